Source: an optimization exercise on an open RTL-to-GDS flow (aim: small area, a short achievable clock period and few clock cycles per item). Production flows keep margins and buffers that such runs may drop.
RTL that was checked went through simulation tests only; none was proved equivalent to the original.
Runs are listed by start time; runs that overlapped did not see each other's results, and the first one shown may already differ from the original design.
The series may have gaps, and a smaller design here may also do less where the tests do not look.
No functional check of the RTL was part of runs 1 to 5 and 7 to 18.
Power is estimated from default activity; no workload was simulated. The clock port is modelled as an ideal driver; clocking choices that lean on that would not hold on a real chip.

--- flow/design.v ---
module sobel_stream_filter #(
  parameter int IMG_W  = 256,
  parameter int IMG_H  = 256,
  parameter int CH_W   = 8
) (
  input  logic                i_clk,
  input  logic                i_rst,
  input  logic                rgb_vld,
  input  logic [3*CH_W-1:0]   rgb_data,
  output logic                rgb_busy,
  output logic                result_vld,
  output logic [3*CH_W-1:0]   result_data,
  input  logic                result_busy
);
  localparam int CW   = $clog2(IMG_W);
  localparam int RW   = $clog2(IMG_H);
  localparam int NT   = 4;                 
  localparam int TW   = $clog2(NT);
  localparam int SEG  = IMG_W / NT;        
  localparam int QD   = 4;                 
  localparam int CAP  = QD + 1;            
  localparam int QW   = $clog2(QD + 1);
  typedef logic [CH_W-1:0] pix_t;
  logic [CW-1:0] col;
  logic [RW-1:0] row;
  logic [CW-1:0] dl;         
  logic [2:0]    cnt;        
  logic          vh;         
  pix_t          yh;         
  logic          fire;       
  logic [NT-1:0] wt;         
  logic          acc, hit, xfer;
  assign acc  = rgb_vld && !rgb_busy;
  assign xfer = result_vld && !result_busy;
  assign hit  = (row >= RW'(2)) && (col >= CW'(2));
  logic [CW-1:0] dl_n;
  logic [2:0]    cnt_n;
  logic          vh_n, fire_n;
  assign dl_n   = fire ? dl : dl + 1'b1;
  assign cnt_n  = cnt + {2'b00, fire && hit} - {2'b00, xfer};
  assign vh_n   = acc || (vh && !fire);
  assign fire_n = vh_n && (dl_n[CW-TW-1:0] == '0) && (cnt_n < 3'(CAP));
  always_ff @(posedge i_clk) begin
    if (i_rst) begin
      col      <= '0;
      row      <= '0;
      dl       <= '1;     
      cnt      <= '0;
      vh       <= 1'b0;
      fire     <= 1'b0;
      wt       <= '0;
      rgb_busy <= 1'b0;
    end else begin
      dl   <= dl_n;
      cnt  <= cnt_n;
      vh   <= vh_n;
      fire <= fire_n;
      for (int j = 0; j < NT; j++)
        wt[j] <= fire_n && (dl_n[CW-1 -: TW] == TW'(j));
      if (fire) begin
        if (col == CW'(IMG_W - 1)) begin
          col <= '0;
          row <= (row == RW'(IMG_H - 1)) ? '0 : row + 1'b1;
        end else begin
          col <= col + 1'b1;
        end
      end
      rgb_busy <= vh_n && !fire_n;
    end
  end
  logic [CH_W+1:0] y_sum;
  assign y_sum = {2'b00, rgb_data[3*CH_W-1 -: CH_W]}
               + {1'b0, rgb_data[2*CH_W-1 -: CH_W], 1'b0}
               + {2'b00, rgb_data[CH_W-1:0]};
  always_ff @(posedge i_clk) begin
    if (acc) yh <= y_sum[CH_W+1:2];
  end
  logic [2*CH_W-1:0] ring [IMG_W];
  logic [2*CH_W-1:0] tap  [NT];        
  always_comb begin
    for (int j = 0; j < NT; j++) tap[j] = ring[(j * SEG + IMG_W - 1) % IMG_W];
  end
  always_ff @(posedge i_clk) begin
    for (int i = 0; i < IMG_W; i++) begin
      if (i % SEG == 0) begin
        if (wt[i / SEG]) ring[i] <= {tap[i / SEG][CH_W-1:0], yh};
        else             ring[i] <= tap[i / SEG];
      end else begin
        ring[i] <= ring[i-1];
      end
    end
  end
  logic [2*CH_W-1:0] t_c, t_f;
  pix_t              y_f;
  logic              v_f, h_f;
  always_comb begin
    t_c = '0;
    for (int j = 0; j < NT; j++) if (wt[j]) t_c = t_c | tap[j];
  end
  always_ff @(posedge i_clk) begin
    t_f <= t_c;
    y_f <= yh;
    if (i_rst) begin
      v_f <= 1'b0;
      h_f <= 1'b0;
    end else begin
      v_f <= fire;
      h_f <= fire && hit;
    end
  end
  pix_t                   a_f, b_f;
  logic        [CH_W+1:0] s_c, s_s;
  logic signed [CH_W:0]   d_c, d_s;
  logic                   v_s, h_s;
  assign a_f = t_f[CH_W-1:0];
  assign b_f = t_f[2*CH_W-1:CH_W];
  assign s_c = {2'b00, b_f} + {1'b0, a_f, 1'b0} + {2'b00, y_f};
  assign d_c = $signed({1'b0, y_f}) - $signed({1'b0, b_f});
  always_ff @(posedge i_clk) begin
    s_s <= s_c;
    d_s <= d_c;
    if (i_rst) begin
      v_s <= 1'b0;
      h_s <= 1'b0;
    end else begin
      v_s <= v_f;
      h_s <= h_f;
    end
  end
  logic        [CH_W+1:0] s1, s2;
  logic signed [CH_W:0]   d1;
  logic signed [CH_W+2:0] e;
  logic signed [CH_W+2:0] gx, ngx, gy, ngy;
  pix_t                   ax_c, ay_c, ax_g, ay_g;
  logic                   ox_c, oy_c, ox_g, oy_g, h_g;
  assign gx  = $signed({1'b0, s_s}) - $signed({1'b0, s2});
  assign ngx = $signed({1'b0, s2}) - $signed({1'b0, s_s});
  assign gy  = d_s + e;
  assign ngy = -d_s - e;
  assign ax_c = gx[CH_W+2] ? ngx[CH_W-1:0] : gx[CH_W-1:0];
  assign ay_c = gy[CH_W+2] ? ngy[CH_W-1:0] : gy[CH_W-1:0];
  assign ox_c = gx[CH_W+2] ? (ngx[CH_W+1:CH_W] != 2'b00) : (gx[CH_W+1:CH_W] != 2'b00);
  assign oy_c = gy[CH_W+2] ? (ngy[CH_W+1:CH_W] != 2'b00) : (gy[CH_W+1:CH_W] != 2'b00);
  always_ff @(posedge i_clk) begin
    if (v_s) begin
      s1 <= s_s;
      s2 <= s1;
      d1 <= d_s;
      e  <= (d_s <<< 1) + d1;
    end
    ax_g <= ax_c;
    ay_g <= ay_c;
    ox_g <= ox_c;
    oy_g <= oy_c;
    if (i_rst) h_g <= 1'b0;
    else       h_g <= h_s;
  end
  logic [CH_W:0] msum;
  pix_t          m;
  assign msum = {1'b0, ax_g} + {1'b0, ay_g};
  assign m    = (ox_g || oy_g || msum[CH_W]) ? '1 : msum[CH_W-1:0];
  pix_t          q [QD];
  logic [QW-1:0] qn;                
  pix_t          out_d;
  logic          ld;                
  assign ld = !result_vld || !result_busy;
  always_ff @(posedge i_clk) begin
    if (i_rst) begin
      result_vld <= 1'b0;
      qn         <= '0;
    end else begin
      if (ld) begin
        if (qn != '0) begin
          result_vld <= 1'b1;
          qn         <= qn - 1'b1 + QW'(h_g);
        end else begin
          result_vld <= h_g;
        end
      end else begin
        qn <= qn + QW'(h_g);
      end
    end
  end
  always_ff @(posedge i_clk) begin
    if (ld) out_d <= (qn != '0) ? q[0] : m;
    for (int i = 0; i < QD; i++) begin
      if (ld && qn != '0) begin
        if (h_g && (QW'(i) == qn - 1'b1)) q[i] <= m;
        else if (i < QD - 1)              q[i] <= q[i+1];
      end else if (!ld) begin
        if (h_g && (QW'(i) == qn)) q[i] <= m;
      end
    end
  end
  assign result_data = {out_d, out_d, out_d};
endmodule
--- flow/constraint.sdc ---
create_clock -name core_clock -period 8.0 [get_ports {i_clk}]
set_input_delay 1.6000 -clock core_clock [delete_from_list [all_inputs] [get_ports {i_clk}]]
set_output_delay 1.6000 -clock core_clock [all_outputs]
set_load 0.01 [all_outputs]
--- flow/config.mk ---
export PLATFORM = sky130hd
export DESIGN_NAME = sobel_stream_filter
export DESIGN_NICKNAME = sobel_stream_filter
export VERILOG_FILES = /design/flow/design.v
export SDC_FILE = /design/flow/constraint.sdc
export NUM_CORES = 4
export LEC_CHECK = 0
export CAP_MARGIN = 20
export CORE_MARGIN = 2
export CORE_UTILIZATION = 40
export PLACE_DENSITY = 0.6
export SLEW_MARGIN = 20
--- flow/run.sh ---
#!/bin/bash
# synth_recipe.tcl (not shown) runs the flow's synth.tcl, then flattens the netlist and writes it again
# the make line also repeats each setting of config.mk as NAME=value (left out here)
make -C /OpenROAD-flow-scripts/flow DESIGN_CONFIG=/design/flow/config.mk WORK_HOME=/design/flow/orfs CLKGATE_MAP_FILE= SYNTH_SCRIPT=/design/flow/synth_recipe.tcl finish
==> results of run 1 <==
==> sequential cells by signal, indices dropped and copies added, names as in the netlist, 3 cells and up <==
register / count
ax_g: 7
s_s: 9
dl: 8
d_s: 9
q: 32
wt: 4
t_f: 16
row: 8
ay_g: 8
qn: 3
ring: 4096
col: 8
out_d: 8
cnt: 3
y_f: 8
yh: 8
e: 10
s1: 10
s2: 10
d1: 8
==> cells in the mapped netlist (all sizes together), types with 2 or more instances <==
cell	instances	area (um^2)
nor4	7	43.8
o31ai	3	22.5
a21boi	5	37.5
edfxtp	86	2580
o41ai	2	17.5
mux2i	17	170
buf	29	186
nand2	87	329
o2111ai	3	32.5
a41oi	2	17.5
nand2b	19	119
ha	100	1250
dfxtp	4198	84000
nand3b	3	22.5
or3	8	50.1
nand4b	3	26.3
mux2	39	447
fa	24	480
a21oi	53	265
a22oi	17	128
nand3	17	85.1
and3	8	50.1
and4	3	26.3
nor2	92	345
o21ai	78	390
inv	121	454
xor2	36	315
clkbuf	22	82.6
a21o	14	105
a22o	2	17.5
or2	2	12.5
o21bai	5	37.5
o21a	7	52.6
o211ai	6	58.8
nor3	22	110
nor2b	22	145
xnor2	32	280
o31a	2	18.8
a31oi	27	169
nand4	13	81.3
and2	5	35.0
a211oi	9	72.6
==> routing by layer <==
layer  part of all wire  routed length, um  GRT usage
met1               0.52              55500      0.129
met4              0.030               3230     0.0417
met5                  0                  0          0
met2               0.40              42200      0.126
met3              0.048               5110     0.0264
==> cells in the final DEF, fill, tap and decap left out, types with 10 or more instances in the layout <==
master,n
a21oi_1,53
mux2i_1,17
nor3_1,21
clkinvlp_4,14
xnor2_1,32
o21ai_0,74
xor2_1,36
mux2_2,37
bufinv_16,37
a31oi_1,27
a22oi_1,17
nand3_1,17
clkinv_2,69
inv_6,10
a21o_1,14
clkbuf_16,390
nor2_1,92
nand4_1,13
dfxtp_1,4198
nor2b_1,19
nand2_1,86
inv_1,121
nand2b_1,19
fa_1,24
clkdlybuf4s50_1,52
ha_1,100
clkbuf_1,58
edfxtp_1,86
clkbuf_8,84
==> worst max path at each step <==
stage | startpoint | to | slack, ns | cells after the start
floorplan | rgb_data[2] | yh[6] | 4.46 | 8
global placement | rgb_data[4] | yh[7] | 3.07 | 8
detailed placement | rgb_data[4] | yh[7] | 3.06 | 8
CTS | rgb_data[4] | yh[7] | 4.09 | 8
global route | rgb_data[4] | yh[7] | 4.14 | 8
finish | rgb_data[4] | yh[7] | 4.24 | 8
==> final cells by class <==
cell class	instances	area, um^2
fillers	19100	122000
flip-flops and latches	4284	86600
clock buffers	532	11100
multi-input cells	805	5980
well taps	3043	3810
clock inverters	148	1810
repair buffers	60	578
inverters	121	454
diodes	1	2.50
==> where the power goes <==
part / switching [uW] / leakage, uW / internal, uW
Clock: 7310 / 0.00640 / 10900
Combinational: 770 / 0.00313 / 520
Sequential: 128 / 0.0346 / 21600
==> per-stage QoR <==
step	setup slack, ns	power [uW]	area (um^2)
2_1_floorplan	4.46	23200	93300
3_3_place_gp	3.07	23500	97400
3_5_place_dp	3.06	23500	97400
4_1_cts	4.09	41800	110000
5_1_grt	4.14	42800	110000
6_report	4.24	41300	110000
==> cell families after synthesis <==
group	Yosys count	synth area share
compound gates	243	0.0162
xor+xnor	68	0.00638
flops	4284	0.928
buf+inv	172	0.00775
fa+ha+maj	124	0.0186
simple gates	314	0.0161
mux	56	0.00661
==> flow_summary.ini, run 1 <==
[min_path]
hp-start = ring[171][8]
hold-path-cell-count = 0
min_to = ring[172][8]
hold_path_class = reg -> reg

[sta]
hold_ws_ns = 0.274
setup_violations = 0
setup_repair_after_global_routing_missed_its_margin = no
timing_max_transition_violations_final = 0
share_of_the_clock_period_used_by_the_worst_path = 0.470
final.setup.tns_ns = 0
timing.slew.headroom = 0.242
layout_min_cycle_time_ns = 3.76
timing_worst_slew_pin_value_ns = 1.13
finalHoldViolations = 0
max_freq_mhz = 266
final.setup_skew_ns = 0.0612

[clock_tree]
cts_tree = done
tritoncts.num_buffers = 383
cts_hold_repair.buffers = 0
cts.path.max_buffers = 4
postCtsSetupRepairBufs = 0
cts.root.buffer_cell = clkbuf_16
cts_htree_levels = 5
clk-insertion-delay-late_ns = 0.94
cts_repair_resize_count = 0
clk_pin_slew_ns = 0.06
cts.sinks = 4284

[place]
dp_cells = 8313
gp_congestion = 0.741
port_buffers = 53
dp_hpwl_mm = 54.8

[run]
max-cap-violations = 0

[floorplan]
design.core.area_mm2 = 0.232
floorplan.initialDensity = 0.402
rows = 177
pin_count = 54
die_height_um = 487
overall_die_area_mm2 = 0.237
die_width_um = 487

[synth]
netlist_instances = 5261
synth-seq-area-share = 0.928
ys_seq_elements = 4284
mappedNetlistArea_mm2 = 0.0933
syn-mean-instance-area_um2 = 17.7
yosys.cell_types.count = 66
asyncSetResetFlopFracSynth = 0
yosysWarningCount = 4
synth_top_flop_cell = dfxtp_1
postSynthNetCount = 5413
number_of_synthesized_flops_with_an_enable_pin = 86

[power_and_ir_drop]
vdd.ir_drop.worst_mv = 0.243
power.density_mw_per_mm2 = 374
cellLeakagePower_uw = 0.0441

[drt]
wl_per_cell_um = 11.8
avgViaCountPerCell = 3.83
post-route-drc-count = 0
dr.pass1.iters = 5
drt-initial-drc-count = 1496
final_antenna_net_count = 0
drt_wl_total_mm = 106
num_vias = 34500

[setup_path]
crit_fanout = 3
worst-endpoint-required_ns = 8.64
critical-path-top-delay-family = adder cells
worst_setup_path_end_kind = register
crit_top_cell = o21ai_0
reg2regPathDepth = 14
critical-path-max-stage-delay_ns = 0.85
ff2ff_setup_slack_ns = 4.89
critical_path.startpoint_type = input port
library_cell_contributing_the_largest_single_delay_on_the_critical_path = fa_1
path_buf_inv = 1
worstReg2RegStart = fire
timing.critical_path.cells = clkdlybuf4s50_1 -> fa_1 -> ha_1 -> o21ai_0 -> nand2b_1 -> a21o_1 -> a21oi_1 -> o21ai_0
timing.rr.end = wt[3]
crit_type = in -> reg
timing.critical_path.arrival_ns = 4.40

[cells_and_area]
share_of_post_route_cells_with_drive_strength_above_1 = 0.114
final_cell_count_no_fill = 8994
final_core_utilization = 0.475
final_net_count = 5807
syn_to_final_growth_pct = 18.3

[global_routing]
grt.overflow.total = 0
total_grt_usage = 0.0906
grt_first_pass_wirelength_mm = 176
first_global_vias = 34800
antenna_found_initial = 6
pin_count_of_the_biggest_net_entering_global_routing = 39

[run_status]
outcome = finished clean
==> run 2: changes to the inputs <==
--- a/flow/design.v
+++ b/flow/design.v
@@ -26,7 +26,8 @@
   logic [CW-1:0] dl;         
   logic [2:0]    cnt;        
   logic          vh;         
-  pix_t          yh;         
+  logic [CH_W:0] rbh;        
+  pix_t          gh;         
   logic          fire;       
   logic [NT-1:0] wt;         
   logic          acc, hit, xfer;
@@ -34,12 +35,14 @@
   assign xfer = result_vld && !result_busy;
   assign hit  = (row >= RW'(2)) && (col >= CW'(2));
   logic [CW-1:0] dl_n;
-  logic [2:0]    cnt_n;
-  logic          vh_n, fire_n;
+  logic [2:0]    cnt_f, cnt_n;
+  logic          vh_n, fire_n, room_n;
   assign dl_n   = fire ? dl : dl + 1'b1;
-  assign cnt_n  = cnt + {2'b00, fire && hit} - {2'b00, xfer};
+  assign cnt_f  = cnt + {2'b00, fire && hit};
+  assign cnt_n  = cnt_f - {2'b00, xfer};
+  assign room_n = xfer ? (cnt_f <= 3'(CAP)) : (cnt_f < 3'(CAP));
   assign vh_n   = acc || (vh && !fire);
-  assign fire_n = vh_n && (dl_n[CW-TW-1:0] == '0) && (cnt_n < 3'(CAP));
+  assign fire_n = vh_n && (dl_n[CW-TW-1:0] == '0) && room_n;
   always_ff @(posedge i_clk) begin
     if (i_rst) begin
       col      <= '0;
@@ -68,30 +71,38 @@
       rgb_busy <= vh_n && !fire_n;
     end
   end
+  always_ff @(posedge i_clk) begin
+    if (acc) begin
+      rbh <= {1'b0, rgb_data[3*CH_W-1 -: CH_W]} + {1'b0, rgb_data[CH_W-1:0]};
+      gh  <= rgb_data[2*CH_W-1 -: CH_W];
+    end
+  end
   logic [CH_W+1:0] y_sum;
-  assign y_sum = {2'b00, rgb_data[3*CH_W-1 -: CH_W]}
-               + {1'b0, rgb_data[2*CH_W-1 -: CH_W], 1'b0}
-               + {2'b00, rgb_data[CH_W-1:0]};
-  always_ff @(posedge i_clk) begin
-    if (acc) yh <= y_sum[CH_W+1:2];
-  end
+  pix_t            yh;
+  assign y_sum = {1'b0, rbh} + {1'b0, gh, 1'b0};
+  assign yh    = y_sum[CH_W+1:2];
   logic [2*CH_W-1:0] ring [IMG_W];
+  pix_t              y_f;              
   logic [2*CH_W-1:0] tap  [NT];        
   always_comb begin
     for (int j = 0; j < NT; j++) tap[j] = ring[(j * SEG + IMG_W - 1) % IMG_W];
   end
+  logic [NT-1:0] wf;
+  always_ff @(posedge i_clk) begin
+    if (i_rst) wf <= '0;
+    else       wf <= wt;
+  end
   always_ff @(posedge i_clk) begin
     for (int i = 0; i < IMG_W; i++) begin
-      if (i % SEG == 0) begin
-        if (wt[i / SEG]) ring[i] <= {tap[i / SEG][CH_W-1:0], yh};
-        else             ring[i] <= tap[i / SEG];
+      if (i % SEG == 1) begin
+        if (wf[i / SEG]) ring[i] <= {ring[i-1][CH_W-1:0], y_f};
+        else             ring[i] <= ring[i-1];
       end else begin
-        ring[i] <= ring[i-1];
+        ring[i] <= ring[(i + IMG_W - 1) % IMG_W];
       end
     end
   end
   logic [2*CH_W-1:0] t_c, t_f;
-  pix_t              y_f;
   logic              v_f, h_f;
   always_comb begin
     t_c = '0;
--- a/flow/config.mk
+++ b/flow/config.mk
@@ -9,4 +9,5 @@
 export CORE_MARGIN = 2
 export CORE_UTILIZATION = 40
 export PLACE_DENSITY = 0.6
+export SETUP_SLACK_MARGIN = 5
 export SLEW_MARGIN = 20
==> run 2 against run 1 <==
  * Via count rose by 1.6%
  * Synthesized area up 0.63%
  * Power is 0.59% higher
  * Count of clock-buffer cells in the layout increased by 19
  * Cell count grew 0.96%
  * Sequential power barely moved
  * Highest routed layer is now met5
==> flow_summary.ini, run 2 <==
[run_status]
outcome = finished clean

[synth]
post_synth_fa_ha_maj_area_fraction = 0.0181
synth_comb_area_leader = adder cells
synth-seq-area-share = 0.926
yosysWarningCount = 4
asyncSetResetFlopFracSynth = 0
mappedNetlistArea_mm2 = 0.0939
synthSimpleGateAreaFrac = 0.0157
ys_seq_elements = 4296
postSynthNetCount = 5423
number_of_synthesized_flops_with_an_enable_pin = 94
netlist_top_cells_area = dfxtp_1 90%, edfxtp_1 3.0%, ha_1 1.5%
post_synth_mux_area_share = 0.0100
synth-compound-area-share = 0.0171
yosys.cell_types.count = 67
netlist_instances = 5269
share_of_the_synthesized_netlist_area_taken_by_xor_and_xnor_gates = 0.00644
syn-mean-instance-area_um2 = 17.8
synth_top_flop_cell = dfxtp_1
synth_top_cell_by_area = dfxtp_1
library_cell_with_the_highest_instance_count_after_synthesis = dfxtp_1
synth.top_cell.area_share = 0.896
post_synth_most_frequent_cells = 4202 x dfxtp_1, 109 x ha_1, 94 x edfxtp_1, 94 x nor2_1, 89 x inv_1

[floorplan]
pin_count = 54
floorplan.initialDensity = 0.403
overall_die_area_mm2 = 0.239
design.core.area_mm2 = 0.233
rows = 177
die_width_um = 488
die_height_um = 488

[setup_path]
critical-path-max-stage-delay_ns = 0.41
critical_path.startpoint_type = register
ff2ff_setup_slack_ns = 5.14
timing.critical_path.arrival_ns = 1.51
worstReg2RegStart = col[0]
worst_setup_path_end_kind = output port
timing.critical_path.cells = buf_2
reg2regPathDepth = 12
crit_type = reg -> out
path_buf_inv = 1
worst-endpoint-required_ns = 6.40
critical-path-top-delay-family = flip-flops
library_cell_contributing_the_largest_single_delay_on_the_critical_path = edfxtp_1
crit_fanout = 3
timing.rr.end = wt[2]

[place]
dp_cells = 8408
dp_hpwl_mm = 61.3
place_area_mm2 = 0.0982
port_buffers = 53
gp_congestion = 0.780

[drt]
num_vias = 35000
avgViaCountPerCell = 3.86
dr.pass1.iters = 8
final_antenna_net_count = 0
drt-initial-drc-count = 1842
drt_wl_total_mm = 115
wl_per_cell_um = 12.6
post-route-drc-count = 0

[global_routing]
met3_usage = 0.0274
globalRoute.busiestLayer = met1
globalRouteMet1Util = 0.140
grt_first_pass_wirelength_mm = 185
grt.overflow.total = 0
pin_count_of_the_biggest_net_entering_global_routing = 42
antenna_found_initial = 14
total_grt_usage = 0.0969
first_global_vias = 35000
global_route.usage.met2 = 0.132

[sta]
max_freq_mhz = 321
final.setup.tns_ns = 0
setup_repair_after_global_routing_missed_its_margin = yes
timing.slew.headroom = 0.292
share_of_the_clock_period_used_by_the_worst_path = 0.389
timing_max_transition_violations_final = 0
layout_min_cycle_time_ns = 3.11
final.setup_skew_ns = 0.0636
finalHoldViolations = 0
setup_violations = 0
timing_worst_slew_pin_value_ns = 1.05

[power_and_ir_drop]
power.density_mw_per_mm2 = 375
total_power_uw = 41500
cellLeakagePower_uw = 0.0443
vdd.ir_drop.worst_mv = 0.245

[min_path]
min_to = ring[18][15]
hp-start = ring[17][15]
hold_path_class = reg -> reg
hold-path-cell-count = 0

[cells_and_area]
final_core_utilization = 0.475
layout_top_registers = ring: 4096 flops, q: 32 flops, t_f: 16 flops
largest_register_ffs = 4096
share_of_post_route_cells_with_drive_strength_above_1 = 0.123
filler_cell_count = 19500
mostFrequentLayoutCell = dfxtp_1
final_cell_count_no_fill = 9080
most_frequent_cells_in_the_layout = 4199 x dfxtp_1, 388 x clkbuf_16, 108 x ha_1
design_area_mm2 = 0.111
syn_to_final_growth_pct = 17.9
max_flop_register = ring
final_net_count = 5812

[clock_tree]
cts.root.buffer_cell = clkbuf_16
tritoncts.num_buffers = 378
cts_htree_levels = 5
cts_hold_repair.buffers = 0
cts.path.max_buffers = 4
cts.sinks = 4296
clk_pin_slew_ns = 0.06
cts_tree = done
clk-insertion-delay-late_ns = 0.94

[run]
max-cap-violations = 0
==> run 2: changes by cell type after synthesis, sizes merged, moves of 9 or more <==
cell,change
mux2,+32
nand2,-20
ha,+9
o21ai,-28
a22oi,+16
inv,-32
==> run 2: layout make-up <==
class | count | area (um^2) | share of cell area
clock inverter | 117 | 1420 | 0.0128
clock buffer | 551 | 11200 | 0.101
multi-input combinational | 827 | 6390 | 0.0577
sequential | 4296 | 87000 | 0.785
tap | 3132 | 3920 | 0.0354
timing repair buffer | 66 | 517 | 0.00467
antenna | 2 | 5.00 | 0.0000452
inverter | 89 | 334 | 0.00302
==> run 2: kinds of logic (layout without fill, tap and decap cells) <==
| kind of cell | count (synthesis) | in the layout |
|---|---|---|
| AOI/OAI and AO/OA | 245 | 245 |
| xor gates and xnor gates | 69 | 69 |
| adders and majority gates | 126 | 126 |
| buffers and inverters | 146 | 823 |
| DFF | 4296 | 4296 |
| muxes | 85 | 85 |
| other | 0 | 2 |
| and+or+nand+nor | 302 | 302 |
==> run 2: worst max path at each step <==
stage,startpoint,endpoint,cells after the start
after floorplan,rgb_data[1],rbh[7],7
after global placement,rgb_data[2],rbh[8],8
after detailed placement,rgb_data[2],rbh[8],8
after CTS,out_d[2],result_data[18],1
after global routing,out_d[2],result_data[18],1
final,out_d[2],result_data[18],1
==> run 2: repair_timing <==
action / CTS / global route
setup buffers: 2 / 0
resized for setup: 112 / 10
pin swaps: 1 / 2
endpoints found under the setup margin: 35 / 50
gates cloned: 0 / 0
==> run 2: power breakdown <==
group | switching [uW] | total, uW | leakage (uW) | internal (uW)
clock network | 7250 | 17900 | 0.00625 | 10600
logic | 1050 | 1730 | 0.00341 | 685
registers | 167 | 21900 | 0.0347 | 21700
==> run 2: per-layer routing <==
metal / wire length (um) / up-vias
met2: 45100 / 640
met3: 6100 / 350
met5: 22 / -
met4: 4260 / 4
met1: 59300 / 16400
li1: - / 17600
==> run 2: through the flow <==
step           hold WS (ns)  setup WS, ns
6_report              0.279          4.89
2_1_floorplan         0.310          5.00
5_1_grt               0.282          4.78
3_5_place_dp          0.312          3.85
4_1_cts               0.274          4.79
3_3_place_gp          0.310          3.73
==> run 3: changes to the inputs <==
--- a/flow/config.mk
+++ b/flow/config.mk
@@ -8,6 +8,8 @@
 export CAP_MARGIN = 20
 export CORE_MARGIN = 2
 export CORE_UTILIZATION = 40
+export CTS_BUF_LIST = sky130_fd_sc_hd__clkbuf_16
+export CTS_CLUSTER_SIZE = 30
 export PLACE_DENSITY = 0.6
 export SETUP_SLACK_MARGIN = 5
 export SLEW_MARGIN = 20
==> run 3 against run 2 <==
  * Synthesized area is the same
  * Still clean on timing, DRC and antenna
  * Wire length shrank 0.31%
  * Clock power shrank 6%
  * Critical endpoint unchanged
  * Global-route usage is essentially flat
  * Synthesized cell count is the same
  * Count of clock-buffer cells in the layout shrank 163
==> flow_summary.ini, run 3 <==
[setup_path]
crit_type = reg -> out
crit_fanout = 3
timing.critical_path.arrival_ns = 1.51
worst_setup_path_end_kind = output port
critical_path.startpoint_type = register
worst-endpoint-required_ns = 6.40
critical-path-max-stage-delay_ns = 0.41
timing.critical_path.cells = buf_2
library_cell_contributing_the_largest_single_delay_on_the_critical_path = edfxtp_1
critical-path-top-delay-family = flip-flops
path_buf_inv = 1

[cells_and_area]
filler_cell_count = 19600
final_net_count = 5813
final_core_utilization = 0.472
max_flop_register = ring
most_frequent_cells_in_the_layout = 4199 x dfxtp_1, 388 x clkbuf_16, 164 x inv_1
syn_to_final_growth_pct = 17.0
design_area_mm2 = 0.110
share_of_post_route_cells_with_drive_strength_above_1 = 0.108
final_cell_count_no_fill = 9082
mostFrequentLayoutCell = dfxtp_1
layout_top_registers = ring: 4096 flops, q: 32 flops, t_f: 16 flops
ff_latch_area_mm2 = 0.0870
largest_register_ffs = 4096
combined_area_of_the_multi_input_logic_cells_mm2 = 0.00639

[synth]
synth.top_cell.area_share = 0.896
postSynthNetCount = 5423
yosys.cell_types.count = 67
ys_seq_elements = 4296
netlist_instances = 5269
post_synth_most_frequent_cells = 4202 x dfxtp_1, 109 x ha_1, 94 x edfxtp_1, 94 x nor2_1, 89 x inv_1
synth-seq-area-share = 0.926
synth_top_cell_by_area = dfxtp_1
library_cell_with_the_highest_instance_count_after_synthesis = dfxtp_1
netlist_top_cells_area = dfxtp_1 90%, edfxtp_1 3.0%, ha_1 1.5%
asyncSetResetFlopFracSynth = 0
number_of_synthesized_flops_with_an_enable_pin = 94
syn-mean-instance-area_um2 = 17.8
mappedNetlistArea_mm2 = 0.0939
synth_top_flop_cell = dfxtp_1
yosysWarningCount = 4

[sta]
setup_repair_after_global_routing_missed_its_margin = yes
final.setup_skew_ns = 0.0637
finalHoldViolations = 0
timing.slew.headroom = 0.287
timing_max_transition_violations_final = 0
share_of_the_clock_period_used_by_the_worst_path = 0.389
layout_min_cycle_time_ns = 3.11
setup_violations = 0
timing_worst_slew_pin_value_ns = 1.06
final.setup.tns_ns = 0
max_freq_mhz = 321

[clock_tree]
cts.path.max_buffers = 4
clk_pin_slew_ns = 0.06
cts_htree_levels = 5
cts.root.buffer_cell = clkbuf_16
cts.sinks = 4296
tritoncts.num_buffers = 378
clk-insertion-delay-late_ns = 0.94
cts_tree = done

[power_and_ir_drop]
cellLeakagePower_uw = 0.0442
vdd.ir_drop.worst_mv = 0.247
power.density_mw_per_mm2 = 369

[place]
port_buffers = 53
dp_hpwl_mm = 61.3
place_area_mm2 = 0.0982
dp_cells = 8408
gp_congestion = 0.780

[global_routing]
total_grt_usage = 0.0966
grt_first_pass_wirelength_mm = 185
pin_count_of_the_biggest_net_entering_global_routing = 42
grt.overflow.total = 0
antenna_found_initial = 13
first_global_vias = 35000

[drt]
num_vias = 35000
drt-initial-drc-count = 1821
dr.pass1.iters = 5
final_antenna_net_count = 0
avgViaCountPerCell = 3.85
post-route-drc-count = 0
drt_wl_total_mm = 114
wl_per_cell_um = 12.6

[floorplan]
floorplan.initialDensity = 0.403
overall_die_area_mm2 = 0.239
die_height_um = 488
rows = 177
design.core.area_mm2 = 0.233
die_width_um = 488
pin_count = 54

[min_path]
hold_path_class = reg -> reg

[run_status]
outcome = finished clean

[run]
max-cap-violations = 0
-- run 3: changes by cell type in the layout (fill, tap and decap cells not counted), moves of 75 or more --
cell,before,now
clkbuf_8,88,0
clkinv_1,3,91
clkbuf_1,75,0
inv_1,89,164
-- run 3: what timing repair did --
item,CTS,global route
setup buffers,2,1
pin swaps,1,3
endpoints found under the setup margin,35,51
gates cloned,0,0
resized for setup,112,11
hold buffers,0,0
-- run 3: cell families (layout without fill, tap and decap cells) --
| kind of cell | count (synthesis) | count (layout) | synth area share |
|---|---|---|---|
| flops | 4296 | 4296 | 0.926 |
| simple gates | 302 | 302 | 0.0157 |
| compound gates | 245 | 245 | 0.0171 |
| buf+inv | 146 | 824 | 0.00660 |
| fa+ha+maj | 126 | 126 | 0.0181 |
| mux | 85 | 85 | 0.0100 |
| xor+xnor | 69 | 69 | 0.00644 |
| other cells | 0 | 3 | 0 |
-- run 3: final timing paths --
| kind | from | endpoint | slack (ns) | cells past startpoint |
|---|---|---|---|---|
| worst max-delay path | out_d[2] | result_data[18] | 4.89 | 1 |
| worst min-delay path | ring[181][11] | ring[182][11] | 0.27 | 0 |
| worst max register to register | col[0] | wt[3] | 5.07 | 12 |
| worst min register to register | ring[181][11] | ring[182][11] | 0.27 | 0 |
-- run 3: cell type report --
cell class / instances / share of cell area
Sequential cell: 4296 / 0.791
Multi-Input combinational cell: 827 / 0.0582
Timing Repair Buffer: 67 / 0.00477
Inverter: 89 / 0.00304
Clock inverter: 280 / 0.0185
Tap cell: 3132 / 0.0357
Clock buffer: 388 / 0.0884
Antenna cell: 3 / 0.0000683
-- run 3: worst reg2reg max path, stage by stage, from the launching register on --
cell	delay [ns]
dfxtp_4	0.37
inv_1	0.05
ha_1	0.19
or4_1	0.42
o21ai_2	0.14
a21oi_1	0.10
ha_2	0.21
ha_1	0.20
xnor2_2	0.21
o21ai_0	0.13
nor4_1	0.40
nand2_1	0.25
a21oi_1	0.19
-- run 3: routing by layer --
| layer | GRT usage | up-vias | wire length (um) |
|---|---|---|---|
| met5 | 0 | - | 22 |
| met4 | 0.0472 | 4 | 4230 |
| met3 | 0.0274 | 350 | 6050 |
| met2 | 0.132 | 636 | 44700 |
| met1 | 0.140 | 16300 | 59400 |
| li1 | - | 17600 | - |
-- run 3: power breakdown --
part / total, uW / switching, uW / internal (uW)
registers: 21900 / 168 / 21700
clock network: 16900 / 7230 / 9690
logic: 1730 / 1050 / 688
-- run 3: through the flow --
stage                     setup WS, ns  power (uW)  hold slack (ns)
final                             4.89       40500            0.275
after global routing              4.78       42200            0.278
after CTS                         4.79       41000            0.268
after detailed placement          3.85       24100            0.312
after global placement            3.73       24000            0.310
after floorplan                   5.00       23600            0.310
==> run 4: changes to the inputs <==
--- a/flow/config.mk
+++ b/flow/config.mk
@@ -9,6 +9,7 @@
 export CORE_MARGIN = 2
 export CORE_UTILIZATION = 40
 export CTS_BUF_LIST = sky130_fd_sc_hd__clkbuf_16
+export CTS_CLUSTER_DIAMETER = 60
 export CTS_CLUSTER_SIZE = 30
 export PLACE_DENSITY = 0.6
 export SETUP_SLACK_MARGIN = 5
==> run 4 against run 3 <==
  * Sequential cell count is the same
  * Synthesized area is the same
  * Worst hold slack better by 0.032 ns
  * Fmax fell by 0.72%
  * Global-route usage fell by 0.57 points
  * Critical endpoint unchanged
==> flow_summary.ini, run 4 <==
[run_status]
outcome = finished clean

[synth]
library_cell_with_the_highest_instance_count_after_synthesis = dfxtp_1
post_synth_most_frequent_cells = 4202 x dfxtp_1, 109 x ha_1, 94 x edfxtp_1, 94 x nor2_1, 89 x inv_1
netlist_top_cells_area = dfxtp_1 90%, edfxtp_1 3.0%, ha_1 1.5%
asyncSetResetFlopFracSynth = 0
synth_top_flop_cell = dfxtp_1
synth-seq-area-share = 0.926
ys_seq_elements = 4296
syn-mean-instance-area_um2 = 17.8
netlist_instances = 5269
postSynthNetCount = 5423
yosysWarningCount = 4
synth.top_cell.area_share = 0.896
mappedNetlistArea_mm2 = 0.0939
synth_top_cell_by_area = dfxtp_1
number_of_synthesized_flops_with_an_enable_pin = 94
yosys.cell_types.count = 67

[global_routing]
pin_count_of_the_biggest_net_entering_global_routing = 42
grt_first_pass_wirelength_mm = 173
first_global_vias = 32400
grt.overflow.total = 0
antenna_found_initial = 12
total_grt_usage = 0.0909

[clock_tree]
clk-insertion-delay-late_ns = 0.85
cts.path.max_buffers = 3
cts.sinks = 4296
tritoncts.num_buffers = 177
cts.root.buffer_cell = clkbuf_16
cts_htree_levels = 4
clk_pin_slew_ns = 0.10
cts_tree = done

[setup_path]
crit_type = reg -> out
path_buf_inv = 2
crit_top_cell = buf_6
worst_setup_path_startpoint = out_d[2]
critical-path-top-delay-family = flip-flops
worst-path-stages = 2
reg2regPathDepth = 12
timing.rr.end = wt[1]
ff2ff_setup_slack_ns = 5.07
worst_setup_path_end_kind = output port
crit_fanout = 3
critical_path.startpoint_type = register
library_cell_contributing_the_largest_single_delay_on_the_critical_path = edfxtp_1
worst-endpoint-required_ns = 6.40
timing.critical_path.arrival_ns = 1.54
timing.critical_path.cells = buf_6 -> buf_6
termination_of_the_worst_setup_path = result_data[18]
critical-path-max-stage-delay_ns = 0.43
worstReg2RegStart = col[0]

[cells_and_area]
final_net_count = 5613
mostFrequentLayoutCell = dfxtp_1
share_of_post_route_cells_with_drive_strength_above_1 = 0.0682
max_flop_register = ring
syn_to_final_growth_pct = 10.3
most_frequent_cells_in_the_layout = 4199 x dfxtp_1, 177 x clkbuf_16, 108 x ha_1
layout_top_registers = ring: 4096 flops, q: 32 flops, t_f: 16 flops
largest_register_ffs = 4096
filler_cell_count = 20200

[sta]
finalHoldViolations = 0
hold_ws_ns = 0.307
final.setup.tns_ns = 0
final.setup_skew_ns = 0.0394
share_of_the_clock_period_used_by_the_worst_path = 0.392
layout_min_cycle_time_ns = 3.14
timing_worst_slew_pin_value_ns = 1.03
timing.slew.headroom = 0.307
timing_max_transition_violations_final = 0
max_freq_mhz = 319
setup_violations = 0
layout_setup_ws_ns = 4.86
setup_repair_after_global_routing_missed_its_margin = yes

[drt]
post-route-drc-count = 0
dr.pass1.iters = 5
drt_wl_total_mm = 108
avgViaCountPerCell = 3.85
drt-initial-drc-count = 1876
wl_per_cell_um = 12.5
final_antenna_net_count = 0
num_vias = 33400

[place]
gp_congestion = 0.780
detailedPlace.worstSlack_ns = 3.85
port_buffers = 53
dp_hpwl_mm = 61.3

[floorplan]
die_height_um = 488
pin_count = 54
floorplan.initialDensity = 0.403
design.core.area_mm2 = 0.233
die_width_um = 488
overall_die_area_mm2 = 0.239
rows = 177

[run]
max-cap-violations = 0

[min_path]
hold_path_class = reg -> reg

[power_and_ir_drop]
cellLeakagePower_uw = 0.0407
power.density_mw_per_mm2 = 330
vdd.ir_drop.worst_mv = 0.213
-- run 4: cell types whose count changed in the layout (fill, tap and decap cells not counted), sizes merged --
cell	before	now
inv	170	123
clkinvlp	5	4
clkinv	165	29
diode	3	5
buf	40	41
bufinv	29	2
clkbuf	388	177
-- run 4: layout make-up --
| cell class | count | area [um^2] | area share |
|---|---|---|---|
| Sequential cell | 4296 | 87000 | 0.840 |
| Multi-Input combinational cell | 827 | 6400 | 0.0618 |
| Clock buffer | 177 | 4430 | 0.0428 |
| Tap cell | 3132 | 3920 | 0.0379 |
| Clock inverter | 69 | 956 | 0.00923 |
| Timing Repair Buffer | 68 | 529 | 0.00511 |
| Inverter | 89 | 334 | 0.00323 |
| Antenna cell | 5 | 12.5 | 0.000121 |
-- run 4: worst min path at each step --
stage / startpoint / endpoint / slack [ns] / cells after the start
floorplan: ring[99][0] / ring[100][0] / 0.31 / 0
global placement: ring[11][9] / ring[12][9] / 0.31 / 0
detailed placement: ring[103][10] / ring[104][10] / 0.31 / 0
CTS: ring[87][13] / ring[88][13] / 0.30 / 0
global route: ring[1][15] / ring[2][15] / 0.31 / 0
finish: ring[87][13] / ring[88][13] / 0.31 / 0
-- run 4: cell families (layout without fill, tap and decap cells) --
kind of cell | Yosys count | in the layout | share of synthesized area
AO/OA/AOI/OAI | 245 | 245 | 0.0171
AND/OR/NAND/NOR | 302 | 302 | 0.0157
buffers and inverters | 146 | 403 | 0.00660
adder cells (fa/ha/maj) | 126 | 126 | 0.0181
multiplexers | 85 | 85 | 0.0100
other | 0 | 5 | 0
flip-flops | 4296 | 4296 | 0.926
XOR/XNOR | 69 | 69 | 0.00644
-- run 4: worst reg2reg max path, cell delays in order, from the launching register on --
cell	delay, ns
dfxtp_4	0.38
inv_1	0.05
ha_1	0.19
or4_1	0.42
o21ai_2	0.17
a21oi_2	0.07
ha_2	0.19
ha_1	0.20
xnor2_2	0.21
o21ai_0	0.13
nor4_1	0.39
nand2_1	0.26
a21oi_1	0.19
-- run 4: per-layer routing --
| layer | global-route usage | wire length, um | vias to the layer above |
|---|---|---|---|
| met3 | 0.0221 | 4740 | 233 |
| met2 | 0.126 | 42000 | 446 |
| li1 | - | - | 17000 |
| met4 | 0.0332 | 3010 | 2 |
| met5 | 0 | 13 | - |
| met1 | 0.137 | 58600 | 15700 |
-- run 4: what timing repair did --
item	CTS	global route
gates resized for setup	113	11
hold endpoints to repair	0	0
hold buffers	0	0
setup buffers	3	1
pin swaps	1	3
setup endpoints to repair	36	52
-- run 4: power by group --
| part | switching (uW) | internal, uW | leakage [uW] |
|---|---|---|---|
| combinational | 1050 | 687 | 0.00342 |
| clock | 6230 | 4280 | 0.00264 |
| sequential | 167 | 21700 | 0.0347 |
| total | 7450 | 26700 | 0.0407 |
-- run 4: through the flow --
stage	total power, uW	cell area, um^2	instances	utilization
final	34100	104000	8663	0.444
after global placement	24000	98200	8408	0.421
after detailed placement	24100	98200	8408	0.421
after CTS	34500	103000	8657	0.444
after global routing	35500	104000	8659	0.444
after floorplan	23600	93900	5269	-
==> run 5: changes to the inputs <==
--- a/flow/config.mk
+++ b/flow/config.mk
@@ -8,9 +8,9 @@
 export CAP_MARGIN = 20
 export CORE_MARGIN = 2
 export CORE_UTILIZATION = 40
-export CTS_BUF_LIST = sky130_fd_sc_hd__clkbuf_16
-export CTS_CLUSTER_DIAMETER = 60
-export CTS_CLUSTER_SIZE = 30
+export CTS_BUF_LIST = sky130_fd_sc_hd__clkbuf_8
+export CTS_CLUSTER_DIAMETER = 50
+export CTS_CLUSTER_SIZE = 20
 export PLACE_DENSITY = 0.6
 export SETUP_SLACK_MARGIN = 5
 export SLEW_MARGIN = 20
==> run 5 against run 4 <==
  * Still clean on timing, DRC and antenna
  * Fmax down 5.3%
  * Critical path depth did not move
  * Worst setup slack lost 0.18 ns
  * Non-clock buffer count increased by 2
  * Register-to-register slack about the same
  * Global-route usage grew 0.17 points
  * Wire length increased by 1.4%
  * Sequential power about the same
  * First-iteration DRC count fell by 0.21%
  * Synthesized cell count unchanged
  * Largest cell class unchanged
==> flow_summary.ini, run 5 <==
[run_status]
outcome = finished clean

[sta]
final.setup.tns_ns = 0
setup_violations = 0
timing.slew.headroom = 0.300
finalHoldViolations = 0
timing_worst_slew_pin_value_ns = 1.04
max_freq_mhz = 302
final.setup_skew_ns = 0.0899
timing_max_transition_violations_final = 0
share_of_the_clock_period_used_by_the_worst_path = 0.414
setup_repair_after_global_routing_missed_its_margin = yes
layout_min_cycle_time_ns = 3.31

[clock_tree]
cts.sinks = 4296
cts.path.max_buffers = 4
clk_pin_slew_ns = 0.11
tritoncts.num_buffers = 280
clk-insertion-delay-late_ns = 1.02
cts_hold_repair.buffers = 0
cts_htree_levels = 5
cts.root.buffer_cell = clkbuf_8
cts_tree = done

[synth]
netlist_instances = 5269
asyncSetResetFlopFracSynth = 0
library_cell_with_the_highest_instance_count_after_synthesis = dfxtp_1
netlist_top_cells_area = dfxtp_1 90%, edfxtp_1 3.0%, ha_1 1.5%
postSynthNetCount = 5423
synth.top_cell.area_share = 0.896
post_synth_most_frequent_cells = 4202 x dfxtp_1, 109 x ha_1, 94 x edfxtp_1, 94 x nor2_1, 89 x inv_1
number_of_synthesized_flops_with_an_enable_pin = 94
ys_seq_elements = 4296
mappedNetlistArea_mm2 = 0.0939
synth_top_cell_by_area = dfxtp_1
synth-seq-area-share = 0.926
synth_top_flop_cell = dfxtp_1
yosys.cell_types.count = 67
syn-mean-instance-area_um2 = 17.8
yosysWarningCount = 4

[floorplan]
overall_die_area_mm2 = 0.239
die_height_um = 488
rows = 177
floorplan.initialDensity = 0.403
die_width_um = 488
pin_count = 54
design.core.area_mm2 = 0.233

[power_and_ir_drop]
p_seq_frac = 0.661
clock_power_share = 0.286
power_share_of_the_combinational_group = 0.053
vdd.ir_drop.worst_mv = 0.159
power.switching_fraction = 0.219
cellLeakagePower_uw = 0.0404
power.density_mw_per_mm2 = 322
internal-power_uw = 25900
p_sw_uw = 7250

[cells_and_area]
share_of_post_route_cells_with_drive_strength_above_1 = 0.0848
final_cell_count_no_fill = 8765
mostFrequentLayoutCell = dfxtp_1
syn_to_final_growth_pct = 9.35
max_flop_register = ring
layout_top_registers = ring: 4096 flops, q: 32 flops, t_f: 16 flops
largest_register_ffs = 4096
final_net_count = 5718
most_frequent_cells_in_the_layout = 4199 x dfxtp_1, 289 x clkbuf_8, 108 x ha_1

[min_path]
hold_path_class = reg -> reg
hp-start = ring[16][3]

[drt]
drt-initial-drc-count = 1872
post-route-drc-count = 0
num_vias = 33900
final_antenna_net_count = 0
wl_per_cell_um = 12.5
avgViaCountPerCell = 3.87
drt_wl_total_mm = 110
dr.pass1.iters = 5

[global_routing]
pin_count_of_the_biggest_net_entering_global_routing = 42
first_global_vias = 33200
grt.overflow.total = 0
total_grt_usage = 0.0926
antenna_found_initial = 12
grt_first_pass_wirelength_mm = 176

[setup_path]
crit_fanout = 3
worst_setup_path_end_kind = output port
timing.critical_path.arrival_ns = 1.71
worstReg2RegStart = col[0]
critical_path.startpoint_type = register
worst-endpoint-required_ns = 6.40
worst_setup_path_startpoint = out_d[2]
crit_type = reg -> out

[place]
port_buffers = 53
gp_congestion = 0.780
dp_cells = 8408
dp_hpwl_mm = 61.3

[run]
max-cap-violations = 0
## run 5: cell type report
| class | instances | area [um^2] |
|---|---|---|
| diodes | 9 | 22.5 |
| inverters | 89 | 334 |
| clock inverters | 53 | 500 |
| fillers | 20300 | 130000 |
| well taps | 3132 | 3920 |
| multi-input cells | 827 | 6390 |
| repair buffers | 70 | 573 |
| clock buffers | 289 | 3980 |
| flip-flops and latches | 4296 | 87000 |
## run 5: worst paths after layout
path	end	slack [ns]	depth (start not counted)
max	result_data[18]	4.69	2
min	ring[17][3]	0.28	0
max reg2reg	wt[1]	5.06	12
min reg2reg	ring[17][3]	0.28	0
## run 5: per-stage QoR
step | utilization | hold WS, ns | worst slack [ns] | total power [uW] | cell area (um^2)
global route | 0.441 | 0.278 | 4.53 | 34600 | 103000
finish | 0.441 | 0.281 | 4.69 | 33100 | 103000
floorplan | - | 0.310 | 5.00 | 23600 | 93900
CTS | 0.440 | 0.270 | 4.53 | 33500 | 103000
global placement | 0.421 | 0.310 | 3.73 | 24000 | 98200
detailed placement | 0.421 | 0.312 | 3.85 | 24100 | 98200
## run 5: routing by layer
metal | GRT usage | wire, um | vias to the layer above | share of wire
met3 | 0.0229 | 4960 | 329 | 0.045
met2 | 0.125 | 41900 | 545 | 0.38
met1 | 0.138 | 58700 | 15900 | 0.53
met5 | 0 | 0 | - | 0
li1 | - | - | 17100 | -
met4 | 0.0442 | 4420 | 0 | 0.040
## run 5: cell families after synthesis
logic type               share of synthesized area
buffers and inverters                      0.00660
multiplexers                                0.0100
AO/OA/AOI/OAI                               0.0171
AND/OR/NAND/NOR                             0.0157
flip-flops                                   0.926
adder cells (fa/ha/maj)                     0.0181
XOR/XNOR                                   0.00644
## run 5: what timing repair did
| item | 4_1_cts | 5_1_grt |
|---|---|---|
| resized for setup | 117 | 11 |
| pin swaps | 1 | 3 |
| setup endpoints to repair | 34 | 33 |
| setup buffers | 4 | 2 |
## run 5: power groups by stage
stage | sequential (uW) | clock [uW] | combinational (uW)
floorplan | 22300 | 0 | 1330
global placement | 22400 | 0 | 1680
finish | 21900 | 9480 | 1750
detailed placement | 22400 | 0 | 1740
global route | 21900 | 10700 | 1950
CTS | 21900 | 9920 | 1730
## run 5: critical path, stage by stage, from the launching register on
cell	delay (ns)
edfxtp_1	0.44
buf_6	0.14
buf_6	0.11
==> run 6: changes to the inputs <==
--- a/flow/design.v
+++ b/flow/design.v
@@ -33,7 +33,6 @@
   logic          acc, hit, xfer;
   assign acc  = rgb_vld && !rgb_busy;
   assign xfer = result_vld && !result_busy;
-  assign hit  = (row >= RW'(2)) && (col >= CW'(2));
   logic [CW-1:0] dl_n;
   logic [2:0]    cnt_f, cnt_n;
   logic          vh_n, fire_n, room_n;
@@ -43,10 +42,15 @@
   assign room_n = xfer ? (cnt_f <= 3'(CAP)) : (cnt_f < 3'(CAP));
   assign vh_n   = acc || (vh && !fire);
   assign fire_n = vh_n && (dl_n[CW-TW-1:0] == '0) && room_n;
+  logic [CW-1:0] col_n;
+  logic [RW-1:0] row_n;
+  assign col_n = (col == CW'(IMG_W - 1)) ? '0 : col + 1'b1;
+  assign row_n = (col == CW'(IMG_W - 1)) ? ((row == RW'(IMG_H - 1)) ? '0 : row + 1'b1) : row;
   always_ff @(posedge i_clk) begin
     if (i_rst) begin
       col      <= '0;
       row      <= '0;
+      hit      <= 1'b0;
       dl       <= '1;     
       cnt      <= '0;
       vh       <= 1'b0;
@@ -61,12 +65,9 @@
       for (int j = 0; j < NT; j++)
         wt[j] <= fire_n && (dl_n[CW-1 -: TW] == TW'(j));
       if (fire) begin
-        if (col == CW'(IMG_W - 1)) begin
-          col <= '0;
-          row <= (row == RW'(IMG_H - 1)) ? '0 : row + 1'b1;
-        end else begin
-          col <= col + 1'b1;
-        end
+        col <= col_n;
+        row <= row_n;
+        hit <= (row_n >= RW'(2)) && (col_n >= CW'(2));
       end
       rgb_busy <= vh_n && !fire_n;
     end
--- a/flow/config.mk
+++ b/flow/config.mk
@@ -8,9 +8,9 @@
 export CAP_MARGIN = 20
 export CORE_MARGIN = 2
 export CORE_UTILIZATION = 40
-export CTS_BUF_LIST = sky130_fd_sc_hd__clkbuf_8
-export CTS_CLUSTER_DIAMETER = 50
-export CTS_CLUSTER_SIZE = 20
+export CTS_BUF_LIST = sky130_fd_sc_hd__clkbuf_16
+export CTS_CLUSTER_DIAMETER = 60
+export CTS_CLUSTER_SIZE = 30
 export PLACE_DENSITY = 0.6
 export SETUP_SLACK_MARGIN = 5
 export SLEW_MARGIN = 20
==> run 6 against run 5 <==
  * Core utilization grew 0.48 points
  * Fmax grew 11%
  * Count of clock-buffer cells in the layout shrank 107
  * Still clean on timing, DRC and antenna
  * Global-route usage shrank 0.27 points
  * Non-clock buffer count shrank 5
  * Combinational power shrank 5%
  * Final area grew 1.1%
  * Synthesized cell count is essentially flat
  * Critical endpoint is now result_data[5]
  * Clock power grew 14%
==> flow_summary.ini, run 6 <==
[drt]
final_antenna_net_count = 0
num_vias = 33000
drt_wl_total_mm = 107
wl_per_cell_um = 12.3
avgViaCountPerCell = 3.81
post-route-drc-count = 0
drt-initial-drc-count = 1612
dr.pass1.iters = 4

[global_routing]
pin_count_of_the_biggest_net_entering_global_routing = 43
grt_first_pass_wirelength_mm = 172
first_global_vias = 32700
total_grt_usage = 0.0900
grt.overflow.total = 0
antenna_found_initial = 5

[synth]
synth_top_cell_by_area = dfxtp_1
yosysWarningCount = 4
postSynthNetCount = 5421
number_of_synthesized_flops_with_an_enable_pin = 94
synth.top_cell.area_share = 0.896
yosys.cell_types.count = 64
ys_seq_elements = 4297
synth_top_flop_cell = dfxtp_1
synth-seq-area-share = 0.926
mappedNetlistArea_mm2 = 0.0939
netlist_top_cells_area = dfxtp_1 90%, edfxtp_1 3.0%, ha_1 1.4%
netlist_instances = 5268
asyncSetResetFlopFracSynth = 0
syn-mean-instance-area_um2 = 17.8
library_cell_with_the_highest_instance_count_after_synthesis = dfxtp_1
post_synth_most_frequent_cells = 4203 x dfxtp_1, 108 x ha_1, 94 x edfxtp_1

[setup_path]
critical-path-max-stage-delay_ns = 0.40
timing.critical_path.arrival_ns = 1.38
crit_fanout = 3
path_buf_inv = 1
worst-endpoint-required_ns = 6.40
worst_setup_path_end_kind = output port
critical-path-top-delay-family = flip-flops
crit_type = reg -> out
timing.critical_path.cells = buf_2
critical_path.startpoint_type = register
library_cell_contributing_the_largest_single_delay_on_the_critical_path = edfxtp_1

[power_and_ir_drop]
p_sw_uw = 7410
cellLeakagePower_uw = 0.0408
power_share_of_the_combinational_group = 0.048
clock_power_share = 0.315
power.switching_fraction = 0.215
power.density_mw_per_mm2 = 332
internal-power_uw = 27000
p_seq_frac = 0.637
vdd.ir_drop.worst_mv = 0.219

[cells_and_area]
largest_register_ffs = 4096
final_core_utilization = 0.446
final_net_count = 5608
share_of_post_route_cells_with_drive_strength_above_1 = 0.0684
mostFrequentLayoutCell = dfxtp_1
most_frequent_cells_in_the_layout = 4202 x dfxtp_1, 182 x clkbuf_16, 108 x ha_1
max_flop_register = ring
layout_top_registers = ring: 4096 flops, q: 32 flops, t_f: 16 flops
final_cell_count_no_fill = 8664
syn_to_final_growth_pct = 10.5

[sta]
timing.slew.headroom = 0.416
timing_max_transition_violations_final = 0
hold_ws_ns = 0.297
layout_min_cycle_time_ns = 2.98
timing_worst_slew_pin_value_ns = 0.871
finalHoldViolations = 0
setup_violations = 0
final.setup_skew_ns = 0.0445
setup_repair_after_global_routing_missed_its_margin = yes
layout_setup_ws_ns = 5.02
final.setup.tns_ns = 0
share_of_the_clock_period_used_by_the_worst_path = 0.372
max_freq_mhz = 336

[floorplan]
rows = 177
floorplan.initialDensity = 0.403
die_width_um = 489
die_height_um = 489
design.core.area_mm2 = 0.233
overall_die_area_mm2 = 0.239
pin_count = 54

[place]
dp_cells = 8404
port_buffers = 53
gp_congestion = 0.747
detailedPlace.worstSlack_ns = 4.06
dp_hpwl_mm = 61.5

[clock_tree]
cts_htree_levels = 4
clk-insertion-delay-late_ns = 0.82
cts.path.max_buffers = 3
cts_tree = done
clk_pin_slew_ns = 0.10
cts.root.buffer_cell = clkbuf_16
tritoncts.num_buffers = 180
cts.sinks = 4297
cts_hold_repair.buffers = 0

[run_status]
outcome = finished clean

[min_path]
hold_path_class = reg -> reg

[run]
max-cap-violations = 0
run 6: cell count changes after synthesis, sizes merged, moves of 7 or more:
cell / delta
a21oi: +28
a31oi: -20
nor3: -9
nand2: +7
run 6: power groups by stage:
stage | combinational (uW) | clock (uW) | sequential (uW)
after floorplan | 1320 | 0 | 22300
after global placement | 1670 | 0 | 22400
after detailed placement | 1710 | 0 | 22400
after CTS | 1680 | 11200 | 21900
after global routing | 1890 | 12000 | 22000
final | 1660 | 10800 | 21900
run 6: final cells by class:
cell class	count	area (um^2)
well taps	3132	3920
flip-flops and latches	4297	87000
clock inverters	72	1140
fillers	20100	129000
clock buffers	182	4550
multi-input cells	824	6390
inverters	87	327
diodes	5	12.5
repair buffers	65	490
run 6: routing by layer:
layer,share of wire,vias to the layer above,global-route usage
met5,0,-,0
met2,0.40,317,0.129
met3,0.038,189,0.0214
li1,-,16900,-
met1,0.54,15500,0.133
met4,0.024,0,0.0297
run 6: worst paths after layout:
kind / start / endpoint / slack (ns) / cells past startpoint
hold reg to reg: ring[88][3] / ring[89][3] / 0.30 / 0
setup / recovery: out_d[5] / result_data[5] / 5.02 / 1
hold / removal: ring[88][3] / ring[89][3] / 0.30 / 0
setup reg to reg: s2[0] / oy_g / 5.30 / 8
run 6: cell families (layout without fill, tap and decap cells):
logic type      count (synthesis)  count (layout)  share of synthesized area
compound gates                262             262                     0.0181
xor+xnor                       71              71                    0.00682
fa+ha+maj                     125             125                     0.0180
buf+inv                       147             406                    0.00663
flops                        4297            4297                      0.926
mux                            89              89                     0.0106
other cells                     0               5                          0
simple gates                  277             277                     0.0141
run 6: metrics by stage:
stage                     power [uW]  cell area (um^2)
after detailed placement       24100             98200
after floorplan                23700             94000
after global routing           35900            104000
after global placement         24100             98200
final                          34400            104000
after CTS                      34800            104000
run 6: timing repair:
action	CTS	global route
gates resized for setup	106	3
setup buffers	1	0
setup endpoints to repair	36	45
Testbench counts for the RTL of run 6, summed over its fixed seeds: cycles 524,564, items 516,128.
==> run 7: changes to the inputs <==
--- a/flow/design.v
+++ b/flow/design.v
@@ -17,7 +17,7 @@
   localparam int NT   = 4;                 
   localparam int TW   = $clog2(NT);
   localparam int SEG  = IMG_W / NT;        
-  localparam int QD   = 4;                 
+  localparam int QD   = 3;                 
   localparam int CAP  = QD + 1;            
   localparam int QW   = $clog2(QD + 1);
   typedef logic [CH_W-1:0] pix_t;
@@ -121,56 +121,38 @@
     end
   end
   pix_t                   a_f, b_f;
-  logic        [CH_W+1:0] s_c, s_s;
-  logic signed [CH_W:0]   d_c, d_s;
-  logic                   v_s, h_s;
+  logic        [CH_W+1:0] s_c, s1, s2;
+  logic signed [CH_W:0]   d_c, d1;
+  logic signed [CH_W+2:0] e, gx, gy;
+  pix_t                   gx_g, gy_g;
+  logic                   sx_g, sy_g, ox_g, oy_g, h_g;
   assign a_f = t_f[CH_W-1:0];
   assign b_f = t_f[2*CH_W-1:CH_W];
   assign s_c = {2'b00, b_f} + {1'b0, a_f, 1'b0} + {2'b00, y_f};
   assign d_c = $signed({1'b0, y_f}) - $signed({1'b0, b_f});
+  assign gx  = $signed({1'b0, s_c}) - $signed({1'b0, s2});
+  assign gy  = d_c + e;
   always_ff @(posedge i_clk) begin
-    s_s <= s_c;
-    d_s <= d_c;
-    if (i_rst) begin
-      v_s <= 1'b0;
-      h_s <= 1'b0;
-    end else begin
-      v_s <= v_f;
-      h_s <= h_f;
+    if (v_f) begin
+      s1 <= s_c;
+      s2 <= s1;
+      d1 <= d_c;
+      e  <= (d_c <<< 1) + d1;
     end
+    gx_g <= gx[CH_W-1:0];
+    gy_g <= gy[CH_W-1:0];
+    sx_g <= gx[CH_W+2];
+    sy_g <= gy[CH_W+2];
+    ox_g <= gx[CH_W+1:CH_W] != {2{gx[CH_W+2]}};
+    oy_g <= gy[CH_W+1:CH_W] != {2{gy[CH_W+2]}};
+    if (i_rst) h_g <= 1'b0;
+    else       h_g <= h_f;
   end
-  logic        [CH_W+1:0] s1, s2;
-  logic signed [CH_W:0]   d1;
-  logic signed [CH_W+2:0] e;
-  logic signed [CH_W+2:0] gx, ngx, gy, ngy;
-  pix_t                   ax_c, ay_c, ax_g, ay_g;
-  logic                   ox_c, oy_c, ox_g, oy_g, h_g;
-  assign gx  = $signed({1'b0, s_s}) - $signed({1'b0, s2});
-  assign ngx = $signed({1'b0, s2}) - $signed({1'b0, s_s});
-  assign gy  = d_s + e;
-  assign ngy = -d_s - e;
-  assign ax_c = gx[CH_W+2] ? ngx[CH_W-1:0] : gx[CH_W-1:0];
-  assign ay_c = gy[CH_W+2] ? ngy[CH_W-1:0] : gy[CH_W-1:0];
-  assign ox_c = gx[CH_W+2] ? (ngx[CH_W+1:CH_W] != 2'b00) : (gx[CH_W+1:CH_W] != 2'b00);
-  assign oy_c = gy[CH_W+2] ? (ngy[CH_W+1:CH_W] != 2'b00) : (gy[CH_W+1:CH_W] != 2'b00);
-  always_ff @(posedge i_clk) begin
-    if (v_s) begin
-      s1 <= s_s;
-      s2 <= s1;
-      d1 <= d_s;
-      e  <= (d_s <<< 1) + d1;
-    end
-    ax_g <= ax_c;
-    ay_g <= ay_c;
-    ox_g <= ox_c;
-    oy_g <= oy_c;
-    if (i_rst) h_g <= 1'b0;
-    else       h_g <= h_s;
-  end
-  logic [CH_W:0] msum;
-  pix_t          m;
-  assign msum = {1'b0, ax_g} + {1'b0, ay_g};
-  assign m    = (ox_g || oy_g || msum[CH_W]) ? '1 : msum[CH_W-1:0];
+  logic [CH_W+1:0] msum;
+  pix_t            m;
+  assign msum = {2'b00, gx_g ^ {CH_W{sx_g}}} + {2'b00, gy_g ^ {CH_W{sy_g}}}
+              + {{(CH_W+1){1'b0}}, sx_g} + {{(CH_W+1){1'b0}}, sy_g};
+  assign m    = (ox_g || oy_g || msum[CH_W+1:CH_W] != 2'b00) ? '1 : msum[CH_W-1:0];
   pix_t          q [QD];
   logic [QW-1:0] qn;                
   pix_t          out_d;
==> run 7 against run 6 <==
  * Global-route usage about the same
  * Via count down 1.2%
  * Final area down 0.80%
  * Sequential cell count down 26
  * Cell count down 2.3%
  * Clock skew down 0.015 ns
  * Count of clock-buffer cells in the layout up 1
  * Critical endpoint is now ox_g
  * Largest cell class unchanged
  * Largest power group unchanged
==> flow_summary.ini, run 7 <==
[run_status]
outcome = finished clean

[global_routing]
first_global_vias = 32200
grt.overflow.total = 0
grt_first_pass_wirelength_mm = 170
total_grt_usage = 0.0898
pin_count_of_the_biggest_net_entering_global_routing = 41
antenna_found_initial = 4

[clock_tree]
cts.root.buffer_cell = clkbuf_16
clk-insertion-delay-late_ns = 0.82
clk_pin_slew_ns = 0.10
cts.path.max_buffers = 3
cts_hold_repair.buffers = 0
cts_htree_levels = 4
cts_tree = done
cts.sinks = 4271
tritoncts.num_buffers = 178

[cells_and_area]
largest_register_ffs = 4096
most_frequent_cells_in_the_layout = 4169 x dfxtp_1, 183 x clkbuf_16, 86 x edfxtp_1
final_net_count = 5482
share_of_post_route_cells_with_drive_strength_above_1 = 0.0801
mostFrequentLayoutCell = dfxtp_1
max_flop_register = ring
ff_latch_area_mm2 = 0.0864
design_area_mm2 = 0.103
filler_cell_count = 19600
syn_to_final_growth_pct = 11.4
layout_top_registers = ring: 4096 flops, q: 24 flops, t_f: 16 flops
combined_area_of_the_multi_input_logic_cells_mm2 = 0.00602

[floorplan]
pin_count = 54
overall_die_area_mm2 = 0.235
die_height_um = 485
die_width_um = 485
design.core.area_mm2 = 0.230
floorplan.initialDensity = 0.402
rows = 176

[synth]
post_synth_most_frequent_cells = 4185 x dfxtp_1, 88 x ha_1, 86 x edfxtp_1
netlist_instances = 5127
postSynthNetCount = 5258
number_of_synthesized_flops_with_an_enable_pin = 86
synth.top_cell.area_share = 0.906
mappedNetlistArea_mm2 = 0.0924
netlist_top_cells_area = dfxtp_1 91%, edfxtp_1 2.8%, ha_1 1.2%
library_cell_with_the_highest_instance_count_after_synthesis = dfxtp_1
syn-mean-instance-area_um2 = 18.0
synth_top_flop_cell = dfxtp_1
synth_top_cell_by_area = dfxtp_1
yosysWarningCount = 4
asyncSetResetFlopFracSynth = 0
synth-seq-area-share = 0.934
yosys.cell_types.count = 63
ys_seq_elements = 4271

[drt]
post-route-drc-count = 0
drt-initial-drc-count = 1730
final_antenna_net_count = 0
dr.pass1.iters = 8
num_vias = 32600
avgViaCountPerCell = 3.85
wl_per_cell_um = 12.4
drt_wl_total_mm = 105

[sta]
setup_repair_after_global_routing_missed_its_margin = yes
timing_max_transition_violations_final = 0
layout_min_cycle_time_ns = 3.54
timing.slew.headroom = 0.274
max_freq_mhz = 282
finalHoldViolations = 0
setup_violations = 0
timing_worst_slew_pin_value_ns = 1.09
share_of_the_clock_period_used_by_the_worst_path = 0.443
final.setup_skew_ns = 0.0300
final.setup.tns_ns = 0

[place]
gp_congestion = 0.754
place_area_mm2 = 0.0965
port_buffers = 53
dp_hpwl_mm = 59.1

[setup_path]
timing.critical_path.arrival_ns = 4.29
worst_setup_path_end_kind = register
crit_fanout = 5
worst-endpoint-required_ns = 8.75
critical_path.startpoint_type = register
crit_type = reg -> reg

[power_and_ir_drop]
cellLeakagePower_uw = 0.0405
power.density_mw_per_mm2 = 337
vdd.ir_drop.worst_mv = 0.224

[min_path]
hold_path_class = reg -> reg

[run]
max-cap-violations = 0
[run 7: cell types whose count changed in the layout (fill, tap and decap cells not counted), sizes merged, moves of 18 or more]
cell   delta
ha       -20
buf      +31
inv      -18
a21oi    -22
dfxtp    -18
a31oi    +18
[run 7: timing repair]
action,4_1_cts,5_1_grt
cloned,2,1
resized for setup,166,57
endpoints found under the hold margin,0,0
setup endpoints to repair,70,67
setup buffers,33,7
pin swaps,29,7
[run 7: logic make-up (layout without fill, tap and decap cells)]
family,Yosys count,in the layout,synth area share
other cells,0,8,0
xor+xnor,82,82,0.00785
simple gates,254,257,0.0131
mux,69,69,0.00835
compound gates,224,224,0.0154
buf+inv,124,424,0.00574
fa+ha+maj,103,103,0.0152
flops,4271,4271,0.934
[run 7: routing by layer]
metal  up-vias  wire (um)  global-route usage  share of wire
met4         0       2780              0.0314          0.026
met5         -          0                   0              0
met3       206       4420              0.0224          0.042
li1      16600          -                   -              -
met2       408      41400               0.125           0.39
met1     15400      56700               0.134           0.54
[run 7: path summary, 6_finish.rpt]
kind	startpoint	end	slack [ns]	depth (start not counted)
worst max-delay path	y_f[1]	ox_g	4.46	19
worst max register to register	y_f[1]	ox_g	4.46	19
worst min register to register	ring[25][1]	ring[26][1]	0.30	0
worst min-delay path	ring[25][1]	ring[26][1]	0.30	0
[run 7: power by group]
group | switching, uW | total, uW | internal, uW
registers | 118 | 21700 | 21500
clock network | 6200 | 10800 | 4560
logic | 1320 | 2260 | 935
total | 7650 | 34700 | 27000
[run 7: layout make-up]
| type | count | area share |
|---|---|---|
| Antenna cell | 8 | 0.000194 |
| Sequential cell | 4271 | 0.839 |
| Inverter | 70 | 0.00261 |
| Clock inverter | 76 | 0.0101 |
| Clock buffer | 183 | 0.0445 |
| Timing Repair Buffer | 95 | 0.00826 |
| Multi-Input combinational cell | 735 | 0.0585 |
| Tap cell | 3026 | 0.0368 |
[run 7: worst max-delay path, stage by stage (launching register included)]
cell,delay [ns]
dfxtp_4,0.37
inv_4,0.04
fa_1,0.46
inv_1,0.07
ha_2,0.19
inv_2,0.04
fa_2,0.35
nor2b_2,0.13
o21ai_2,0.07
a21boi_2,0.16
o21ai_1,0.10
nand2b_1,0.14
xor2_2,0.22
ha_4,0.25
nand4_1,0.09
a21oi_2,0.06
o211a_1,0.24
a211oi_2,0.23
mux2i_1,0.11
o22ai_1,0.16
[run 7: metrics by stage]
step / util / power (uW) / std cells / setup slack, ns / hold WS (ns)
floorplan: - / 23500 / 5127 / 4.73 / 0.310
global placement: 0.420 / 24000 / 8154 / 3.95 / 0.310
detailed placement: 0.420 / 24000 / 8154 / 3.98 / 0.312
CTS: 0.446 / 34900 / 8448 / 4.37 / 0.302
global route: 0.448 / 36100 / 8458 / 4.22 / 0.297
finish: 0.448 / 34700 / 8464 / 4.46 / 0.301
==> run 8: changes to the inputs <==
--- a/flow/design.v
+++ b/flow/design.v
@@ -17,7 +17,7 @@
   localparam int NT   = 4;                 
   localparam int TW   = $clog2(NT);
   localparam int SEG  = IMG_W / NT;        
-  localparam int QD   = 3;                 
+  localparam int QD   = 4;                 
   localparam int CAP  = QD + 1;            
   localparam int QW   = $clog2(QD + 1);
   typedef logic [CH_W-1:0] pix_t;
@@ -121,23 +121,37 @@
     end
   end
   pix_t                   a_f, b_f;
-  logic        [CH_W+1:0] s_c, s1, s2;
-  logic signed [CH_W:0]   d_c, d1;
-  logic signed [CH_W+2:0] e, gx, gy;
-  pix_t                   gx_g, gy_g;
-  logic                   sx_g, sy_g, ox_g, oy_g, h_g;
+  logic        [CH_W+1:0] s_c, s_s;
+  logic signed [CH_W:0]   d_c, d_s;
+  logic                   v_s, h_s;
   assign a_f = t_f[CH_W-1:0];
   assign b_f = t_f[2*CH_W-1:CH_W];
   assign s_c = {2'b00, b_f} + {1'b0, a_f, 1'b0} + {2'b00, y_f};
   assign d_c = $signed({1'b0, y_f}) - $signed({1'b0, b_f});
-  assign gx  = $signed({1'b0, s_c}) - $signed({1'b0, s2});
-  assign gy  = d_c + e;
-  always_ff @(posedge i_clk) begin
-    if (v_f) begin
-      s1 <= s_c;
+  always_ff @(posedge i_clk) begin
+    s_s <= s_c;
+    d_s <= d_c;
+    if (i_rst) begin
+      v_s <= 1'b0;
+      h_s <= 1'b0;
+    end else begin
+      v_s <= v_f;
+      h_s <= h_f;
+    end
+  end
+  logic        [CH_W+1:0] s1, s2;
+  logic signed [CH_W:0]   d1;
+  logic signed [CH_W+2:0] e, gx, gy;
+  pix_t                   gx_g, gy_g;
+  logic                   sx_g, sy_g, ox_g, oy_g, h_g;
+  assign gx = $signed({1'b0, s_s}) - $signed({1'b0, s2});
+  assign gy = d_s + e;
+  always_ff @(posedge i_clk) begin
+    if (v_s) begin
+      s1 <= s_s;
       s2 <= s1;
-      d1 <= d_c;
-      e  <= (d_c <<< 1) + d1;
+      d1 <= d_s;
+      e  <= (d_s <<< 1) + d1;
     end
     gx_g <= gx[CH_W-1:0];
     gy_g <= gy[CH_W-1:0];
@@ -146,7 +160,7 @@
     ox_g <= gx[CH_W+1:CH_W] != {2{gx[CH_W+2]}};
     oy_g <= gy[CH_W+1:CH_W] != {2{gy[CH_W+2]}};
     if (i_rst) h_g <= 1'b0;
-    else       h_g <= h_f;
+    else       h_g <= h_s;
   end
   logic [CH_W+1:0] msum;
   pix_t            m;
==> run 8 against run 7 <==
  * Count of clock-buffer cells in the layout decreased by 1
  * Via count increased by 0.58%
  * First-iteration DRC count increased by 7.5%
  * Still clean
  * Critical path depth decreased by 17
  * Clock skew about the same
  * Synthesized area increased by 0.95%
  * Core utilization decreased by 0.36 points
  * Combinational power about the same
  * Worst hold slack improved by 0.0078 ns
  * Wire length increased by 1.9%
  * Highest routed layer unchanged
==> flow_summary.ini, run 8 <==
[synth]
post_synth_most_frequent_cells = 4205 x dfxtp_1, 94 x edfxtp_1, 91 x nor2_1
ys_seq_elements = 4299
synth_top_cell_by_area = dfxtp_1
library_cell_with_the_highest_instance_count_after_synthesis = dfxtp_1
number_of_synthesized_flops_with_an_enable_pin = 94
yosys.cell_types.count = 68
postSynthNetCount = 5315
syn-mean-instance-area_um2 = 18.0
synth.top_cell.area_share = 0.902
asyncSetResetFlopFracSynth = 0
synth_top_flop_cell = dfxtp_1
netlist_top_cells_area = dfxtp_1 90%, edfxtp_1 3.0%, ha_1 1.2%
yosysWarningCount = 4
netlist_instances = 5182
mappedNetlistArea_mm2 = 0.0933
synth-seq-area-share = 0.933

[global_routing]
first_global_vias = 32600
pin_count_of_the_biggest_net_entering_global_routing = 44
grt.overflow.total = 0
grt_first_pass_wirelength_mm = 172
total_grt_usage = 0.0908
antenna_found_initial = 4

[clock_tree]
cts_htree_levels = 4
cts.path.max_buffers = 3
cts.sinks = 4299
cts.root.buffer_cell = clkbuf_16
clk_pin_slew_ns = 0.11
cts_tree = done
tritoncts.num_buffers = 179
cts_hold_repair.buffers = 0
clk-insertion-delay-late_ns = 0.84

[cells_and_area]
most_frequent_cells_in_the_layout = 4199 x dfxtp_1, 182 x clkbuf_16, 94 x edfxtp_1
final_core_utilization = 0.444
filler_cell_count = 19700
largest_register_ffs = 4096
share_of_post_route_cells_with_drive_strength_above_1 = 0.0737
syn_to_final_growth_pct = 10.6
mostFrequentLayoutCell = dfxtp_1
layout_top_registers = ring: 4096 flops, q: 32 flops, t_f: 16 flops
max_flop_register = ring
final_net_count = 5516

[drt]
avgViaCountPerCell = 3.86
dr_wl_met3_mm = 4.29
final_antenna_net_count = 0
post-route-drc-count = 0
met1_length_mm = 57.7
wl_per_cell_um = 12.6
num_vias = 32800
drt-initial-drc-count = 1859
met2WireLength_mm = 42.7
drt_wl_total_mm = 107
top_layer_used = met4
dr.pass1.iters = 7

[setup_path]
worst_setup_path_end_kind = output port
crit_fanout = 2
timing.critical_path.arrival_ns = 1.53
crit_type = reg -> out
critical_path.startpoint_type = register
worst-endpoint-required_ns = 6.40

[floorplan]
die_height_um = 487
design.core.area_mm2 = 0.232
overall_die_area_mm2 = 0.237
die_width_um = 487
rows = 177
pin_count = 54
floorplan.initialDensity = 0.402

[sta]
share_of_the_clock_period_used_by_the_worst_path = 0.391
final.setup_skew_ns = 0.0301
timing_worst_slew_pin_value_ns = 0.824
layout_min_cycle_time_ns = 3.13
finalHoldViolations = 0
max_freq_mhz = 320
setup_violations = 0
timing.slew.headroom = 0.451
timing_max_transition_violations_final = 0
final.setup.tns_ns = 0
setup_repair_after_global_routing_missed_its_margin = yes

[power_and_ir_drop]
cellLeakagePower_uw = 0.0406
power.density_mw_per_mm2 = 339
vdd.ir_drop.worst_mv = 0.211

[run]
max-cap-violations = 0

[min_path]
hold_path_class = reg -> reg

[place]
gp_congestion = 0.745
port_buffers = 53
dp_hpwl_mm = 60.8

[run_status]
outcome = finished clean
run 8: kinds of logic (layout without fill, tap and decap cells):
kind of cell,count (synthesis),after routing,synth area share
flops,4299,4299,0.933
simple gates,255,255,0.0131
compound gates,241,241,0.0167
buf+inv,128,399,0.00585
fa+ha+maj,105,105,0.0153
xor+xnor,77,77,0.00723
mux,77,77,0.00924
other cells,0,4,0
run 8: final cells by class:
type	instances	area, um^2	area share
Clock inverter	69	1030	0.00998
Timing Repair Buffer	76	629	0.00610
Inverter	72	270	0.00262
Clock buffer	182	4550	0.0441
Antenna cell	4	10.0	0.0000970
Multi-Input combinational cell	755	5900	0.0571
Tap cell	3043	3810	0.0369
Sequential cell	4299	87000	0.843
run 8: critical path, cell delays in order (launching register included):
cell,delay [ns]
edfxtp_1,0.43
buf_6,0.15
buf_6,0.11
run 8: repair_timing:
item                                    4_1_cts  5_1_grt
endpoints found under the setup margin       85       55
gates resized for setup                     126       19
pin swaps                                     5       10
setup buffers                                 9        4
run 8: path summary, 6_finish.rpt:
check	startpoint	to	cells past startpoint	slack, ns
min reg2reg	ring[150][2]	ring[151][2]	0	0.31
min	ring[150][2]	ring[151][2]	0	0.31
max	out_d[5]	result_data[5]	2	4.87
max reg2reg	sy_g	q[0][7]	10	5.09
run 8: metal layers:
layer,global-route usage,vias to the layer above
met1,0.135,15500
li1,-,16700
met4,0.0294,0
met2,0.130,370
met5,0,-
met3,0.0212,187
run 8: through the flow:
stage          instances  power (uW)  hold slack, ns  cell area [um^2]  setup slack [ns]
3_3_place_gp        8232       24300           0.310             97500              3.97
6_report            8500       34900           0.309            103000              4.87
4_1_cts             8492       35100           0.304            103000              4.76
2_1_floorplan       5182       23900           0.310             93300              4.88
3_5_place_dp        8232       24300           0.312             97500              3.91
5_1_grt             8497       36400           0.296            103000              4.76
run 8: where the power goes:
group	internal [uW]	total [uW]	leakage (uW)	switching, uW
combinational	1010	2270	0.00316	1270
clock	4450	10800	0.00273	6300
sequential	21800	21900	0.0347	158
==> run 9: changes to the inputs <==
--- a/flow/config.mk
+++ b/flow/config.mk
@@ -7,10 +7,10 @@
 export LEC_CHECK = 0
 export CAP_MARGIN = 20
 export CORE_MARGIN = 2
-export CORE_UTILIZATION = 40
+export CORE_UTILIZATION = 65
 export CTS_BUF_LIST = sky130_fd_sc_hd__clkbuf_16
 export CTS_CLUSTER_DIAMETER = 60
 export CTS_CLUSTER_SIZE = 30
-export PLACE_DENSITY = 0.6
+export PLACE_DENSITY = 0.75
 export SETUP_SLACK_MARGIN = 5
 export SLEW_MARGIN = 20
==> run 9 against run 8 <==
  * Critical endpoint is now out_d[2]
  * Register-to-register slack worse by 0.13 ns
  * Highest routed layer is now met5
  * Worst hold slack worse by 0.034 ns
  * Sequential share of layout area is 1.5 points higher
  * Synthesized cell count stayed put
  * Count of clock-buffer cells in the layout is 4 higher
  * Still clean
  * Critical path type is now reg -> reg
  * Sequential cell count stayed put
  * Synthesized area stayed put
  * Cell count is 14% lower
==> flow_summary.ini, run 9 <==
[floorplan]
floorplan.initialDensity = 0.653
pin_count = 54
rows = 139
die_width_um = 383
design.core.area_mm2 = 0.143
overall_die_area_mm2 = 0.147
die_height_um = 383

[sta]
share_of_the_clock_period_used_by_the_worst_path = 0.380
layout_setup_ws_ns = 4.96
setup_violations = 0
final.setup_skew_ns = 0.0600
timing_max_transition_violations_final = 0
max_freq_mhz = 329
timing.slew.headroom = 0.220
hold_ws_ns = 0.275
finalHoldViolations = 0
layout_min_cycle_time_ns = 3.04
timing_worst_slew_pin_value_ns = 1.17
final.setup.tns_ns = 0
setup_repair_after_global_routing_missed_its_margin = yes

[synth]
netlist_top_cells_area = dfxtp_1 90%, edfxtp_1 3.0%, ha_1 1.2%
post_synth_most_frequent_cells = 4205 x dfxtp_1, 94 x edfxtp_1, 91 x nor2_1
synth_top_flop_cell = dfxtp_1
syn-mean-instance-area_um2 = 18.0
yosysWarningCount = 4
asyncSetResetFlopFracSynth = 0
synth_top_cell_by_area = dfxtp_1
mappedNetlistArea_mm2 = 0.0933
library_cell_with_the_highest_instance_count_after_synthesis = dfxtp_1
yosys.cell_types.count = 68
synth-seq-area-share = 0.933
postSynthNetCount = 5315
synth.top_cell.area_share = 0.902
netlist_instances = 5182
ys_seq_elements = 4299
number_of_synthesized_flops_with_an_enable_pin = 94

[place]
dp_hpwl_mm = 64.1
place_area_mm2 = 0.0960
port_buffers = 53
gp_congestion = 0.792
detailedPlace.worstSlack_ns = 3.95

[drt]
wl_per_cell_um = 16.8
drt-initial-drc-count = 1849
avgViaCountPerCell = 4.49
post-route-drc-count = 0
drt_wl_total_mm = 123
dr.pass1.iters = 5
final_antenna_net_count = 0
num_vias = 32900

[cells_and_area]
largest_register_ffs = 4096
syn_to_final_growth_pct = 8.64
mostFrequentLayoutCell = dfxtp_1
most_frequent_cells_in_the_layout = 4200 x dfxtp_1, 186 x clkbuf_16, 94 x edfxtp_1
final_net_count = 5504
share_of_post_route_cells_with_drive_strength_above_1 = 0.0698
combined_area_of_the_multi_input_logic_cells_mm2 = 0.00587
layout_top_registers = ring: 4096 flops, q: 32 flops, t_f: 16 flops
filler_cell_count = 8326
design_area_mm2 = 0.101
max_flop_register = ring
ff_latch_area_mm2 = 0.0870

[global_routing]
globalRoute.busiestLayer = met2
met3_usage = 0.0357
global_route.usage.met2 = 0.274
total_grt_usage = 0.172
pin_count_of_the_biggest_net_entering_global_routing = 44
grt_first_pass_wirelength_mm = 194
globalRouteMet1Util = 0.238
antenna_found_initial = 13
first_global_vias = 34900
grt.overflow.total = 0

[min_path]
hold_path_class = reg -> reg

[setup_path]
termination_of_the_worst_setup_path = out_d[2]
crit_type = reg -> reg
ff2ff_setup_slack_ns = 4.96
critical_path.startpoint_type = register
worstReg2RegStart = sx_g
crit_fanout = 8
timing.critical_path.arrival_ns = 3.57
reg2regPathDepth = 10
worst_setup_path_startpoint = sx_g
worst-endpoint-required_ns = 8.53
worst_setup_path_end_kind = register
timing.rr.end = out_d[2]

[clock_tree]
clk-insertion-delay-late_ns = 0.84
cts_tree = done
cts.root.buffer_cell = clkbuf_16
cts.path.max_buffers = 3
clk_pin_slew_ns = 0.10
tritoncts.num_buffers = 175
cts_htree_levels = 4
cts.sinks = 4299

[power_and_ir_drop]
vdd.ir_drop.worst_mv = 0.309
power.density_mw_per_mm2 = 342
cellLeakagePower_uw = 0.0404

[run]
max-cap-violations = 0

[run_status]
outcome = finished clean
run 9: repair_timing:
item                                   in CTS  in global routing
pin swaps                                   9                  6
setup buffers                               6                  2
endpoints found under the hold margin       0                  0
cloned                                      0                  0
setup endpoints to repair                  67                 70
hold buffers                                0                  0
resized for setup                         125                 10
run 9: per-stage QoR:
stage | std cells | util | total power, uW
6_report | 7336 | 0.709 | 34600
5_1_grt | 7332 | 0.709 | 35900
4_1_cts | 7330 | 0.709 | 34800
3_5_place_dp | 7089 | 0.672 | 24300
3_3_place_gp | 7089 | 0.672 | 24300
2_1_floorplan | 5182 | - | 23900
run 9: cells by family (layout without fill, tap and decap cells):
logic type	after synthesis	in the layout	synth area share
compound gates	241	241	0.0167
xor+xnor	77	77	0.00723
fa+ha+maj	105	105	0.0153
buf+inv	128	375	0.00585
flops	4299	4299	0.933
mux	77	77	0.00924
other cells	0	4	0
simple gates	255	255	0.0131
run 9: worst max-delay path, stage by stage (launching register included):
cell and delay, ns:
dfxtp_4 0.39, buf_4 0.16, buf_4 0.13, xor2_1 0.14, ha_1 0.29, ha_1 0.42, nand2b_1 0.12, nor4_2 0.39
o211ai_4 0.21, nand2b_4 0.23, mux2_4 0.27
run 9: area by class of cell:
type | instances | share of cell area
Antenna cell | 4 | 0.0000988
Clock buffer | 186 | 0.0459
Clock inverter | 49 | 0.00636
Inverter | 72 | 0.00267
Multi-Input combinational cell | 755 | 0.0579
Sequential cell | 4299 | 0.858
Tap cell | 1903 | 0.0235
Timing Repair Buffer | 68 | 0.00509
run 9: where the power goes:
group	switching [uW]	internal (uW)
clock network	6210	4410
logic	1160	909
registers	154	21800
total	7530	27100
run 9: how the worst min path moves through the flow:
stage	slack [ns]	end	cells after the start	startpoint
final	0.28	ring[217][6]	0	ring[216][6]
after global routing	0.27	ring[249][2]	0	ring[248][2]
after CTS	0.27	ring[30][2]	0	ring[29][2]
after detailed placement	0.31	ring[130][10]	0	ring[129][10]
after global placement	0.31	ring[213][3]	0	ring[212][3]
after floorplan	0.31	ring[100][0]	0	ring[99][0]
run 9: layer usage:
metal / vias to the layer above / part of all wire
met5: - / 0.00024
li1: 16600 / -
met2: 463 / 0.46
met4: 6 / 0.027
met1: 15600 / 0.48
met3: 236 / 0.038
==> run 10: changes to the inputs <==
--- a/flow/design.v
+++ b/flow/design.v
@@ -169,9 +169,12 @@
   assign m    = (ox_g || oy_g || msum[CH_W+1:CH_W] != 2'b00) ? '1 : msum[CH_W-1:0];
   pix_t          q [QD];
   logic [QW-1:0] qn;                
-  pix_t          out_d;
+  pix_t          out_d;             
+  pix_t          out_h;             
+  pix_t          out_n;
   logic          ld;                
-  assign ld = !result_vld || !result_busy;
+  assign ld    = !result_vld || !result_busy;
+  assign out_n = (qn != '0) ? q[0] : m;
   always_ff @(posedge i_clk) begin
     if (i_rst) begin
       result_vld <= 1'b0;
@@ -190,7 +193,8 @@
     end
   end
   always_ff @(posedge i_clk) begin
-    if (ld) out_d <= (qn != '0) ? q[0] : m;
+    if (ld) out_h <= out_n;
+    out_d <= ld ? out_n : out_h;
     for (int i = 0; i < QD; i++) begin
       if (ld && qn != '0) begin
         if (h_g && (QW'(i) == qn - 1'b1)) q[i] <= m;
--- a/flow/config.mk
+++ b/flow/config.mk
@@ -7,10 +7,10 @@
 export LEC_CHECK = 0
 export CAP_MARGIN = 20
 export CORE_MARGIN = 2
-export CORE_UTILIZATION = 65
+export CORE_UTILIZATION = 40
 export CTS_BUF_LIST = sky130_fd_sc_hd__clkbuf_16
 export CTS_CLUSTER_DIAMETER = 60
 export CTS_CLUSTER_SIZE = 30
-export PLACE_DENSITY = 0.75
+export PLACE_DENSITY = 0.6
 export SETUP_SLACK_MARGIN = 5
 export SLEW_MARGIN = 20
==> run 10 against run 9 <==
  * Clock skew is 0.028 ns lower
  * Sequential cell count stayed put
  * First-iteration DRC count is 20% lower
  * Register-to-register slack better by 0.10 ns
  * Critical path type is now reg -> out
  * Largest cell class unchanged
==> flow_summary.ini, run 10 <==
[run_status]
outcome = finished clean

[clock_tree]
tritoncts.num_buffers = 177
clk-insertion-delay-late_ns = 0.81
cts_htree_levels = 4
clk_pin_slew_ns = 0.10
cts.path.max_buffers = 3
cts.sinks = 4299
cts_tree = done
cts_hold_repair.buffers = 0
cts.root.buffer_cell = clkbuf_16

[floorplan]
die_width_um = 487
die_height_um = 487
rows = 177
design.core.area_mm2 = 0.232
overall_die_area_mm2 = 0.237
floorplan.initialDensity = 0.402
pin_count = 54

[cells_and_area]
final_core_utilization = 0.444
mostFrequentLayoutCell = dfxtp_1
layout_top_registers = ring: 4096 flops, q: 32 flops, t_f: 16 flops
final_cell_count_no_fill = 8520
combined_area_of_the_multi_input_logic_cells_mm2 = 0.00601
largest_register_ffs = 4096
share_of_post_route_cells_with_drive_strength_above_1 = 0.0749
max_flop_register = ring
ff_latch_area_mm2 = 0.0870
syn_to_final_growth_pct = 10.6
most_frequent_cells_in_the_layout = 4198 x dfxtp_1, 178 x clkbuf_16, 94 x edfxtp_1
filler_cell_count = 19800
final_net_count = 5531

[synth]
ys_seq_elements = 4299
yosysWarningCount = 4
asyncSetResetFlopFracSynth = 0
mappedNetlistArea_mm2 = 0.0933
number_of_synthesized_flops_with_an_enable_pin = 94
yosys.cell_types.count = 65
syn-mean-instance-area_um2 = 18.0
synth.top_cell.area_share = 0.902
netlist_instances = 5197
synth_top_flop_cell = dfxtp_1
synth_top_cell_by_area = dfxtp_1
postSynthNetCount = 5330
library_cell_with_the_highest_instance_count_after_synthesis = dfxtp_1
post_synth_most_frequent_cells = 4205 x dfxtp_1, 96 x nor2_1, 94 x edfxtp_1
netlist_top_cells_area = dfxtp_1 90%, edfxtp_1 3.0%, ha_1 1.2%
synth-seq-area-share = 0.932

[run]
max-cap-violations = 0

[drt]
dr.pass1.iters = 5
final_antenna_net_count = 0
wl_per_cell_um = 12.4
avgViaCountPerCell = 3.83
post-route-drc-count = 0
met1_length_mm = 57.1
met2WireLength_mm = 42.6
drt_wl_total_mm = 106
drt-initial-drc-count = 1483
dr_wl_met3_mm = 3.91
top_layer_used = met4
num_vias = 32600

[global_routing]
grt_first_pass_wirelength_mm = 169
total_grt_usage = 0.0889
grt.overflow.total = 0
antenna_found_initial = 7
first_global_vias = 31800
pin_count_of_the_biggest_net_entering_global_routing = 44

[place]
port_buffers = 53
detailedPlace.worstSlack_ns = 3.84
gp_congestion = 0.719
dp_hpwl_mm = 60.3
dp_cells = 8245

[setup_path]
crit_type = reg -> out
worstReg2RegStart = sx_g
timing.rr.end = q[2][3]
ff2ff_setup_slack_ns = 5.06
worst_setup_path_end_kind = output port
worst-endpoint-required_ns = 6.40
critical_path.startpoint_type = register
timing.critical_path.arrival_ns = 1.55
crit_fanout = 2
reg2regPathDepth = 11

[sta]
timing.slew.headroom = 0.519
max_freq_mhz = 317
layout_setup_ws_ns = 4.85
timing_worst_slew_pin_value_ns = 0.717
layout_min_cycle_time_ns = 3.15
setup_repair_after_global_routing_missed_its_margin = yes
timing_max_transition_violations_final = 0
final.setup.tns_ns = 0
final.setup_skew_ns = 0.0318
share_of_the_clock_period_used_by_the_worst_path = 0.394
finalHoldViolations = 0
setup_violations = 0

[min_path]
hp-start = ring[85][1]
min_to = ring[86][1]
hold-path-cell-count = 0
hold_path_class = reg -> reg

[power_and_ir_drop]
vdd.ir_drop.worst_mv = 0.219
power.density_mw_per_mm2 = 337
cellLeakagePower_uw = 0.0406
-- run 10: cell types whose count changed after synthesis, sizes merged, moves of 3 or more --
cell	change
xnor2	+3
nand2b	+5
nor2b	+7
nor2	+5
a21o	-3
o21bai	-3
nand2	+4
nand3	-5
mux2	-4
-- run 10: worst max path at each step --
stage,depth (start not counted),startpoint,slack (ns),to
3_5_place_dp,3,result_busy,3.84,q[2][3]
5_1_grt,2,out_h[5],4.72,result_data[13]
2_1_floorplan,3,result_busy,4.95,q[1][0]
4_1_cts,2,out_h[5],4.74,result_data[13]
3_3_place_gp,3,result_busy,4.03,q[2][3]
6_report,2,out_h[5],4.85,result_data[13]
-- run 10: cells by family (layout without fill, tap and decap cells) --
| family | Yosys count | after routing | synth area share |
|---|---|---|---|
| other | 0 | 5 | 0 |
| multiplexers | 74 | 74 | 0.00886 |
| flip-flops | 4299 | 4299 | 0.932 |
| XOR/XNOR | 79 | 79 | 0.00741 |
| adder cells (fa/ha/maj) | 105 | 105 | 0.0153 |
| AND/OR/NAND/NOR | 273 | 273 | 0.0142 |
| AO/OA/AOI/OAI | 239 | 239 | 0.0164 |
| buffers and inverters | 128 | 403 | 0.00586 |
-- run 10: critical path: stages (launching register included) --
cell and delay [ns]:
edfxtp_1 0.47, buf_6 0.16, buf_6 0.11
-- run 10: routing by layer --
layer  global-route usage  up-vias
met4               0.0309        0
li1                     -    16700
met5                    0        -
met3               0.0193      197
met2                0.127      367
met1                0.132    15300
-- run 10: cell type report --
cell class	count	area share
clock buffer	178	0.0431
antenna	5	0.000121
tap	3043	0.0369
sequential	4299	0.843
clock inverter	75	0.00980
multi-input combinational	770	0.0582
inverter	72	0.00265
timing repair buffer	78	0.00625
-- run 10: per-stage QoR --
stage	total power [uW]	hold slack, ns	area [um^2]
global route	36200	0.300	103000
detailed placement	24300	0.312	97500
global placement	24200	0.310	97500
CTS	35000	0.295	103000
finish	34800	0.294	103000
floorplan	23800	0.310	93400
-- run 10: power breakdown --
group          internal (uW)  switching, uW  leakage [uW]  total (uW)
combinational            951           1300       0.00317        2250
clock                   4370           6230       0.00269       10600
sequential             21800            174        0.0347       21900
-- run 10: repair_timing --
item                                    4_1_cts  5_1_grt
hold endpoints to repair                      0        0
setup buffers                                 6       11
pin swaps                                     7       17
resized for setup                           144       21
endpoints found under the setup margin       82       88
==> run 11: changes to the inputs <==
--- a/flow/design.v
+++ b/flow/design.v
@@ -153,8 +153,8 @@
       d1 <= d_s;
       e  <= (d_s <<< 1) + d1;
     end
-    gx_g <= gx[CH_W-1:0];
-    gy_g <= gy[CH_W-1:0];
+    gx_g <= gx[CH_W-1:0] ^ {CH_W{gx[CH_W+2]}};
+    gy_g <= gy[CH_W-1:0] ^ {CH_W{gy[CH_W+2]}};
     sx_g <= gx[CH_W+2];
     sy_g <= gy[CH_W+2];
     ox_g <= gx[CH_W+1:CH_W] != {2{gx[CH_W+2]}};
@@ -164,17 +164,14 @@
   end
   logic [CH_W+1:0] msum;
   pix_t            m;
-  assign msum = {2'b00, gx_g ^ {CH_W{sx_g}}} + {2'b00, gy_g ^ {CH_W{sy_g}}}
+  assign msum = {2'b00, gx_g} + {2'b00, gy_g}
               + {{(CH_W+1){1'b0}}, sx_g} + {{(CH_W+1){1'b0}}, sy_g};
   assign m    = (ox_g || oy_g || msum[CH_W+1:CH_W] != 2'b00) ? '1 : msum[CH_W-1:0];
   pix_t          q [QD];
   logic [QW-1:0] qn;                
-  pix_t          out_d;             
-  pix_t          out_h;             
-  pix_t          out_n;
+  pix_t          out_d;
   logic          ld;                
-  assign ld    = !result_vld || !result_busy;
-  assign out_n = (qn != '0) ? q[0] : m;
+  assign ld = !result_vld || !result_busy;
   always_ff @(posedge i_clk) begin
     if (i_rst) begin
       result_vld <= 1'b0;
@@ -193,8 +190,7 @@
     end
   end
   always_ff @(posedge i_clk) begin
-    if (ld) out_h <= out_n;
-    out_d <= ld ? out_n : out_h;
+    if (ld) out_d <= (qn != '0) ? q[0] : m;
     for (int i = 0; i < QD; i++) begin
       if (ld && qn != '0) begin
         if (h_g && (QW'(i) == qn - 1'b1)) q[i] <= m;
--- a/flow/config.mk
+++ b/flow/config.mk
@@ -7,10 +7,10 @@
 export LEC_CHECK = 0
 export CAP_MARGIN = 20
 export CORE_MARGIN = 2
-export CORE_UTILIZATION = 40
+export CORE_UTILIZATION = 65
 export CTS_BUF_LIST = sky130_fd_sc_hd__clkbuf_16
 export CTS_CLUSTER_DIAMETER = 60
 export CTS_CLUSTER_SIZE = 30
-export PLACE_DENSITY = 0.6
+export PLACE_DENSITY = 0.75
 export SETUP_SLACK_MARGIN = 5
 export SLEW_MARGIN = 20
==> run 11 against run 10 <==
  * Clock power barely moved
  * Synthesized cell count rose by 0.42%
  * Sequential power barely moved
  * Critical endpoint is now q[0][7]
  * Critical path type is now reg -> reg
  * Largest power group unchanged
  * Largest cell class unchanged
  * Still clean on timing, DRC and antenna
==> flow_summary.ini, run 11 <==
[run_status]
outcome = finished clean

[cells_and_area]
syn_to_final_growth_pct = 8.64
design_area_mm2 = 0.102
final_core_utilization = 0.709
mostFrequentLayoutCell = dfxtp_1
filler_cell_count = 8250
largest_register_ffs = 4096
max_flop_register = ring
final_net_count = 5545
layout_top_registers = ring: 4096 flops, q: 32 flops, t_f: 16 flops
most_frequent_cells_in_the_layout = 4202 x dfxtp_1, 182 x clkbuf_16, 97 x nor2_1
share_of_post_route_cells_with_drive_strength_above_1 = 0.0685

[clock_tree]
cts.root.buffer_cell = clkbuf_16
cts.sinks = 4300
cts_tree = done
cts_hold_repair.buffers = 0
clk-insertion-delay-late_ns = 0.83
clk_pin_slew_ns = 0.11
cts_htree_levels = 4
tritoncts.num_buffers = 175
cts.path.max_buffers = 3

[synth]
yosysWarningCount = 4
library_cell_with_the_highest_instance_count_after_synthesis = dfxtp_1
number_of_synthesized_flops_with_an_enable_pin = 94
mappedNetlistArea_mm2 = 0.0935
syn-mean-instance-area_um2 = 17.9
asyncSetResetFlopFracSynth = 0
synth_top_flop_cell = dfxtp_1
post_synth_most_frequent_cells = 4206 x dfxtp_1, 103 x nor2_1, 94 x edfxtp_1
synth_top_cell_by_area = dfxtp_1
synth.top_cell.area_share = 0.901
postSynthNetCount = 5353
yosys.cell_types.count = 61
netlist_top_cells_area = dfxtp_1 90%, edfxtp_1 3.0%, ha_1 1.2%
synth-seq-area-share = 0.931
ys_seq_elements = 4300
netlist_instances = 5219

[sta]
timing.slew.headroom = 0.259
share_of_the_clock_period_used_by_the_worst_path = 0.376
timing_worst_slew_pin_value_ns = 1.11
final.setup_skew_ns = 0.0503
layout_min_cycle_time_ns = 3.01
final.setup.tns_ns = 0
setup_repair_after_global_routing_missed_its_margin = yes
max_freq_mhz = 332
finalHoldViolations = 0
timing_max_transition_violations_final = 0
setup_violations = 0

[drt]
drt-initial-drc-count = 1671
drt_wl_total_mm = 126
num_vias = 33600
post-route-drc-count = 0
avgViaCountPerCell = 4.55
final_antenna_net_count = 0
wl_per_cell_um = 17.1
dr.pass1.iters = 5

[setup_path]
crit_type = reg -> reg
crit_fanout = 7
worst_setup_path_end_kind = register
critical_path.startpoint_type = register
ff2ff_setup_slack_ns = 4.99
worst-endpoint-required_ns = 8.51
worstReg2RegStart = gx_g[0]
reg2regPathDepth = 10
timing.critical_path.arrival_ns = 3.52
timing.rr.end = q[0][7]

[floorplan]
design.core.area_mm2 = 0.143
die_width_um = 383
die_height_um = 383
floorplan.initialDensity = 0.653
rows = 139
pin_count = 54
overall_die_area_mm2 = 0.147

[place]
dp_hpwl_mm = 64.5
place_area_mm2 = 0.0962
port_buffers = 53
gp_congestion = 0.768

[power_and_ir_drop]
total_power_uw = 34500
power.density_mw_per_mm2 = 340
cellLeakagePower_uw = 0.0403
vdd.ir_drop.worst_mv = 0.281

[global_routing]
grt.overflow.total = 0
first_global_vias = 35300
antenna_found_initial = 3
pin_count_of_the_biggest_net_entering_global_routing = 44
grt_first_pass_wirelength_mm = 199
total_grt_usage = 0.176

[min_path]
min_to = ring[172][15]
hold_path_class = reg -> reg
hold-path-cell-count = 0
hp-start = ring[171][15]

[run]
max-cap-violations = 0
run 11: changes by cell type after synthesis, moves of 6 or more:
cell	before	now
o21ai_0	40	53
xor2_1	36	30
nor2_1	96	103
nand2_1	60	70
o211ai_1	1	9
inv_1	72	65
run 11: what timing repair did:
action | in CTS | in global routing
setup endpoints to repair | 67 | 61
resized for setup | 127 | 15
setup buffers | 8 | 0
cloned | 0 | 0
pin swaps | 7 | 9
run 11: power by group:
part	internal (uW)	switching, uW	total [uW]
clock	4360	6270	10600
sequential	21800	155	21900
combinational	819	1110	1930
total	27000	7530	34500
run 11: logic make-up (layout without fill, tap and decap cells):
kind of cell	count (synthesis)	after routing	share of synthesized area
AO/OA/AOI/OAI	251	251	0.0173
XOR/XNOR	77	77	0.00722
adder cells (fa/ha/maj)	106	106	0.0155
buffers and inverters	123	376	0.00570
flip-flops	4300	4300	0.931
multiplexers	71	71	0.00851
other	0	2	0
AND/OR/NAND/NOR	291	291	0.0146
run 11: how the worst max path moves through the flow:
| stage | startpoint | endpoint | slack [ns] | depth (start not counted) |
|---|---|---|---|---|
| 2_1_floorplan | result_busy | q[1][0] | 4.93 | 3 |
| 3_3_place_gp | result_busy | q[1][3] | 3.78 | 3 |
| 3_5_place_dp | result_busy | q[2][6] | 3.98 | 4 |
| 4_1_cts | out_d[5] | result_data[13] | 4.92 | 1 |
| 5_1_grt | gx_g[0] | q[0][2] | 4.87 | 10 |
| 6_report | gx_g[0] | q[0][7] | 4.99 | 10 |
run 11: cell type report:
cell class	count	area, um^2	share of cell area
clock inverters	56	697	0.00686
diodes	2	5.00	0.0000493
multi-input cells	796	6030	0.0594
well taps	1903	2380	0.0235
inverters	66	248	0.00244
repair buffers	72	587	0.00578
flip-flops and latches	4300	87000	0.857
clock buffers	182	4550	0.0449
run 11: worst max-delay path, cell delays in order, from the launching register on:
cell and delay [ns]:
dfxtp_2 0.32, fa_1 0.47, ha_2 0.19, fa_2 0.38, a211oi_4 0.25, o21ai_2 0.11
a211oi_2 0.33, o311ai_4 0.14, buf_12 0.21, nor2_4 0.21, a21oi_1 0.10
run 11: metal layers:
layer | global-route usage | vias up | routed length (um) | part of all wire
li1 | - | 16800 | - | -
met1 | 0.245 | 16100 | 60100 | 0.48
met2 | 0.288 | 429 | 59200 | 0.47
met3 | 0.0300 | 195 | 4050 | 0.032
met4 | 0.0498 | 0 | 2760 | 0.022
met5 | 0 | - | 0 | 0
run 11: stage by stage:
stage | hold slack, ns | worst slack, ns | std cells
6_report | 0.294 | 4.99 | 7377
3_3_place_gp | 0.310 | 3.78 | 7129
5_1_grt | 0.296 | 4.87 | 7375
2_1_floorplan | 0.310 | 4.93 | 5219
4_1_cts | 0.292 | 4.92 | 7375
3_5_place_dp | 0.312 | 3.98 | 7129
==> run 12: changes to the inputs <==
==> flow/flow/run.sh (new file) <==
#!/bin/bash
# The standard layout, with clock tree synthesis told not to add dummy
# loads (the clock tree is otherwise as the flow settings ask).
set -euo pipefail
export CTS_ARGS="-sink_clustering_enable -repair_clock_nets -sink_clustering_size 30 -sink_clustering_max_diameter 60 -buf_list sky130_fd_sc_hd__clkbuf_16 -dont_use_dummy_load"
bash standard.sh > standard.log 2>&1
==> flow/standard.sh (new file) <==
#!/bin/bash
# synth_recipe.tcl (not shown) runs the flow's synth.tcl, then flattens the netlist and writes it again
# the make line also repeats each setting of config.mk as NAME=value (left out here)
make -C /OpenROAD-flow-scripts/flow DESIGN_CONFIG=/design/flow/config.mk WORK_HOME=/design/flow/orfs CLKGATE_MAP_FILE= SYNTH_SCRIPT=/design/flow/synth_recipe.tcl "${@:-finish}"
removed: flow/run.sh
==> run 12 against run 11 <==
  * First-iteration DRC count is 2.2% lower
  * Die area unchanged
  * Clock skew rose by 0.058 ns
  * Largest power group unchanged
  * Clock power down 8%
==> flow_summary.ini, run 12 <==
[cells_and_area]
final_cell_count_no_fill = 7316
max_flop_register = ring
share_of_post_route_cells_with_drive_strength_above_1 = 0.0606
final_net_count = 5548
layout_top_registers = ring: 4096 flops, q: 32 flops, t_f: 16 flops
most_frequent_cells_in_the_layout = 4202 x dfxtp_1, 175 x clkbuf_16, 97 x nor2_1
mostFrequentLayoutCell = dfxtp_1
largest_register_ffs = 4096
final_core_utilization = 0.704
syn_to_final_growth_pct = 7.75

[floorplan]
die_height_um = 383
die_width_um = 383
overall_die_area_mm2 = 0.147
floorplan.initialDensity = 0.653
design.core.area_mm2 = 0.143
rows = 139
pin_count = 54

[sta]
max_freq_mhz = 335
timing.slew.headroom = 0.296
final.setup.tns_ns = 0
setup_repair_after_global_routing_missed_its_margin = yes
timing_worst_slew_pin_value_ns = 1.06
layout_min_cycle_time_ns = 2.98
share_of_the_clock_period_used_by_the_worst_path = 0.373
timing_max_transition_violations_final = 0
finalHoldViolations = 0
setup_violations = 0
hold_ws_ns = 0.242
final.setup_skew_ns = 0.108

[global_routing]
grt.overflow.total = 0
total_grt_usage = 0.174
grt_first_pass_wirelength_mm = 196
pin_count_of_the_biggest_net_entering_global_routing = 44
first_global_vias = 35000
antenna_found_initial = 5

[setup_path]
critical_path.startpoint_type = register
crit_fanout = 3
worst_setup_path_end_kind = output port
timing.critical_path.cells = buf_4 -> clkbuf_2
reg2regPathDepth = 10
crit_type = reg -> out
worst-path-stages = 2
library_cell_contributing_the_largest_single_delay_on_the_critical_path = edfxtp_1
worstReg2RegStart = gx_g[0]
timing.critical_path.arrival_ns = 1.38
timing.rr.end = out_d[1]
worst-endpoint-required_ns = 6.40
critical-path-top-delay-family = flip-flops
path_buf_inv = 2
ff2ff_setup_slack_ns = 5.03
critical-path-max-stage-delay_ns = 0.39

[min_path]
hold_path_class = reg -> reg
hp-start = ring[109][7]
hold-path-cell-count = 0
min_to = ring[110][7]

[power_and_ir_drop]
p_sw_uw = 7130
clock_power_share = 0.291
p_seq_frac = 0.652
internal-power_uw = 26500
power.density_mw_per_mm2 = 334
vdd.ir_drop.worst_mv = 0.296
cellLeakagePower_uw = 0.0399
power.switching_fraction = 0.212
power_share_of_the_combinational_group = 0.057

[clock_tree]
clk_pin_slew_ns = 0.11
cts.path.max_buffers = 3
cts_htree_levels = 4
cts_tree = done
cts.root.buffer_cell = clkbuf_16
cts.sinks = 4300
cts_hold_repair.buffers = 0
clk-insertion-delay-late_ns = 0.81
tritoncts.num_buffers = 175

[place]
port_buffers = 53
gp_congestion = 0.768
dp_hpwl_mm = 64.5
dp_cells = 7129

[synth]
number_of_synthesized_flops_with_an_enable_pin = 94
ys_seq_elements = 4300
post_synth_most_frequent_cells = 4206 x dfxtp_1, 103 x nor2_1, 94 x edfxtp_1
postSynthNetCount = 5353
synth.top_cell.area_share = 0.901
mappedNetlistArea_mm2 = 0.0935
netlist_instances = 5219
yosys.cell_types.count = 61
synth-seq-area-share = 0.931
synth_top_flop_cell = dfxtp_1
netlist_top_cells_area = dfxtp_1 90%, edfxtp_1 3.0%, ha_1 1.2%
synth_top_cell_by_area = dfxtp_1
syn-mean-instance-area_um2 = 17.9
yosysWarningCount = 4
library_cell_with_the_highest_instance_count_after_synthesis = dfxtp_1
asyncSetResetFlopFracSynth = 0

[drt]
drt-initial-drc-count = 1634
num_vias = 33300
dr.pass1.iters = 5
final_antenna_net_count = 0
drt_wl_total_mm = 125
wl_per_cell_um = 17.1
post-route-drc-count = 0
avgViaCountPerCell = 4.56

[run]
max-cap-violations = 0

[run_status]
outcome = finished clean
-- run 12: area by class of cell --
type,instances,area [um^2]
antenna,1,2.50
clock buffer,175,4380
fill,8354,42400
inverter,66,248
multi-input combinational,796,6030
sequential,4300,87000
tap,1903,2380
timing repair buffer,75,626
-- run 12: cell families (layout without fill, tap and decap cells) --
family                     count (synthesis)  in the layout  synth area share
DFF                                     4300           4300             0.931
and+or+nand+nor                          291            291            0.0146
AOI/OAI and AO/OA                        251            251            0.0173
buffers and inverters                    123            316           0.00570
adders and majority gates                106            106            0.0155
xor gates and xnor gates                  77             77           0.00722
muxes                                     71             71           0.00851
other                                      0              1                 0
-- run 12: metal layers --
layer,global-route usage,part of all wire,vias up
li1,-,-,16700
met1,0.241,0.48,16000
met2,0.285,0.47,396
met3,0.0292,0.031,199
met4,0.0478,0.022,0
met5,0,0,-
-- run 12: worst max-delay path by stage --
stage                      from        endpoint  slack (ns)
floorplan           result_busy         q[1][0]        4.93
global placement    result_busy         q[1][3]        3.78
detailed placement  result_busy         q[2][6]        3.98
CTS                    out_d[1]  result_data[1]        4.91
global route            gx_g[0]        out_d[2]        4.86
finish                 out_d[1]  result_data[1]        5.02
-- run 12: power by group through the flow --
stage / combinational [uW] / clock (uW) / sequential [uW]
floorplan: 1340 / 0 / 22400
global route: 2160 / 10700 / 22000
finish: 1920 / 9800 / 22000
detailed placement: 1740 / 0 / 22400
CTS: 1860 / 10000 / 22000
global placement: 1670 / 0 / 22400
-- run 12: metrics by stage --
step,instance area (um^2),setup WS (ns),power (uW)
floorplan,93500,4.93,23700
global placement,96200,3.78,24100
detailed placement,96200,3.98,24200
CTS,101000,4.91,33800
global route,101000,4.86,34900
finish,101000,5.02,33700
-- run 12: timing repair --
action	in CTS	in global routing
resized for setup	119	21
pin swaps	8	12
gates cloned	0	0
endpoints found under the setup margin	79	44
setup buffers	8	3
==> run 13: changes to the inputs <==
--- a/flow/config.mk
+++ b/flow/config.mk
@@ -5,6 +5,7 @@
 export SDC_FILE = /design/flow/constraint.sdc
 export NUM_CORES = 4
 export LEC_CHECK = 0
+export ABC_CLOCK_PERIOD_IN_PS = 2500
 export CAP_MARGIN = 20
 export CORE_MARGIN = 2
 export CORE_UTILIZATION = 65
==> run 13 against run 12 <==
  * Still clean
  * Non-clock buffer count did not move
  * Wire length did not move
  * Cell count did not move
  * Critical path type unchanged
  * Largest power group unchanged
==> flow_summary.ini, run 13 <==
[synth]
yosysWarningCount = 4
library_cell_with_the_highest_instance_count_after_synthesis = dfxtp_1
synth_top_flop_cell = dfxtp_1
synthSimpleGateAreaFrac = 0.0146
netlist_instances = 5219
netlist_top_cells_area = dfxtp_1 90%, edfxtp_1 3.0%, ha_1 1.2%
synth.top_cell.area_share = 0.901
yosys.cell_types.count = 61
syn-mean-instance-area_um2 = 17.9
share_of_the_synthesized_netlist_area_taken_by_xor_and_xnor_gates = 0.00722
post_synth_most_frequent_cells = 4206 x dfxtp_1, 103 x nor2_1, 94 x edfxtp_1
synth-seq-area-share = 0.931
synth-compound-area-share = 0.0173
postSynthNetCount = 5353
post_synth_mux_area_share = 0.00851
number_of_synthesized_flops_with_an_enable_pin = 94
ys_seq_elements = 4300
mappedNetlistArea_mm2 = 0.0935
asyncSetResetFlopFracSynth = 0
synth_comb_area_leader = compound AO/OA/AOI/OAI gates
post_synth_fa_ha_maj_area_fraction = 0.0155
synth_top_cell_by_area = dfxtp_1

[setup_path]
critical_path.startpoint_type = register
worst-endpoint-required_ns = 6.40
timing.critical_path.arrival_ns = 1.38
worst_setup_path_startpoint = out_d[1]
worstReg2RegStart = gx_g[0]
ff2ff_setup_slack_ns = 5.03
crit_fanout = 3
crit_type = reg -> out
worst_setup_path_end_kind = output port

[floorplan]
die_height_um = 383
rows = 139
design.core.area_mm2 = 0.143
floorplan.initialDensity = 0.653
overall_die_area_mm2 = 0.147
die_width_um = 383
pin_count = 54

[min_path]
hold_path_class = reg -> reg
hp-start = ring[109][7]

[power_and_ir_drop]
vdd.ir_drop.worst_mv = 0.296
cellLeakagePower_uw = 0.0399
power.density_mw_per_mm2 = 334

[place]
place_area_mm2 = 0.0962
gp_congestion = 0.768
port_buffers = 53
dp_hpwl_mm = 64.5

[global_routing]
grt_first_pass_wirelength_mm = 196
pin_count_of_the_biggest_net_entering_global_routing = 44
first_global_vias = 35000
total_grt_usage = 0.174
grt.overflow.total = 0
antenna_found_initial = 5

[drt]
final_antenna_net_count = 0
post-route-drc-count = 0
wl_per_cell_um = 17.1
num_vias = 33300
dr.pass1.iters = 5
avgViaCountPerCell = 4.56
drt_wl_total_mm = 125
drt-initial-drc-count = 1634

[cells_and_area]
largest_register_ffs = 4096
max_flop_register = ring
filler_cell_count = 8354
mostFrequentLayoutCell = dfxtp_1
layout_top_registers = ring: 4096 flops, q: 32 flops, t_f: 16 flops
final_net_count = 5548
syn_to_final_growth_pct = 7.75
design_area_mm2 = 0.101
most_frequent_cells_in_the_layout = 4202 x dfxtp_1, 175 x clkbuf_16, 97 x nor2_1
share_of_post_route_cells_with_drive_strength_above_1 = 0.0606

[sta]
timing_max_transition_violations_final = 0
finalHoldViolations = 0
layout_min_cycle_time_ns = 2.98
timing.slew.headroom = 0.296
final.setup.tns_ns = 0
timing_worst_slew_pin_value_ns = 1.06
share_of_the_clock_period_used_by_the_worst_path = 0.373
max_freq_mhz = 335
setup_repair_after_global_routing_missed_its_margin = yes
final.setup_skew_ns = 0.108
setup_violations = 0

[clock_tree]
cts.root.buffer_cell = clkbuf_16
tritoncts.num_buffers = 175
cts.path.max_buffers = 3
cts_htree_levels = 4
cts_tree = done
clk_pin_slew_ns = 0.11
clk-insertion-delay-late_ns = 0.81
cts.sinks = 4300

[run_status]
outcome = finished clean

[run]
max-cap-violations = 0
## run 13: cell counts after synthesis
Identical to the previous run, type by type.
## run 13: path summary, 6_finish.rpt
| kind | cells after the start | end |
|---|---|---|
| worst min register to register | 0 | ring[110][7] |
| worst max register to register | 10 | out_d[1] |
| worst min-delay path | 0 | ring[110][7] |
| worst max-delay path | 2 | result_data[1] |
## run 13: stage by stage
step / utilization / hold slack [ns] / setup WS, ns / cells / power, uW
finish: 0.704 / 0.242 / 5.02 / 7316 / 33700
global placement: 0.672 / 0.310 / 3.78 / 7129 / 24100
global route: 0.704 / 0.249 / 4.86 / 7315 / 34900
floorplan: - / 0.310 / 4.93 / 5219 / 23700
detailed placement: 0.672 / 0.312 / 3.98 / 7129 / 24200
CTS: 0.703 / 0.244 / 4.91 / 7312 / 33800
## run 13: cell type report
cell class                      count  area, um^2  area share
Tap cell                         1903        2380      0.0236
Multi-Input combinational cell    796        6030      0.0599
Antenna cell                        1        2.50   0.0000249
Inverter                           66         248     0.00246
Clock buffer                      175        4380      0.0435
Sequential cell                  4300       87000       0.864
Timing Repair Buffer               75         626     0.00621
## run 13: repair_timing
item                       4_1_cts  5_1_grt
resized for setup              119       21
setup buffers                    8        3
hold buffers                     0        0
pin swaps                        8       12
setup endpoints to repair       79       44
## run 13: report_power, final
| group | internal [uW] | switching [uW] |
|---|---|---|
| registers | 21800 | 157 |
| clock network | 3930 | 5860 |
| logic | 818 | 1110 |
## run 13: cell families after synthesis
group | Yosys count
buf+inv | 123
flops | 4300
fa+ha+maj | 106
mux | 71
simple gates | 291
xor+xnor | 77
compound gates | 251
## run 13: per-layer routing
layer / routed length (um) / share of wire / up-vias / track usage
met5: 0 / 0 / - / 0
met4: 2750 / 0.022 / 0 / 0.0478
met3: 3850 / 0.031 / 199 / 0.0292
met2: 58700 / 0.47 / 396 / 0.285
met1: 59700 / 0.48 / 16000 / 0.241
li1: - / - / 16700 / -
## run 13: worst max-delay path, stage by stage (launching register included)
cell,delay (ns)
edfxtp_1,0.39
buf_4,0.14
clkbuf_2,0.11
==> run 14: changes to the inputs <==
==> flow/flow/run.sh (replaced) <==
#!/bin/bash
# The standard layout, with clock tree synthesis told not to add dummy
# loads (the clock tree is otherwise as the flow settings ask).
set -euo pipefail
export CTS_ARGS="-sink_clustering_enable -repair_clock_nets -sink_clustering_size 36 -sink_clustering_max_diameter 50 -buf_list sky130_fd_sc_hd__clkbuf_16 -dont_use_dummy_load"
bash standard.sh > standard.log 2>&1
==> flow/config.mk (replaced) <==
export PLATFORM = sky130hd
export DESIGN_NAME = sobel_stream_filter
export DESIGN_NICKNAME = sobel_stream_filter
export VERILOG_FILES = /design/flow/design.v
export SDC_FILE = /design/flow/constraint.sdc
export NUM_CORES = 4
export LEC_CHECK = 0
export CAP_MARGIN = 20
export CORE_MARGIN = 2
export CORE_UTILIZATION = 80
export CTS_BUF_LIST = sky130_fd_sc_hd__clkbuf_16
export CTS_CLUSTER_DIAMETER = 50
export CTS_CLUSTER_SIZE = 36
export PLACE_DENSITY = 0.9
export SETUP_SLACK_MARGIN = 5
export SLEW_MARGIN = 20
==> run 14 against run 13 <==
  * The run now fails in clock tree synthesis (4_1_cts)
  * Synthesized area unchanged
  * Synthesized cell count unchanged
==> flow_summary.ini, run 14 <==
[run_status]
outcome = did not finish
outcome.stop_stage = clock tree synthesis (4_1_cts)
error = [ERROR DPL-0033] detailed placement checks failed during check placement.

[synth]
ys_seq_elements = 4300
netlist_top_cells_area = dfxtp_1 90%, edfxtp_1 3.0%, ha_1 1.2%
synth-compound-area-share = 0.0173
synth.top_cell.area_share = 0.901
post_synth_most_frequent_cells = 4206 x dfxtp_1, 103 x nor2_1, 94 x edfxtp_1
asyncSetResetFlopFracSynth = 0
number_of_synthesized_flops_with_an_enable_pin = 94
post_synth_fa_ha_maj_area_fraction = 0.0155
synth-seq-area-share = 0.931
syn-mean-instance-area_um2 = 17.9
synth_top_cell_by_area = dfxtp_1
yosys.cell_types.count = 61
synthSimpleGateAreaFrac = 0.0146
synth_top_flop_cell = dfxtp_1
synth_comb_area_leader = compound AO/OA/AOI/OAI gates
yosysWarningCount = 4
netlist_instances = 5219
share_of_the_synthesized_netlist_area_taken_by_xor_and_xnor_gates = 0.00722
postSynthNetCount = 5353
post_synth_mux_area_share = 0.00851
mappedNetlistArea_mm2 = 0.0935
library_cell_with_the_highest_instance_count_after_synthesis = dfxtp_1

[floorplan]
die_height_um = 346
floorplan.initialDensity = 0.805
die_width_um = 346
pin_count = 54
rows = 125

[clock_tree]
tritoncts.num_buffers = 171
postCtsSetupRepairBufs = 53
cts_hold_repair.buffers = 0
cts_htree_levels = 4
cts.path.max_buffers = 3
cts.sinks = 4300
cts.root.buffer_cell = clkbuf_16
cts_repair_resize_count = 256

[place]
gp_congestion = 0.800
port_buffers = 53
dp_hpwl_mm = 100
place_area_mm2 = 0.0956
==> run 14: cell counts after synthesis <==
Identical to the previous run, type by type.
==> run 14: power groups by stage <==
stage / clock, uW / sequential (uW) / combinational [uW]
global placement: 0 / 22400 / 1650
floorplan: 0 / 22400 / 1340
detailed placement: 0 / 22500 / 2020
==> run 14: through the flow <==
step / util / hold WS, ns / cells / worst slack, ns
3_5_place_dp: 0.824 / 0.312 / 6743 / 3.74
3_3_place_gp: 0.824 / 0.310 / 6743 / 3.92
2_1_floorplan: - / 0.310 / 5219 / 4.93
==> run 14: worst min path at each step <==
stage,end
after floorplan,ring[100][0]
after global placement,ring[63][6]
after detailed placement,ring[111][5]
==> run 14: cell families after synthesis <==
family	Yosys count
adder cells (fa/ha/maj)	106
flip-flops	4300
multiplexers	71
AND/OR/NAND/NOR	291
AO/OA/AOI/OAI	251
buffers and inverters	123
XOR/XNOR	77
==> run 15: changes to the inputs <==
--- a/flow/design.v
+++ b/flow/design.v
@@ -17,7 +17,7 @@
   localparam int NT   = 4;                 
   localparam int TW   = $clog2(NT);
   localparam int SEG  = IMG_W / NT;        
-  localparam int QD   = 4;                 
+  localparam int QD   = 5;                 
   localparam int CAP  = QD + 1;            
   localparam int QW   = $clog2(QD + 1);
   typedef logic [CH_W-1:0] pix_t;
@@ -167,6 +167,13 @@
   assign msum = {2'b00, gx_g} + {2'b00, gy_g}
               + {{(CH_W+1){1'b0}}, sx_g} + {{(CH_W+1){1'b0}}, sy_g};
   assign m    = (ox_g || oy_g || msum[CH_W+1:CH_W] != 2'b00) ? '1 : msum[CH_W-1:0];
+  pix_t m_r;
+  logic h_m;
+  always_ff @(posedge i_clk) begin
+    m_r <= m;
+    if (i_rst) h_m <= 1'b0;
+    else       h_m <= h_g;
+  end
   pix_t          q [QD];
   logic [QW-1:0] qn;                
   pix_t          out_d;
@@ -180,23 +187,23 @@
       if (ld) begin
         if (qn != '0) begin
           result_vld <= 1'b1;
-          qn         <= qn - 1'b1 + QW'(h_g);
+          qn         <= qn - 1'b1 + QW'(h_m);
         end else begin
-          result_vld <= h_g;
+          result_vld <= h_m;
         end
       end else begin
-        qn <= qn + QW'(h_g);
-      end
-    end
-  end
-  always_ff @(posedge i_clk) begin
-    if (ld) out_d <= (qn != '0) ? q[0] : m;
+        qn <= qn + QW'(h_m);
+      end
+    end
+  end
+  always_ff @(posedge i_clk) begin
+    if (ld) out_d <= (qn != '0) ? q[0] : m_r;
     for (int i = 0; i < QD; i++) begin
       if (ld && qn != '0) begin
-        if (h_g && (QW'(i) == qn - 1'b1)) q[i] <= m;
+        if (h_m && (QW'(i) == qn - 1'b1)) q[i] <= m_r;
         else if (i < QD - 1)              q[i] <= q[i+1];
       end else if (!ld) begin
-        if (h_g && (QW'(i) == qn)) q[i] <= m;
+        if (h_m && (QW'(i) == qn)) q[i] <= m_r;
       end
     end
   end
==> flow/flow/run.sh (replaced) <==
#!/bin/bash
# The standard layout, with clock tree synthesis told not to add dummy
# loads (the clock tree is otherwise as the flow settings ask).
set -euo pipefail
export CTS_ARGS="-sink_clustering_enable -repair_clock_nets -sink_clustering_size 30 -sink_clustering_max_diameter 60 -buf_list sky130_fd_sc_hd__clkbuf_16 -dont_use_dummy_load"
bash standard.sh > standard.log 2>&1
--- a/flow/config.mk
+++ b/flow/config.mk
@@ -7,10 +7,10 @@
 export LEC_CHECK = 0
 export CAP_MARGIN = 20
 export CORE_MARGIN = 2
-export CORE_UTILIZATION = 80
+export CORE_UTILIZATION = 65
 export CTS_BUF_LIST = sky130_fd_sc_hd__clkbuf_16
-export CTS_CLUSTER_DIAMETER = 50
-export CTS_CLUSTER_SIZE = 36
-export PLACE_DENSITY = 0.9
+export CTS_CLUSTER_DIAMETER = 60
+export CTS_CLUSTER_SIZE = 30
+export PLACE_DENSITY = 0.75
 export SETUP_SLACK_MARGIN = 5
 export SLEW_MARGIN = 20
==> run 15 against run 14 <==
  * Synthesized area grew 0.34%
  * Now clean on timing, DRC and antenna
  * Synthesized cell count shrank 1.1%
==> flow_summary.ini, run 15 <==
[global_routing]
pin_count_of_the_biggest_net_entering_global_routing = 44
grt_first_pass_wirelength_mm = 188
first_global_vias = 34000
antenna_found_initial = 9
total_grt_usage = 0.165
grt.overflow.total = 0

[synth]
netlist_top_cells_area = dfxtp_1 90%, edfxtp_1 3.3%, mux2_2 1.2%
asyncSetResetFlopFracSynth = 0
yosys.cell_types.count = 63
synth.top_cell.area_share = 0.900
synth-seq-area-share = 0.932
netlist_instances = 5160
yosysWarningCount = 4
syn-mean-instance-area_um2 = 18.2
synth_top_flop_cell = dfxtp_1
number_of_synthesized_flops_with_an_enable_pin = 102
mappedNetlistArea_mm2 = 0.0938
ys_seq_elements = 4317
postSynthNetCount = 5297
post_synth_most_frequent_cells = 4215 x dfxtp_1, 104 x mux2_2, 102 x edfxtp_1
library_cell_with_the_highest_instance_count_after_synthesis = dfxtp_1
synth_top_cell_by_area = dfxtp_1

[cells_and_area]
final_net_count = 5490
largest_register_ffs = 4096
share_of_post_route_cells_with_drive_strength_above_1 = 0.0648
layout_top_registers = ring: 4096 flops, q: 40 flops, t_f: 16 flops
syn_to_final_growth_pct = 7.66
most_frequent_cells_in_the_layout = 4211 x dfxtp_1, 175 x clkbuf_16, 104 x mux2_2
mostFrequentLayoutCell = dfxtp_1
max_flop_register = ring

[drt]
dr.pass1.iters = 5
avgViaCountPerCell = 4.50
drt_wl_total_mm = 119
final_antenna_net_count = 0
wl_per_cell_um = 16.3
num_vias = 32700
post-route-drc-count = 0
drt-initial-drc-count = 1762

[power_and_ir_drop]
vdd.ir_drop.worst_mv = 0.275
power.density_mw_per_mm2 = 330
cellLeakagePower_uw = 0.0400

[min_path]
hold_path_class = reg -> reg

[sta]
finalHoldViolations = 0
timing_max_transition_violations_final = 0
timing.slew.headroom = 0.227
setup_repair_after_global_routing_missed_its_margin = yes
final.setup_skew_ns = 0.0870
timing_worst_slew_pin_value_ns = 1.16
share_of_the_clock_period_used_by_the_worst_path = 0.388
final.setup.tns_ns = 0
hold_ws_ns = 0.253
layout_min_cycle_time_ns = 3.11
max_freq_mhz = 322
setup_violations = 0

[setup_path]
worst_setup_path_end_kind = output port
crit_type = reg -> out
critical_path.startpoint_type = register
crit_fanout = 2
timing.critical_path.arrival_ns = 1.51
worst-endpoint-required_ns = 6.40

[clock_tree]
tritoncts.num_buffers = 175
clk_pin_slew_ns = 0.10
cts.sinks = 4317
cts.root.buffer_cell = clkbuf_16
cts.path.max_buffers = 3
cts_tree = done
clk-insertion-delay-late_ns = 0.82
cts_htree_levels = 4

[run_status]
outcome = finished clean

[floorplan]
pin_count = 54
design.core.area_mm2 = 0.143
overall_die_area_mm2 = 0.147
floorplan.initialDensity = 0.654
die_width_um = 384
rows = 139
die_height_um = 384

[run]
max-cap-violations = 0

[place]
dp_hpwl_mm = 62.2
port_buffers = 53
gp_congestion = 0.781
run 15: area by class of cell:
type / count / area, um^2
clock buffers: 175 / 4380
multi-input cells: 729 / 5900
diodes: 5 / 12.5
fillers: 8535 / 42500
repair buffers: 66 / 586
flip-flops and latches: 4317 / 87500
inverters: 64 / 245
well taps: 1903 / 2380
run 15: cell families (layout without fill, tap and decap cells):
group           Yosys count  after routing  synth area share
other cells               0              5                 0
mux                     107            107            0.0128
xor+xnor                 82             82           0.00786
compound gates          189            189            0.0132
fa+ha+maj               109            109            0.0158
simple gates            242            242            0.0125
flops                  4317           4317             0.932
buf+inv                 114            305           0.00528
run 15: power breakdown:
part	switching [uW]	total [uW]	internal [uW]	leakage, uW
Clock	5840	9770	3930	0.00216
Sequential	149	22000	21800	0.0348
Combinational	857	1590	734	0.00302
run 15: path summary, 6_finish.rpt:
kind / start / endpoint / slack [ns] / cells past startpoint
max: out_d[7] / result_data[23] / 4.89 / 2
min: ring[145][0] / ring[146][0] / 0.25 / 0
max reg2reg: sy_g / m_r[3] / 5.15 / 11
min reg2reg: ring[145][0] / ring[146][0] / 0.25 / 0
run 15: critical path: stages (launching register included):
cell      delay, ns
edfxtp_1       0.43
buf_4          0.16
buf_6          0.11
run 15: per-layer routing:
layer  share of wire  track usage
met3           0.038       0.0303
met5               0            0
met2            0.45        0.261
met1            0.49        0.234
met4           0.021       0.0471
run 15: what timing repair did:
item                                    CTS  global route
gates resized for setup                 122            18
pin swaps                                 2             8
setup buffers                             7             3
endpoints found under the setup margin   38            33
hold buffers                              0             0
run 15: through the flow:
stage | cell area, um^2 | total power, uW | instances | util | setup slack, ns
floorplan | 93800 | 23600 | 5160 | - | 5.00
global placement | 96500 | 23900 | 7069 | 0.672 | 3.59
detailed placement | 96500 | 24000 | 7069 | 0.672 | 3.71
CTS | 101000 | 33500 | 7251 | 0.703 | 4.84
global route | 101000 | 34500 | 7254 | 0.704 | 4.82
finish | 101000 | 33300 | 7259 | 0.704 | 4.89
==> run 16: changes to the inputs <==
--- a/flow/config.mk
+++ b/flow/config.mk
@@ -7,10 +7,10 @@
 export LEC_CHECK = 0
 export CAP_MARGIN = 20
 export CORE_MARGIN = 2
-export CORE_UTILIZATION = 65
+export CORE_UTILIZATION = 72
 export CTS_BUF_LIST = sky130_fd_sc_hd__clkbuf_16
 export CTS_CLUSTER_DIAMETER = 60
 export CTS_CLUSTER_SIZE = 30
-export PLACE_DENSITY = 0.75
+export PLACE_DENSITY = 0.8
 export SETUP_SLACK_MARGIN = 5
 export SLEW_MARGIN = 20
==> run 16 against run 15 <==
  * Critical path type unchanged
  * Global-route usage rose by 5.7 points
  * Sequential cell count did not move
  * Still clean
  * Clock power barely moved
  * Critical path depth fell by 1
  * Clock skew rose by 0.046 ns
==> flow_summary.ini, run 16 <==
[cells_and_area]
antennaDiodeCount = 0
final_net_count = 5481
most_frequent_cells_in_the_layout = 4211 x dfxtp_1, 170 x clkbuf_16, 104 x mux2_2
mostFrequentLayoutCell = dfxtp_1
max_flop_register = ring
largest_register_ffs = 4096
layout_top_registers = ring: 4096 flops, q: 40 flops, t_f: 16 flops
share_of_post_route_cells_with_drive_strength_above_1 = 0.0625
final_cell_count_no_fill = 7084
filler_cell_count = 6252
syn_to_final_growth_pct = 7.15

[synth]
asyncSetResetFlopFracSynth = 0
synth.top_cell.area_share = 0.900
synth_top_flop_cell = dfxtp_1
post_synth_most_frequent_cells = 4215 x dfxtp_1, 104 x mux2_2, 102 x edfxtp_1
yosys.cell_types.count = 63
library_cell_with_the_highest_instance_count_after_synthesis = dfxtp_1
number_of_synthesized_flops_with_an_enable_pin = 102
synth_top_cell_by_area = dfxtp_1
postSynthNetCount = 5297
netlist_instances = 5160
ys_seq_elements = 4317
mappedNetlistArea_mm2 = 0.0938
synth-seq-area-share = 0.932
yosysWarningCount = 4
netlist_top_cells_area = dfxtp_1 90%, edfxtp_1 3.3%, mux2_2 1.2%
syn-mean-instance-area_um2 = 18.2

[floorplan]
pin_count = 54
overall_die_area_mm2 = 0.133
die_width_um = 365
design.core.area_mm2 = 0.129
floorplan.initialDensity = 0.725
die_height_um = 365
rows = 132

[run]
max-cap-violations = 0

[global_routing]
grt_first_pass_wirelength_mm = 218
pin_count_of_the_biggest_net_entering_global_routing = 44
grt.overflow.total = 0
antenna_found_initial = 13
first_global_vias = 36600
total_grt_usage = 0.221

[setup_path]
library_cell_contributing_the_largest_single_delay_on_the_critical_path = edfxtp_1
path_buf_inv = 1
ff2ff_setup_slack_ns = 5.03
critical-path-max-stage-delay_ns = 0.43
timing.rr.end = s_s[9]
worst-path-stages = 1
worst_setup_path_end_kind = output port
critical-path-top-delay-family = flip-flops
critical_path.startpoint_type = register
termination_of_the_worst_setup_path = result_data[23]
crit_fanout = 3
timing.critical_path.cells = buf_2
crit_type = reg -> out
worstReg2RegStart = y_f[1]
reg2regPathDepth = 11
worst-endpoint-required_ns = 6.40
worst_setup_path_startpoint = out_d[7]
timing.critical_path.arrival_ns = 1.41

[sta]
setup_repair_after_global_routing_missed_its_margin = yes
final.setup.tns_ns = 0
share_of_the_clock_period_used_by_the_worst_path = 0.376
max_freq_mhz = 332
layout_min_cycle_time_ns = 3.01
setup_violations = 0
finalHoldViolations = 0
timing_worst_slew_pin_value_ns = 1.25
timing_max_transition_violations_final = 0
final.setup_skew_ns = 0.133
timing.slew.headroom = 0.165

[drt]
drt_wl_total_mm = 144
drt-initial-drc-count = 2146
avgViaCountPerCell = 4.74
final_antenna_net_count = 0
wl_per_cell_um = 20.3
num_vias = 33600
post-route-drc-count = 0
dr.pass1.iters = 5

[clock_tree]
cts_tree = done
cts_htree_levels = 4
cts.path.max_buffers = 3
cts_hold_repair.buffers = 0
cts.sinks = 4317
clk_pin_slew_ns = 0.11
tritoncts.num_buffers = 170
cts.root.buffer_cell = clkbuf_16
clk-insertion-delay-late_ns = 0.85

[power_and_ir_drop]
vdd.ir_drop.worst_mv = 0.254
cellLeakagePower_uw = 0.0398
power.density_mw_per_mm2 = 332

[place]
dp_cells = 6912
gp_congestion = 0.772
port_buffers = 53
dp_hpwl_mm = 72.4

[min_path]
hold-path-cell-count = 0
hold_path_class = reg -> reg

[run_status]
outcome = finished clean
==> run 16: what timing repair did <==
action,4_1_cts,5_1_grt
pin swaps,1,2
endpoints found under the setup margin,38,27
setup buffers,2,0
gates resized for setup,107,7
==> run 16: worst min path at each step <==
stage,start,to,slack [ns]
6_report,ring[12][6],ring[13][6],0.23
3_3_place_gp,ring[111][12],ring[112][12],0.31
3_5_place_dp,ring[134][12],ring[135][12],0.31
2_1_floorplan,ring[99][0],ring[100][0],0.31
4_1_cts,ring[12][6],ring[13][6],0.22
5_1_grt,ring[12][6],ring[13][6],0.23
==> run 16: cell families after synthesis <==
family | Yosys count | share of synthesized area
AO/OA/AOI/OAI | 189 | 0.0132
multiplexers | 107 | 0.0128
AND/OR/NAND/NOR | 242 | 0.0125
flip-flops | 4317 | 0.932
adder cells (fa/ha/maj) | 109 | 0.0158
XOR/XNOR | 82 | 0.00786
buffers and inverters | 114 | 0.00528
==> run 16: report_power, final <==
group          total, uW  internal (uW)  switching (uW)
Clock               9780           3830            5950
Combinational       1570            706             864
Sequential         22000          21800             149
Total              33300          26400            6960
==> run 16: stage by stage <==
stage	setup WS [ns]	total power, uW	hold WS, ns	instance area [um^2]	utilization
6_report	4.99	33300	0.230	100000	0.777
3_5_place_dp	4.34	23900	0.312	96300	0.745
4_1_cts	4.92	33500	0.225	100000	0.777
3_3_place_gp	4.37	23900	0.310	96300	0.745
2_1_floorplan	5.00	23600	0.310	93800	-
5_1_grt	4.91	34400	0.233	100000	0.777
==> run 16: metal layers <==
metal | vias up | wire, um | part of all wire | GRT usage
met5 | - | 13 | 0.000091 | 0
met4 | 2 | 4260 | 0.030 | 0.0712
li1 | 16500 | - | - | -
met2 | 577 | 72800 | 0.51 | 0.386
met3 | 270 | 4920 | 0.034 | 0.0366
met1 | 16300 | 61700 | 0.43 | 0.283
==> run 16: layout make-up <==
class | count | area (um^2) | area share
inverters | 64 | 245 | 0.00244
flip-flops and latches | 4317 | 87500 | 0.870
clock buffers | 170 | 4250 | 0.0423
multi-input cells | 729 | 5870 | 0.0584
repair buffers | 62 | 480 | 0.00478
well taps | 1742 | 2180 | 0.0217
==> run 17: changes to the inputs <==
--- a/flow/design.v
+++ b/flow/design.v
@@ -17,7 +17,7 @@
   localparam int NT   = 4;                 
   localparam int TW   = $clog2(NT);
   localparam int SEG  = IMG_W / NT;        
-  localparam int QD   = 5;                 
+  localparam int QD   = 4;                 
   localparam int CAP  = QD + 1;            
   localparam int QW   = $clog2(QD + 1);
   typedef logic [CH_W-1:0] pix_t;
@@ -167,13 +167,6 @@
   assign msum = {2'b00, gx_g} + {2'b00, gy_g}
               + {{(CH_W+1){1'b0}}, sx_g} + {{(CH_W+1){1'b0}}, sy_g};
   assign m    = (ox_g || oy_g || msum[CH_W+1:CH_W] != 2'b00) ? '1 : msum[CH_W-1:0];
-  pix_t m_r;
-  logic h_m;
-  always_ff @(posedge i_clk) begin
-    m_r <= m;
-    if (i_rst) h_m <= 1'b0;
-    else       h_m <= h_g;
-  end
   pix_t          q [QD];
   logic [QW-1:0] qn;                
   pix_t          out_d;
@@ -187,23 +180,23 @@
       if (ld) begin
         if (qn != '0) begin
           result_vld <= 1'b1;
-          qn         <= qn - 1'b1 + QW'(h_m);
+          qn         <= qn - 1'b1 + QW'(h_g);
         end else begin
-          result_vld <= h_m;
+          result_vld <= h_g;
         end
       end else begin
-        qn <= qn + QW'(h_m);
-      end
-    end
-  end
-  always_ff @(posedge i_clk) begin
-    if (ld) out_d <= (qn != '0) ? q[0] : m_r;
+        qn <= qn + QW'(h_g);
+      end
+    end
+  end
+  always_ff @(posedge i_clk) begin
+    if (ld) out_d <= (qn != '0) ? q[0] : m;
     for (int i = 0; i < QD; i++) begin
       if (ld && qn != '0) begin
-        if (h_m && (QW'(i) == qn - 1'b1)) q[i] <= m_r;
+        if (h_g && (QW'(i) == qn - 1'b1)) q[i] <= m;
         else if (i < QD - 1)              q[i] <= q[i+1];
       end else if (!ld) begin
-        if (h_m && (QW'(i) == qn)) q[i] <= m_r;
+        if (h_g && (QW'(i) == qn)) q[i] <= m;
       end
     end
   end
==> flow/flow/run.sh (replaced) <==
#!/bin/bash
# The standard layout, with clock tree synthesis told not to add dummy
# loads (the clock tree is otherwise as the flow settings ask).
set -euo pipefail
export CTS_ARGS="-sink_clustering_enable -repair_clock_nets -sink_clustering_size 20 -sink_clustering_max_diameter 40 -buf_list sky130_fd_sc_hd__clkbuf_8 -dont_use_dummy_load"
bash standard.sh > standard.log 2>&1
--- a/flow/config.mk
+++ b/flow/config.mk
@@ -7,10 +7,10 @@
 export LEC_CHECK = 0
 export CAP_MARGIN = 20
 export CORE_MARGIN = 2
-export CORE_UTILIZATION = 72
+export CORE_UTILIZATION = 65
 export CTS_BUF_LIST = sky130_fd_sc_hd__clkbuf_16
 export CTS_CLUSTER_DIAMETER = 60
 export CTS_CLUSTER_SIZE = 30
-export PLACE_DENSITY = 0.8
+export PLACE_DENSITY = 0.75
 export SETUP_SLACK_MARGIN = 5
 export SLEW_MARGIN = 20
==> run 17 against run 16 <==
  * Wire length down 19%
  * Cell count up 5.4%
  * Critical endpoint is now result_data[14]
  * Final area up 0.33%
  * Worst setup slack worse by 0.081 ns
  * First-iteration DRC count down 32%
  * Still clean on timing, DRC and antenna
  * Register-to-register slack worse by 0.11 ns
==> flow_summary.ini, run 17 <==
[cells_and_area]
layout_top_registers = ring: 4096 flops, q: 32 flops, t_f: 16 flops
max_flop_register = ring
share_of_post_route_cells_with_drive_strength_above_1 = 0.0888
largest_register_ffs = 4096
final_cell_count_no_fill = 7469
final_core_utilization = 0.704
final_net_count = 5696
most_frequent_cells_in_the_layout = 4202 x dfxtp_1, 325 x clkbuf_8, 97 x nor2_1
mostFrequentLayoutCell = dfxtp_1
syn_to_final_growth_pct = 7.87

[synth]
asyncSetResetFlopFracSynth = 0
mappedNetlistArea_mm2 = 0.0935
ys_seq_elements = 4300
syn-mean-instance-area_um2 = 17.9
synth.top_cell.area_share = 0.901
library_cell_with_the_highest_instance_count_after_synthesis = dfxtp_1
netlist_instances = 5219
synth_top_flop_cell = dfxtp_1
post_synth_most_frequent_cells = 4206 x dfxtp_1, 103 x nor2_1, 94 x edfxtp_1
postSynthNetCount = 5353
yosysWarningCount = 4
number_of_synthesized_flops_with_an_enable_pin = 94
synth-seq-area-share = 0.931
yosys.cell_types.count = 61
netlist_top_cells_area = dfxtp_1 90%, edfxtp_1 3.0%, ha_1 1.2%
synth_top_cell_by_area = dfxtp_1

[sta]
finalHoldViolations = 0
final.setup.tns_ns = 0
setup_repair_after_global_routing_missed_its_margin = yes
final.setup_skew_ns = 0.105
share_of_the_clock_period_used_by_the_worst_path = 0.386
layout_min_cycle_time_ns = 3.09
timing.slew.headroom = 0.0836
setup_violations = 0
layout_setup_ws_ns = 4.91
timing_max_transition_violations_final = 0
timing_worst_slew_pin_value_ns = 1.37
max_freq_mhz = 323

[floorplan]
die_width_um = 383
floorplan.initialDensity = 0.653
design.core.area_mm2 = 0.143
rows = 139
pin_count = 54
die_height_um = 383
overall_die_area_mm2 = 0.147

[setup_path]
worst-endpoint-required_ns = 6.40
library_cell_contributing_the_largest_single_delay_on_the_critical_path = edfxtp_1
critical_path.startpoint_type = register
path_buf_inv = 1
worstReg2RegStart = sy_g
worst_setup_path_startpoint = out_d[6]
crit_type = reg -> out
critical-path-top-delay-family = flip-flops
critical-path-max-stage-delay_ns = 0.41
timing.critical_path.cells = buf_2
crit_fanout = 3
timing.critical_path.arrival_ns = 1.49
worst_setup_path_end_kind = output port

[global_routing]
antenna_found_initial = 6
grt.overflow.total = 0
first_global_vias = 34900
total_grt_usage = 0.161
grt_first_pass_wirelength_mm = 185
pin_count_of_the_biggest_net_entering_global_routing = 44

[run_status]
outcome = finished clean

[place]
detailedPlace.worstSlack_ns = 3.98
port_buffers = 53
dp_hpwl_mm = 64.5
gp_congestion = 0.768
dp_cells = 7129

[clock_tree]
clk_pin_slew_ns = 0.10
cts.root.buffer_cell = clkbuf_8
cts_htree_levels = 5
cts_tree = done
cts.path.max_buffers = 4
clk-insertion-delay-late_ns = 0.99
tritoncts.num_buffers = 325
cts.sinks = 4300

[power_and_ir_drop]
power.density_mw_per_mm2 = 332
vdd.ir_drop.worst_mv = 0.225
total_power_uw = 33400
cellLeakagePower_uw = 0.0401

[drt]
avgViaCountPerCell = 4.52
post-route-drc-count = 0
final_antenna_net_count = 0
wl_per_cell_um = 15.5
num_vias = 33800
drt-initial-drc-count = 1469
drt_wl_total_mm = 116
dr.pass1.iters = 5

[min_path]
hp-start = ring[55][12]
hold_path_class = reg -> reg

[run]
max-cap-violations = 0
-- run 17: changes by cell type after synthesis, sizes merged, moves of 5 or more --
cell	delta
a211oi	+9
a21oi	+22
dfxtp	-9
edfxtp	-8
mux2	-36
nand2b	-10
nor2	+43
o211ai	+6
o21ai	+13
or3	+5
xnor2	-6
-- run 17: final cells by class --
class                   instances  area [um^2]
fillers                      8354        42300
clock buffers                 325         4470
flip-flops and latches       4300        87000
well taps                    1903         2380
inverters                      66          248
diodes                          6         15.0
repair buffers                 73          581
multi-input cells             796         6090
-- run 17: timing repair --
item | 4_1_cts | 5_1_grt
hold buffers | 0 | 0
cloned | 0 | 0
setup endpoints to repair | 65 | 85
pin swaps | 4 | 24
resized for setup | 126 | 42
setup buffers | 7 | 0
-- run 17: through the flow --
| stage | hold slack, ns | instance area (um^2) |
|---|---|---|
| final | 0.228 | 101000 |
| after detailed placement | 0.312 | 96200 |
| after global routing | 0.218 | 101000 |
| after floorplan | 0.310 | 93500 |
| after global placement | 0.310 | 96200 |
| after CTS | 0.209 | 101000 |
-- run 17: kinds of logic (layout without fill, tap and decap cells) --
| kind of cell | after synthesis | in the layout | share of synthesized area |
|---|---|---|---|
| AO/OA/AOI/OAI | 251 | 251 | 0.0173 |
| multiplexers | 71 | 71 | 0.00851 |
| other | 0 | 6 | 0 |
| XOR/XNOR | 77 | 77 | 0.00722 |
| buffers and inverters | 123 | 464 | 0.00570 |
| AND/OR/NAND/NOR | 291 | 291 | 0.0146 |
| flip-flops | 4300 | 4300 | 0.931 |
| adder cells (fa/ha/maj) | 106 | 106 | 0.0155 |
-- run 17: path summary, 6_finish.rpt --
kind	end	slack, ns	cells past startpoint
hold reg to reg	ring[56][12]	0.23	0
setup / recovery	result_data[14]	4.91	1
setup reg to reg	q[3][7]	4.92	11
hold / removal	ring[56][12]	0.23	0
-- run 17: routing by layer --
| layer | track usage | share of wire | up-vias | wire [um] |
|---|---|---|---|---|
| li1 | - | - | 17000 | - |
| met5 | 0 | 0 | - | 0 |
| met1 | 0.231 | 0.50 | 16000 | 57500 |
| met2 | 0.244 | 0.44 | 503 | 50500 |
| met4 | 0.0631 | 0.030 | 0 | 3500 |
| met3 | 0.0330 | 0.038 | 304 | 4390 |
-- run 17: power by group --
| part | total, uW | internal (uW) | leakage [uW] | switching (uW) |
|---|---|---|---|---|
| Sequential | 21900 | 21800 | 0.0347 | 155 |
| Clock | 9540 | 3650 | 0.00234 | 5890 |
| Combinational | 1950 | 812 | 0.00302 | 1140 |
==> run 18: changes to the inputs <==
==> flow/flow/run.sh (replaced) <==
#!/bin/bash
# The standard layout, with clock tree synthesis told not to add dummy
# loads (the clock tree is otherwise as the flow settings ask).
set -euo pipefail
export CTS_ARGS="-sink_clustering_enable -repair_clock_nets -sink_clustering_size 30 -sink_clustering_max_diameter 60 -buf_list {sky130_fd_sc_hd__clkbuf_16 sky130_fd_sc_hd__clkbuf_8 sky130_fd_sc_hd__clkbuf_4} -dont_use_dummy_load"
bash standard.sh > standard.log 2>&1
==> run 18 against run 17 <==
  * Global-route usage rose by 1.3 points
  * Count of clock-buffer cells in the layout decreased by 150
  * Cell count decreased by 2.0%
  * Core utilization decreased by 0.080 points
  * Worst hold slack improved by 0.014 ns
  * Clock skew increased by 0.0034 ns
  * Sequential share of layout area grew 0.10 points
  * Synthesized area stayed put
  * Worst setup slack better by 0.11 ns
  * Combinational power is essentially flat
  * Synthesized cell count is the same
  * Register-to-register slack better by 0.11 ns
==> flow_summary.ini, run 18 <==
[run_status]
outcome = finished clean

[sta]
timing.slew.headroom = 0.296
layout_setup_ws_ns = 5.02
hold_ws_ns = 0.242
final.setup_skew_ns = 0.108
layout_min_cycle_time_ns = 2.98
max_freq_mhz = 335
timing_worst_slew_pin_value_ns = 1.06
setup_repair_after_global_routing_missed_its_margin = yes
setup_violations = 0
finalHoldViolations = 0
timing_max_transition_violations_final = 0
share_of_the_clock_period_used_by_the_worst_path = 0.373
final.setup.tns_ns = 0

[cells_and_area]
filler_cell_count = 8354
most_frequent_cells_in_the_layout = 4202 x dfxtp_1, 175 x clkbuf_16, 97 x nor2_1
final_net_count = 5548
share_of_post_route_cells_with_drive_strength_above_1 = 0.0606
largest_register_ffs = 4096
combined_area_of_the_multi_input_logic_cells_mm2 = 0.00603
layout_top_registers = ring: 4096 flops, q: 32 flops, t_f: 16 flops
max_flop_register = ring
ff_latch_area_mm2 = 0.0870
syn_to_final_growth_pct = 7.75
design_area_mm2 = 0.101
mostFrequentLayoutCell = dfxtp_1

[power_and_ir_drop]
cellLeakagePower_uw = 0.0399
power.density_mw_per_mm2 = 334
vdd.ir_drop.worst_mv = 0.296

[setup_path]
crit_fanout = 3
critical_path.startpoint_type = register
worst-endpoint-required_ns = 6.40
worst_setup_path_end_kind = output port
worstReg2RegStart = gx_g[0]
crit_type = reg -> out
critical-path-max-stage-delay_ns = 0.39
library_cell_contributing_the_largest_single_delay_on_the_critical_path = edfxtp_1
worst_setup_path_startpoint = out_d[1]
timing.critical_path.arrival_ns = 1.38
timing.critical_path.cells = buf_4 -> clkbuf_2
ff2ff_setup_slack_ns = 5.03

[floorplan]
pin_count = 54
design.core.area_mm2 = 0.143
rows = 139
die_height_um = 383
floorplan.initialDensity = 0.653
overall_die_area_mm2 = 0.147
die_width_um = 383

[clock_tree]
cts.root.buffer_cell = clkbuf_16
cts.sinks = 4300
tritoncts.num_buffers = 175
clk_pin_slew_ns = 0.11
clk-insertion-delay-late_ns = 0.81
cts.path.max_buffers = 3
cts_htree_levels = 4
cts_tree = done

[synth]
synth_top_flop_cell = dfxtp_1
post_synth_most_frequent_cells = 4206 x dfxtp_1, 103 x nor2_1, 94 x edfxtp_1
asyncSetResetFlopFracSynth = 0
postSynthNetCount = 5353
yosys.cell_types.count = 61
synth_top_cell_by_area = dfxtp_1
synth.top_cell.area_share = 0.901
library_cell_with_the_highest_instance_count_after_synthesis = dfxtp_1
number_of_synthesized_flops_with_an_enable_pin = 94
netlist_top_cells_area = dfxtp_1 90%, edfxtp_1 3.0%, ha_1 1.2%
netlist_instances = 5219
yosysWarningCount = 4
syn-mean-instance-area_um2 = 17.9
ys_seq_elements = 4300
synth-seq-area-share = 0.931
mappedNetlistArea_mm2 = 0.0935

[drt]
dr.pass1.iters = 5
wl_per_cell_um = 17.1
drt-initial-drc-count = 1634
post-route-drc-count = 0
drt_wl_total_mm = 125
avgViaCountPerCell = 4.56
final_antenna_net_count = 0
num_vias = 33300

[global_routing]
met3_usage = 0.0292
globalRouteMet1Util = 0.241
global_route.usage.met2 = 0.285
globalRoute.busiestLayer = met2
total_grt_usage = 0.174
grt.overflow.total = 0
antenna_found_initial = 5
pin_count_of_the_biggest_net_entering_global_routing = 44
grt_first_pass_wirelength_mm = 196
first_global_vias = 35000

[place]
gp_congestion = 0.768
place_area_mm2 = 0.0962
dp_hpwl_mm = 64.5
port_buffers = 53
detailedPlace.worstSlack_ns = 3.98

[min_path]
hold_path_class = reg -> reg
hp-start = ring[109][7]

[run]
max-cap-violations = 0
[run 18: cell types whose count changed in the layout (fill, tap and decap cells not counted), moves of 3 or more]
cell	change
clkbuf_16	+175
buf_2	-6
inv_1	+3
a21oi_2	-14
a21oi_1	+14
inv_2	-3
clkbuf_8	-325
buf_4	+5
o21ai_1	-6
o21ai_0	+7
diode_2	-5
[run 18: layout make-up]
cell class / count / share of cell area
Inverter: 66 / 0.00246
Timing Repair Buffer: 75 / 0.00621
Antenna cell: 1 / 0.0000249
Multi-Input combinational cell: 796 / 0.0599
Tap cell: 1903 / 0.0236
Clock buffer: 175 / 0.0435
Sequential cell: 4300 / 0.864
[run 18: report_power, final]
group          switching [uW]  internal, uW  total [uW]  leakage, uW
clock                    5860          3930        9800      0.00216
combinational            1110           818        1920      0.00303
sequential                157         21800       22000       0.0347
total                    7130         26500       33700       0.0399
[run 18: metrics by stage]
step,power [uW],std cells,utilization
2_1_floorplan,23700,5219,-
3_3_place_gp,24100,7129,0.672
3_5_place_dp,24200,7129,0.672
4_1_cts,33800,7312,0.703
5_1_grt,34900,7315,0.704
6_report,33700,7316,0.704
[run 18: layer usage]
layer	vias to the layer above	part of all wire	wire length [um]
met5	-	0	0
met4	0	0.022	2750
met3	199	0.031	3850
met2	396	0.47	58700
met1	16000	0.48	59700
li1	16700	-	-
[run 18: worst max-delay path, delay by kind of cell (launching register included)]
| family | cells | cell delay, ns |
|---|---|---|
| flip-flops | 1 | 0.39 |
| buffers and inverters | 2 | 0.25 |
[run 18: repair_timing]
action / CTS / global route
resized for setup: 119 / 21
endpoints found under the hold margin: 0 / 0
setup buffers: 8 / 3
pin swaps: 8 / 12
setup endpoints to repair: 79 / 44
hold buffers: 0 / 0
[run 18: final timing paths]
kind / end / cells after the start
min: ring[110][7] / 0
max reg2reg: out_d[1] / 10
min reg2reg: ring[110][7] / 0
max: result_data[1] / 2
[run 18: cells by family after synthesis]
logic type,synth area share
AND/OR/NAND/NOR,0.0146
flip-flops,0.931
adder cells (fa/ha/maj),0.0155
XOR/XNOR,0.00722
multiplexers,0.00851
buffers and inverters,0.00570
AO/OA/AOI/OAI,0.0173

-- separate check: timing with driven ports --
No port has a modelled driver above. Below, the same layouts with a new extraction and two added sets of constraints.
Step 1 assumes that a clkbuf_16 drives the clock port and a buf_2 every other input.
Step 2 moves the port delays by t, midway between the first and last clock arrival at a register: inputs arrive t later, outputs are due t later. That takes back most of the time a late clock gives input paths.
Slacks: ideal ports / drivers / drivers and shift; pairs: ideal ports / drivers.
run	shift t [ns]	setup slack, ns	worst setup path at the end	worst register clock-pin slew, ns
run 1	0.989	4.240 / 4.300 / 3.310	input to register	0.07 / 0.07
run 2	0.982	4.888 / 4.805 / 4.161	input to register	0.07 / 0.07
run 3	0.984	4.887 / 4.804 / 4.178	input to register	0.07 / 0.07
run 4	0.907	4.864 / 4.781 / 4.270	input to register	0.11 / 0.11
run 5	1.062	4.687 / 4.607 / 4.050	input to register	0.12 / 0.12
run 6	0.881	5.022 / 4.941 / 4.385	input to register	0.11 / 0.11
run 7	0.895	4.458 / 4.458 / 4.217	input to register	0.11 / 0.11
run 8	0.900	4.870 / 4.787 / 4.239	input to register	0.11 / 0.11
run 9	0.883	4.960 / 4.955 / 4.184	input to register	0.11 / 0.11
run 10	0.889	4.849 / 4.764 / 4.206	input to register	0.11 / 0.11
run 11	0.883	4.991 / 4.933 / 4.281	input to register	0.11 / 0.11
run 12	0.848	5.018 / 4.941 / 4.305	input to register	0.11 / 0.11
run 13	0.848	5.018 / 4.941 / 4.305	input to register	0.11 / 0.11
run 15	0.857	4.892 / 4.812 / 4.199	input to register	0.11 / 0.11
run 16	0.851	4.990 / 4.918 / 4.270	input to register	0.12 / 0.12
run 17	1.029	4.909 / 4.833 / 4.089	input to register	0.13 / 0.13
run 18	0.848	5.018 / 4.941 / 4.305	input to register	0.11 / 0.11
After both steps every run listed still meets setup and hold. For run 1, which loses most, drivers alone change the setup slack by +0.060 ns; drivers and shift together by -0.930 ns.
